Source: an optimization exercise on an open RTL-to-GDS flow (aim: small area). Production flows keep margins and buffers that such runs may drop.
Where RTL was checked, it was by simulation tests only, not by an equivalence proof against the original.
Runs are listed by start time; runs that overlapped did not see each other's results, and the first one shown may already differ from the original design.
Not every run is shown, and edits may drop behaviour that the tests do not exercise.
The RTL of run 15 was laid out without a check of its function.
No activity file was given, so power comes from the tool's default toggle rates. No driver is modelled on the clock port, so clocking that relies on it looks cheaper here than on a real chip.

==> flow/design.v <==
module multicycle_datapath (
    input  logic        CLK,
    input  logic        reset,
    output logic        mem_req,
    output logic        mem_we,
    output logic [31:0] mem_addr,
    output logic [31:0] mem_wdata,
    input  logic [31:0] mem_rdata,
    input  logic        mem_ready,
    output logic [31:0] pc,
    output logic        retire,
    output logic        illegal
);
    localparam logic [3:0] C_ADD = 4'd0, C_SUB = 4'd1, C_AND = 4'd2, C_OR = 4'd3,
                           C_SLT = 4'd4, C_ADDI = 4'd5, C_LW = 4'd6, C_SW = 4'd7,
                           C_BEQ = 4'd8, C_J = 4'd9, C_ILL = 4'd10;
    localparam logic [2:0] S_START = 3'd0, S_FETCH = 3'd1, S_ALIGN = 3'd2, S_P1 = 3'd3,
                           S_P2 = 3'd4, S_MEM = 3'd5, S_WB = 3'd6;
    logic [2:0]        st;
    logic [3:0]        ph;
    logic              clr;
    logic [31:1][31:0] rf;      
    logic [31:0]       pcr;     
    logic [31:0]       xr;      
    logic [31:0]       yr;      
    logic [4:0]        rsel, rtsel;
    logic              sgn;
    logic [3:0]        cls;
    logic              c_alu, c_pc, flag;
    logic [1:0]        prev;
    logic [3:0]        cnt;
    logic              ret_q, ill_q;
    logic [3:0] dcls;
    always_comb begin
        case (mem_rdata[31:26])
            6'h00: case (mem_rdata[5:0])
                6'h20:   dcls = C_ADD;
                6'h22:   dcls = C_SUB;
                6'h24:   dcls = C_AND;
                6'h25:   dcls = C_OR;
                6'h2A:   dcls = C_SLT;
                default: dcls = C_ILL;
            endcase
            6'h08:   dcls = C_ADDI;
            6'h23:   dcls = C_LW;
            6'h2B:   dcls = C_SW;
            6'h04:   dcls = C_BEQ;
            6'h02:   dcls = C_J;
            default: dcls = C_ILL;
        endcase
    end
    logic is_r, is_imm, is_mem;
    assign is_mem = (cls == C_LW) || (cls == C_SW);
    assign is_r   = (cls == C_ADD) || (cls == C_SUB) || (cls == C_AND) || (cls == C_OR) ||
                    (cls == C_SLT);
    assign is_imm = (cls == C_ADDI) || (cls == C_LW) || (cls == C_SW);
    logic [31:0][1:0] heads;
    always_comb begin
        heads[0] = 2'b00;
        for (int r = 1; r < 32; r++) heads[r] = rf[r][1:0];
    end
    logic [1:0] hA, hB, pch, ydig, immd, off2, alu_b_raw, alu_a, alu_b, bb, sum, res, pcinc;
    logic       sub, cin, c1, c2, pcc1, pcc2, pcin;
    assign hA   = heads[rsel];
    assign hB   = heads[rtsel];
    assign pch  = pcr[1:0];
    assign ydig = yr[2*ph +: 2];
    assign immd = ph[3] ? {sgn, sgn} : ydig;
    always_comb begin
        if (ph == 4'd0)         off2 = 2'b00;
        else if (cls == C_J)    off2 = (ph <= 4'd13) ? prev : pch;
        else                    off2 = (ph <= 4'd8)  ? prev : {sgn, sgn};
    end
    assign alu_a     = (st == S_P2) ? pch : hA;
    assign alu_b_raw = (st == S_P2) ? (flag ? off2 : 2'b00) : (is_imm ? immd : hB);
    assign sub       = (st != S_P2) && ((cls == C_SUB) || (cls == C_SLT));
    assign bb        = sub ? ~alu_b_raw : alu_b_raw;
    assign cin       = (ph == 4'd0) ? sub : c_alu;
    assign {c1, sum[0]} = alu_a[0] + bb[0] + cin;
    assign {c2, sum[1]} = alu_a[1] + bb[1] + c1;
    always_comb begin
        case (cls)
            C_AND:   res = alu_a & alu_b_raw;
            C_OR:    res = alu_a | alu_b_raw;
            default: res = sum;
        endcase
    end
    assign alu_b = alu_b_raw;
    assign pcin = (ph == 4'd0) ? 1'b0 : c_pc;
    assign {pcc1, pcinc[0]} = pch[0] + (ph == 4'd1) + pcin;
    assign {pcc2, pcinc[1]} = pch[1] + pcc1;
    logic       pcwe, xwe, ywe, rfwe;
    logic [1:0] pcwd, xwd, rfwd;
    logic [4:0] wsel;
    assign pcwe = clr || (st == S_P1) || ((st == S_P2) && ((cls == C_BEQ) || (cls == C_J)));
    always_comb begin
        if (clr)                 pcwd = 2'b00;
        else if (st == S_P1)     pcwd = pcinc;
        else if (cls == C_J)     pcwd = off2;
        else                     pcwd = sum;
    end
    assign xwe = (st == S_P1) || (st == S_WB) ||
                 ((st == S_P2) && ((cls == C_BEQ) || (cls == C_J)));
    always_comb begin
        if (st == S_WB)                              xwd = pch;
        else if ((st == S_P1) && is_mem)             xwd = sum;
        else if (st == S_P1)                         xwd = pcinc;
        else if (cls == C_J)                         xwd = off2;
        else                                         xwd = sum;
    end
    assign ywe = (st == S_P1) && (cls == C_SW);
    assign rfwe = ((st == S_P1) && ((cls == C_ADD) || (cls == C_SUB) || (cls == C_AND) ||
                                    (cls == C_OR) || (cls == C_ADDI))) ||
                  ((st == S_P2) && (cls == C_SLT)) ||
                  ((st == S_WB) && (cls == C_LW));
    assign wsel = is_r ? yr[15:11] : rtsel;
    always_comb begin
        if (clr)               rfwd = 2'b00;
        else if (st == S_WB)   rfwd = ydig;
        else if (st == S_P2)   rfwd = {1'b0, (ph == 4'd0) && flag};
        else                   rfwd = res;
    end
    always_ff @(posedge CLK) begin
        for (int r = 1; r < 32; r++) begin
            rf[r][29:0]  <= rf[r][31:2];
            rf[r][31:30] <= (clr || (rfwe && (wsel == 5'(r)))) ? rfwd : rf[r][1:0];
        end
        pcr[29:0]  <= pcr[31:2];
        pcr[31:30] <= pcwe ? pcwd : pcr[1:0];
    end
    logic fetch_done, load_done;
    assign fetch_done = (st == S_FETCH) && mem_ready;
    assign load_done  = (st == S_MEM) && mem_ready && (cls == C_LW);
    always_ff @(posedge CLK or negedge reset) begin
        if (!reset) begin
            xr <= '0;
        end else if (xwe) begin
            xr[2*ph +: 2] <= xwd;
        end
    end
    always_ff @(posedge CLK) begin
        if (fetch_done || load_done) yr <= mem_rdata;
        else if (ywe)                yr[2*ph +: 2] <= hB;
        if (fetch_done) begin
            rsel  <= mem_rdata[25:21];
            rtsel <= mem_rdata[20:16];
            sgn   <= mem_rdata[15];
            cls   <= dcls;
        end
        c_alu <= c2;
        c_pc  <= pcc2;
        prev  <= ydig;
        if (st == S_P1) begin
            if (cls == C_BEQ)
                flag <= ((ph == 4'd0) || flag) && (hA == hB);
            else if (ph == 4'd15)
                flag <= (alu_a[1] ^ alu_b[1]) ? alu_a[1] : sum[1];
        end
        if (st == S_WB) cnt <= cnt + 4'd1;
        else            cnt <= 4'd0;
    end
    always_ff @(posedge CLK or negedge reset) begin
        if (!reset) begin
            st    <= S_START;
            ph    <= 4'd0;
            clr   <= 1'b1;
            ret_q <= 1'b0;
            ill_q <= 1'b0;
        end else begin
            ph    <= ph + 4'd1;
            ret_q <= 1'b0;
            ill_q <= 1'b0;
            if (ph == 4'd15) clr <= 1'b0;
            case (st)
                S_START: st <= S_FETCH;
                S_FETCH: if (mem_ready) st <= (ph == 4'd15) ? S_P1 : S_ALIGN;
                S_ALIGN: if (ph == 4'd15) st <= S_P1;
                S_P1: if (ph == 4'd15) begin
                    case (cls)
                        C_SLT:       st <= S_P2;
                        C_BEQ, C_J:  begin st <= S_P2; ret_q <= 1'b1; end
                        C_LW, C_SW:  st <= S_MEM;
                        C_ILL:       begin st <= S_FETCH; ill_q <= 1'b1; end
                        default:     begin st <= S_FETCH; ret_q <= 1'b1; end
                    endcase
                end
                S_P2: if (ph == 4'd15) begin
                    st <= S_FETCH;
                    if (cls == C_SLT) ret_q <= 1'b1;
                end
                S_MEM: if (mem_ready) st <= S_WB;
                S_WB: if (cnt == 4'd15) begin
                    st    <= S_FETCH;
                    ret_q <= 1'b1;
                end
                default: st <= S_FETCH;
            endcase
        end
    end
    assign mem_req   = (st == S_FETCH) || (st == S_MEM);
    assign mem_we    = (st == S_MEM) && (cls == C_SW);
    assign mem_addr  = xr;
    assign mem_wdata = yr;
    assign pc        = xr;
    assign retire    = ret_q;
    assign illegal   = ill_q;
endmodule
==> flow/run.sh <==
#!/bin/bash
# synth_recipe.tcl (not shown) runs the flow's synth.tcl, then flattens the netlist and writes it again
# the make line also repeats each setting of config.mk as NAME=value (left out here)
make -C /OpenROAD-flow-scripts/flow DESIGN_CONFIG=/design/flow/config.mk WORK_HOME=/design/flow/orfs CLKGATE_MAP_FILE= SYNTH_SCRIPT=/design/flow/synth_recipe.tcl finish
==> flow/config.mk <==
export PLATFORM = sky130hd
export DESIGN_NAME = multicycle_datapath
export DESIGN_NICKNAME = multicycle_datapath
export VERILOG_FILES = /design/flow/design.v
export SDC_FILE = /design/flow/constraint.sdc
export NUM_CORES = 4
export LEC_CHECK = 0
export ABC_AREA = 1
export CAP_MARGIN = 20
export CORE_MARGIN = 2
export CORE_UTILIZATION = 60
export SLEW_MARGIN = 20
==> flow/constraint.sdc <==
create_clock -name core_clock -period 10.0 [get_ports {CLK}]
set_input_delay 2.0000 -clock core_clock [delete_from_list [all_inputs] [get_ports {CLK}]]
set_output_delay 2.0000 -clock core_clock [all_outputs]
set_load 0.01 [all_outputs]
==> summary.txt, run 1 <==
Layout
  • Finished Core Util: 70.60%
  • Share of cells above drive strength 1: around 7.0%
  • Fin nets: approximately 2,600
  • Area delta synth->final: 16.60%

Synth
  • Mapped Area: 28,850 um^2
  • Post-synthesis async set-or-reset flop share: about 3.7%
  • EDFF count, synth: 48
  • Cell variety after synth: between 40 and 50
  • Register area share after synthesis: 80.26%
  • Post-Syn Nets: between 2,000 and 2,500
  • Yosys warnings: 1
  • Post-synthesis instance total: between 2,000 and 2,500
  • Avg Cell Area, Syn: 12.25 um^2
  • Post-synth top flop: dfxtp_1
  • FF+latch count, synth: roughly 1,100

Routing
  • Routed wire length: 62,710 um
  • TritonRoute pass-1 iters: 5
  • DR iter-0 viols: around 1,200
  • Routed len/inst: approximately 20 um
  • Vias/cell: about 5.0
  • Antenna Nets Post-Route: 0
  • Vias: between 15,000 and 20,000
  • Residual DRC: 0

Critical path
  • WP data arrival: around 5.1 ns
  • Crit path capture type: flop
  • R2R Setup Slk: 5.50 ns
  • CP Data Required Time: 10.55 ns
  • CP Class: flop to flop
  • Reg2reg end: xr[15]
  • Worst R2R Path Depth: 18
  • Worst r2r src: rtsel[1]
  • Type of origin of the critical path: flop
  • CP max FO: 17

Clocking
  • CTS resizes: 0
  • Clk buf depth: 3
  • CTS sink cnt: 1,122
  • Root Driver: clkbuf_16
  • Clock slew seen by the registers of the worst setup and hold paths: roughly 0.07 ns
  • Post-CTS Setup Inserts: 0
  • Hold Buf Count CTS: 0
  • CTS buffer count: between 90 and 100
  • Latest clock arrival within the worst-skew pair: between 0.6 and 0.7 ns
  • H-tree depth: 3
  • CTS tree: built

STA
  • Setup TNS: 0 ns
  • Fin crit share: around 45%
  • Clk_skew: roughly 0.043 ns
  • Final max-slew violation count: 0
  • Fin. Hold Viols: 0
  • Worst hold slack: 0.2948 ns
  • Minimum clock period: 4.497 ns
  • Final count of negative-setup-slack endpoints: 0
  • RSZ-0062 raised after global routing: no
  • Max Fclk: ~0.22 GHz
  • Worst rel slew slack: 32.31%
  • Worst-Margin Slew: roughly 1.0 ns

Floorplanning
  • Die width: around 220 um
  • Initial core utilization: 60.55%
  • Die Y: around 220 um
  • Core ar.: about 48,000 um^2
  • Top Ports: 135
  • Cell Rows: 80
  • Die area: between 40,000 and 50,000 um^2

Run status
  • Status: timing/DRC/antenna clean

Power
  • Clk pwr share: approximately 37%
  • PwrDens: slightly below 300 nW/um^2
  • Sequential Power Share: between 40 and 50%
  • Sw frac: between 20% and 30%
  • VDD IR max: approximately 0.22 mV
  • Combinational Power Share: between 10% and 20%
  • Pint: 7.313 mW
  • Sw Pwr: ~2.7 mW
  • P_leak: 14.02 nW

GRT
  • GRT Total Usage: 25.33%
  • Initial antenna violation count: 1
  • Pin count of the biggest net entering global routing: 66
  • Global route total overflow: 0
  • Vias in the first global route: 16,446
  • First-pass GRT wire length: roughly 95,000 um

Hold path
  • Hold WC Path Type: flop to flop
  • Hold Path End: pcr[28]
  • Hold Crit Depth: 0
  • Startpoint of the worst hold path: pcr[30]

Placed design
  • GPL Wtd Cong: roughly 0.9
  • Hpwl dp: 38,910 um
  • I/O Buffers: ~130

Run
  • # Max-Cap Violations: 0
==> power groups by stage <==
stage	Sequential (mW)	Combinational (mW)	Clock (mW)
4_1_cts	4.98	1.37	3.70
6_report	4.98	1.37	3.64
3_5_place_dp	5.06	1.35	0
2_1_floorplan	5.02	0.853	0
5_1_grt	4.99	1.49	3.87
3_3_place_gp	5.06	1.33	0
==> worst max-delay path, cell delays in order (launching register included) <==
cell and delay (ns):
edfxtp_1 0.81, inv_2 0.33, a21oi_1 0.20, o21ai_0 0.11
nand3_1 0.09, nand3_1 0.09, nand3_1 0.09, nand2_1 0.46
o21ai_0 0.35, nand2_1 0.10, o21ai_2 0.10, xor2_1 0.11
fa_1 0.58, a21oi_1 0.10, o21ai_2 0.06, o21ai_1 0.13
o211ai_4 0.49, nand3_1 0.14, nand2_1 0.09
==> per-stage QoR <==
| stage | power [mW] | worst slack, ns | area (um^2) | std cells |
|---|---|---|---|---|
| 2_1_floorplan | 5.873 | 5.670 | 28850 | 2355 |
| 3_3_place_gp | 6.390 | 5.247 | 30480 | 3023 |
| 3_5_place_dp | 6.411 | 5.074 | 30480 | 3023 |
| 4_1_cts | 10.05 | 5.040 | 33620 | 3200 |
| 5_1_grt | 10.35 | 5.067 | 33630 | 3201 |
| 6_report | 9.987 | 5.503 | 33640 | 3202 |
==> synthesized netlist by cell type, drive strengths merged, types with 10 or more instances <==
| cell | instances | area (um^2) |
|---|---|---|
| nand2 | 405 | 1530 |
| dfrtp | 41 | 1026 |
| o22ai | 11 | 68.82 |
| nand3 | 161 | 805.8 |
| a31oi | 24 | 150.1 |
| edfxtp | 48 | 1441 |
| o211ai | 10 | 88.83 |
| clkbuf | 14 | 52.55 |
| dfxtp | 1032 | 20660 |
| nor2 | 132 | 503.0 |
| o21ai | 109 | 556.8 |
| buf | 72 | 469.2 |
| a21oi | 56 | 280.3 |
| inv | 185 | 694.4 |
==> sequential cells by signal (all words and copies together), names as in the netlist, 2 cells and up <==
register and flops:
rf 992, pcr 32, xr 32, yr 32, rsel 5, rtsel 5, cls 4, cnt 4
ph 4, st 3, prev 2
==> how the worst max path moves through the flow <==
stage | startpoint | end
2_1_floorplan | mem_ready | yr[0]
3_3_place_gp | rtsel[0] | xr[17]
3_5_place_dp | rtsel[0] | xr[19]
4_1_cts | rtsel[0] | xr[15]
5_1_grt | rtsel[1] | xr[15]
6_report | rtsel[1] | xr[15]
==> routing by layer <==
metal  track usage [%]  vias up  share of wire [%]
met5                 0        -              0.021
met4             8.688        2                2.7
met3             4.675      113                4.7
met2             41.31      448                 47
met1             34.37     7757                 45
li1                  -     7770                  -
==> layout by cell type, fill, tap and decap left out, types with 2 or more instances in the layout <==
| cell type | n |
|---|---|
| clkinv_4 | 2 |
| a21oi_1 | 56 |
| nor2_1 | 127 |
| clkbuf_8 | 22 |
| inv_1 | 172 |
| o211ai_1 | 9 |
| dfrtp_1 | 41 |
| fa_1 | 3 |
| o21ai_0 | 69 |
| o31ai_1 | 2 |
| a32o_1 | 7 |
| xor2_1 | 4 |
| buf_4 | 6 |
| inv_6 | 3 |
| clkbuf_1 | 33 |
| bufinv_16 | 2 |
| nor4_1 | 3 |
| dfxtp_1 | 1032 |
| nand4_1 | 5 |
| nand3_1 | 161 |
| a221oi_2 | 2 |
| nor2_2 | 4 |
| edfxtp_1 | 48 |
| clkinv_2 | 11 |
| clkinvlp_4 | 3 |
| nor3_1 | 6 |
| o21ai_1 | 36 |
| clkbuf_16 | 97 |
| o22ai_1 | 11 |
| nand2_1 | 403 |
| clkdlybuf4s50_1 | 133 |
| clkinv_16 | 2 |
| o21ai_2 | 4 |
| ha_1 | 8 |
| a31oi_1 | 24 |
| inv_2 | 13 |
==> final cells by class <==
class	instances	area [um^2]
Multi-Input combinational cell	960	4483
Fill cell	3101	14010
Timing Repair Buffer	140	1391
Sequential cell	1122	23150
Clock inverter	25	279.0
Inverter	187	703.2
Tap cell	615	769.5
Antenna cell	1	2.502
Clock buffer	152	2854
==> kinds of logic after synthesis <==
family                     count (synthesis)  synth area share, %
DFF                                     1122                80.26
and+or+nand+nor                          716                10.21
xor gates and xnor gates                   4               0.1214
adders and majority gates                 11               0.5552
buffers and inverters                    273                4.246
AOI/OAI and AO/OA                        228                4.567
muxes                                      1              0.03470
==> run 2, diff against run 1 <==
==> flow/flow/run.sh (new file) <==
#!/bin/bash
set -euo pipefail
export BUFFER_PORTS_ARGS="-buffer_cell sky130_fd_sc_hd__buf_1"
export CTS_ARGS="-sink_clustering_enable -repair_clock_nets -dont_use_dummy_load -sink_clustering_size 16 -sink_clustering_max_diameter 50 -buf_list sky130_fd_sc_hd__clkbuf_8"
bash standard.sh > flow_standard.log 2>&1
==> flow/standard.sh (new file) <==
#!/bin/bash
# synth_recipe.tcl (not shown) runs the flow's synth.tcl, then flattens the netlist and writes it again
# the make line also repeats each setting of config.mk as NAME=value (left out here)
make -C /OpenROAD-flow-scripts/flow DESIGN_CONFIG=/design/flow/config.mk WORK_HOME=/design/flow/orfs CLKGATE_MAP_FILE= SYNTH_SCRIPT=/design/flow/synth_recipe.tcl "${@:-finish}"
--- a/flow/config.mk
+++ b/flow/config.mk
@@ -8,5 +8,5 @@
 export ABC_AREA = 1
 export CAP_MARGIN = 20
 export CORE_MARGIN = 2
-export CORE_UTILIZATION = 60
+export CORE_UTILIZATION = 70
 export SLEW_MARGIN = 20
removed: flow/run.sh
==> summary.txt, run 2 <==
Clocking
  • CTS tree: built
  • Clock slew seen by the registers of the worst setup and hold paths: 0.10 ns (+0.03 ns)
  • H-tree depth: 3 (unchanged)
  • CTS buffer count: 82 (-14%)
  • Clk buf depth: 3 (unchanged)
  • Hold Buf Count CTS: 0 (unchanged)
  • CTS sink cnt: 1,122 (unchanged)
  • Root Driver: clkbuf_8
  • Post-CTS Setup Inserts: 0 (unchanged)
  • CTS resizes: 0 (unchanged)
  • Latest clock arrival within the worst-skew pair: 0.69 ns (+0.04 ns)

Critical path
  • WP data arrival: 5.78 ns (+0.73 ns)
  • Crit path capture type: flop
  • CP dominant cell by count: nand3_1
  • CP Data Required Time: 10.60 ns (+0.05 ns)
  • CP delay by family, top: compound AO/OA/AOI/OAI gates
  • Crit path cell chain: inv_2 > a21oi_1 > o21ai_0 > nand3_1 > nand3_1 > nand3_1 > nand2_1 > o21ai_0 > nand2_1 > o21ai_2 > xor2_1 > fa_1 > a21oi_1 > o21ai_2 > o21ai_1 > o211ai_4 > nand3_1 > nand2_1
  • CP max FO: 33 (+16)
  • CP Class: flop to flop
  • CP max stage cell: edfxtp_1
  • Type of origin of the critical path: flop
  • WP buf/inv: 1 (unchanged)
  • Critical Path Max Stage Delay: 1.08 ns (+0.27 ns)

Layout
  • Fillers: 2,429 (-22%)
  • Area delta synth->final: 6.354%
  • Largest register FFs: 992 (unchanged)
  • Antenna diodes: 0 (-1)
  • Fin nets: 2,539 (-0.51%)
  • Commonest non-fill, non-tap cell in the layout: dfxtp_1
  • Most frequent cells in the layout: 1,032 x dfxtp_1, 403 x nand2_1, 172 x inv_1
  • Final Non-Filler Cells: 3,023 (-5.6%)
  • Share of cells above drive strength 1: 4.737% (-2.3 points)
  • Largest Register: rf
  • Design area: 30,680 um^2 (-8.8%)

Run status
  • Status: timing/DRC/antenna clean

Synth
  • Post-Syn Nets: 2,401 (unchanged)
  • Synth area leader: dfxtp_1
  • Avg Cell Area, Syn: 12.25 um^2 (unchanged)
  • Cell variety after synth: 48 (unchanged)
  • Top cell type's share of synthesized area: 71.62% (unchanged)
  • Register area share after synthesis: 80.26% (unchanged)
  • EDFF count, synth: 48 (unchanged)
  • Yosys warnings: 1 (unchanged)
  • Post-synthesis instance total: 2,355 (unchanged)
  • Post-synthesis async set-or-reset flop share: 3.743% (unchanged)
  • Synth top area cells: dfxtp_1 72%, nand2_1 5.2%, edfxtp_1 5.0%
  • Mapped Area: 28,850 um^2 (unchanged)
  • Count leader, synth: dfxtp_1
  • FF+latch count, synth: 1,122 (unchanged)
  • Post-synth top cells: 1,032 x dfxtp_1, 403 x nand2_1, 172 x inv_1
  • Post-synth top flop: dfxtp_1

GRT
  • First-pass GRT wire length: 90,440 um (-5.1%)
  • Pin count of the biggest net entering global routing: 66 (unchanged)
  • Initial antenna violation count: 0 (-1)
  • GRT Total Usage: 27.72% (+2.4 points)
  • Global route total overflow: 0 (unchanged)
  • Vias in the first global route: 16,187 (-1.6%)

Floorplanning
  • Top Ports: 135 (unchanged)
  • Die width: 207.0 um (-7.3%)
  • Die Y: 207.0 um (-7.3%)
  • Die area: 42,850 um^2 (-14%)
  • Core ar.: 40,740 um^2 (-14%)
  • Initial core utilization: 70.81% (+10 points)
  • Cell Rows: 74 (-7.5%)

Placed design
  • Dpl cell area: 29,550 um^2 (-3.1%)
  • GPL Wtd Cong: 0.9224 (+3.4%)
  • DP Cell Count: 2,941 (-2.7%)
  • I/O Buffers: 134 (unchanged)
  • Hpwl dp: 41,010 um (+5.4%)

STA
  • Worst rel slew slack: 27.61% (-4.7 points)
  • RSZ-0062 raised after global routing: no
  • Clk_skew: 0.1046 ns (+0.06189 ns)
  • Minimum clock period: 5.188 ns (+0.6906 ns)
  • Max Fclk: 0.1928 GHz (-13%)
  • Fin crit share: 51.88% (+6.9 points)
  • Setup TNS: 0 ns (unchanged)
  • Fin. Hold Viols: 0 (unchanged)
  • Final max-slew violation count: 0 (unchanged)
  • Worst-Margin Slew: 1.086 ns (+0.07174 ns)
  • Final count of negative-setup-slack endpoints: 0 (unchanged)

Routing
  • Residual DRC: 0 (unchanged)
  • Vias/cell: 5.279 (+5.0%)
  • Antenna Nets Post-Route: 0 (unchanged)
  • DR iter-0 viols: 1,462 (+22%)
  • TritonRoute pass-1 iters: 6 (+1)
  • Vias: 15,957 (-0.83%)
  • Routed wire length: 59,430 um (-5.2%)
  • Routed len/inst: 19.66 um (+0.39%)

Power
  • P_leak: 12.73 nW (-9.2%)
  • PwrDens: 265.7 nW/um^2 (-10%)
  • VDD IR max: 0.2174 mV (-0.69%)
  • Total power: 8.153 mW (-18%)

Run
  • # Max-Cap Violations: 0 (unchanged)

Hold path
  • Hold WC Path Type: flop to flop
## run 2: worst register-to-register path, cell delays in order, from the launching register on
cell and delay (ns):
edfxtp_1 1.08, inv_2 0.53, a21oi_1 0.24, o21ai_0 0.10
nand3_1 0.10, nand3_1 0.10, nand3_1 0.10, nand2_1 0.46
o21ai_0 0.37, nand2_1 0.10, o21ai_2 0.09, xor2_1 0.10
fa_1 0.59, a21oi_1 0.10, o21ai_2 0.06, o21ai_1 0.12
o211ai_4 0.49, nand3_1 0.24, nand2_1 0.14
## run 2: path summary, 6_finish.rpt
path	start	to	slack, ns	cells past startpoint
worst max-delay path	rtsel[0]	xr[19]	4.81	18
max in group asynchronous	reset	clr	8.11	2
worst min-delay path	pcr[27]	pcr[25]	0.24	0
worst max register to register	rtsel[0]	xr[19]	4.81	18
min in group asynchronous	reset	ill_q	1.39	2
worst min register to register	pcr[27]	pcr[25]	0.24	0
## run 2: cells by family after synthesis
| logic type | count (synthesis) | share of synthesized area (%) |
|---|---|---|
| buf+inv | 273 | 4.246 |
| mux | 1 | 0.03470 |
| simple gates | 716 | 10.21 |
| compound gates | 228 | 4.567 |
| flops | 1122 | 80.26 |
| xor+xnor | 4 | 0.1214 |
| fa+ha+maj | 11 | 0.5552 |
## run 2: cell type report
| class | count | area (um^2) | area share [%] |
|---|---|---|---|
| clock buffers | 82 | 1129 | 3.678 |
| repair buffers | 140 | 549.3 | 1.790 |
| multi-input cells | 960 | 4481 | 14.60 |
| flip-flops and latches | 1122 | 23150 | 75.47 |
| well taps | 532 | 665.6 | 2.170 |
| inverters | 187 | 703.2 | 2.292 |
## run 2: power by group
part	total [mW]	switching, mW	leakage, nW	internal [mW]
Sequential	4.98	0.197	9.31	4.78
Clock	1.98	1.24	0.590	0.737
Combinational	1.19	0.872	2.84	0.323
## run 2: layer usage
| metal | up-vias | global-route usage, % | share of wire (%) |
|---|---|---|---|
| li1 | 7643 | - | - |
| met1 | 7530 | 36.46 | 43 |
| met2 | 641 | 46.29 | 48 |
| met3 | 143 | 4.397 | 5.7 |
| met4 | 0 | 11.40 | 3.8 |
| met5 | - | 0 | 0 |
## run 2: per-stage QoR
| step | worst slack (ns) | util, % | hold WS [ns] |
|---|---|---|---|
| after CTS | 4.887 | 75.31 | 0.2472 |
| final | 4.812 | 75.31 | 0.2427 |
| after floorplan | 5.670 | - | 0.3096 |
| after global routing | 4.413 | 75.31 | 0.2568 |
| after global placement | 5.174 | 72.54 | 0.3097 |
| after detailed placement | 4.961 | 72.54 | 0.3121 |
==> run 3, diff against run 2 <==
==> flow/flow/run.sh (replaced) <==
#!/bin/bash
set -euo pipefail
export BUFFER_PORTS_ARGS="-buffer_cell sky130_fd_sc_hd__buf_1"
export CTS_ARGS="-sink_clustering_enable -repair_clock_nets -dont_use_dummy_load -sink_clustering_size 30 -sink_clustering_max_diameter 60 -buf_list sky130_fd_sc_hd__clkbuf_16"
bash standard.sh > flow_standard.log 2>&1
==> summary.txt, run 3 <==
Floorplanning
  • Top Ports: 135 (unchanged)
  • Die Y: 207.0 um (unchanged)
  • Core ar.: 40,740 um^2 (unchanged)
  • Die area: 42,850 um^2 (unchanged)
  • Die width: 207.0 um (unchanged)
  • Cell Rows: 74 (unchanged)
  • Initial core utilization: 70.81% (unchanged)

STA
  • Fin crit share: 51.74% (-0.14 points)
  • Max Fclk: 0.1933 GHz (+0.28%)
  • Worst setup margin: 4.826 ns (+0.01426 ns)
  • Minimum clock period: 5.174 ns (-0.01426 ns)
  • Fin. Hold Viols: 0 (unchanged)
  • Worst-Margin Slew: 1.132 ns (+0.04632 ns)
  • Setup TNS: 0 ns (unchanged)
  • Worst hold slack: 0.2713 ns (+0.02860 ns)
  • Worst rel slew slack: 24.52% (-3.1 points)
  • RSZ-0062 raised after global routing: no
  • Final count of negative-setup-slack endpoints: 0 (unchanged)
  • Clk_skew: 0.09365 ns (-0.01094 ns)
  • Final max-slew violation count: 0 (unchanged)

Layout
  • Antenna diodes: 0 (unchanged)
  • Area delta synth->final: 6.519%
  • Design area: 30,730 um^2 (+0.15%)
  • Largest Register: rf
  • Commonest non-fill, non-tap cell in the layout: dfxtp_1
  • Fin nets: 2,504 (-1.4%)
  • Largest register FFs: 992 (unchanged)
  • Final Non-Filler Cells: 2,988 (-1.2%)
  • Share of cells above drive strength 1: 3.379% (-1.4 points)
  • Finished Core Util: 75.43% (+0.12 points)
  • Fillers: 2,381 (-2.0%)
  • Most frequent cells in the layout: 1,032 x dfxtp_1, 403 x nand2_1, 172 x inv_1

Routing
  • Residual DRC: 0 (unchanged)
  • Vias/cell: 5.439 (+3.0%)
  • DR iter-0 viols: 1,618 (+11%)
  • Antenna Nets Post-Route: 0 (unchanged)
  • Vias: 16,251 (+1.8%)
  • Routed len/inst: 21.21 um (+7.9%)
  • Routed wire length: 63,370 um (+6.6%)
  • TritonRoute pass-1 iters: 6 (unchanged)

Synth
  • Register area share after synthesis: 80.26% (unchanged)
  • Synth area leader: dfxtp_1
  • Post-Syn Nets: 2,401 (unchanged)
  • Synth top area cells: dfxtp_1 72%, nand2_1 5.2%, edfxtp_1 5.0%
  • Post-synth top flop: dfxtp_1
  • Area fraction in compound gates after synthesis: 4.567% (unchanged)
  • Post-synthesis instance total: 2,355 (unchanged)
  • Cell variety after synth: 48 (unchanged)
  • Post-synthesis adder-cell area fraction: 0.5552% (unchanged)
  • Mux contribution to synthesized area: 0.03470% (unchanged)
  • Avg Cell Area, Syn: 12.25 um^2 (unchanged)
  • Post-synthesis async set-or-reset flop share: 3.743% (unchanged)
  • Mapped Area: 28,850 um^2 (unchanged)
  • EDFF count, synth: 48 (unchanged)
  • Top cell type's share of synthesized area: 71.62% (unchanged)
  • FF+latch count, synth: 1,122 (unchanged)
  • Count leader, synth: dfxtp_1
  • Post-synth top cells: 1,032 x dfxtp_1, 403 x nand2_1, 172 x inv_1
  • Xor and xnor fraction of the mapped netlist area: 0.1214% (unchanged)
  • Simple logic cell fraction of the synthesized area: 10.21% (unchanged)
  • Yosys warnings: 1 (unchanged)
  • Largest family of logic cells by synthesized area: simple AND/OR/NAND/NOR gates

Clocking
  • Clock slew seen by the registers of the worst setup and hold paths: 0.11 ns (about the same)
  • Root Driver: clkbuf_16
  • H-tree depth: 2 (-1)
  • CTS resizes: 0 (unchanged)
  • Post-CTS Setup Inserts: 0 (unchanged)
  • CTS buffer count: 47 (-43%)
  • Clk buf depth: 3 (unchanged)
  • CTS sink cnt: 1,122 (unchanged)
  • Latest clock arrival within the worst-skew pair: 0.62 ns (-0.07 ns)
  • CTS tree: built
  • Hold Buf Count CTS: 0 (unchanged)

Hold path
  • Startpoint of the worst hold path: rf[223]
  • Hold WC Path Type: flop to flop

GRT
  • GRT Total Usage: 29.49% (+1.8 points)
  • Pin count of the biggest net entering global routing: 66 (unchanged)
  • Vias in the first global route: 16,458 (+1.7%)
  • Global route total overflow: 0 (unchanged)
  • First-pass GRT wire length: 95,570 um (+5.7%)
  • Initial antenna violation count: 2 (+2)

Run
  • # Max-Cap Violations: 0 (unchanged)

Critical path
  • Type of origin of the critical path: flop
  • Worst r2r src: rtsel[0]
  • Crit path capture type: flop
  • Crit path cell chain: inv_2 > a21oi_1 > o21ai_0 > nand3_1 > nand3_1 > nand3_1 > nand2_1 > o21ai_0 > nand2_1 > o21ai_2 > xor2_1 > fa_1 > a21oi_1 > o21ai_2 > o21ai_1 > o211ai_4 > nand3_1 > nand2_1
  • CP max stage cell: edfxtp_1
  • CP dominant cell by count: nand3_1
  • CP Class: flop to flop
  • CP startpoint: rtsel[0]
  • CP max FO: 33 (unchanged)
  • CP Data Required Time: 10.52 ns (-0.08 ns)
  • WP data arrival: 5.70 ns (-0.08 ns)
  • Critical Path Max Stage Delay: 1.10 ns (+0.02 ns)

Placed design
  • DP Cell Count: 2,941 (unchanged)
  • Dpl cell area: 29,550 um^2 (unchanged)
  • Hpwl dp: 41,010 um (unchanged)
  • GPL Wtd Cong: 0.9224 (unchanged)
  • I/O Buffers: 134 (unchanged)
  • Post-placement worst setup slack: 4.961 ns (unchanged)

Run status
  • Status: timing/DRC/antenna clean

Power
  • Sequential Power Share: 60.2% (-0.8 points)
  • Combinational Power Share: 14.5% (-0.2 points)
  • Total power: 8.292 mW (+1.7%)
  • PwrDens: 269.9 nW/um^2 (+1.5%)
  • VDD IR max: 0.2105 mV (-3.1%)
  • Sw Pwr: 2.341 mW (+1.2%)
  • P_leak: 12.72 nW (about the same)
  • Sw frac: 28.23% (-0.14 points)
  • Pint: 5.951 mW (+1.9%)
  • Clk pwr share: 25.3% (+1.0 points)
==> run 3: cell counts after synthesis <==
Identical to the previous run, type by type.
==> run 3: cell type report <==
cell class                      count  area (um^2)  share of cell area [%]
Sequential cell                  1122        23150                   75.35
Timing Repair Buffer              140        549.3                   1.788
Clock buffer                       47         1176                   3.828
Multi-Input combinational cell    960         4481                   14.58
Tap cell                          532        665.6                   2.166
Inverter                          187        703.2                   2.288
==> run 3: cells by family (layout without fill, tap and decap cells) <==
family | Yosys count | after routing
simple gates | 716 | 716
xor+xnor | 4 | 4
fa+ha+maj | 11 | 11
compound gates | 228 | 228
mux | 1 | 1
flops | 1122 | 1122
buf+inv | 273 | 374
==> run 3: path summary, 6_finish.rpt <==
path / end / slack, ns / depth (start not counted)
worst max-delay path: xr[19] / 4.83 / 18
worst min-delay path: rf[221] / 0.27 / 0
worst max register to register: xr[19] / 4.83 / 18
min in group asynchronous: ret_q / 1.48 / 2
max in group asynchronous: clr / 8.05 / 2
worst min register to register: rf[221] / 0.27 / 0
==> run 3: power by group through the flow <==
stage / Sequential, mW / Clock (mW) / Combinational [mW]
after floorplan: 5.02 / 0 / 0.853
after global placement: 5.05 / 0 / 1.14
after detailed placement: 5.07 / 0 / 1.18
after CTS: 4.98 / 2.12 / 1.19
after global routing: 5.00 / 2.26 / 1.30
final: 4.99 / 2.10 / 1.20
==> run 3: critical path: cells and delay by family (launching register included) <==
family / cells / cell delay (ns)
buffers and inverters: 1 / 0.53
DFF: 1 / 1.10
and+or+nand+nor: 7 / 1.17
adders and majority gates: 1 / 0.59
AOI/OAI and AO/OA: 8 / 1.57
xor gates and xnor gates: 1 / 0.10
==> run 3: layer usage <==
metal	part of all wire, %	global-route usage, %
met1	41	38.37
met2	48	49.46
met3	6.3	4.033
met4	5.1	13.72
met5	0.017	0
==> run 4, diff against run 3 <==
--- a/flow/design.v
+++ b/flow/design.v
@@ -134,13 +134,16 @@
     always_ff @(posedge CLK or negedge reset) begin
         if (!reset) begin
             xr <= '0;
-        end else if (xwe) begin
-            xr[2*ph +: 2] <= xwd;
+        end else begin
+            for (int k = 0; k < 16; k++)
+                if (xwe && (ph == 4'(k))) xr[2*k +: 2] <= xwd;
         end
     end
     always_ff @(posedge CLK) begin
         if (fetch_done || load_done) yr <= mem_rdata;
-        else if (ywe)                yr[2*ph +: 2] <= hB;
+        else
+            for (int k = 0; k < 16; k++)
+                if (ywe && (ph == 4'(k))) yr[2*k +: 2] <= hB;
         if (fetch_done) begin
             rsel  <= mem_rdata[25:21];
             rtsel <= mem_rdata[20:16];
==> flow/flow/run.sh (replaced) <==
#!/bin/bash
set -euo pipefail
export BUFFER_PORTS_ARGS="-buffer_cell sky130_fd_sc_hd__buf_1"
export CTS_ARGS="-sink_clustering_enable -repair_clock_nets -dont_use_dummy_load -sink_clustering_size 16 -sink_clustering_max_diameter 50 -buf_list sky130_fd_sc_hd__clkbuf_8"
bash standard.sh > flow_standard.log 2>&1
==> summary.txt, run 4 <==
STA
  • Fin crit share: 46.83% (-4.9 points)
  • Worst setup margin: 5.317 ns (+0.4901 ns)
  • Clk_skew: 0.07770 ns (-0.01595 ns)
  • Worst rel slew slack: 27.84% (+3.3 points)
  • RSZ-0062 raised after global routing: no
  • Final count of negative-setup-slack endpoints: 0 (unchanged)
  • Worst-Margin Slew: 1.078 ns (-0.05377 ns)
  • Max Fclk: 0.2135 GHz (+10%)
  • Fin. Hold Viols: 0 (unchanged)
  • Minimum clock period: 4.683 ns (-0.4901 ns)
  • Final max-slew violation count: 0 (unchanged)
  • Setup TNS: 0 ns (unchanged)

Power
  • VDD IR max: 0.1843 mV (-12%)
  • PwrDens: 258.0 nW/um^2 (-4.4%)
  • P_leak: 12.58 nW (-1.1%)

GRT
  • First-pass GRT wire length: 85,240 um (-11%)
  • Global route total overflow: 0 (unchanged)
  • Pin count of the biggest net entering global routing: 51 (-23%)
  • Initial antenna violation count: 2 (unchanged)
  • Vias in the first global route: 15,366 (-6.6%)
  • GRT Total Usage: 27.32% (-2.2 points)

Placed design
  • GPL Wtd Cong: 0.9161 (-0.68%)
  • Hpwl dp: 39,950 um (-2.6%)
  • Post-placement worst setup slack: 4.938 ns (-0.02357 ns)
  • I/O Buffers: 134 (unchanged)
  • DP Cell Count: 2,833 (-3.7%)
  • Dpl cell area: 29,230 um^2 (-1.1%)

Clocking
  • Clock slew seen by the registers of the worst setup and hold paths: 0.09 ns (-0.02 ns)
  • Hold Buf Count CTS: 0 (unchanged)
  • H-tree depth: 3 (+1)
  • Clk buf depth: 3 (unchanged)
  • CTS resizes: 0 (unchanged)
  • CTS tree: built
  • CTS buffer count: 81 (+72%)
  • Post-CTS Setup Inserts: 0 (unchanged)
  • Latest clock arrival within the worst-skew pair: 0.68 ns (+0.06 ns)
  • Root Driver: clkbuf_8
  • CTS sink cnt: 1,122 (unchanged)

Routing
  • Antenna Nets Post-Route: 0 (unchanged)
  • Residual DRC: 0 (unchanged)
  • Vias/cell: 5.284 (-2.8%)
  • Vias: 15,397 (-5.3%)
  • TritonRoute pass-1 iters: 8 (+2)
  • Routed wire length: 56,780 um (-10%)
  • DR iter-0 viols: 1,317 (-19%)
  • Routed len/inst: 19.48 um (-8.1%)

Synth
  • Synth top area cells: dfxtp_1 72%, edfxtp_1 5.1%, nand2_1 4.9%
  • Count leader, synth: dfxtp_1
  • EDFF count, synth: 48 (unchanged)
  • Post-Syn Nets: 2,298 (-4.3%)
  • Synth area leader: dfxtp_1
  • Yosys warnings: 1 (unchanged)
  • Top cell type's share of synthesized area: 72.39% (+0.78 points)
  • Post-synth top flop: dfxtp_1
  • Mapped Area: 28,540 um^2 (-1.1%)
  • Cell variety after synth: 51 (+6.3%)
  • Register area share after synthesis: 81.13% (+0.87 points)
  • Avg Cell Area, Syn: 12.67 um^2 (+3.5%)
  • Post-synthesis instance total: 2,252 (-4.4%)
  • Post-synthesis async set-or-reset flop share: 3.743% (unchanged)
  • Post-synth top cells: 1,032 x dfxtp_1, 371 x nand2_1, 149 x inv_1
  • FF+latch count, synth: 1,122 (unchanged)

Layout
  • Largest register FFs: 992 (unchanged)
  • Finished Core Util: 75.85% (+0.43 points)
  • Final Non-Filler Cells: 2,914 (-2.5%)
  • Largest Register: rf
  • Commonest non-fill, non-tap cell in the layout: dfxtp_1
  • Most frequent cells in the layout: 1,032 x dfxtp_1, 370 x nand2_1, 149 x inv_1
  • Share of cells above drive strength 1: 6.362% (+3.0 points)
  • Design area: 30,350 um^2 (-1.2%)
  • Area delta synth->final: 6.331%
  • Antenna diodes: 0 (unchanged)
  • Fin nets: 2,437 (-2.7%)

Run
  • # Max-Cap Violations: 0 (unchanged)

Hold path
  • Startpoint of the worst hold path: rf[868]
  • Hold Path End: rf[866]
  • Hold WC Path Type: flop to flop
  • Hold Crit Depth: 0 (unchanged)

Critical path
  • CP Data Required Time: 10.51 ns (about the same)
  • CP max FO: 34 (+3.0%)
  • CP Class: flop to flop
  • Worst r2r src: rsel[0]
  • Crit path capture type: flop
  • WP data arrival: 5.20 ns (-0.50 ns)
  • Reg2reg end: rf[575]
  • Worst R2R Path Depth: 15 (-3)
  • R2R Setup Slk: 5.32 ns (+0.49 ns)
  • Type of origin of the critical path: flop

Floorplanning
  • Die Y: 205.9 um (-0.53%)
  • Core ar.: 40,010 um^2 (-1.8%)
  • Top Ports: 135 (unchanged)
  • Cell Rows: 73 (-1.4%)
  • Die width: 205.9 um (-0.53%)
  • Die area: 42,400 um^2 (-1.1%)
  • Initial core utilization: 71.34% (+0.53 points)

Run status
  • Status: timing/DRC/antenna clean
## run 4: cell type report
cell class                 instances  area [um^2]
sequential                      1122        23150
clock buffer                      81         1115
fill                            2292         9661
inverter                         174        655.6
tap                              525        656.9
multi-input combinational        874         4230
timing repair buffer             138        534.3
## run 4: report_power, final
group          internal (mW)  switching [mW]  total (mW)
Sequential              4.69           0.123        4.81
Clock                  0.728            1.22        1.95
Combinational          0.271           0.797        1.07
## run 4: cells by family after synthesis
| kind of cell | count (synthesis) | synth area share (%) |
|---|---|---|
| adder cells (fa/ha/maj) | 11 | 0.5612 |
| buffers and inverters | 256 | 4.082 |
| AO/OA/AOI/OAI | 223 | 4.582 |
| XOR/XNOR | 5 | 0.1534 |
| flip-flops | 1122 | 81.13 |
| AND/OR/NAND/NOR | 635 | 9.492 |
## run 4: metal layers
| layer | track usage [%] | share of wire (%) | vias up | routed length (um) |
|---|---|---|---|---|
| met5 | 0 | 0 | - | 0 |
| met2 | 46.51 | 49 | 612 | 27700 |
| met1 | 33.95 | 41 | 7308 | 23240 |
| met3 | 5.061 | 5.9 | 170 | 3373 |
| li1 | - | - | 7307 | - |
| met4 | 12.91 | 4.3 | 0 | 2464 |
## run 4: worst max path at each step
| stage | from | endpoint | slack, ns |
|---|---|---|---|
| after floorplan | ph[0] | rf[127] | 6.37 |
| after global placement | rsel[0] | rf[959] | 5.18 |
| after detailed placement | rsel[0] | rf[575] | 4.94 |
| after CTS | rsel[0] | rf[575] | 4.94 |
| after global routing | rsel[0] | rf[575] | 4.96 |
| final | rsel[0] | rf[575] | 5.32 |
## run 4: critical path: stages, from the launching register on
cell and delay (ns):
edfxtp_1 0.35, buf_4 0.25, inv_1 0.74, nand2_1 0.08
and3_1 0.19, o311ai_0 0.33, o21ai_0 0.18, o21ai_1 0.36
nand2_1 0.09, o21ai_0 0.23, fa_1 0.52, inv_1 0.12
nand2_1 0.06, a32o_1 0.32, nand2_2 0.51, o21ai_0 0.21
## run 4: metrics by stage
stage | hold slack (ns) | total power, mW
CTS | 0.2979 | 7.857
finish | 0.3088 | 7.830
detailed placement | 0.3121 | 5.967
floorplan | 0.3096 | 5.673
global route | 0.2863 | 8.120
global placement | 0.3095 | 5.924
==> run 5, diff against run 4 <==
==> flow/flow/run.sh (replaced) <==
#!/bin/bash
set -euo pipefail
export BUFFER_PORTS_ARGS="-buffer_cell sky130_fd_sc_hd__buf_1"
export CTS_ARGS="-sink_clustering_enable -repair_clock_nets -dont_use_dummy_load -sink_clustering_size 36 -sink_clustering_max_diameter 60 -buf_list sky130_fd_sc_hd__clkbuf_16"
bash standard.sh > flow_standard.log 2>&1
==> summary.txt, run 5 <==
Layout
  • Largest register FFs: 992 (unchanged)
  • Largest Register: rf
  • Most frequent cells in the layout: 1,032 x dfxtp_1, 370 x nand2_1, 149 x inv_1
  • Register area: 23,150 um^2 (unchanged)
  • Fillers: 2,300 (+0.35%)
  • Design area: 30,310 um^2 (-0.13%)
  • Multi-input logic area: 4230 um^2 (unchanged)
  • Finished Core Util: 75.76% (-0.097 points)
  • Fin nets: 2,399 (-1.6%)
  • Area delta synth->final: 6.195%
  • Share of cells above drive strength 1: 4.849% (-1.5 points)
  • Commonest non-fill, non-tap cell in the layout: dfxtp_1
  • Antenna diodes: 0 (unchanged)
  • Final Non-Filler Cells: 2,876 (-1.3%)

Floorplanning
  • Cell Rows: 73 (unchanged)
  • Initial core utilization: 71.34% (unchanged)
  • Die area: 42,400 um^2 (unchanged)
  • Die Y: 205.9 um (unchanged)
  • Top Ports: 135 (unchanged)
  • Die width: 205.9 um (unchanged)
  • Core ar.: 40,010 um^2 (unchanged)

Clocking
  • H-tree depth: 2 (-1)
  • Clk buf depth: 3 (unchanged)
  • CTS tree: built
  • Latest clock arrival within the worst-skew pair: 0.63 ns (-0.05 ns)
  • CTS sink cnt: 1,122 (unchanged)
  • Hold Buf Count CTS: 0 (unchanged)
  • CTS resizes: 0 (unchanged)
  • CTS buffer count: 43 (-47%)
  • Post-CTS Setup Inserts: 0 (unchanged)
  • Root Driver: clkbuf_16
  • Clock slew seen by the registers of the worst setup and hold paths: 0.12 ns (+0.03 ns)

Synth
  • Xor and xnor fraction of the mapped netlist area: 0.1534% (unchanged)
  • Largest family of logic cells by synthesized area: simple AND/OR/NAND/NOR gates
  • Post-synth top cells: 1,032 x dfxtp_1, 371 x nand2_1, 149 x inv_1
  • Avg Cell Area, Syn: 12.67 um^2 (unchanged)
  • EDFF count, synth: 48 (unchanged)
  • Top cell type's share of synthesized area: 72.39% (unchanged)
  • Register area share after synthesis: 81.13% (unchanged)
  • Mux contribution to synthesized area: 0% (unchanged)
  • FF+latch count, synth: 1,122 (unchanged)
  • Post-Syn Nets: 2,298 (unchanged)
  • Post-synthesis instance total: 2,252 (unchanged)
  • Mapped Area: 28,540 um^2 (unchanged)
  • Synth top area cells: dfxtp_1 72%, edfxtp_1 5.1%, nand2_1 4.9%
  • Area fraction in compound gates after synthesis: 4.582% (unchanged)
  • Post-synthesis async set-or-reset flop share: 3.743% (unchanged)
  • Yosys warnings: 1 (unchanged)
  • Post-synth top flop: dfxtp_1
  • Count leader, synth: dfxtp_1
  • Simple logic cell fraction of the synthesized area: 9.492% (unchanged)
  • Synth area leader: dfxtp_1
  • Cell variety after synth: 51 (unchanged)
  • Post-synthesis adder-cell area fraction: 0.5612% (unchanged)

Power
  • Total power: 7.927 mW (+1.2%)
  • PwrDens: 261.6 nW/um^2 (+1.4%)
  • VDD IR max: 0.1892 mV (+2.7%)
  • P_leak: 12.53 nW (-0.42%)

Critical path
  • CP Data Required Time: 10.41 ns (-0.10 ns)
  • Crit path capture type: flop
  • Worst R2R Path Depth: 16 (+1)
  • CP Class: flop to flop
  • CP max FO: 34 (unchanged)
  • WP data arrival: 5.41 ns (+0.21 ns)
  • Type of origin of the critical path: flop

Routing
  • Routed len/inst: 21.82 um (+12%)
  • Antenna Nets Post-Route: 0 (unchanged)
  • Vias/cell: 5.437 (+2.9%)
  • Routed wire length: 62,750 um (+11%)
  • DR iter-0 viols: 1,750 (+33%)
  • Vias: 15,637 (+1.6%)
  • Residual DRC: 0 (unchanged)
  • TritonRoute pass-1 iters: 6 (-2)

STA
  • Worst setup margin: 4.998 ns (-0.3181 ns)
  • Fin. Hold Viols: 0 (unchanged)
  • Worst-Margin Slew: 1.065 ns (-0.01337 ns)
  • Worst hold slack: 0.2598 ns (-0.04907 ns)
  • Final max-slew violation count: 0 (unchanged)
  • Minimum clock period: 5.002 ns (+0.3181 ns)
  • Final count of negative-setup-slack endpoints: 0 (unchanged)
  • Max Fclk: 0.1999 GHz (-6.4%)
  • Fin crit share: 50.02% (+3.2 points)
  • Clk_skew: 0.09087 ns (+0.01317 ns)
  • Worst rel slew slack: 28.73% (+0.89 points)
  • Setup TNS: 0 ns (unchanged)
  • RSZ-0062 raised after global routing: no

Placed design
  • DP Cell Count: 2,833 (unchanged)
  • I/O Buffers: 134 (unchanged)
  • GPL Wtd Cong: 0.9161 (unchanged)
  • Dpl cell area: 29,230 um^2 (unchanged)
  • Post-placement worst setup slack: 4.938 ns (unchanged)
  • Hpwl dp: 39,950 um (unchanged)

GRT
  • First-pass GRT wire length: 93,470 um (+9.7%)
  • Global route total overflow: 0 (unchanged)
  • Pin count of the biggest net entering global routing: 51 (unchanged)
  • GRT Total Usage: 30.21% (+2.9 points)
  • Vias in the first global route: 15,984 (+4.0%)
  • Initial antenna violation count: 3 (+1)

Run
  • # Max-Cap Violations: 0 (unchanged)

Hold path
  • Hold Crit Depth: 0 (unchanged)
  • Hold WC Path Type: flop to flop

Run status
  • Status: timing/DRC/antenna clean
-- run 5: changes by cell type in the layout (fill, tap and decap cells not counted), sizes merged --
| cell | delta |
|---|---|
| clkbuf | -38 |
-- run 5: logic make-up after synthesis --
family / count (synthesis)
xor gates and xnor gates: 5
DFF: 1122
adders and majority gates: 11
and+or+nand+nor: 635
AOI/OAI and AO/OA: 223
buffers and inverters: 256
-- run 5: path summary, 6_finish.rpt --
| path | slack, ns | end | from |
|---|---|---|---|
| max | 5.00 | rf[127] | rsel[0] |
| min | 0.26 | rf[891] | rf[893] |
| max reg2reg | 5.00 | rf[127] | rsel[0] |
| min reg2reg | 0.26 | rf[891] | rf[893] |
| max in group asynchronous | 7.77 | xr[17] | reset |
| min in group asynchronous | 1.57 | xr[23] | reset |
-- run 5: report_power, final --
part	internal, mW	switching, mW	total (mW)
clock network	0.779	1.23	2.01
registers	4.69	0.128	4.82
logic	0.271	0.821	1.09
total	5.74	2.18	7.93
-- run 5: per-layer routing --
| metal | global-route usage, % | wire (um) |
|---|---|---|
| met1 | 36.56 | 24270 |
| met2 | 52.59 | 31180 |
| met3 | 4.983 | 3937 |
| met4 | 15.10 | 3365 |
| met5 | 0 | 0 |
-- run 5: final cells by class --
cell class | instances | share of cell area [%]
Sequential cell | 1122 | 76.40
Multi-Input combinational cell | 874 | 13.96
Clock buffer | 43 | 3.550
Tap cell | 525 | 2.167
Inverter | 174 | 2.163
Timing Repair Buffer | 138 | 1.763
-- run 5: critical path: stages, from the launching register on --
cell      delay (ns)
edfxtp_1        0.35
buf_4           0.25
inv_1           0.73
nand2_1         0.16
nand2_1         0.12
a21oi_1         0.09
a211oi_1        0.47
o211ai_1        0.16
o21ai_1         0.27
nand2_1         0.09
o21ai_0         0.23
fa_1            0.52
inv_1           0.12
nand2_1         0.06
a32o_1          0.32
nand2_2         0.57
o21ai_0         0.30
==> run 6, diff against run 5 <==
==> flow/flow/run.sh (replaced) <==
#!/bin/bash
set -euo pipefail
export BUFFER_PORTS_ARGS="-buffer_cell sky130_fd_sc_hd__buf_1"
export CTS_ARGS="-sink_clustering_enable -repair_clock_nets -dont_use_dummy_load -sink_clustering_size 22 -sink_clustering_max_diameter 40 -buf_list sky130_fd_sc_hd__clkbuf_8"
bash standard.sh > flow_standard.log 2>&1
==> summary.txt, run 6 <==
STA
  • Worst setup margin: 5.229 ns (+0.2309 ns)
  • Minimum clock period: 4.771 ns (-0.2309 ns)
  • Clk_skew: 0.07506 ns (-0.01581 ns)
  • Worst hold slack: 0.2738 ns (+0.01405 ns)
  • Max Fclk: 0.2096 GHz (+4.8%)
  • Fin crit share: 47.71% (-2.3 points)
  • Setup TNS: 0 ns (unchanged)
  • Final count of negative-setup-slack endpoints: 0 (unchanged)
  • Worst rel slew slack: 28.32% (-0.41 points)
  • Worst-Margin Slew: 1.071 ns (+0.006099 ns)
  • Fin. Hold Viols: 0 (unchanged)
  • RSZ-0062 raised after global routing: no
  • Final max-slew violation count: 0 (unchanged)

Routing
  • Routed wire length: 56,900 um (-9.3%)
  • DR iter-0 viols: 1,439 (-18%)
  • Routed len/inst: 19.51 um (-11%)
  • Vias: 15,425 (-1.4%)
  • TritonRoute pass-1 iters: 6 (unchanged)
  • Residual DRC: 0 (unchanged)
  • Vias/cell: 5.288 (-2.7%)
  • Antenna Nets Post-Route: 0 (unchanged)

Synth
  • Post-synthesis instance total: 2,252 (unchanged)
  • FF+latch count, synth: 1,122 (unchanged)
  • Yosys warnings: 1 (unchanged)
  • Mapped Area: 28,540 um^2 (unchanged)
  • Synth top area cells: dfxtp_1 72%, edfxtp_1 5.1%, nand2_1 4.9%
  • Top cell type's share of synthesized area: 72.39% (unchanged)
  • Register area share after synthesis: 81.13% (unchanged)
  • Post-synth top flop: dfxtp_1
  • Avg Cell Area, Syn: 12.67 um^2 (unchanged)
  • Post-synthesis async set-or-reset flop share: 3.743% (unchanged)
  • Post-synth top cells: 1,032 x dfxtp_1, 371 x nand2_1, 149 x inv_1
  • Post-Syn Nets: 2,298 (unchanged)
  • EDFF count, synth: 48 (unchanged)
  • Synth area leader: dfxtp_1
  • Count leader, synth: dfxtp_1
  • Cell variety after synth: 51 (unchanged)

GRT
  • First-pass GRT wire length: 85,220 um (-8.8%)
  • Vias in the first global route: 15,471 (-3.2%)
  • Global route total overflow: 0 (unchanged)
  • GRT Total Usage: 27.36% (-2.9 points)
  • Pin count of the biggest net entering global routing: 51 (unchanged)
  • Initial antenna violation count: 2 (-1)

Clocking
  • CTS tree: built
  • Latest clock arrival within the worst-skew pair: 0.69 ns (+0.06 ns)
  • CTS buffer count: 84 (+95%)
  • CTS sink cnt: 1,122 (unchanged)
  • Clock slew seen by the registers of the worst setup and hold paths: 0.08 ns (-0.04 ns)
  • Post-CTS Setup Inserts: 0 (unchanged)
  • Root Driver: clkbuf_8
  • H-tree depth: 3 (+1)
  • Hold Buf Count CTS: 0 (unchanged)
  • CTS resizes: 0 (unchanged)
  • Clk buf depth: 3 (unchanged)

Run
  • # Max-Cap Violations: 0 (unchanged)

Power
  • PwrDens: 258.5 nW/um^2 (-1.2%)
  • VDD IR max: 0.2130 mV (+13%)
  • Total power: 7.855 mW (-0.90%)
  • Clk pwr share: 25.1% (-0.3 points)
  • Pint: 5.718 mW (-0.46%)
  • Sw Pwr: 2.137 mW (-2.1%)
  • Combinational Power Share: 13.6% (-0.2 points)
  • Sw frac: 27.21% (-0.32 points)
  • Sequential Power Share: 61.3% (+0.5 points)
  • P_leak: 12.60 nW (+0.59%)

Placed design
  • GPL Wtd Cong: 0.9161 (unchanged)
  • I/O Buffers: 134 (unchanged)
  • Post-placement worst setup slack: 4.938 ns (unchanged)
  • Hpwl dp: 39,950 um (unchanged)

Critical path
  • CP max FO: 34 (unchanged)
  • CP startpoint: rsel[0]
  • CP Data Required Time: 10.48 ns (+0.07 ns)
  • Crit path capture type: flop
  • Worst R2R Path Depth: 15 (-1)
  • Reg2reg end: rf[575]
  • Worst setup path end: rf[575]
  • Worst r2r src: rsel[0]
  • Type of origin of the critical path: flop
  • R2R Setup Slk: 5.23 ns (+0.23 ns)
  • CP Class: flop to flop
  • WP data arrival: 5.25 ns (-0.16 ns)

Layout
  • Most frequent cells in the layout: 1,032 x dfxtp_1, 370 x nand2_1, 149 x inv_1
  • Share of cells above drive strength 1: 6.480% (+1.6 points)
  • Largest Register: rf
  • Fin nets: 2,440 (+1.7%)
  • Area delta synth->final: 6.475%
  • Antenna diodes: 0 (unchanged)
  • Fillers: 2,319 (+0.83%)
  • Largest register FFs: 992 (unchanged)
  • Commonest non-fill, non-tap cell in the layout: dfxtp_1

Run status
  • Status: timing/DRC/antenna clean

Floorplanning
  • Die area: 42,400 um^2 (unchanged)
  • Die width: 205.9 um (unchanged)
  • Initial core utilization: 71.34% (unchanged)
  • Cell Rows: 73 (unchanged)
  • Die Y: 205.9 um (unchanged)
  • Core ar.: 40,010 um^2 (unchanged)
  • Top Ports: 135 (unchanged)

Hold path
  • Hold WC Path Type: flop to flop
==> run 6: cell counts after synthesis <==
No cell type changed its count.
==> run 6: how the worst min path moves through the flow <==
stage	from	endpoint	slack [ns]	cells after the start
after CTS	rf[874]	rf[872]	0.25	0
after detailed placement	rf[706]	rf[704]	0.31	0
final	rf[806]	rf[804]	0.27	0
after floorplan	pcr[2]	pcr[0]	0.31	0
after global placement	rf[87]	rf[85]	0.31	0
after global routing	rf[874]	rf[872]	0.27	0
==> run 6: worst max-delay path, stage by stage, from the launching register on <==
cell and delay [ns]:
edfxtp_1 0.35, buf_4 0.25, inv_1 0.73, nand2_1 0.08
and3_1 0.18, o311ai_0 0.32, o21ai_0 0.18, o21ai_1 0.38
nand2_1 0.08, o21ai_0 0.23, fa_1 0.52, inv_1 0.12
nand2_1 0.06, a32o_1 0.32, nand2_2 0.52, o21ai_0 0.21
==> run 6: stage by stage <==
| stage | util [%] | std cells | area [um^2] |
|---|---|---|---|
| global placement | 73.06 | 2833 | 29230 |
| floorplan | - | 2252 | 28540 |
| finish | 75.96 | 2917 | 30390 |
| detailed placement | 73.06 | 2833 | 29230 |
| CTS | 75.95 | 2917 | 30380 |
| global route | 75.96 | 2917 | 30390 |
==> run 6: power by group through the flow <==
| stage | Combinational [mW] | Clock [mW] | Sequential, mW |
|---|---|---|---|
| after floorplan | 0.778 | 0 | 4.90 |
| after global placement | 1.02 | 0 | 4.90 |
| after detailed placement | 1.05 | 0 | 4.91 |
| after CTS | 1.06 | 2.01 | 4.81 |
| after global routing | 1.16 | 2.15 | 4.83 |
| final | 1.07 | 1.97 | 4.82 |
==> run 6: cell families after synthesis <==
group | after synthesis | synth area share (%)
adders and majority gates | 11 | 0.5612
xor gates and xnor gates | 5 | 0.1534
buffers and inverters | 256 | 4.082
AOI/OAI and AO/OA | 223 | 4.582
and+or+nand+nor | 635 | 9.492
DFF | 1122 | 81.13
==> run 6: final cells by class <==
cell class | instances | area, um^2 | share of cell area [%]
flip-flops and latches | 1122 | 23150 | 76.20
multi-input cells | 874 | 4230 | 13.92
clock buffers | 84 | 1156 | 3.805
well taps | 525 | 656.9 | 2.162
inverters | 174 | 655.6 | 2.158
repair buffers | 138 | 534.3 | 1.758
==> run 6: layer usage <==
| metal | share of wire (%) | vias up | track usage, % |
|---|---|---|---|
| met4 | 4.8 | 0 | 13.72 |
| met3 | 5.6 | 181 | 4.525 |
| li1 | - | 7314 | - |
| met1 | 41 | 7332 | 33.90 |
| met2 | 49 | 598 | 46.71 |
| met5 | 0 | - | 0 |
==> run 7, diff against run 6 <==
==> flow/flow/run.sh (replaced) <==
#!/bin/bash
# The standard layout (standard.sh) with three changes:
#  - synthesis maps logic with ABC's &nf area mapper (flow/abc_nf.script) in
#    place of ORFS's abc_area.script; everything else in synth_recipe.tcl is
#    unchanged (same registers, flatten and renaming);
#  - ports get buf_1 buffers;
#  - CTS inserts no dummy loads and uses clusters of up to 16 sinks.
# Tool logs: orfs/logs/... (one per step) and flow_standard.log here.
set -euo pipefail
W=$PWD
{
  echo 'proc abc {args} {'
  echo '  set i [lsearch $args -script]'
  echo "  if {\$i >= 0} { set args [lreplace \$args [expr {\$i+1}] [expr {\$i+1}] $W/flow/abc_nf.script] }"
  echo '  yosys abc {*}$args'
  echo '}'
  cat "$W/synth_recipe.tcl"
} > "$W/my_synth.tcl"
sed "s#SYNTH_SCRIPT=[^ ]*#SYNTH_SCRIPT=$W/my_synth.tcl #" standard.sh > my_standard.sh
export BUFFER_PORTS_ARGS="-buffer_cell sky130_fd_sc_hd__buf_1"
export CTS_ARGS="-sink_clustering_enable -repair_clock_nets -dont_use_dummy_load -sink_clustering_size 16 -sink_clustering_max_diameter 50 -buf_list sky130_fd_sc_hd__clkbuf_8"
bash my_standard.sh > flow_standard.log 2>&1
==> flow/flow/abc_nf.script (new file) <==
strash
&get -n
&st
&dch
&nf -R 1000
&put
topo
==> summary.txt, run 7 <==
Run status
  • Status: timing/DRC/antenna clean

Floorplanning
  • Core ar.: 38,650 um^2 (-3.4%)
  • Die width: 202.1 um (-1.9%)
  • Initial core utilization: 71.07% (-0.27 points)
  • Die Y: 202.1 um (-1.9%)
  • Cell Rows: 72 (-1.4%)
  • Die area: 40,840 um^2 (-3.7%)
  • Top Ports: 135 (unchanged)

Power
  • PwrDens: 259.7 nW/um^2 (+0.44%)
  • Total power: 7.691 mW (-2.1%)
  • VDD IR max: 0.2011 mV (-5.6%)
  • P_leak: 11.64 nW (-7.7%)

Critical path
  • Reg2reg end: xr[27]
  • CP Data Required Time: 10.50 ns (+0.02 ns)
  • Worst r2r src: rtsel[1]
  • Worst R2R Path Depth: 18 (+3)
  • Type of origin of the critical path: flop
  • Crit. path cell count: 18 (+3)
  • WP data arrival: 5.37 ns (+0.12 ns)
  • Critical Path Max Stage Delay: 0.90 ns (+0.17 ns)
  • R2R Setup Slk: 5.13 ns (-0.10 ns)
  • WP buf/inv: 2 (-1)
  • CP max stage cell: edfxtp_1
  • CP delay by family, top: multiplexers
  • Crit path capture type: flop
  • Worst setup path end: xr[27]
  • CP startpoint: rtsel[1]
  • Crit path cell chain: mux4_2 > mux4_2 > o21ai_0 > nand2_1 > o21ai_0 > o22ai_1 > xor2_1 > fa_1 > clkinv_1 > fa_1 > nand2_1 > o211ai_1 > o21ai_0 > nand2_1 > o211ai_1 > o21ai_0 > buf_4 > mux2_1
  • CP Class: flop to flop
  • CP max FO: 19 (-44%)
  • CP dominant cell by count: o21ai_0

Clocking
  • Post-CTS Setup Inserts: 0 (unchanged)
  • CTS sink cnt: 1,122 (unchanged)
  • CTS buffer count: 82 (-2.4%)
  • CTS resizes: 0 (unchanged)
  • Clk buf depth: 3 (unchanged)
  • Hold Buf Count CTS: 0 (unchanged)
  • Clock slew seen by the registers of the worst setup and hold paths: 0.09 ns (about the same)
  • Latest clock arrival within the worst-skew pair: 0.66 ns (-0.03 ns)
  • CTS tree: built
  • H-tree depth: 3 (unchanged)
  • Root Driver: clkbuf_8

STA
  • Worst rel slew slack: 44.14% (+16 points)
  • Minimum clock period: 4.871 ns (+0.1000 ns)
  • RSZ-0062 raised after global routing: no
  • Fin crit share: 48.71% (+1.0 points)
  • Setup TNS: 0 ns (unchanged)
  • Worst-Margin Slew: 0.8379 ns (-0.2333 ns)
  • Final count of negative-setup-slack endpoints: 0 (unchanged)
  • Final max-slew violation count: 0 (unchanged)
  • Worst hold slack: 0.3106 ns (+0.03677 ns)
  • Clk_skew: 0.07331 ns (-0.001756 ns)
  • Max Fclk: 0.2053 GHz (-2.1%)
  • Fin. Hold Viols: 0 (unchanged)

Synth
  • Yosys warnings: 1 (unchanged)
  • Synth area leader: dfxtp_1
  • FF+latch count, synth: 1,122 (unchanged)
  • Post-synthesis instance total: 1,785 (-21%)
  • Post-Syn Nets: 1,831 (-20%)
  • Register area share after synthesis: 84.30% (+3.2 points)
  • Top cell type's share of synthesized area: 75.22% (+2.8 points)
  • Post-synthesis async set-or-reset flop share: 3.743% (unchanged)
  • Avg Cell Area, Syn: 15.39 um^2 (+21%)
  • Post-synth top cells: 1,032 x dfxtp_1, 138 x nand2_1, 112 x nor2_1
  • Mapped Area: 27,470 um^2 (-3.8%)
  • EDFF count, synth: 48 (unchanged)
  • Post-synth top flop: dfxtp_1
  • Count leader, synth: dfxtp_1
  • Cell variety after synth: 45 (-12%)
  • Synth top area cells: dfxtp_1 75%, edfxtp_1 5.2%, dfrtp_1 3.7%

Routing
  • TritonRoute pass-1 iters: 5 (-1)
  • DR iter-0 viols: 903 (-37%)
  • Antenna Nets Post-Route: 0 (unchanged)
  • Routed wire length: 49,590 um (-13%)
  • Residual DRC: 0 (unchanged)
  • Vias/cell: 5.285 (about the same)
  • Vias: 13,203 (-14%)
  • Routed len/inst: 19.85 um (+1.8%)

GRT
  • Vias in the first global route: 13,359 (-14%)
  • Initial antenna violation count: 3 (+1)
  • First-pass GRT wire length: 75,610 um (-11%)
  • Pin count of the biggest net entering global routing: 43 (-16%)
  • Global route total overflow: 0 (unchanged)
  • GRT Total Usage: 24.91% (-2.4 points)

Hold path
  • Hold WC Path Type: flop to flop
  • Hold Crit Depth: 0 (unchanged)

Placed design
  • GPL Wtd Cong: 0.9408 (+2.7%)
  • Hpwl dp: 34,230 um (-14%)
  • DP Cell Count: 2,413 (-15%)
  • I/O Buffers: 134 (unchanged)

Run
  • # Max-Cap Violations: 0 (unchanged)

Layout
  • Share of cells above drive strength 1: 6.923% (+0.44 points)
  • Largest register FFs: 992 (unchanged)
  • Commonest non-fill, non-tap cell in the layout: dfxtp_1
  • Most frequent cells in the layout: 1,032 x dfxtp_1, 138 x nand2_1, 133 x buf_1
  • Largest Register: rf
  • Fillers: 2,071 (-11%)
  • Fin nets: 2,027 (-17%)
  • Final Non-Filler Cells: 2,498 (-14%)
  • Area delta synth->final: 7.840%
-- run 7: cell types whose count changed after synthesis, sizes merged, moves of 12 or more --
| cell | delta |
|---|---|
| nand3 | -112 |
| o21ai | -25 |
| mux2 | +18 |
| o31ai | -12 |
| mux4 | +40 |
| nor2b | +17 |
| clkbuf | -15 |
| inv | -171 |
| nand2 | -238 |
| nor2 | +12 |
| a21o | +33 |
| buf | -35 |
-- run 7: metrics by stage --
stage	area, um^2	setup slack, ns	util, %
after floorplan	27470	5.214	-
after global placement	28440	4.938	73.59
after detailed placement	28450	4.727	73.61
after CTS	29580	4.787	76.53
after global routing	29620	4.772	76.63
final	29620	5.129	76.64
-- run 7: metal layers --
layer	global-route usage, %	part of all wire, %	up-vias
met4	12.13	4.1	0
met1	32.84	42	6345
met5	0	0	-
li1	-	-	6229
met3	3.983	5.7	123
met2	40.78	48	506
-- run 7: how the worst min path moves through the flow --
| stage | to | start |
|---|---|---|
| finish | rf[864] | rf[866] |
| global route | rf[864] | rf[866] |
| CTS | rf[864] | rf[866] |
| detailed placement | rf[161] | rf[163] |
| global placement | rf[530] | rf[532] |
| floorplan | pcr[0] | pcr[2] |
-- run 7: layout make-up --
type,instances,area [um^2],share of cell area (%)
Sequential cell,1122,23150,78.17
Clock buffer,82,1129,3.810
Timing Repair Buffer,144,599.3,2.023
Antenna cell,1,2.502,0.008448
Tap cell,518,648.1,2.188
Inverter,14,52.55,0.1774
Multi-Input combinational cell,617,4035,13.62
-- run 7: kinds of logic (layout without fill, tap and decap cells) --
kind of cell,after synthesis,after routing,share of synthesized area (%)
XOR/XNOR,8,8,0.2551
buffers and inverters,46,240,1.066
other,0,1,0
adder cells (fa/ha/maj),12,12,0.6196
flip-flops,1122,1122,84.30
multiplexers,69,69,4.419
AND/OR/NAND/NOR,318,318,4.911
AO/OA/AOI/OAI,210,210,4.433
-- run 7: worst register-to-register path, cell delays in order, from the launching register on --
cell and delay [ns]:
edfxtp_1 0.90, mux4_2 0.43, mux4_2 0.50, o21ai_0 0.36, nand2_1 0.09, o21ai_0 0.09, o22ai_1 0.14, xor2_1 0.19
fa_1 0.37, clkinv_1 0.07, fa_1 0.47, nand2_1 0.09, o211ai_1 0.07, o21ai_0 0.13, nand2_1 0.08, o211ai_1 0.09
o21ai_0 0.13, buf_4 0.22, mux2_1 0.31
-- run 7: where the power goes --
group          internal (mW)  total (mW)  switching, mW
combinational          0.283       0.865          0.582
sequential              4.72        4.87          0.147
clock                  0.737        1.96           1.22
==> run 8, diff against run 7 <==
--- a/flow/flow/run.sh
+++ b/flow/flow/run.sh
@@ -18,5 +18,5 @@
 } > "$W/my_synth.tcl"
 sed "s#SYNTH_SCRIPT=[^ ]*#SYNTH_SCRIPT=$W/my_synth.tcl #" standard.sh > my_standard.sh
 export BUFFER_PORTS_ARGS="-buffer_cell sky130_fd_sc_hd__buf_1"
-export CTS_ARGS="-sink_clustering_enable -repair_clock_nets -dont_use_dummy_load -sink_clustering_size 16 -sink_clustering_max_diameter 50 -buf_list sky130_fd_sc_hd__clkbuf_8"
+export CTS_ARGS="-sink_clustering_enable -repair_clock_nets -dont_use_dummy_load -sink_clustering_size 32 -sink_clustering_max_diameter 50 -buf_list sky130_fd_sc_hd__clkbuf_16"
 bash my_standard.sh > flow_standard.log 2>&1
==> summary.txt, run 8 <==
Synth
  • EDFF count, synth: 48 (unchanged)
  • Top cell type's share of synthesized area: 75.22% (unchanged)
  • Avg Cell Area, Syn: 15.39 um^2 (unchanged)
  • FF+latch count, synth: 1,122 (unchanged)
  • Post-synthesis async set-or-reset flop share: 3.743% (unchanged)
  • Count leader, synth: dfxtp_1
  • Register area share after synthesis: 84.30% (unchanged)
  • Post-Syn Nets: 1,831 (unchanged)
  • Yosys warnings: 1 (unchanged)
  • Mapped Area: 27,470 um^2 (unchanged)
  • Synth area leader: dfxtp_1
  • Post-synth top cells: 1,032 x dfxtp_1, 138 x nand2_1, 112 x nor2_1
  • Synth top area cells: dfxtp_1 75%, edfxtp_1 5.2%, dfrtp_1 3.7%
  • Cell variety after synth: 45 (unchanged)
  • Post-synth top flop: dfxtp_1
  • Post-synthesis instance total: 1,785 (unchanged)

Placed design
  • Dpl cell area: 28,450 um^2 (unchanged)
  • I/O Buffers: 134 (unchanged)
  • GPL Wtd Cong: 0.9408 (unchanged)
  • Hpwl dp: 34,230 um (unchanged)
  • Post-placement worst setup slack: 4.727 ns (unchanged)

Clocking
  • H-tree depth: 2 (-1)
  • CTS sink cnt: 1,122 (unchanged)
  • CTS buffer count: 50 (-39%)
  • Latest clock arrival within the worst-skew pair: 0.64 ns (-0.02 ns)
  • Root Driver: clkbuf_16
  • Hold Buf Count CTS: 0 (unchanged)
  • CTS tree: built
  • Clk buf depth: 3 (unchanged)
  • CTS resizes: 0 (unchanged)
  • Clock slew seen by the registers of the worst setup and hold paths: 0.11 ns (+0.02 ns)
  • Post-CTS Setup Inserts: 0 (unchanged)

Critical path
  • CP Data Required Time: 10.47 ns (-0.03 ns)
  • Worst r2r src: ph[0]
  • CP Class: flop to flop
  • Worst R2R Path Depth: 16 (-2)
  • Crit path capture type: flop
  • WP data arrival: 5.45 ns (+0.08 ns)
  • R2R Setup Slk: 5.02 ns (-0.11 ns)
  • Reg2reg end: rf[319]
  • CP startpoint: ph[0]
  • CP max FO: 31 (+12)
  • Type of origin of the critical path: flop

Routing
  • TritonRoute pass-1 iters: 6 (+1)
  • DR iter-0 viols: 1,133 (+25%)
  • Routed len/inst: 22.04 um (+11%)
  • Residual DRC: 0 (unchanged)
  • Vias/cell: 5.436 (+2.8%)
  • Antenna Nets Post-Route: 0 (unchanged)
  • Vias: 13,405 (+1.5%)
  • Routed wire length: 54,350 um (+9.6%)

Layout
  • Area delta synth->final: 8.286%
  • Fillers: 2,019 (-2.5%)
  • Commonest non-fill, non-tap cell in the layout: dfxtp_1
  • Largest register FFs: 992 (unchanged)
  • Share of cells above drive strength 1: 5.393% (-1.5 points)
  • Fin nets: 1,995 (-1.6%)
  • Largest Register: rf
  • Finished Core Util: 76.96% (+0.32 points)
  • Design area: 29,740 um^2 (+0.41%)
  • Most frequent cells in the layout: 1,032 x dfxtp_1, 138 x nand2_1, 133 x buf_1

GRT
  • Initial antenna violation count: 5 (+2)
  • Pin count of the biggest net entering global routing: 43 (unchanged)
  • Global route total overflow: 0 (unchanged)
  • GRT Total Usage: 27.09% (+2.2 points)
  • Vias in the first global route: 13,742 (+2.9%)
  • First-pass GRT wire length: 82,050 um (+8.5%)

Floorplanning
  • Initial core utilization: 71.07% (unchanged)
  • Die width: 202.1 um (unchanged)
  • Cell Rows: 72 (unchanged)
  • Core ar.: 38,650 um^2 (unchanged)
  • Die area: 40,840 um^2 (unchanged)
  • Top Ports: 135 (unchanged)
  • Die Y: 202.1 um (unchanged)

Power
  • P_leak: 11.67 nW (+0.23%)
  • PwrDens: 266.2 nW/um^2 (+2.5%)
  • Total power: 7.918 mW (+3.0%)
  • VDD IR max: 0.2214 mV (+10%)

STA
  • Fin crit share: 49.82% (+1.1 points)
  • Clk_skew: 0.1100 ns (+0.03669 ns)
  • Final max-slew violation count: 0 (unchanged)
  • Max Fclk: 0.2007 GHz (-2.2%)
  • Worst setup margin: 5.018 ns (-0.1110 ns)
  • Worst rel slew slack: 44.79% (+0.65 points)
  • Fin. Hold Viols: 0 (unchanged)
  • Final count of negative-setup-slack endpoints: 0 (unchanged)
  • Worst-Margin Slew: 0.8282 ns (-0.009679 ns)
  • Setup TNS: 0 ns (unchanged)
  • Minimum clock period: 4.982 ns (+0.1110 ns)
  • RSZ-0062 raised after global routing: no

Run
  • # Max-Cap Violations: 0 (unchanged)

Hold path
  • Hold Crit Depth: 0 (unchanged)
  • Hold WC Path Type: flop to flop
  • Startpoint of the worst hold path: rf[866]
  • Hold Path End: rf[864]

Run status
  • Status: timing/DRC/antenna clean
-- run 8: report_power, final --
group	internal (mW)	leakage, nW	total (mW)	switching (mW)
combinational	0.283	1.75	0.876	0.593
sequential	4.73	9.30	4.88	0.152
clock	0.896	0.616	2.16	1.27
total	5.90	11.7	7.92	2.01
-- run 8: per-stage QoR --
step,cells,hold WS [ns]
detailed placement,2413,0.3121
finish,2466,0.2530
global placement,2412,0.3095
CTS,2463,0.2397
global route,2465,0.2356
floorplan,1785,0.3096
-- run 8: worst max path at each step --
stage / slack, ns / depth (start not counted) / end
floorplan: 5.21 / 17 / xr[11]
global placement: 4.94 / 14 / rf[31]
detailed placement: 4.73 / 15 / rf[319]
CTS: 4.60 / 15 / rf[319]
global route: 4.66 / 16 / rf[319]
finish: 5.02 / 16 / rf[319]
-- run 8: cell type report --
class | count | area [um^2] | area share (%)
Timing Repair Buffer | 144 | 599.3 | 2.015
Tap cell | 518 | 648.1 | 2.179
Sequential cell | 1122 | 23150 | 77.85
Multi-Input combinational cell | 617 | 4035 | 13.57
Clock buffer | 50 | 1251 | 4.207
Antenna cell | 1 | 2.502 | 0.008414
Inverter | 14 | 52.55 | 0.1767
-- run 8: metal layers --
| layer | global-route usage (%) | up-vias | part of all wire [%] |
|---|---|---|---|
| met5 | 0 | - | 0.042 |
| met1 | 34.68 | 6498 | 40 |
| met4 | 13.05 | 4 | 4.9 |
| met3 | 4.337 | 158 | 6.1 |
| met2 | 45.52 | 574 | 49 |
| li1 | - | 6171 | - |
-- run 8: logic make-up (layout without fill, tap and decap cells) --
logic type                 after synthesis  after routing  synth area share [%]
AOI/OAI and AO/OA                      210            210                 4.433
xor gates and xnor gates                 8              8                0.2551
adders and majority gates               12             12                0.6196
buffers and inverters                   46            208                 1.066
DFF                                   1122           1122                 84.30
muxes                                   69             69                 4.419
other                                    0              1                     0
and+or+nand+nor                        318            318                 4.911
-- run 8: critical path, stage by stage, from the launching register on --
cell and delay (ns):
dfrtp_1 0.76, clkinv_1 0.25, ha_1 0.33, nor3b_1 0.43
o21ai_0 0.14, a21oi_1 0.13, o21ai_0 0.18, o22ai_1 0.30
xor2_1 0.20, fa_1 0.20, clkinv_1 0.08, fa_1 0.60
mux2i_1 0.10, a21oi_1 0.14, a21oi_1 0.05, or2_2 0.54
o21ai_0 0.45
==> run 9, diff against run 8 <==
--- a/flow/flow/run.sh
+++ b/flow/flow/run.sh
@@ -18,5 +18,5 @@
 } > "$W/my_synth.tcl"
 sed "s#SYNTH_SCRIPT=[^ ]*#SYNTH_SCRIPT=$W/my_synth.tcl #" standard.sh > my_standard.sh
 export BUFFER_PORTS_ARGS="-buffer_cell sky130_fd_sc_hd__buf_1"
-export CTS_ARGS="-sink_clustering_enable -repair_clock_nets -dont_use_dummy_load -sink_clustering_size 32 -sink_clustering_max_diameter 50 -buf_list sky130_fd_sc_hd__clkbuf_16"
+export CTS_ARGS="-sink_clustering_enable -repair_clock_nets -dont_use_dummy_load -sink_clustering_size 20 -sink_clustering_max_diameter 45 -buf_list sky130_fd_sc_hd__clkbuf_8"
 bash my_standard.sh > flow_standard.log 2>&1
--- a/flow/config.mk
+++ b/flow/config.mk
@@ -8,5 +8,5 @@
 export ABC_AREA = 1
 export CAP_MARGIN = 20
 export CORE_MARGIN = 2
-export CORE_UTILIZATION = 70
+export CORE_UTILIZATION = 80
 export SLEW_MARGIN = 20
==> summary.txt, run 9 <==
Synth
  • EDFF count, synth: 48 (unchanged)
  • FF+latch count, synth: 1,122 (unchanged)
  • Post-synth top cells: 1,032 x dfxtp_1, 138 x nand2_1, 112 x nor2_1
  • Synth area leader: dfxtp_1
  • Post-synthesis async set-or-reset flop share: 3.743% (unchanged)
  • Count leader, synth: dfxtp_1
  • Mapped Area: 27,470 um^2 (unchanged)
  • Synth top area cells: dfxtp_1 75%, edfxtp_1 5.2%, dfrtp_1 3.7%
  • Post-Syn Nets: 1,831 (unchanged)
  • Cell variety after synth: 45 (unchanged)
  • Top cell type's share of synthesized area: 75.22% (unchanged)
  • Yosys warnings: 1 (unchanged)
  • Post-synth top flop: dfxtp_1
  • Avg Cell Area, Syn: 15.39 um^2 (unchanged)
  • Post-synthesis instance total: 1,785 (unchanged)
  • Register area share after synthesis: 84.30% (unchanged)

Placed design
  • I/O Buffers: 134 (unchanged)
  • GPL Wtd Cong: 0.9001 (-4.3%)
  • Hpwl dp: 42,370 um (+24%)
  • Post-placement worst setup slack: 4.381 ns (-0.3464 ns)

Clocking
  • Clk buf depth: 3 (unchanged)
  • Post-CTS Setup Inserts: 0 (unchanged)
  • CTS resizes: 0 (unchanged)
  • H-tree depth: 3 (+1)
  • Root Driver: clkbuf_8
  • Hold Buf Count CTS: 0 (unchanged)
  • CTS sink cnt: 1,122 (unchanged)
  • CTS buffer count: 69 (+38%)

Floorplanning
  • Initial core utilization: 81.50% (+10 points)
  • Cell Rows: 67 (-6.9%)
  • Die width: 189.3 um (-6.3%)
  • Top Ports: 135 (unchanged)
  • Die Y: 189.3 um (-6.3%)

Run status
  • Fail Step: clock tree synthesis (4_1_cts)
  • Status: did not finish
  • Err: [ERROR DPL-0033] detailed placement checks failed during check placement.
-- run 9: how the worst max path moves through the flow --
stage                   from       to  slack [ns]
detailed placement  rtsel[0]  rf[191]        4.38
global placement    rtsel[0]    xr[2]        4.77
floorplan           rtsel[0]   xr[11]        5.21
-- run 9: through the flow --
step                hold WS (ns)  total power, mW  area [um^2]  util (%)  std cells
detailed placement        0.3121            5.871        28350     84.12       2341
global placement          0.3095            5.787        28340     84.11       2341
floorplan                 0.3096            5.495        27470         -       1785
-- run 9: kinds of logic after synthesis --
| group | share of synthesized area [%] |
|---|---|
| xor gates and xnor gates | 0.2551 |
| AOI/OAI and AO/OA | 4.433 |
| buffers and inverters | 1.066 |
| muxes | 4.419 |
| and+or+nand+nor | 4.911 |
| DFF | 84.30 |
| adders and majority gates | 0.6196 |
-- run 9: power by group through the flow --
stage                     logic [mW]  registers [mW]  clock network, mW
after detailed placement       0.872            5.00                  0
after global placement         0.813            4.97                  0
after floorplan                0.528            4.97                  0
==> run 10, diff against run 9 <==
--- a/flow/config.mk
+++ b/flow/config.mk
@@ -8,5 +8,5 @@
 export ABC_AREA = 1
 export CAP_MARGIN = 20
 export CORE_MARGIN = 2
-export CORE_UTILIZATION = 80
+export CORE_UTILIZATION = 74
 export SLEW_MARGIN = 20
==> summary.txt, run 10 <==
Layout
  • Fin nets: 2,018
  • Fillers: between 1,500 and 2,000
  • Register area: around 23,000 um^2
  • Area delta synth->final: 7.079%
  • Largest register FFs: about 990
  • Multi-input logic area: 4029 um^2
  • Largest Register: rf
  • Share of cells above drive strength 1: under 10%
  • Commonest non-fill, non-tap cell in the layout: dfxtp_1
  • Most frequent cells in the layout: 1,032 x dfxtp_1, 138 x nand2_1, 133 x buf_1

Critical path
  • CP dominant cell by count: o21ai_0
  • CP Data Required Time: around 10 ns
  • Reg2reg end: rf[191]
  • Worst setup path end: rf[191]
  • R2R Setup Slk: 5.02 ns
  • CP startpoint: rtsel[1]
  • Crit path capture type: flop
  • CP delay by family, top: compound AO/OA/AOI/OAI gates
  • Crit path cell chain: mux4_2 > mux4_2 > o21ai_0 > nand2_1 > o21ai_0 > o22ai_1 > xor2_1 > fa_1 > clkinv_1 > fa_1 > mux2i_1 > a21oi_1 > a21oi_1 > or2_0 > buf_4 > o21ai_0
  • Worst R2R Path Depth: 16
  • CP max FO: 31
  • Critical Path Max Stage Delay: just under 0.9 ns
  • CP Class: flop to flop
  • Type of origin of the critical path: flop
  • WP buf/inv: 2
  • WP data arrival: about 5.5 ns
  • Worst r2r src: rtsel[1]
  • CP max stage cell: edfxtp_1
  • Crit. path cell count: 16

Synth
  • Synth area leader: dfxtp_1
  • Top cell type's share of synthesized area: 75.22% (unchanged)
  • Post-synth top flop: dfxtp_1
  • Synth top area cells: dfxtp_1 75%, edfxtp_1 5.2%, dfrtp_1 3.7%
  • Post-synthesis async set-or-reset flop share: 3.743% (unchanged)
  • Register area share after synthesis: 84.30% (unchanged)
  • Avg Cell Area, Syn: 15.39 um^2 (unchanged)
  • Post-synthesis instance total: 1,785 (unchanged)
  • Yosys warnings: 1 (unchanged)
  • Cell variety after synth: 45 (unchanged)
  • Post-Syn Nets: 1,831 (unchanged)
  • Post-synth top cells: 1,032 x dfxtp_1, 138 x nand2_1, 112 x nor2_1
  • Count leader, synth: dfxtp_1
  • EDFF count, synth: 48 (unchanged)
  • Mapped Area: 27,470 um^2 (unchanged)
  • FF+latch count, synth: 1,122 (unchanged)

STA
  • Fin crit share: roughly half
  • Minimum clock period: roughly 5 ns
  • Fin. Hold Viols: 0
  • Worst rel slew slack: roughly two fifths
  • Worst-Margin Slew: about 0.93 ns
  • Final count of negative-setup-slack endpoints: 0
  • Max Fclk: between 0.2 and 0.25 GHz
  • Setup TNS: 0 ns
  • Worst hold slack: around 0.29 ns
  • Final max-slew violation count: 0
  • Clk_skew: ~0.11 ns
  • RSZ-0062 raised after global routing: no

Run
  • # Max-Cap Violations: 0

Placed design
  • I/O Buffers: 134 (unchanged)
  • Hpwl dp: 37,810 um (-11%)
  • GPL Wtd Cong: 0.9002 (about the same)

Clocking
  • CTS resizes: 0 (unchanged)
  • Hold Buf Count CTS: 0 (unchanged)
  • Root Driver: clkbuf_8
  • CTS buffer count: 72 (+4.3%)
  • H-tree depth: 3 (unchanged)
  • Latest clock arrival within the worst-skew pair: about 0.67 ns
  • Clock slew seen by the registers of the worst setup and hold paths: ~0.11 ns
  • CTS sink cnt: 1,122 (unchanged)
  • Post-CTS Setup Inserts: 0 (unchanged)
  • CTS tree: built
  • Clk buf depth: 3 (unchanged)

Floorplanning
  • Die area: roughly 39,000 um^2
  • Die Y: 196.7 um (+3.9%)
  • Initial core utilization: 75.02% (-6.5 points)
  • Cell Rows: 70 (+4.5%)
  • Die width: 196.7 um (+3.9%)
  • Core ar.: roughly 37,000 um^2
  • Top Ports: 135 (unchanged)

Routing
  • Routed len/inst: about 24 um
  • Vias: 13,852
  • Antenna Nets Post-Route: 0
  • Residual DRC: 0
  • DR iter-0 viols: between 1,000 and 1,500
  • TritonRoute pass-1 iters: 6
  • Vias/cell: roughly 5.7
  • Routed wire length: just under 60,000 um

GRT
  • First-pass GRT wire length: about 86,000 um
  • Vias in the first global route: about 14,000
  • GRT Total Usage: around 30%
  • Global route total overflow: 0
  • Initial antenna violation count: 2
  • Pin count of the biggest net entering global routing: between 40 and 50

Power
  • Sw frac: between 20% and 30%
  • Pint: approximately 5.7 mW
  • VDD IR max: 0.2290 mV
  • PwrDens: between 200 and 300 nW/um^2
  • P_leak: between 10 and 15 nW
  • Sequential Power Share: approximately 64%
  • Combinational Power Share: between 10% and 20%
  • Sw Pwr: about 2 mW
  • Clk pwr share: 24.7%

Hold path
  • Hold WC Path Type: flop to flop

Run status
  • Status: timing/DRC/antenna clean
-- run 10: through the flow --
stage	utilization, %	area, um^2	cells	total power, mW	setup WS, ns
final	80.33	29410	2442	7.660	5.017
after global routing	80.31	29400	2438	7.926	4.614
after CTS	80.25	29380	2436	7.671	5.030
after detailed placement	77.55	28390	2364	5.841	5.082
after global placement	77.53	28380	2363	5.800	5.075
after floorplan	-	27470	1785	5.495	5.214
-- run 10: how the worst min path moves through the flow --
stage                       start       to  slack (ns)  cells after the start
after floorplan            pcr[2]   pcr[0]        0.31                      0
after CTS                   rf[3]    rf[1]        0.28                      0
final                       rf[3]    rf[1]        0.29                      0
after global routing        rf[3]    rf[1]        0.29                      0
after global placement    rf[109]  rf[107]        0.31                      0
after detailed placement  rf[413]  rf[411]        0.31                      0
-- run 10: metal layers --
metal  routed length (um)  track usage [%]
met1                22240            38.44
met2                28130            50.80
met3                 4488            6.451
met4                 3022            16.07
met5                    0                0
-- run 10: final cells by class --
cell class,instances,share of cell area [%]
Sequential cell,1122,78.72
Clock buffer,72,3.369
Inverter,14,0.1787
Multi-Input combinational cell,617,13.70
Timing Repair Buffer,145,2.004
Tap cell,468,1.991
Antenna cell,4,0.03403
-- run 10: cell families after synthesis --
kind of cell / count (synthesis) / synth area share [%]
xor+xnor: 8 / 0.2551
fa+ha+maj: 12 / 0.6196
flops: 1122 / 84.30
mux: 69 / 4.419
buf+inv: 46 / 1.066
compound gates: 210 / 4.433
simple gates: 318 / 4.911
-- run 10: power groups by stage --
stage | sequential [mW] | clock, mW | combinational [mW]
3_3_place_gp | 4.97 | 0 | 0.833
2_1_floorplan | 4.97 | 0 | 0.528
5_1_grt | 4.90 | 2.06 | 0.967
6_report | 4.88 | 1.89 | 0.887
4_1_cts | 4.88 | 1.92 | 0.874
3_5_place_dp | 4.98 | 0 | 0.865
==> run 11, diff against run 10 <==
--- a/flow/flow/run.sh
+++ b/flow/flow/run.sh
@@ -18,5 +18,5 @@
 } > "$W/my_synth.tcl"
 sed "s#SYNTH_SCRIPT=[^ ]*#SYNTH_SCRIPT=$W/my_synth.tcl #" standard.sh > my_standard.sh
 export BUFFER_PORTS_ARGS="-buffer_cell sky130_fd_sc_hd__buf_1"
-export CTS_ARGS="-sink_clustering_enable -repair_clock_nets -dont_use_dummy_load -sink_clustering_size 20 -sink_clustering_max_diameter 45 -buf_list sky130_fd_sc_hd__clkbuf_8"
+export CTS_ARGS="-sink_clustering_enable -repair_clock_nets -dont_use_dummy_load -sink_clustering_size 16 -sink_clustering_max_diameter 50 -buf_list sky130_fd_sc_hd__clkbuf_8"
 bash my_standard.sh > flow_standard.log 2>&1
==> flow/flow/abc_nf.script (replaced) <==
strash
balance
rewrite
refactor
balance
rewrite
rewrite -z
balance
refactor -z
rewrite -z
balance
&get -n
&st
&dch
&nf -R 1000
&put
topo
--- a/flow/config.mk
+++ b/flow/config.mk
@@ -8,5 +8,5 @@
 export ABC_AREA = 1
 export CAP_MARGIN = 20
 export CORE_MARGIN = 2
-export CORE_UTILIZATION = 74
+export CORE_UTILIZATION = 70
 export SLEW_MARGIN = 20
==> summary.txt, run 11 <==
Critical path
  • Crit path capture type: flop
  • CP max stage cell: edfxtp_1
  • WP data arrival: 5.51 ns (+0.04 ns)
  • CP Data Required Time: 10.45 ns (-0.03 ns)
  • CP max FO: 16 (-48%)
  • Worst R2R Path Depth: 17 (+1)
  • CP Class: flop to flop
  • Type of origin of the critical path: flop
  • CP dominant cell by count: o21ai_0
  • Critical Path Max Stage Delay: 0.60 ns (-0.27 ns)
  • Crit path cell chain: buf_8 > mux4_2 > o21ai_0 > o32ai_1 > a21oi_1 > a221o_1 > o21ai_0 > xor2_1 > fa_1 > clkinv_1 > fa_1 > o21ai_0 > o21ai_0 > nor2_1 > nor3_1 > a21oi_2 > o21ai_0

Placed design
  • I/O Buffers: 134 (unchanged)
  • DP Cell Count: 2,412 (+2.0%)
  • GPL Wtd Cong: 0.8913 (-0.99%)
  • Dpl cell area: 28,460 um^2 (+0.25%)
  • Hpwl dp: 33,530 um (-11%)

Floorplanning
  • Top Ports: 135 (unchanged)
  • Die width: 202.0 um (+2.7%)
  • Die Y: 202.0 um (+2.7%)
  • Core ar.: 38,650 um^2 (+5.6%)
  • Die area: 40,820 um^2 (+5.5%)
  • Initial core utilization: 71.03% (-4.0 points)
  • Cell Rows: 72 (+2.9%)

Hold path
  • Hold Crit Depth: 0 (unchanged)
  • Hold WC Path Type: flop to flop

Routing
  • TritonRoute pass-1 iters: 5 (-1)
  • Vias/cell: 5.315 (-6.3%)
  • Routed wire length on met3: 3061 um (-32%)
  • WL met1: 22,970 um (+3.3%)
  • DR iter-0 viols: 878 (-21%)
  • Residual DRC: 0 (unchanged)
  • Met2 wire length: 21,560 um (-23%)
  • Routed len/inst: 19.53 um (-18%)
  • Vias: 13,272 (-4.2%)
  • Routed wire length: 48,780 um (-16%)
  • Uppermost layer routed: met4
  • Antenna Nets Post-Route: 0 (unchanged)

Synth
  • Post-synth top flop: dfxtp_1
  • Post-synthesis instance total: 1,782 (-0.17%)
  • Cell variety after synth: 48 (+6.7%)
  • Synth area leader: dfxtp_1
  • Avg Cell Area, Syn: 15.41 um^2 (+0.12%)
  • Count leader, synth: dfxtp_1
  • FF+latch count, synth: 1,122 (unchanged)
  • Post-Syn Nets: 1,828 (-0.16%)
  • Post-synth top cells: 1,032 x dfxtp_1, 145 x nor2_1, 74 x nand2_1
  • Yosys warnings: 1 (unchanged)
  • Register area share after synthesis: 84.34% (about the same)
  • Synth top area cells: dfxtp_1 75%, edfxtp_1 5.3%, dfrtp_1 3.7%
  • EDFF count, synth: 48 (unchanged)
  • Post-synthesis async set-or-reset flop share: 3.743% (unchanged)
  • Mapped Area: 27,450 um^2 (about the same)
  • Top cell type's share of synthesized area: 75.26% (about the same)

Layout
  • Share of cells above drive strength 1: 6.673% (+0.23 points)
  • Fin nets: 2,026 (+0.40%)
  • Area delta synth->final: 7.908%
  • Largest Register: rf
  • Commonest non-fill, non-tap cell in the layout: dfxtp_1
  • Design area: 29,620 um^2 (+0.72%)
  • Most frequent cells in the layout: 1,032 x dfxtp_1, 144 x nor2_1, 133 x buf_1
  • Largest register FFs: 992 (unchanged)
  • Final Non-Filler Cells: 2,497 (+2.3%)

STA
  • Worst-Margin Slew: 1.061 ns (+0.1354 ns)
  • Max Fclk: 0.1977 GHz (-1.5%)
  • Fin crit share: 50.59% (+0.76 points)
  • Worst hold slack: 0.2398 ns (-0.04849 ns)
  • Minimum clock period: 5.059 ns (+0.07609 ns)
  • Fin. Hold Viols: 0 (unchanged)
  • Setup TNS: 0 ns (unchanged)
  • Final count of negative-setup-slack endpoints: 0 (unchanged)
  • RSZ-0062 raised after global routing: no
  • Clk_skew: 0.09642 ns (-0.01063 ns)
  • Final max-slew violation count: 0 (unchanged)
  • Worst rel slew slack: 29.26% (-9.0 points)

Power
  • VDD IR max: 0.1874 mV (-18%)
  • Sw Pwr: 2.110 mW (+5.6%)
  • Sequential Power Share: 61.9% (-1.8 points)
  • P_leak: 11.67 nW (+0.93%)
  • Total power: 7.920 mW (+3.4%)
  • Combinational Power Share: 13.4% (+1.8 points)
  • Clk pwr share: 24.7% (about the same)
  • PwrDens: 267.4 nW/um^2 (+2.7%)
  • Pint: 5.810 mW (+2.6%)
  • Sw frac: 26.65% (+0.56 points)

GRT
  • Vias in the first global route: 13,001 (-8.1%)
  • Global route total overflow: 0 (unchanged)
  • GRT Total Usage: 24.34% (-6.3 points)
  • First-pass GRT wire length: 74,380 um (-13%)
  • Pin count of the biggest net entering global routing: 43 (unchanged)
  • Initial antenna violation count: 0 (-2)

Clocking
  • Hold Buf Count CTS: 0 (unchanged)
  • Clock slew seen by the registers of the worst setup and hold paths: 0.09 ns (-0.02 ns)
  • Post-CTS Setup Inserts: 0 (unchanged)
  • CTS sink cnt: 1,122 (unchanged)
  • CTS resizes: 0 (unchanged)
  • Root Driver: clkbuf_8
  • Latest clock arrival within the worst-skew pair: 0.65 ns (-0.02 ns)
  • Clk buf depth: 3 (unchanged)
  • CTS buffer count: 83 (+15%)
  • H-tree depth: 3 (unchanged)
  • CTS tree: built

Run
  • # Max-Cap Violations: 0 (unchanged)

Run status
  • Status: timing/DRC/antenna clean
## run 11: power groups by stage
stage          Combinational [mW]  Clock (mW)  Sequential (mW)
2_1_floorplan               0.655           0             4.99
3_3_place_gp                 1.02           0             5.00
3_5_place_dp                 1.04           0             5.00
4_1_cts                      1.04        2.00             4.90
5_1_grt                      1.16        2.16             4.93
6_report                     1.06        1.96             4.90
## run 11: metrics by stage
step           setup WS [ns]  utilization, %
3_3_place_gp           4.412           73.63
2_1_floorplan          4.610               -
5_1_grt                4.469           76.64
3_5_place_dp           4.179           73.64
4_1_cts                4.117           76.60
6_report               4.941           76.65
## run 11: path summary, 6_finish.rpt
path                          start       to  slack, ns
min in group asynchronous     reset    st[1]       1.50
max in group asynchronous     reset    st[2]       7.81
setup / recovery           rtsel[0]    xr[3]       4.94
hold / removal              pcr[27]  pcr[25]       0.24
setup reg to reg           rtsel[0]    xr[3]       4.94
hold reg to reg             pcr[27]  pcr[25]       0.24
## run 11: cells by family (layout without fill, tap and decap cells)
group | Yosys count | in the layout | share of synthesized area [%]
flops | 1122 | 1122 | 84.34
simple gates | 288 | 288 | 4.462
fa+ha+maj | 11 | 11 | 0.5834
compound gates | 265 | 265 | 6.426
mux | 38 | 38 | 2.849
xor+xnor | 6 | 6 | 0.1914
buf+inv | 52 | 248 | 1.149
other cells | 0 | 1 | 0
## run 11: cell type report
type                       instances  area, um^2
fill                            2087        9024
antenna                            1       2.502
inverter                          20       75.07
multi-input combinational        608        4010
timing repair buffer             145       591.8
tap                              518       648.1
clock buffer                      83        1142
sequential                      1122       23150
## run 11: routing by layer
layer | vias to the layer above | track usage, %
met5 | - | 0
met4 | 0 | 8.036
met3 | 95 | 5.224
met2 | 470 | 36.07
met1 | 6411 | 36.24
li1 | 6296 | -
## run 11: worst max-delay path, delay by kind of cell (launching register included)
| kind | cells | cell delay [ns] |
|---|---|---|
| compound gates | 9 | 2.19 |
| fa+ha+maj | 2 | 0.85 |
| flops | 1 | 0.60 |
| mux | 1 | 0.51 |
| buf+inv | 2 | 0.31 |
| simple gates | 2 | 0.21 |
| xor+xnor | 1 | 0.19 |
==> run 12, diff against run 11 <==
==> flow/flow/abc_nf.script (replaced) <==
strash
&get -n
&st
&dch -f
&nf -a -R 1000
&put
topo
--- a/flow/config.mk
+++ b/flow/config.mk
@@ -8,5 +8,5 @@
 export ABC_AREA = 1
 export CAP_MARGIN = 20
 export CORE_MARGIN = 2
-export CORE_UTILIZATION = 70
+export CORE_UTILIZATION = 74
 export SLEW_MARGIN = 20
==> summary.txt, run 12 <==
Run status
  • Status: timing/DRC/antenna clean

Routing
  • Vias: 13,484 (+1.6%)
  • Residual DRC: 0 (unchanged)
  • DR iter-0 viols: 1,035 (+18%)
  • Routed len/inst: 21.22 um (+8.6%)
  • Routed wire length: 52,070 um (+6.7%)
  • Antenna Nets Post-Route: 0 (unchanged)
  • Vias/cell: 5.495 (+3.4%)
  • TritonRoute pass-1 iters: 5 (unchanged)

Synth
  • Register area share after synthesis: 84.45% (+0.11 points)
  • Yosys warnings: 1 (unchanged)
  • Synth area leader: dfxtp_1
  • Top cell type's share of synthesized area: 75.36% (+0.10 points)
  • Mapped Area: 27,420 um^2 (-0.13%)
  • Count leader, synth: dfxtp_1
  • Cell variety after synth: 45 (-6.3%)
  • Post-synth top flop: dfxtp_1
  • Synth top area cells: dfxtp_1 75%, edfxtp_1 5.3%, dfrtp_1 3.7%
  • EDFF count, synth: 48 (unchanged)
  • Post-synthesis instance total: 1,790 (+0.45%)
  • Post-Syn Nets: 1,836 (+0.44%)
  • Post-synth top cells: 1,032 x dfxtp_1, 142 x nand2_1, 121 x nor2_1
  • FF+latch count, synth: 1,122 (unchanged)
  • Avg Cell Area, Syn: 15.32 um^2 (-0.58%)
  • Post-synthesis async set-or-reset flop share: 3.743% (unchanged)

Clocking
  • Hold Buf Count CTS: 0 (unchanged)
  • CTS tree: built
  • Clk buf depth: 3 (unchanged)
  • CTS buffer count: 82 (-1.2%)
  • CTS resizes: 0 (unchanged)
  • Latest clock arrival within the worst-skew pair: 0.66 ns (about the same)
  • Clock slew seen by the registers of the worst setup and hold paths: 0.09 ns (about the same)
  • Root Driver: clkbuf_8
  • Post-CTS Setup Inserts: 0 (unchanged)
  • H-tree depth: 3 (unchanged)
  • CTS sink cnt: 1,122 (unchanged)

Floorplanning
  • Die width: 196.5 um (-2.7%)
  • Top Ports: 135 (unchanged)
  • Cell Rows: 70 (-2.8%)
  • Initial core utilization: 75.07% (+4.0 points)
  • Die area: 38,600 um^2 (-5.4%)
  • Core ar.: 36,520 um^2 (-5.5%)
  • Die Y: 196.5 um (-2.7%)

STA
  • Final count of negative-setup-slack endpoints: 0 (unchanged)
  • Worst-Margin Slew: 1.010 ns (-0.05155 ns)
  • Final max-slew violation count: 0 (unchanged)
  • Worst rel slew slack: 32.69% (+3.4 points)
  • Minimum clock period: 4.811 ns (-0.2480 ns)
  • Clk_skew: 0.05348 ns (-0.04294 ns)
  • Fin. Hold Viols: 0 (unchanged)
  • Max Fclk: 0.2078 GHz (+5.2%)
  • Fin crit share: 48.11% (-2.5 points)
  • RSZ-0062 raised after global routing: no
  • Setup TNS: 0 ns (unchanged)
  • Worst hold slack: 0.2870 ns (+0.04717 ns)

Power
  • P_leak: 11.63 nW (-0.38%)
  • Total power: 7.392 mW (-6.7%)
  • PwrDens: 250.5 nW/um^2 (-6.3%)
  • VDD IR max: 0.1957 mV (+4.5%)

Layout
  • Commonest non-fill, non-tap cell in the layout: dfxtp_1
  • Fin nets: 2,033 (+0.35%)
  • Area delta synth->final: 7.621%
  • Design area: 29,510 um^2 (-0.40%)
  • Most frequent cells in the layout: 1,032 x dfxtp_1, 142 x nand2_1, 133 x buf_1
  • Share of cells above drive strength 1: 7.103% (+0.43 points)
  • Largest register FFs: 992 (unchanged)
  • Largest Register: rf

GRT
  • Initial antenna violation count: 6 (+6)
  • Global route total overflow: 0 (unchanged)
  • Pin count of the biggest net entering global routing: 43 (unchanged)
  • GRT Total Usage: 27.59% (+3.3 points)
  • First-pass GRT wire length: 78,730 um (+5.8%)
  • Vias in the first global route: 13,919 (+7.1%)

Critical path
  • CP Class: flop to flop
  • CP Data Required Time: 10.48 ns (+0.03 ns)
  • CP max FO: 16 (unchanged)
  • Worst R2R Path Depth: 18 (+1)
  • Crit path capture type: flop
  • Type of origin of the critical path: flop
  • WP data arrival: 5.29 ns (-0.22 ns)

Placed design
  • I/O Buffers: 134 (unchanged)
  • GPL Wtd Cong: 0.8924 (+0.12%)
  • Hpwl dp: 35,070 um (+4.6%)
  • Dpl cell area: 28,340 um^2 (-0.41%)

Run
  • # Max-Cap Violations: 0 (unchanged)

Hold path
  • Hold Crit Depth: 0 (unchanged)
  • Hold WC Path Type: flop to flop
## run 12: cell count changes in the layout (fill, tap and decap cells not counted), sizes merged, moves of 4 or more
cell | before | now
nand2 | 74 | 142
a22o | 63 | 2
o21ai | 67 | 110
nor2 | 145 | 121
a21oi | 58 | 46
mux4 | 32 | 44
nand2b | 15 | 4
mux2i | 5 | 12
clkinv | 20 | 14
a31oi | 5 | 1
and2 | 5 | 9
nand4 | 0 | 4
## run 12: path summary, 6_finish.rpt
check,start,end,slack [ns]
worst max-delay path,rtsel[0],xr[19],5.19
worst min-delay path,rf[819],rf[817],0.29
worst max register to register,rtsel[0],xr[19],5.19
worst min register to register,rf[819],rf[817],0.29
max in group asynchronous,reset,xr[19],8.19
min in group asynchronous,reset,xr[1],1.36
## run 12: logic make-up (layout without fill, tap and decap cells)
family                     count (synthesis)  count (layout)  synth area share, %
AOI/OAI and AO/OA                        213             213                4.431
adders and majority gates                 11              11               0.5842
buffers and inverters                     46             241                1.068
other                                      0               1                    0
and+or+nand+nor                          332             332                5.066
xor gates and xnor gates                   7               7               0.2236
DFF                                     1122            1122                84.45
muxes                                     59              59                4.176
## run 12: area by class of cell
type	instances	area (um^2)
Inverter	14	52.55
Antenna cell	1	2.502
Sequential cell	1122	23150
Tap cell	468	585.6
Multi-Input combinational cell	622	3979
Timing Repair Buffer	145	604.3
Clock buffer	82	1129
Fill cell	1741	7017
## run 12: per-layer routing
layer  share of wire, %  global-route usage, %  up-vias
met4                3.9                  12.99        8
met1                 42                  36.68     6545
met2                 48                  44.21      532
met5              0.088                      0        -
li1                   -                      -     6236
met3                6.3                  5.715      163
## run 12: critical path, stage by stage, from the launching register on
cell and delay, ns:
edfxtp_1 0.67, buf_8 0.23, mux4_2 0.51, mux4_2 0.47
mux2i_1 0.37, nand2_1 0.09, o21ai_0 0.10, o22a_1 0.19
xnor2_1 0.08, fa_1 0.37, clkinv_1 0.07, fa_1 0.48
o21ai_0 0.18, o21ai_0 0.12, mux2i_1 0.16, nor2_1 0.05
a21oi_1 0.13, buf_4 0.26, a21oi_1 0.11
## run 12: power breakdown
group,internal [mW],leakage [nW],total (mW),switching (mW)
logic,0.208,1.73,0.651,0.443
clock network,0.738,0.590,1.98,1.24
registers,4.64,9.31,4.76,0.119
## run 12: metrics by stage
step                      setup WS, ns  instances  util (%)
after global placement           4.968       2369     77.60
final                            5.189       2454     80.79
after CTS                        4.905       2451     80.69
after detailed placement         4.936       2369     77.60
after global routing             4.763       2453     80.78
after floorplan                  5.235       1790         -
==> run 13, diff against run 12 <==
--- a/flow/config.mk
+++ b/flow/config.mk
@@ -8,5 +8,5 @@
 export ABC_AREA = 1
 export CAP_MARGIN = 20
 export CORE_MARGIN = 2
-export CORE_UTILIZATION = 74
+export CORE_UTILIZATION = 70
 export SLEW_MARGIN = 20
==> summary.txt, run 13 <==
Critical path
  • CP dominant cell by count: o21ai_0
  • Worst R2R Path Depth: 18 (unchanged)
  • Critical Path Max Stage Delay: 0.60 ns (-0.07 ns)
  • Reg2reg end: xr[23]
  • CP Class: flop to flop
  • R2R Setup Slk: 5.19 ns (about the same)
  • Worst r2r src: rtsel[0]
  • WP data arrival: 5.32 ns (+0.03 ns)
  • CP Data Required Time: 10.50 ns (+0.02 ns)
  • Crit path cell chain: buf_6 > mux4_2 > mux4_2 > mux2i_1 > nand2_1 > o21ai_0 > o22a_1 > xnor2_1 > fa_1 > clkinv_1 > fa_1 > o21ai_0 > o21ai_0 > mux2i_1 > nor2_1 > a21oi_1 > buf_4 > a21oi_1
  • Crit path capture type: flop
  • WP buf/inv: 3 (unchanged)
  • CP max FO: 16 (unchanged)
  • Type of origin of the critical path: flop
  • CP delay by family, top: multiplexers
  • CP max stage cell: edfxtp_1

Synth
  • Post-synthesis async set-or-reset flop share: 3.743% (unchanged)
  • Post-Syn Nets: 1,836 (unchanged)
  • Register area share after synthesis: 84.45% (unchanged)
  • Post-synth top flop: dfxtp_1
  • Post-synth top cells: 1,032 x dfxtp_1, 142 x nand2_1, 121 x nor2_1
  • Synth area leader: dfxtp_1
  • Mapped Area: 27,420 um^2 (unchanged)
  • Top cell type's share of synthesized area: 75.36% (unchanged)
  • FF+latch count, synth: 1,122 (unchanged)
  • Cell variety after synth: 45 (unchanged)
  • Synth top area cells: dfxtp_1 75%, edfxtp_1 5.3%, dfrtp_1 3.7%
  • Avg Cell Area, Syn: 15.32 um^2 (unchanged)
  • EDFF count, synth: 48 (unchanged)
  • Yosys warnings: 1 (unchanged)
  • Post-synthesis instance total: 1,790 (unchanged)
  • Count leader, synth: dfxtp_1

Clocking
  • Latest clock arrival within the worst-skew pair: 0.65 ns (about the same)
  • CTS sink cnt: 1,122 (unchanged)
  • CTS buffer count: 81 (-1.2%)
  • Hold Buf Count CTS: 0 (unchanged)
  • Clk buf depth: 3 (unchanged)
  • Root Driver: clkbuf_8
  • Post-CTS Setup Inserts: 0 (unchanged)
  • Clock slew seen by the registers of the worst setup and hold paths: 0.11 ns (+0.02 ns)
  • CTS resizes: 0 (unchanged)
  • CTS tree: built
  • H-tree depth: 3 (unchanged)

Layout
  • Fin nets: 2,031 (-0.098%)
  • Largest register FFs: 992 (unchanged)
  • Fillers: 2,142 (+23%)
  • Final Non-Filler Cells: 2,503 (+2.0%)
  • Largest Register: rf
  • Share of cells above drive strength 1: 7.010% (-0.094 points)
  • Most frequent cells in the layout: 1,032 x dfxtp_1, 142 x nand2_1, 133 x buf_1
  • Area delta synth->final: 7.795%
  • Commonest non-fill, non-tap cell in the layout: dfxtp_1

Placed design
  • I/O Buffers: 134 (unchanged)
  • GPL Wtd Cong: 0.9121 (+2.2%)
  • DP Cell Count: 2,418 (+2.1%)
  • Hpwl dp: 33,750 um (-3.8%)

STA
  • Fin crit share: 48.12% (about the same)
  • Max Fclk: 0.2078 GHz (about the same)
  • Worst rel slew slack: 25.06% (-7.6 points)
  • Clk_skew: 0.04412 ns (-0.009364 ns)
  • Setup TNS: 0 ns (unchanged)
  • Worst-Margin Slew: 1.123 ns (+0.1138 ns)
  • Fin. Hold Viols: 0 (unchanged)
  • Final max-slew violation count: 0 (unchanged)
  • Final count of negative-setup-slack endpoints: 0 (unchanged)
  • RSZ-0062 raised after global routing: no
  • Minimum clock period: 4.812 ns (+0.0006800 ns)

Run status
  • Status: timing/DRC/antenna clean

Floorplanning
  • Top Ports: 135 (unchanged)
  • Initial core utilization: 70.94% (-4.1 points)
  • Die Y: 201.9 um (+2.8%)
  • Die width: 201.9 um (+2.8%)
  • Cell Rows: 72 (+2.9%)
  • Core ar.: 38,650 um^2 (+5.8%)
  • Die area: 40,770 um^2 (+5.6%)

Routing
  • TritonRoute pass-1 iters: 8 (+3)
  • Routed wire length on met3: 1979 um (-40%)
  • Residual DRC: 0 (unchanged)
  • Antenna Nets Post-Route: 0 (unchanged)
  • Vias/cell: 5.221 (-5.0%)
  • Routed wire length: 48,730 um (-6.4%)
  • Uppermost layer routed: met4
  • Vias: 13,069 (-3.1%)
  • Routed len/inst: 19.47 um (-8.2%)
  • DR iter-0 viols: 804 (-22%)
  • WL met1: 22,300 um (+2.9%)
  • Met2 wire length: 22,490 um (-10%)

Power
  • P_leak: 11.62 nW (-0.11%)
  • VDD IR max: 0.1796 mV (-8.2%)
  • PwrDens: 248.1 nW/um^2 (-0.98%)

GRT
  • GRT Total Usage: 24.33% (-3.3 points)
  • First-pass GRT wire length: 74,180 um (-5.8%)
  • Vias in the first global route: 13,231 (-4.9%)
  • Global route total overflow: 0 (unchanged)
  • Initial antenna violation count: 0 (-6)
  • Pin count of the biggest net entering global routing: 43 (unchanged)

Run
  • # Max-Cap Violations: 0 (unchanged)

Hold path
  • Hold Path End: rf[792]
  • Startpoint of the worst hold path: rf[794]
  • Hold Crit Depth: 0 (unchanged)
  • Hold WC Path Type: flop to flop
-- run 13: cell types whose count changed in the layout (fill, tap and decap cells not counted) --
cell      before  now
and2_0         8    9
and2_1         1    0
buf_4         10    9
buf_6          0    1
buf_8          2    1
clkbuf_8      82   81
diode_2        1    2
o21ai_2        1    0
o21ai_4        0    1
-- run 13: cells by family (layout without fill, tap and decap cells) --
kind of cell    after synthesis  after routing  share of synthesized area [%]
fa+ha+maj                    11             11                         0.5842
simple gates                332            332                          5.066
mux                          59             59                          4.176
other cells                   0              2                              0
xor+xnor                      7              7                         0.2236
compound gates              213            213                          4.431
flops                      1122           1122                          84.45
buf+inv                      46            239                          1.068
-- run 13: per-layer routing --
layer	vias to the layer above	track usage, %
met3	123	3.870
met2	338	37.89
li1	6254	-
met4	0	11.06
met1	6354	34.24
met5	-	0
-- run 13: worst max-delay path by stage --
stage | from | endpoint | slack, ns | depth (start not counted)
global route | rtsel[0] | xr[19] | 4.85 | 18
detailed placement | rtsel[0] | xr[23] | 4.91 | 17
CTS | rtsel[0] | rf[895] | 4.89 | 16
finish | rtsel[0] | xr[23] | 5.19 | 18
floorplan | rtsel[0] | xr[1] | 5.23 | 16
global placement | rtsel[0] | xr[13] | 5.00 | 17
-- run 13: worst register-to-register path, delay by kind of cell (launching register included) --
kind | cells | cell delay, ns
AND/OR/NAND/NOR | 2 | 0.15
XOR/XNOR | 1 | 0.08
adder cells (fa/ha/maj) | 2 | 0.85
multiplexers | 4 | 1.57
flip-flops | 1 | 0.60
buffers and inverters | 3 | 0.58
AO/OA/AOI/OAI | 6 | 0.85
-- run 13: layout make-up --
cell class	instances	area (um^2)	share of cell area (%)
sequential	1122	23150	78.34
multi-input combinational	622	3986	13.49
clock buffer	81	1115	3.772
tap	518	648.1	2.193
timing repair buffer	144	593.1	2.007
inverter	14	52.55	0.1778
antenna	2	5.005	0.01693
-- run 13: report_power, final --
group / leakage (nW) / switching (mW) / internal [mW]
Clock: 0.582 / 1.22 / 0.729
Sequential: 9.31 / 0.116 / 4.64
Combinational: 1.72 / 0.420 / 0.206
Total: 11.6 / 1.76 / 5.58
-- run 13: per-stage QoR --
stage	hold WS, ns	area, um^2	util [%]	power (mW)	worst slack, ns
after floorplan	0.3096	27420	-	5.235	5.235
after global placement	0.3095	28400	73.50	5.458	4.998
after detailed placement	0.3121	28400	73.50	5.475	4.910
after CTS	0.3033	29520	76.38	7.375	4.893
after global routing	0.3137	29550	76.46	7.597	4.849
final	0.3109	29550	76.47	7.332	5.188
==> run 14, diff against run 13 <==
--- a/flow/config.mk
+++ b/flow/config.mk
@@ -6,7 +6,7 @@
 export NUM_CORES = 4
 export LEC_CHECK = 0
 export ABC_AREA = 1
-export CAP_MARGIN = 20
+export CAP_MARGIN = 0
 export CORE_MARGIN = 2
 export CORE_UTILIZATION = 70
-export SLEW_MARGIN = 20
+export SLEW_MARGIN = 0
==> summary.txt, run 14 <==
Power
  • Sw frac: 23.93% (-0.029 points)
  • Sequential Power Share: 65.0% (about the same)
  • Sw Pwr: 1.753 mW (-0.21%)
  • Clk pwr share: 26.6% (about the same)
  • P_leak: 11.60 nW (-0.12%)
  • Pint: 5.572 mW (about the same)
  • Combinational Power Share: 8.4% (about the same)
  • PwrDens: 248.1 nW/um^2 (about the same)
  • VDD IR max: 0.1796 mV (about the same)

Routing
  • Routed len/inst: 19.53 um (+0.32%)
  • DR iter-0 viols: 780 (-3.0%)
  • Antenna Nets Post-Route: 0 (unchanged)
  • Residual DRC: 0 (unchanged)
  • Vias/cell: 5.219 (about the same)
  • TritonRoute pass-1 iters: 5 (-3)
  • Vias: 13,052 (-0.13%)
  • Routed wire length: 48,840 um (+0.24%)

Critical path
  • CP Class: flop to flop
  • Critical Path Max Stage Delay: 1.05 ns (+0.45 ns)
  • Type of origin of the critical path: flop
  • CP max stage cell: edfxtp_1
  • Crit path cell chain: mux4_2 > mux4_2 > mux2i_1 > nand2_1 > o21ai_0 > o22a_1 > xnor2_1 > fa_1 > clkinv_1 > fa_1 > nand2_1 > o211ai_1 > a22oi_1 > or2_0 > buf_4 > o21ai_0
  • Crit path capture type: flop
  • WP data arrival: 5.57 ns (+0.25 ns)
  • CP max FO: 31 (+15)
  • CP Data Required Time: 10.49 ns (about the same)
  • R2R Setup Slk: 4.92 ns (-0.26 ns)

Synth
  • Synth top area cells: dfxtp_1 75%, edfxtp_1 5.3%, dfrtp_1 3.7%
  • Register area share after synthesis: 84.45% (unchanged)
  • Count leader, synth: dfxtp_1
  • Post-synth top flop: dfxtp_1
  • Top cell type's share of synthesized area: 75.36% (unchanged)
  • Mapped Area: 27,420 um^2 (unchanged)
  • Post-Syn Nets: 1,836 (unchanged)
  • Post-synth top cells: 1,032 x dfxtp_1, 142 x nand2_1, 121 x nor2_1
  • Avg Cell Area, Syn: 15.32 um^2 (unchanged)
  • Post-synthesis instance total: 1,790 (unchanged)
  • EDFF count, synth: 48 (unchanged)
  • Yosys warnings: 1 (unchanged)
  • FF+latch count, synth: 1,122 (unchanged)
  • Synth area leader: dfxtp_1
  • Cell variety after synth: 45 (unchanged)
  • Post-synthesis async set-or-reset flop share: 3.743% (unchanged)

Clocking
  • Clk buf depth: 3 (unchanged)
  • CTS buffer count: 81 (unchanged)
  • Hold Buf Count CTS: 0 (unchanged)
  • CTS resizes: 0 (unchanged)
  • CTS tree: built
  • Clock slew seen by the registers of the worst setup and hold paths: 0.11 ns (about the same)
  • Root Driver: clkbuf_8
  • H-tree depth: 3 (unchanged)
  • Post-CTS Setup Inserts: 0 (unchanged)
  • Latest clock arrival within the worst-skew pair: 0.65 ns (about the same)
  • CTS sink cnt: 1,122 (unchanged)

GRT
  • Pin count of the biggest net entering global routing: 43 (unchanged)
  • GRT Total Usage: 24.33% (unchanged)
  • Vias in the first global route: 13,231 (unchanged)
  • First-pass GRT wire length: 74,180 um (unchanged)
  • Initial antenna violation count: 0 (unchanged)
  • Global route total overflow: 0 (unchanged)

STA
  • Worst rel slew slack: 22.27% (-2.8 points)
  • Final max-slew violation count: 0 (unchanged)
  • Fin crit share: 50.76% (+2.6 points)
  • Fin. Hold Viols: 0 (unchanged)
  • Setup TNS: 0 ns (unchanged)
  • Worst hold slack: 0.3116 ns (+0.0007560 ns)
  • Clk_skew: 0.04703 ns (+0.002917 ns)
  • Final count of negative-setup-slack endpoints: 0 (unchanged)
  • Max Fclk: 0.1970 GHz (-5.2%)
  • RSZ-0062 raised after global routing: no
  • Worst-Margin Slew: 1.166 ns (+0.04257 ns)
  • Minimum clock period: 5.076 ns (+0.2643 ns)

Floorplanning
  • Initial core utilization: 70.94% (unchanged)
  • Die area: 40,770 um^2 (unchanged)
  • Cell Rows: 72 (unchanged)
  • Core ar.: 38,650 um^2 (unchanged)
  • Die width: 201.9 um (unchanged)
  • Top Ports: 135 (unchanged)
  • Die Y: 201.9 um (unchanged)

Layout
  • Final Non-Filler Cells: 2,501 (-0.080%)
  • Fin nets: 2,029 (-0.098%)
  • Largest Register: rf
  • Most frequent cells in the layout: 1,032 x dfxtp_1, 142 x nand2_1, 133 x buf_1
  • Share of cells above drive strength 1: 6.916% (-0.094 points)
  • Finished Core Util: 76.40% (about the same)
  • Largest register FFs: 992 (unchanged)
  • Area delta synth->final: 7.690% (about the same)
  • Commonest non-fill, non-tap cell in the layout: dfxtp_1

Placed design
  • DP Cell Count: 2,418 (unchanged)
  • Hpwl dp: 33,750 um (unchanged)
  • I/O Buffers: 134 (unchanged)
  • GPL Wtd Cong: 0.9121 (unchanged)

Hold path
  • Hold WC Path Type: flop to flop

Run
  • # Max-Cap Violations: 0 (unchanged)

Run status
  • Status: timing/DRC/antenna clean
==> run 14: metrics by stage <==
stage | setup slack (ns) | area, um^2 | power (mW)
after global routing | 4.489 | 29520 | 7.594
final | 4.924 | 29520 | 7.325
after detailed placement | 4.910 | 28400 | 5.475
after global placement | 4.998 | 28400 | 5.458
after CTS | 4.893 | 29520 | 7.375
after floorplan | 5.235 | 27420 | 5.235
==> run 14: cell families after synthesis <==
| logic type | after synthesis | synth area share [%] |
|---|---|---|
| multiplexers | 59 | 4.176 |
| flip-flops | 1122 | 84.45 |
| buffers and inverters | 46 | 1.068 |
| adder cells (fa/ha/maj) | 11 | 0.5842 |
| AND/OR/NAND/NOR | 332 | 5.066 |
| XOR/XNOR | 7 | 0.2236 |
| AO/OA/AOI/OAI | 213 | 4.431 |
==> run 14: path summary, 6_finish.rpt <==
check / depth (start not counted) / end / startpoint
max: 16 / rf[895] / rtsel[0]
min: 0 / rf[792] / rf[794]
max reg2reg: 16 / rf[895] / rtsel[0]
min reg2reg: 0 / rf[792] / rf[794]
max in group asynchronous: 1 / xr[19] / reset
min in group asynchronous: 1 / xr[5] / reset
==> run 14: routing by layer <==
metal / global-route usage (%) / share of wire [%] / routed length [um]
met3: 3.870 / 4.2 / 2067
met5: 0 / 0 / 0
met1: 34.24 / 45 / 22210
met2: 37.89 / 46 / 22560
met4: 11.06 / 4.1 / 2002
==> run 14: power by group through the flow <==
| stage | Combinational (mW) | Sequential [mW] | Clock (mW) |
|---|---|---|---|
| 3_3_place_gp | 0.598 | 4.86 | 0 |
| 3_5_place_dp | 0.608 | 4.87 | 0 |
| 2_1_floorplan | 0.381 | 4.85 | 0 |
| 4_1_cts | 0.610 | 4.76 | 2.00 |
| 5_1_grt | 0.667 | 4.78 | 2.14 |
| 6_report | 0.614 | 4.76 | 1.95 |
==> run 14: cell type report <==
class	instances	area (um^2)
Inverter	14	52.55
Fill cell	2143	9123
Tap cell	518	648.1
Antenna cell	2	5.005
Sequential cell	1122	23150
Multi-Input combinational cell	622	3986
Timing Repair Buffer	142	564.3
Clock buffer	81	1115
==> run 14: worst max-delay path, delay by kind of cell (launching register included) <==
family / cells / cell delay, ns
compound gates: 5 / 0.69
xor+xnor: 1 / 0.08
fa+ha+maj: 2 / 0.85
buf+inv: 2 / 0.40
flops: 1 / 1.05
mux: 3 / 1.47
simple gates: 3 / 0.34
==> run 15, diff against run 14 <==
--- a/flow/design.v
+++ b/flow/design.v
@@ -24,7 +24,6 @@
     logic [31:0]       xr;      
     logic [31:0]       yr;      
     logic [4:0]        rsel, rtsel;
-    logic              sgn;
     logic [3:0]        cls;
     logic              c_alu, c_pc, flag;
     logic [1:0]        prev;
@@ -65,11 +64,11 @@
     assign hB   = heads[rtsel];
     assign pch  = pcr[1:0];
     assign ydig = yr[2*ph +: 2];
-    assign immd = ph[3] ? {sgn, sgn} : ydig;
+    assign immd = ph[3] ? {prev[1], prev[1]} : ydig;
     always_comb begin
         if (ph == 4'd0)         off2 = 2'b00;
         else if (cls == C_J)    off2 = (ph <= 4'd13) ? prev : pch;
-        else                    off2 = (ph <= 4'd8)  ? prev : {sgn, sgn};
+        else                    off2 = prev;
     end
     assign alu_a     = (st == S_P2) ? pch : hA;
     assign alu_b_raw = (st == S_P2) ? (flag ? off2 : 2'b00) : (is_imm ? immd : hB);
@@ -147,12 +146,11 @@
         if (fetch_done) begin
             rsel  <= mem_rdata[25:21];
             rtsel <= mem_rdata[20:16];
-            sgn   <= mem_rdata[15];
             cls   <= dcls;
         end
         c_alu <= c2;
         c_pc  <= pcc2;
-        prev  <= ydig;
+        prev  <= (cls == C_J) ? ydig : immd;
         if (st == S_P1) begin
             if (cls == C_BEQ)
                 flag <= ((ph == 4'd0) || flag) && (hA == hB);
==> summary.txt, run 15 <==
Run status
  • Status: timing/DRC/antenna clean

Placed design
  • Post-placement worst setup slack: 5.205 ns (+0.2949 ns)
  • Dpl cell area: 28,450 um^2 (+0.15%)
  • Hpwl dp: 33,090 um (-2.0%)
  • I/O Buffers: 134 (unchanged)
  • GPL Wtd Cong: 0.9212 (+1.0%)

GRT
  • Vias in the first global route: 12,967 (-2.0%)
  • GRT Total Usage: 23.91% (-0.42 points)
  • Initial antenna violation count: 0 (unchanged)
  • Global route total overflow: 0 (unchanged)
  • Pin count of the biggest net entering global routing: 43 (unchanged)
  • First-pass GRT wire length: 72,950 um (-1.7%)

Synth
  • EDFF count, synth: 47 (-2.1%)
  • Post-synthesis async set-or-reset flop share: 3.747% (about the same)
  • Count leader, synth: dfxtp_1
  • Avg Cell Area, Syn: 15.64 um^2 (+2.1%)
  • Post-synth top flop: dfxtp_1
  • Top cell type's share of synthesized area: 75.22% (-0.13 points)
  • Cell variety after synth: 44 (-2.2%)
  • Synth top area cells: dfxtp_1 75%, edfxtp_1 5.1%, dfrtp_1 3.7%
  • Post-synth top cells: 1,032 x dfxtp_1, 132 x nand2_1, 103 x o21ai_0
  • Register area share after synthesis: 84.19% (-0.26 points)
  • Post-synthesis instance total: 1,756 (-1.9%)
  • Post-Syn Nets: 1,802 (-1.9%)
  • FF+latch count, synth: 1,121 (-0.089%)
  • Mapped Area: 27,470 um^2 (+0.18%)
  • Synth area leader: dfxtp_1
  • Yosys warnings: 1 (unchanged)

Routing
  • Vias: 12,884 (-1.3%)
  • Antenna Nets Post-Route: 0 (unchanged)
  • Routed wire length: 47,490 um (-2.8%)
  • TritonRoute pass-1 iters: 8 (+3)
  • Residual DRC: 0 (unchanged)
  • DR iter-0 viols: 830 (+6.4%)
  • Routed len/inst: 19.25 um (-1.4%)
  • Vias/cell: 5.223 (about the same)

Critical path
  • Critical Path Max Stage Delay: 0.89 ns (-0.16 ns)
  • CP max stage cell: edfxtp_1
  • Crit path capture type: flop
  • WP data arrival: 5.32 ns (-0.25 ns)
  • Type of origin of the critical path: flop
  • CP dominant cell by count: o21ai_0
  • Reg2reg end: xr[13]
  • Worst r2r src: rtsel[1]
  • R2R Setup Slk: 5.17 ns (+0.24 ns)
  • Crit path cell chain: mux4_2 > mux4_2 > o21ai_0 > mux2i_1 > a22oi_1 > xnor2_1 > fa_1 > clkinv_1 > fa_1 > o21ai_0 > o21ai_0 > mux2i_1 > o21ai_0 > buf_4 > mux2_1
  • WP buf/inv: 2 (unchanged)
  • CP max FO: 19 (-39%)
  • CP delay by family, top: multiplexers
  • CP Data Required Time: 10.49 ns (about the same)
  • Worst R2R Path Depth: 15 (-1)
  • CP Class: flop to flop

STA
  • Fin. Hold Viols: 0 (unchanged)
  • Worst hold slack: 0.2644 ns (-0.04717 ns)
  • Final max-slew violation count: 0 (unchanged)
  • Final count of negative-setup-slack endpoints: 0 (unchanged)
  • Worst rel slew slack: 29.18% (+6.9 points)
  • Max Fclk: 0.2069 GHz (+5.0%)
  • RSZ-0062 raised after global routing: no
  • Setup TNS: 0 ns (unchanged)
  • Clk_skew: 0.07764 ns (+0.03061 ns)
  • Minimum clock period: 4.834 ns (-0.2418 ns)
  • Worst setup margin: 5.166 ns (+0.2418 ns)
  • Fin crit share: 48.34% (-2.4 points)
  • Worst-Margin Slew: 1.062 ns (-0.1037 ns)

Hold path
  • Hold Path End: rf[110]
  • Hold Crit Depth: 0 (unchanged)
  • Hold WC Path Type: flop to flop
  • Startpoint of the worst hold path: rf[112]

Clocking
  • CTS resizes: 0 (unchanged)
  • Root Driver: clkbuf_8
  • CTS buffer count: 83 (+2.5%)
  • Clk buf depth: 3 (unchanged)
  • Post-CTS Setup Inserts: 0 (unchanged)
  • CTS sink cnt: 1,121 (-0.089%)
  • Latest clock arrival within the worst-skew pair: 0.66 ns (about the same)
  • Clock slew seen by the registers of the worst setup and hold paths: 0.09 ns (-0.02 ns)
  • H-tree depth: 3 (unchanged)
  • Hold Buf Count CTS: 0 (unchanged)
  • CTS tree: built

Power
  • VDD IR max: 0.1760 mV (-2.0%)
  • P_leak: 11.71 nW (+0.91%)
  • PwrDens: 252.5 nW/um^2 (+1.8%)

Layout
  • Design area: 29,590 um^2 (+0.22%)
  • Commonest non-fill, non-tap cell in the layout: dfxtp_1
  • Area delta synth->final: 7.731% (about the same)
  • Most frequent cells in the layout: 1,032 x dfxtp_1, 133 x buf_1, 132 x nand2_1
  • Largest register FFs: 992 (unchanged)
  • Largest Register: rf
  • Antenna diodes: 0 (-2)
  • Fin nets: 1,997 (-1.6%)
  • Share of cells above drive strength 1: 7.029% (+0.11 points)

Floorplanning
  • Initial core utilization: 71.07% (+0.13 points)
  • Top Ports: 135 (unchanged)
  • Die Y: 202.1 um (about the same)
  • Die area: 40,840 um^2 (+0.17%)
  • Core ar.: 38,650 um^2 (unchanged)
  • Die width: 202.1 um (about the same)
  • Cell Rows: 72 (unchanged)

Run
  • # Max-Cap Violations: 0 (unchanged)
==> run 15: final cells by class <==
| type | count | area [um^2] |
|---|---|---|
| Sequential cell | 1121 | 23120 |
| Fill cell | 2127 | 9059 |
| Tap cell | 518 | 648.1 |
| Inverter | 13 | 48.80 |
| Multi-Input combinational cell | 590 | 4061 |
| Clock buffer | 83 | 1142 |
| Timing Repair Buffer | 142 | 564.3 |
==> run 15: per-layer routing <==
layer	routed length (um)	GRT usage (%)	share of wire (%)
met1	20690	32.22	44
met2	22250	38.19	47
met3	2545	4.595	5.4
met4	2000	10.79	4.2
met5	0	0	0
==> run 15: cells by family (layout without fill, tap and decap cells) <==
logic type,Yosys count,in the layout,share of synthesized area [%]
compound gates,179,179,3.804
xor+xnor,8,8,0.2551
fa+ha+maj,11,11,0.5831
buf+inv,45,238,1.052
flops,1121,1121,84.19
mux,92,92,5.417
simple gates,300,300,4.697
==> run 15: per-stage QoR <==
stage / cells / utilization, % / power, mW
after global routing: 2467 / 76.56 / 7.757
after CTS: 2467 / 76.56 / 7.528
after floorplan: 1756 / - / 5.347
after global placement: 2384 / 73.60 / 5.594
after detailed placement: 2384 / 73.60 / 5.619
final: 2467 / 76.56 / 7.472
==> run 15: how the worst max path moves through the flow <==
stage / from / endpoint / slack (ns) / depth (start not counted)
3_3_place_gp: rsel[0] / xr[21] / 5.27 / 14
5_1_grt: rsel[0] / xr[13] / 4.72 / 14
2_1_floorplan: rtsel[0] / xr[17] / 5.18 / 14
4_1_cts: rsel[0] / xr[13] / 5.16 / 14
3_5_place_dp: rsel[0] / xr[13] / 5.20 / 14
6_report: rtsel[1] / xr[13] / 5.17 / 15
==> run 15: report_power, final <==
part | switching [mW] | total (mW) | internal [mW] | leakage [nW]
clock network | 1.21 | 1.96 | 0.745 | 0.597
logic | 0.447 | 0.686 | 0.240 | 1.80
registers | 0.139 | 4.83 | 4.69 | 9.31
==> run 15: worst register-to-register path: stages, from the launching register on <==
cell and delay, ns:
edfxtp_1 0.89, mux4_2 0.42, mux4_2 0.48, o21ai_0 0.42
mux2i_1 0.15, a22oi_1 0.22, xnor2_1 0.12, fa_1 0.39
clkinv_1 0.07, fa_1 0.47, o21ai_0 0.18, o21ai_0 0.11
mux2i_1 0.14, o21ai_0 0.08, buf_4 0.21, mux2_1 0.33
==> run 16, diff against run 15 <==
--- a/flow/design.v
+++ b/flow/design.v
@@ -15,7 +15,7 @@
                            C_SLT = 4'd4, C_ADDI = 4'd5, C_LW = 4'd6, C_SW = 4'd7,
                            C_BEQ = 4'd8, C_J = 4'd9, C_ILL = 4'd10;
     localparam logic [2:0] S_START = 3'd0, S_FETCH = 3'd1, S_ALIGN = 3'd2, S_P1 = 3'd3,
-                           S_P2 = 3'd4, S_MEM = 3'd5, S_WB = 3'd6;
+                           S_P2 = 3'd4, S_MEM = 3'd5, S_WB = 3'd6, S_RET = 3'd7;
     logic [2:0]        st;
     logic [3:0]        ph;
     logic              clr;
@@ -28,7 +28,6 @@
     logic              c_alu, c_pc, flag;
     logic [1:0]        prev;
     logic [3:0]        cnt;
-    logic              ret_q, ill_q;
     logic [3:0] dcls;
     always_comb begin
         case (mem_rdata[31:26])
@@ -165,12 +164,8 @@
             st    <= S_START;
             ph    <= 4'd0;
             clr   <= 1'b1;
-            ret_q <= 1'b0;
-            ill_q <= 1'b0;
         end else begin
             ph    <= ph + 4'd1;
-            ret_q <= 1'b0;
-            ill_q <= 1'b0;
             if (ph == 4'd15) clr <= 1'b0;
             case (st)
                 S_START: st <= S_FETCH;
@@ -178,23 +173,15 @@
                 S_ALIGN: if (ph == 4'd15) st <= S_P1;
                 S_P1: if (ph == 4'd15) begin
                     case (cls)
-                        C_SLT:       st <= S_P2;
-                        C_BEQ, C_J:  begin st <= S_P2; ret_q <= 1'b1; end
-                        C_LW, C_SW:  st <= S_MEM;
-                        C_ILL:       begin st <= S_FETCH; ill_q <= 1'b1; end
-                        default:     begin st <= S_FETCH; ret_q <= 1'b1; end
+                        C_SLT, C_BEQ, C_J: st <= S_P2;
+                        C_LW, C_SW:        st <= S_MEM;
+                        default:           st <= S_RET;
                     endcase
                 end
-                S_P2: if (ph == 4'd15) begin
-                    st <= S_FETCH;
-                    if (cls == C_SLT) ret_q <= 1'b1;
-                end
+                S_P2: if (ph == 4'd15) st <= (cls == C_SLT) ? S_RET : S_FETCH;
                 S_MEM: if (mem_ready) st <= S_WB;
-                S_WB: if (cnt == 4'd15) begin
-                    st    <= S_FETCH;
-                    ret_q <= 1'b1;
-                end
-                default: st <= S_FETCH;
+                S_WB: if (cnt == 4'd15) st <= S_RET;
+                default: st <= S_FETCH;    
             endcase
         end
     end
@@ -203,6 +190,7 @@
     assign mem_addr  = xr;
     assign mem_wdata = yr;
     assign pc        = xr;
-    assign retire    = ret_q;
-    assign illegal   = ill_q;
+    assign retire    = ((st == S_RET) && (cls != C_ILL)) ||
+                       ((st == S_P2) && (ph == 4'd0) && (cls != C_SLT));
+    assign illegal   = (st == S_RET) && (cls == C_ILL);
 endmodule
==> summary.txt, run 16 <==
GRT
  • First-pass GRT wire length: 76,070 um (+4.3%)
  • Global route total overflow: 0 (unchanged)
  • Initial antenna violation count: 3 (+3)
  • Pin count of the biggest net entering global routing: 41 (-4.7%)
  • Vias in the first global route: 13,451 (+3.7%)
  • GRT Total Usage: 25.02% (+1.1 points)

Synth
  • Post-Syn Nets: 1,813 (+0.61%)
  • Post-synthesis instance total: 1,767 (+0.63%)
  • EDFF count, synth: 47 (unchanged)
  • Count leader, synth: dfxtp_1
  • Post-synth top cells: 1,032 x dfxtp_1, 134 x nand2_1, 114 x nor2_1
  • Synth top area cells: dfxtp_1 75%, edfxtp_1 5.2%, mux4_2 3.6%
  • Post-synthesis async set-or-reset flop share: 3.575% (-0.17 points)
  • Avg Cell Area, Syn: 15.50 um^2 (-0.89%)
  • Top cell type's share of synthesized area: 75.43% (+0.21 points)
  • Post-synth top flop: dfxtp_1
  • Cell variety after synth: 45 (+2.3%)
  • Synth area leader: dfxtp_1
  • Register area share after synthesis: 84.24% (about the same)
  • Mapped Area: 27,390 um^2 (-0.27%)
  • FF+latch count, synth: 1,119 (-0.18%)
  • Yosys warnings: 1 (unchanged)

Critical path
  • CP max FO: 31 (+12)
  • R2R Setup Slk: 4.43 ns (-0.74 ns)
  • WP data arrival: 6.03 ns (+0.71 ns)
  • Crit path capture type: flop
  • Type of origin of the critical path: flop
  • CP Class: flop to flop
  • CP Data Required Time: 10.45 ns (-0.04 ns)

Power
  • P_leak: 11.65 nW (-0.46%)
  • VDD IR max: 0.2085 mV (+18%)
  • Total power: 7.401 mW (-0.95%)
  • PwrDens: 251.0 nW/um^2 (-0.60%)

Layout
  • Antenna diodes: 0 (unchanged)
  • Fin nets: 2,005 (+0.40%)
  • Finished Core Util: 76.29% (-0.28 points)
  • Most frequent cells in the layout: 1,032 x dfxtp_1, 134 x nand2_1, 133 x buf_1
  • Largest Register: rf
  • Share of cells above drive strength 1: 6.847% (-0.18 points)
  • Final Non-Filler Cells: 2,475 (+0.32%)
  • Largest register FFs: 992 (unchanged)
  • Area delta synth->final: 7.638% (about the same)
  • Commonest non-fill, non-tap cell in the layout: dfxtp_1
  • Design area: 29,480 um^2 (-0.36%)

Hold path
  • Hold WC Path Type: flop to flop

STA
  • Setup TNS: 0 ns (unchanged)
  • Worst-Margin Slew: 1.292 ns (+0.2299 ns)
  • RSZ-0062 raised after global routing: no
  • Fin. Hold Viols: 0 (unchanged)
  • Worst rel slew slack: 13.85% (-15 points)
  • Final max-slew violation count: 0 (unchanged)
  • Max Fclk: 0.1795 GHz (-13%)
  • Final count of negative-setup-slack endpoints: 0 (unchanged)
  • Clk_skew: 0.08313 ns (+0.005493 ns)
  • Minimum clock period: 5.571 ns (+0.7366 ns)
  • Fin crit share: 55.71% (+7.4 points)

Routing
  • Routed len/inst: 20.13 um (+4.6%)
  • Vias: 13,075 (+1.5%)
  • TritonRoute pass-1 iters: 5 (-3)
  • Vias/cell: 5.283 (+1.2%)
  • DR iter-0 viols: 945 (+14%)
  • Routed wire length: 49,820 um (+4.9%)
  • Antenna Nets Post-Route: 0 (unchanged)
  • Residual DRC: 0 (unchanged)

Clocking
  • CTS tree: built
  • Clock slew seen by the registers of the worst setup and hold paths: 0.09 ns (about the same)
  • Hold Buf Count CTS: 0 (unchanged)
  • CTS resizes: 0 (unchanged)
  • Latest clock arrival within the worst-skew pair: 0.67 ns (about the same)
  • Clk buf depth: 3 (unchanged)
  • Root Driver: clkbuf_8
  • H-tree depth: 3 (unchanged)
  • Post-CTS Setup Inserts: 0 (unchanged)
  • CTS buffer count: 83 (unchanged)
  • CTS sink cnt: 1,119 (-0.18%)

Placed design
  • Dpl cell area: 28,340 um^2 (-0.37%)
  • I/O Buffers: 134 (unchanged)
  • DP Cell Count: 2,392 (+0.34%)
  • Hpwl dp: 31,890 um (-3.6%)
  • GPL Wtd Cong: 0.8902 (-3.4%)

Floorplanning
  • Core ar.: 38,650 um^2 (unchanged)
  • Die Y: 201.8 um (-0.13%)
  • Initial core utilization: 70.87% (-0.19 points)
  • Die width: 201.8 um (-0.13%)
  • Cell Rows: 72 (unchanged)
  • Die area: 40,730 um^2 (-0.27%)
  • Top Ports: 135 (unchanged)

Run status
  • Status: timing/DRC/antenna clean

Run
  • # Max-Cap Violations: 0 (unchanged)
[run 16: power breakdown]
part	switching, mW	internal (mW)	total [mW]
Combinational	0.407	0.199	0.606
Clock	1.25	0.746	2.00
Sequential	0.135	4.66	4.80
Total	1.79	5.61	7.40
[run 16: cell families after synthesis]
group,count (synthesis),share of synthesized area (%)
AND/OR/NAND/NOR,320,4.947
buffers and inverters,46,1.069
XOR/XNOR,8,0.2558
adder cells (fa/ha/maj),11,0.5847
multiplexers,75,4.828
flip-flops,1119,84.24
AO/OA/AOI/OAI,188,4.075
[run 16: area by class of cell]
class                           instances  area [um^2]
Tap cell                              518        648.1
Inverter                               14        52.55
Fill cell                            2097         9165
Timing Repair Buffer                  139        541.8
Clock buffer                           83         1142
Sequential cell                      1119        23070
Multi-Input combinational cell        602         4024
[run 16: stage by stage]
step	hold slack, ns	worst slack (ns)
finish	0.2911	4.429
global route	0.3015	4.099
detailed placement	0.3121	4.478
floorplan	0.3096	5.268
CTS	0.2823	4.452
global placement	0.3095	4.802
[run 16: final timing paths]
path / depth (start not counted) / startpoint / end
setup / recovery: 13 / rtsel[0] / rf[351]
hold / removal: 0 / rf[852] / rf[850]
setup reg to reg: 13 / rtsel[0] / rf[351]
max in group asynchronous: 1 / reset / ph[0]
hold reg to reg: 0 / rf[852] / rf[850]
min in group asynchronous: 1 / reset / st[2]
[run 16: worst max-delay path, cell delays in order (launching register included)]
cell	delay (ns)
edfxtp_1	1.06
mux4_2	0.61
mux4_2	0.50
mux2i_1	0.33
nand2_1	0.11
a22oi_1	0.23
xnor2_1	0.11
fa_1	0.40
clkinv_1	0.07
fa_1	0.48
a21oi_1	0.15
o22ai_1	0.10
nand2b_1	0.90
o21ai_0	0.31
[run 16: routing by layer]
layer | vias up | part of all wire (%) | global-route usage [%]
met5 | - | 0.026 | 0
li1 | 6167 | - | -
met4 | 2 | 3.2 | 9.664
met3 | 110 | 4.4 | 3.789
met1 | 6386 | 43 | 33.47
met2 | 410 | 49 | 41.78
==> run 17, diff against run 16 <==
--- a/flow/design.v
+++ b/flow/design.v
@@ -27,7 +27,6 @@
     logic [3:0]        cls;
     logic              c_alu, c_pc, flag;
     logic [1:0]        prev;
-    logic [3:0]        cnt;
     logic [3:0] dcls;
     always_comb begin
         case (mem_rdata[31:26])
@@ -146,6 +145,8 @@
             rsel  <= mem_rdata[25:21];
             rtsel <= mem_rdata[20:16];
             cls   <= dcls;
+        end else if ((st == S_MEM) && mem_ready) begin
+            rsel  <= {1'b0, ph};    
         end
         c_alu <= c2;
         c_pc  <= pcc2;
@@ -156,8 +157,6 @@
             else if (ph == 4'd15)
                 flag <= (alu_a[1] ^ alu_b[1]) ? alu_a[1] : sum[1];
         end
-        if (st == S_WB) cnt <= cnt + 4'd1;
-        else            cnt <= 4'd0;
     end
     always_ff @(posedge CLK or negedge reset) begin
         if (!reset) begin
@@ -180,7 +179,7 @@
                 end
                 S_P2: if (ph == 4'd15) st <= (cls == C_SLT) ? S_RET : S_FETCH;
                 S_MEM: if (mem_ready) st <= S_WB;
-                S_WB: if (cnt == 4'd15) st <= S_RET;
+                S_WB: if (ph == rsel[3:0]) st <= S_RET;
                 default: st <= S_FETCH;    
             endcase
         end
==> summary.txt, run 17 <==
Run status
  • Status: timing/DRC/antenna clean

Clocking
  • Root Driver: clkbuf_8
  • H-tree depth: 3 (unchanged)
  • Latest clock arrival within the worst-skew pair: 0.67 ns (about the same)
  • CTS sink cnt: 1,115 (-0.36%)
  • CTS tree: built
  • Post-CTS Setup Inserts: 0 (unchanged)
  • Hold Buf Count CTS: 0 (unchanged)
  • CTS resizes: 0 (unchanged)
  • Clk buf depth: 3 (unchanged)
  • CTS buffer count: 82 (-1.2%)
  • Clock slew seen by the registers of the worst setup and hold paths: 0.10 ns (about the same)

Critical path
  • Worst r2r src: rtsel[1]
  • Critical Path Max Stage Delay: 0.91 ns (-0.15 ns)
  • Reg2reg end: xr[30]
  • Worst R2R Path Depth: 12 (-1)
  • CP max FO: 19 (-39%)
  • CP delay by family, top: compound AO/OA/AOI/OAI gates
  • Crit path cell chain: mux4_2 > mux4_2 > mux2i_1 > mux2i_1 > a22o_1 > xor2_1 > fa_1 > o211ai_1 > o21ai_0 > nand2_1 > a22oi_1 > o21ai_0
  • Crit. path cell count: 12 (-1)
  • CP Data Required Time: 10.45 ns (about the same)
  • Crit path capture type: flop
  • R2R Setup Slk: 5.07 ns (+0.64 ns)
  • WP data arrival: 5.38 ns (-0.65 ns)
  • Type of origin of the critical path: flop
  • CP startpoint: rtsel[1]
  • CP Class: flop to flop
  • Worst setup path end: xr[30]
  • WP buf/inv: 0 (-1)
  • CP max stage cell: a22oi_1

Synth
  • Register area share after synthesis: 84.17% (about the same)
  • Post-synth top flop: dfxtp_1
  • Area fraction in compound gates after synthesis: 4.021% (-0.053 points)
  • Largest family of logic cells by synthesized area: multiplexers
  • Count leader, synth: dfxtp_1
  • Post-synth top cells: 1,028 x dfxtp_1, 136 x nand2_1, 112 x nor2_1
  • EDFF count, synth: 47 (unchanged)
  • Post-synthesis async set-or-reset flop share: 3.587% (+0.013 points)
  • Simple logic cell fraction of the synthesized area: 4.750% (-0.20 points)
  • Xor and xnor fraction of the mapped netlist area: 0.3206% (+0.065 points)
  • Top cell type's share of synthesized area: 75.34% (-0.093 points)
  • Mux contribution to synthesized area: 5.070% (+0.24 points)
  • Synth area leader: dfxtp_1
  • Mapped Area: 27,320 um^2 (-0.26%)
  • Post-synthesis instance total: 1,766 (-0.057%)
  • Post-Syn Nets: 1,811 (-0.11%)
  • Cell variety after synth: 44 (-2.2%)
  • Synth top area cells: dfxtp_1 75%, edfxtp_1 5.2%, mux4_2 3.6%
  • FF+latch count, synth: 1,115 (-0.36%)
  • Post-synthesis adder-cell area fraction: 0.5405% (-0.044 points)
  • Yosys warnings: 1 (unchanged)
  • Avg Cell Area, Syn: 15.47 um^2 (-0.21%)

STA
  • Fin. Hold Viols: 0 (unchanged)
  • RSZ-0062 raised after global routing: no
  • Final count of negative-setup-slack endpoints: 0 (unchanged)
  • Worst-Margin Slew: 1.351 ns (+0.05871 ns)
  • Worst hold slack: 0.2924 ns (+0.001350 ns)
  • Final max-slew violation count: 0 (unchanged)
  • Setup TNS: 0 ns (unchanged)
  • Max Fclk: 0.2027 GHz (+13%)
  • Minimum clock period: 4.933 ns (-0.6382 ns)
  • Clk_skew: 0.1019 ns (+0.01876 ns)
  • Worst rel slew slack: 9.608% (-4.2 points)
  • Fin crit share: 49.33% (-6.4 points)

Placed design
  • GPL Wtd Cong: 0.9067 (+1.9%)
  • I/O Buffers: 134 (unchanged)
  • DP Cell Count: 2,393 (+0.042%)
  • Hpwl dp: 31,560 um (-1.0%)

Layout
  • Area delta synth->final: 7.704% (about the same)
  • Fin nets: 2,005 (unchanged)
  • Largest Register: rf
  • Share of cells above drive strength 1: 7.048% (+0.20 points)
  • Most frequent cells in the layout: 1,028 x dfxtp_1, 136 x nand2_1, 133 x buf_1
  • Final Non-Filler Cells: 2,476 (+0.040%)
  • Commonest non-fill, non-tap cell in the layout: dfxtp_1
  • Largest register FFs: 992 (unchanged)
  • Antenna diodes: 0 (unchanged)

Floorplanning
  • Initial core utilization: 70.85% (about the same)
  • Cell Rows: 72 (unchanged)
  • Die Y: 201.5 um (-0.13%)
  • Top Ports: 135 (unchanged)
  • Die area: 40,620 um^2 (-0.26%)
  • Core ar.: 38,560 um^2 (-0.23%)
  • Die width: 201.5 um (-0.13%)

Hold path
  • Hold WC Path Type: flop to flop

GRT
  • GR peak layer: met2
  • Initial antenna violation count: 0 (-3)
  • GRT met1 Usage: 31.24% (-2.2 points)
  • M3 GR Usage: 3.871% (+0.082 points)
  • M2 GR Usage: 36.72% (-5.1 points)
  • GRT Total Usage: 23.04% (-2.0 points)
  • First-pass GRT wire length: 70,080 um (-7.9%)
  • Vias in the first global route: 12,789 (-4.9%)
  • Global route total overflow: 0 (unchanged)
  • Pin count of the biggest net entering global routing: 41 (unchanged)

Routing
  • DR iter-0 viols: 979 (+3.6%)
  • Antenna Nets Post-Route: 0 (unchanged)
  • Residual DRC: 0 (unchanged)
  • Routed len/inst: 18.51 um (-8.0%)
  • Vias/cell: 5.164 (-2.3%)
  • TritonRoute pass-1 iters: 8 (+3)
  • Vias: 12,785 (-2.2%)
  • Routed wire length: 45,840 um (-8.0%)

Power
  • PwrDens: 246.1 nW/um^2 (-2.0%)
  • Pint: 5.553 mW (-0.97%)
  • Clk pwr share: 26.8% (-0.2 points)
  • Combinational Power Share: 7.6% (-0.6 points)
  • VDD IR max: 0.1919 mV (-8.0%)
  • Sw frac: 23.29% (-0.94 points)
  • Sequential Power Share: 65.5% (+0.7 points)
  • Sw Pwr: 1.686 mW (-6.0%)
  • P_leak: 11.64 nW (about the same)

Run
  • # Max-Cap Violations: 0 (unchanged)
-- run 17: worst min-delay path by stage --
stage / start / to / cells past startpoint
floorplan: pcr[2] / pcr[0] / 0
global placement: rf[874] / rf[872] / 0
detailed placement: rf[284] / rf[282] / 0
CTS: pcr[31] / pcr[29] / 0
global route: pcr[31] / pcr[29] / 0
finish: pcr[31] / pcr[29] / 0
-- run 17: stage by stage --
stage | utilization [%] | total power, mW | setup WS, ns | cell area, um^2
floorplan | - | 5.204 | 5.109 | 27320
global route | 76.31 | 7.512 | 4.571 | 29420
detailed placement | 73.37 | 5.393 | 5.177 | 28290
global placement | 73.37 | 5.374 | 5.272 | 28290
finish | 76.31 | 7.239 | 5.067 | 29420
CTS | 76.29 | 7.293 | 5.097 | 29420
-- run 17: cells by family after synthesis --
logic type                 count (synthesis)
adders and majority gates                 10
buffers and inverters                     50
DFF                                     1115
xor gates and xnor gates                  10
AOI/OAI and AO/OA                        189
muxes                                     81
and+or+nand+nor                          311
-- run 17: power groups by stage --
stage                     Sequential [mW]  Combinational [mW]  Clock [mW]
after floorplan                      4.84               0.364           0
after global placement               4.84               0.535           0
after detailed placement             4.85               0.546           0
after CTS                            4.75               0.549        2.00
after global routing                 4.77               0.612        2.13
final                                4.75               0.551        1.94
-- run 17: per-layer routing --
layer / vias up / share of wire, %
li1: 6147 / -
met1: 6108 / 44
met2: 406 / 47
met3: 124 / 4.9
met4: 0 / 4.1
met5: - / 0
-- run 17: final cells by class --
type / count / area [um^2]
fill: 2227 / 9135
inverter: 18 / 67.56
sequential: 1115 / 22990
clock buffer: 82 / 1129
tap: 518 / 648.1
multi-input combinational: 601 / 4023
timing repair buffer: 142 / 561.8

[separate check: timing with driven ports]
Ports are ideal in the flow. The routed layouts listed here were re-timed in OpenROAD. Step 1 sets driving cells, clkbuf_16 on the clock port and buf_2 on the other inputs (assumed; they add their load-dependent delay and slew). Step 2 moves the port delays by t, midway between the first and last clock arrival at a register: inputs arrive t later, outputs are due t later. That takes back most of the time a late clock gives input paths. Three values: ideal ports, drivers, drivers and shift; two values: the first two.
| run | t, ns | setup slack, ns | slew at the worst register clock pin (ns) | worst slew at a driven data input, ns | cell pins on the clock port's net |
|---|---|---|---|---|---|
| run 1 | 0.689 | 5.503 / 5.503 / 5.503 | 0.07 / 0.07 | 0.07 | 1 |
| run 2 | 0.694 | 4.812 / 4.812 / 4.812 | 0.11 / 0.11 | 0.05 | 1 |
| run 3 | 0.633 | 4.826 / 4.826 / 4.826 | 0.11 / 0.11 | 0.05 | 1 |
| run 4 | 0.691 | 5.317 / 5.317 / 5.317 | 0.10 / 0.10 | 0.04 | 1 |
| run 5 | 0.639 | 4.998 / 4.998 / 4.998 | 0.13 / 0.13 | 0.04 | 1 |
| run 6 | 0.704 | 5.229 / 5.229 / 5.229 | 0.12 / 0.12 | 0.04 | 1 |
| run 7 | 0.679 | 5.129 / 5.129 / 5.129 | 0.10 / 0.10 | 0.06 | 1 |
| run 8 | 0.646 | 5.018 / 5.018 / 5.018 | 0.13 / 0.13 | 0.06 | 1 |
| run 10 | 0.665 | 5.017 / 5.017 / 5.017 | 0.12 / 0.12 | 0.06 | 1 |
| run 11 | 0.658 | 4.941 / 4.941 / 4.941 | 0.10 / 0.10 | 0.05 | 1 |
| run 12 | 0.682 | 5.189 / 5.189 / 5.189 | 0.11 / 0.11 | 0.05 | 1 |
| run 13 | 0.680 | 5.188 / 5.188 / 5.188 | 0.11 / 0.11 | 0.05 | 1 |
| run 14 | 0.677 | 4.924 / 4.924 / 4.924 | 0.11 / 0.11 | 0.05 | 1 |
| run 15 | 0.668 | 5.166 / 5.166 / 5.166 | 0.10 / 0.10 | 0.07 | 1 |
| run 16 | 0.683 | 4.429 / 4.429 / 4.429 | 0.12 / 0.12 | 0.05 | 1 |
| run 17 | 0.670 | 5.067 / 5.067 / 5.067 | 0.10 / 0.10 | 0.04 | 1 |
After both steps setup and hold are still met in every run listed.
